What follows belongs to an exercise in optimizing a design on an open flow for small area and few clock cycles; a production flow would make more cautious choices.
At most, simulation tests tie the RTL to the original design; equivalence was not proved.
Order is by start time. A run may have started before the one above it ended, and the first run may already hold edits.
Not every run is shown, and edits may drop behaviour that the tests do not exercise.
No functional check of the RTL was part of runs 4, 10, 11 and 13.
No activity file was given, so power comes from the tool's default toggle rates.

==> design/flow/design.v <==
`timescale 1ns/1ps
package ka_pkg;
	localparam int WORD_W = 36;
	localparam int ADDR_W = 18;
	localparam int FM_ADDR_W = 4;
	localparam int FM_WORDS = 1 << FM_ADDR_W;
	localparam int NXM_CYCLES = 64;
	localparam int NXM_CNT_W = $clog2(NXM_CYCLES);
	typedef logic [0:WORD_W-1] word_t;
	typedef logic [WORD_W-ADDR_W:WORD_W-1] addr_t;
	typedef logic [WORD_W-FM_ADDR_W:WORD_W-1] fm_addr_t;
	typedef enum logic [1:0] {
		KS_IDLE,
		KS_WAIT_FM,	 
		KS_WAIT_CORE,	 
		KS_FINISH	 
	} key_state_t;
	typedef enum logic [1:0] {
		MC_IDLE,
		MC_ADR_WAIT,	 
		MC_RD_WAIT,
		MC_WR_RS	 
	} mc_state_t;
endpackage
`timescale 1ns/1ps
import ka_pkg::*;
module ka_top (
	input logic clk,
	input logic pi_reset,
	input logic key_exa,
	input logic key_ex_nxt,
	input logic key_dep,
	input logic key_dep_nxt,
	input logic fm_enable_sw,
	input ka_pkg::addr_t as,
	input ka_pkg::word_t ds,
	output ka_pkg::word_t ar,
	output ka_pkg::addr_t ma,
	output logic key_busy,
	output logic key_done,
	output logic nxm,
	input logic membus_addr_ack,
	input logic membus_rd_rs,
	input ka_pkg::word_t membus_mb_in,
	output logic membus_rq_cyc,
	output logic membus_rd_rq,
	output logic membus_wr_rq,
	output logic membus_wr_rs,
	output ka_pkg::addr_t membus_ma,
	output ka_pkg::word_t membus_mb_out
);
	localparam int NR = 4;	 
	localparam int NW = 2;	 
	localparam int SP = FM_WORDS / NR;	 
	localparam int SPW = $clog2(SP);
	localparam int TW = NR > 1 ? $clog2(NR) : 1;
	localparam int SPX = FM_WORDS / NW;	 
	localparam int SPXW = $clog2(SPX);
	localparam logic [5:0] LFSR_SEED = 6'b000001;
	localparam logic [5:0] LFSR_TERM = 6'b100000;
	ka_pkg::word_t rw [0:FM_WORDS-1];
	logic rv [0:FM_WORDS-1];	 
	logic [3:0] ptr;
	ka_pkg::word_t ar_q;
	logic inflight;	 
	logic dep_f;
	logic fm_wait;	 
	logic fm_done;	 
	logic [TW-1:0] wtap;	 
	logic rd_wait;	 
	logic nxm_1;
	logic rq_pend;	 
	logic nxm_done;
	logic [5:0] lfsr;
	logic key_any;
	logic key_next;
	logic key_dep_any;
	logic accept;
	logic to_fm;
	ka_pkg::addr_t ma_next;
	logic rd_end;
	logic [3:0] d_acc;
	logic [3:0] d_cur;
	logic al_acc;
	logic al_cur;
	logic [TW-1:0] t_acc;
	logic [TW-1:0] t_cur;
	logic [TW-1:0] tap_sel;
	ka_pkg::word_t tap_d;
	logic fm_wr;
	assign key_any = key_exa | key_ex_nxt | key_dep | key_dep_nxt;
	assign key_next = ~key_exa & (key_ex_nxt | ~key_dep & key_dep_nxt);
	assign key_dep_any = ~key_exa & ~key_ex_nxt & (key_dep | key_dep_nxt);
	assign ma_next = key_next ? ma + 1'b1 : as;	 
	assign to_fm = fm_enable_sw &&
		ma_next[WORD_W-ADDR_W:WORD_W-FM_ADDR_W-1] == '0;
	assign rd_end = rd_wait & membus_rd_rs;
	assign membus_wr_rs = membus_rq_cyc & dep_f & membus_addr_ack;
	assign key_done = fm_done | nxm_done | membus_wr_rs | rd_end;
	assign key_busy = inflight & ~key_done;
	assign accept = key_any & ~key_busy;
	assign membus_rd_rq = membus_rq_cyc & ~dep_f;
	assign membus_wr_rq = membus_rq_cyc & dep_f;
	assign membus_ma = ma;
	assign membus_mb_out = ar_q;
	assign ar = rd_end ? membus_mb_in : ar_q;
	assign d_acc = ptr - ma_next[WORD_W-FM_ADDR_W:WORD_W-1];
	assign d_cur = ptr - ma[WORD_W-FM_ADDR_W:WORD_W-1];
	assign al_acc = key_dep_any ? (SPXW == 0 || d_acc[SPXW-1:0] == '0) :
		(SPW == 0 || d_acc[SPW-1:0] == '0);
	assign al_cur = dep_f ? (SPXW == 0 || d_cur[SPXW-1:0] == '0) :
		(SPW == 0 || d_cur[SPW-1:0] == '0);
	assign t_acc = NR > 1 ? TW'(d_acc >> SPW) : '0;
	assign t_cur = NR > 1 ? TW'(d_cur >> SPW) : '0;
	always_comb begin
		tap_sel = accept ? t_acc : t_cur;
		tap_d = '0;
		for (int j = 0; j < NR; j++)
			if (tap_sel == TW'(j) && rv[j*SP])
				tap_d = rw[j*SP];
	end
	assign fm_wr = fm_done & dep_f;
	always_ff @(posedge clk) begin
		for (int i = 0; i < FM_WORDS; i++) begin
			if (i % SPX == 2 && fm_wr && wtap == TW'(((i + FM_WORDS - 2) % FM_WORDS) / SP)) begin
				rw[i] <= ar_q;
				rv[i] <= ~pi_reset;
			end else begin
				rw[i] <= rw[(i + FM_WORDS - 1) % FM_WORDS];
				rv[i] <= ~pi_reset & rv[(i + FM_WORDS - 1) % FM_WORDS];
			end
		end
	end
	always_ff @(posedge clk) begin
		if (pi_reset) begin
			ptr <= '0;
			inflight <= 1'b0;
			fm_wait <= 1'b0;
			fm_done <= 1'b0;
			rd_wait <= 1'b0;
			nxm_1 <= 1'b0;
			nxm_done <= 1'b0;
			rq_pend <= 1'b0;
			membus_rq_cyc <= 1'b0;
			ar_q <= '0;
			ma <= '0;
			nxm <= 1'b0;
		end else begin
			ptr <= ptr + 1'b1;
			fm_done <= 1'b0;
			nxm_1 <= 1'b0;
			nxm_done <= nxm_1;
			if (key_done)
				inflight <= 1'b0;
			if (fm_wait && al_cur) begin
				fm_wait <= 1'b0;
				fm_done <= 1'b1;
				wtap <= t_cur;
				if (!dep_f)
					ar_q <= tap_d;
			end
			if (membus_rq_cyc) begin
				lfsr <= {lfsr[4:0], lfsr[5] ^ lfsr[4]};
				if (membus_addr_ack) begin
					membus_rq_cyc <= 1'b0;
					rd_wait <= ~dep_f;
				end else if (lfsr == LFSR_TERM) begin
					membus_rq_cyc <= 1'b0;
					nxm_1 <= 1'b1;
					nxm <= 1'b1;
				end
			end
			rq_pend <= 1'b0;
			if (rq_pend) begin
				membus_rq_cyc <= 1'b1;
				lfsr <= LFSR_SEED;
			end
			if (rd_end) begin
				rd_wait <= 1'b0;
				ar_q <= membus_mb_in;
			end
			if (accept) begin
				inflight <= 1'b1;
				ma <= ma_next;
				dep_f <= key_dep_any;
				nxm <= 1'b0;
				if (key_dep_any)
					ar_q <= ds;
				else if (to_fm && al_acc)
					ar_q <= tap_d;
				else
					ar_q <= '0;
				if (to_fm) begin
					if (al_acc) begin
						fm_done <= 1'b1;
						wtap <= t_acc;
					end else
						fm_wait <= 1'b1;
				end else if (membus_wr_rs)
					rq_pend <= 1'b1;
				else begin
					membus_rq_cyc <= 1'b1;
					lfsr <= LFSR_SEED;
				end
			end
		end
	end
endmodule
==> design/flow/run.sh <==
#!/bin/bash
# synth_recipe.tcl (not shown) runs the flow's synth.tcl, then flattens the netlist and writes it again
# the make line also repeats each setting of config.mk as NAME=value (left out here)
make -C /OpenROAD-flow-scripts/flow DESIGN_CONFIG=/design/flow/config.mk WORK_HOME=/design/flow/orfs CLKGATE_MAP_FILE= SYNTH_SCRIPT=/design/flow/synth_recipe.tcl finish
==> design/flow/config.mk <==
export PLATFORM = sky130hd
export DESIGN_NAME = ka_top
export DESIGN_NICKNAME = ka_top
export VERILOG_FILES = /design/flow/design.v
export SDC_FILE = /design/flow/constraint.sdc
export NUM_CORES = 4
export LEC_CHECK = 0
export CAP_MARGIN = 20
export CORE_MARGIN = 2
export CORE_UTILIZATION = 40
export SLEW_MARGIN = 20
==> design/flow/constraint.sdc <==
create_clock -name core_clock -period 10.0 [get_ports {clk}]
set_input_delay 2.0000 -clock core_clock [delete_from_list [all_inputs] [get_ports {clk}]]
set_output_delay 2.0000 -clock core_clock [all_outputs]
set_load 0.01 [all_outputs]
==> run_results.csv, run 1 <==
group,metric,value,unit
routing,drt_wl_total,42.9,mm
power_and_ir_drop,p_comb_frac,0.073,
routing,vias,11640,
power_and_ir_drop,pwr-share-seq,0.496,
timing,final.period_utilization,0.670,
critical_path,crit_family,"compound AO/OA/AOI/OAI gates",
routing,drtIter0Drc,576,
timing,setup_viol,0,
routing,routedWlPerCell,18.2,um
place,dp.cells,2248,
critical_path,cp.arrival,7.20,ns
synth,syn_inst,1514,
clocking,tritoncts,"done",
routing,antenna_left,0,
clocking,cts.clk_slew.worst_paths,0.06,ns
clocking,cts_max_path_buffers,3,
critical_path,reg2reg_from,"ma[34]",
power_and_ir_drop,p_sw,0.00120,W
synth,postSynthAreaPerCell,12.4,um^2
synth,synthTopCellsByCount,"dfxtp_1 (659), nand2_1 (116), mux2_2 (95)",
clocking,ctsHoldBuffers,0,
die,rows,79,
min_path,worstHoldPathType,"reg2reg",
power_and_ir_drop,clkPwrFrac,0.431,
timing,fmax,0.149,GHz
critical_path,start_kind,"input port",
power_and_ir_drop,sw_frac_of_total,0.219,
grt,grt_pass1_vias,11634,
final_layout,layout.nets,1812,
timing,fin_worst_skew,0.0297,ns
routing,drt-vias-per-instance,4.93,
synth,yosysMostFrequentCell,"dfxtp_1",
die,core_area,0.0466,mm^2
synth,ys_dominant_reg_cell,"dfxtp_1",
die,die_w,221,um
clocking,insertion_delay,0.62,ns
critical_path,path_cells,"clkdlybuf4s50_1, nor2b_1, o21ai_2, buf_4, mux2i_1, ha_1, nor2b_1, o21a_1, o31ai_1, xor2_1, a21oi_1, xnor2_2, buf_4, and3_2, a2111oi_0, a211oi_1",
synth,netlist_area,0.0188,mm^2
power_and_ir_drop,peakVddDrop,0.000146,V
critical_path,path_max_fanout,42,
grt,grt_use_total,0.173,
synth,synth_top_cell_area_share,0.700,
synth,yosysTopAreaCell,"dfxtp_1",
synth,synth.area.top_cells,"dfxtp_1 (70%), mux2_2 (5.7%), a21oi_1 (2.4%), nand2_1 (2.3%), a221oi_1 (2.0%)",
timing,period_minus_slack,6.70,ns
clocking,ctsResizeCount,0,
final_layout,fin_util,0.506,
final_layout,drive_above_1_share,0.134,
critical_path,cp.buffers_inverters,3,
timing,fin_setup_tns,0,ns
grt,overflow,0,
critical_path,critical_path_class,"in2reg",
grt,grt_max_degree,75,
timing,hold_violations,0,
grt,grt_pass1_wl,67.5,mm
timing,tightest_slew,1.02,ns
clocking,cts_num_sinks,668,
timing,relSlewSlack,0.319,
critical_path,cp-startpoint,"key_dep_nxt",
timing,rsz0062_at_grt,"no",
synth,synth_edf_count,9,
min_path,min-delay-start,"rw[14][0]",
synth,ys.warnings.count,3,
critical_path,cpMaxStageDelayCell,"and3_2",
synth,synthDistinctLibCells,56,
power_and_ir_drop,p_leak,9.23,nW
final_layout,final_cells,2360,
clocking,cts_max_level,2,
critical_path,endpoint_kind,"flop",
routing,drtPass1Iterations,4,
clocking,cts_root_buffer,"clkbuf_16",
synth,syn-num-nets,1623,
power_and_ir_drop,power_density,233,mW/mm^2
timing,setup_ws,3.30,ns
job,maxCapViolations,0,
routing,drc,0,
synth,async_flop_share,0,
place,gp_congestion,0.846,
clocking,numCtsBuffers,60,
grt,antenna_found_initial,1,
place,dp_slack,2.69,ns
die,die_area,0.0489,mm^2
power_and_ir_drop,p_int,0.00428,W
critical_path,slowest_delay,0.97,ns
die,num_io_pins,214,
timing,report.final.slew_viol_count,0,
place,portBuffers,213,
die,die_h,221,um
critical_path,crit_required,10.50,ns
synth,synth_seq_cells,668,
status,outcome,"complete, no violations",
synth,ys_seq_area_frac,0.715,
clocking,post-cts-setup-buffer-count,0,
die,start_util,0.405,
place,hpwl,25.7,mm
final_layout,syn_to_final_growth,25.0,%
through the flow:
stage	hold WS (ns)	instance area [um^2]	power, W
after floorplan	0.310	18800	0.00301
after global placement	0.310	21400	0.00317
after detailed placement	0.312	21400	0.00317
after CTS	0.305	23500	0.00553
after global routing	0.308	23600	0.00568
final	0.309	23600	0.00548
cell families (layout without fill, tap and decap cells):
| logic type | Yosys count | count (layout) | synth area share |
|---|---|---|---|
| AO/OA/AOI/OAI | 263 | 263 | 0.0920 |
| multiplexers | 106 | 106 | 0.0626 |
| XOR/XNOR | 17 | 17 | 0.00790 |
| other | 0 | 1 | 0 |
| buffers and inverters | 118 | 356 | 0.0287 |
| adder cells (fa/ha/maj) | 10 | 10 | 0.00744 |
| flip-flops | 668 | 668 | 0.715 |
| AND/OR/NAND/NOR | 332 | 332 | 0.0867 |
state kept, by name, summed over array words and instances, names as in the netlist, 2 cells and up:
name  cells
ar_q     36
lfsr      6
ma       18
ptr       4
rv       16
rw      576
wtap      2
layout by cell type (no fill, tap or decap), types with 11 or more instances in the layout:
cell,count
dfxtp_1,659
clkdlybuf4s50_1,212
nand2_1,115
mux2_2,95
a21oi_1,91
nand3_1,65
clkbuf_16,61
nor2_1,49
a221oi_1,42
o22ai_1,29
o21ai_0,25
a2bb2oi_1,23
nor2b_1,21
clkbuf_8,19
inv_1,18
o31ai_1,15
and3_1,14
buf_4,13
xnor2_1,12
nor3_1,11
mux2i_1,11
clkbuf_1,11
worst paths after layout:
check | to | slack [ns] | depth (start not counted)
setup reg to reg | ar_q[2] | 5.04 | 13
setup / recovery | ar_q[2] | 3.30 | 16
hold reg to reg | rw[15][0] | 0.31 | 0
hold / removal | rw[15][0] | 0.31 | 0
power groups by stage:
stage,registers [W],clock network [W],logic (W)
detailed placement,0.00277,0,0.000400
floorplan,0.00277,0,0.000240
global placement,0.00277,0,0.000393
global route,0.00272,0.00252,0.000439
CTS,0.00271,0.00241,0.000403
finish,0.00271,0.00236,0.000402
routing by layer:
| metal | vias up | track usage | wire length (um) | part of all wire |
|---|---|---|---|---|
| li1 | 5621 | - | - | - |
| met1 | 5669 | 0.251 | 21500 | 0.50 |
| met2 | 290 | 0.267 | 18800 | 0.44 |
| met3 | 60 | 0.0287 | 1840 | 0.043 |
| met4 | 0 | 0.0491 | 787 | 0.018 |
| met5 | - | 0 | 0 | 0 |
area by class of cell:
cell class	instances	area, um^2
Timing Repair Buffer	226	2220
Clock inverter	20	284
Sequential cell	668	13500
Fill cell	4099	23000
Antenna cell	1	2.50
Inverter	19	71.3
Tap cell	607	759
Clock buffer	91	1830
Multi-Input combinational cell	728	4920
Testbench counts, summed over its fixed seeds: cycles 30,042.
==> run 2, diff against run 1 <==
--- a/design/flow/config.mk
+++ b/design/flow/config.mk
@@ -7,5 +7,8 @@
 export LEC_CHECK = 0
 export CAP_MARGIN = 20
 export CORE_MARGIN = 2
-export CORE_UTILIZATION = 40
+export CORE_UTILIZATION = 60
+export CTS_BUF_LIST = sky130_fd_sc_hd__clkbuf_16
+export CTS_CLUSTER_DIAMETER = 60
+export CTS_CLUSTER_SIZE = 25
 export SLEW_MARGIN = 20
==> run_results.csv, run 2 <==
group,metric,value,unit
die,rows,64,
min_path,worstHoldPathType,"reg2reg",
critical_path,endpoint_kind,"flop",
synth,ys_seq_area_frac,0.715,
critical_path,start_kind,"input port",
timing,fmax,0.145,GHz
synth,netlist_area,0.0188,mm^2
min_path,min-delay-start,"rw[6][34]",
critical_path,ff2ff_path_depth,14,
synth,syn_inst,1514,
clocking,post-cts-setup-buffer-count,0,
min_path,min_to,"rw[7][34]",
clocking,cts_num_sinks,668,
timing,report.final.slew_viol_count,0,
min_path,worstHoldPathCells,0,
timing,rsz0062_at_grt,"no",
critical_path,rrSetupSlack,5.22,ns
power_and_ir_drop,peakVddDrop,0.000174,V
die,start_util,0.613,
die,num_io_pins,214,
critical_path,crit_required,10.46,ns
power_and_ir_drop,power_density,208,mW/mm^2
status,outcome,"complete, no violations",
synth,synth_seq_cells,668,
power_and_ir_drop,p_leak,8.72,nW
routing,drtPass1Iterations,5,
die,die_w,181,um
synth,synthTopCellsByCount,"dfxtp_1 (659), nand2_1 (116), mux2_2 (95)",
critical_path,cp.buffers_inverters,4,
synth,async_flop_share,0,
critical_path,critical_path_class,"in2reg",
place,portBuffers,213,
grt,grt_max_degree,73,
timing,final.period_utilization,0.689,
critical_path,cp.arrival,7.35,ns
synth,synth_edf_count,9,
final_layout,largestRegisters,"rw x576, ar_q x36, ma x18",
die,die_area,0.0328,mm^2
critical_path,cp-startpoint,"key_dep_nxt",
place,gp_congestion,0.817,
final_layout,layout.nets,1791,
clocking,cts_max_path_buffers,3,
critical_path,crit_family,"simple AND/OR/NAND/NOR gates",
routing,drt_wl_total,39.4,mm
clocking,tritoncts,"done",
die,core_area,0.0307,mm^2
critical_path,path_cells,"clkdlybuf4s50_1, nor2b_1, o21ai_2, buf_4, o21ai_0, ha_1, inv_1, fa_1, xor2_1, or3_1, a31oi_1, and2_1, buf_4, nor2_1, nor2_1, a2111oi_0, a211oi_1",
grt,grt_pass1_vias,11069,
routing,routedWlPerCell,18.9,um
clocking,cts_root_buffer,"clkbuf_16",
final_layout,max_flop_register,"rw",
critical_path,slowest_delay,0.85,ns
routing,drc,0,
timing,tightest_slew,1.05,ns
grt,grt_pass1_wl,61.4,mm
synth,ys_dominant_reg_cell,"dfxtp_1",
critical_path,r2r-end,"ar_q[7]",
timing,period_minus_slack,6.89,ns
grt,overflow,0,
synth,postSynthAreaPerCell,12.4,um^2
clocking,ctsHoldBuffers,0,
critical_path,reg2reg_from,"ma[34]",
critical_path,worstSetupPathDepth,17,
routing,drtIter0Drc,776,
clocking,ctsResizeCount,0,
clocking,cts.clk_slew.worst_paths,0.09,ns
timing,relSlewSlack,0.299,
power_and_ir_drop,finalPower,0.00463,W
grt,antenna_found_initial,0,
synth,ys.warnings.count,3,
timing,fin_worst_skew,0.0232,ns
final_layout,largest_reg_flops,576,
synth,synth.area.top_cells,"dfxtp_1 (70%), mux2_2 (5.7%), a21oi_1 (2.4%), nand2_1 (2.3%), a221oi_1 (2.0%)",
timing,hold_violations,0,
clocking,insertion_delay,0.55,ns
routing,drt-vias-per-instance,5.51,
final_layout,drive_above_1_share,0.107,
synth,yosysMostFrequentCell,"dfxtp_1",
die,die_h,181,um
clocking,numCtsBuffers,35,
routing,antenna_left,0,
critical_path,path_max_fanout,32,
synth,synth_top_cell_area_share,0.700,
synth,synthDistinctLibCells,56,
timing,setup_viol,0,
critical_path,cpMaxStageDelayCell,"a31oi_1",
place,hpwl,23.9,mm
clocking,cts_max_level,2,
final_layout,diodes,0,
final_layout,final_cell_mix,"dfxtp_1 (659), clkdlybuf4s50_1 (212), nand2_1 (115)",
job,maxCapViolations,0,
routing,vias,11510,
grt,grt_use_total,0.237,
final_layout,final_common_cell,"dfxtp_1",
synth,yosysTopAreaCell,"dfxtp_1",
timing,fin_setup_tns,0,ns
synth,syn-num-nets,1623,
final_layout,syn_to_final_growth,18.0,%
-- run 2: cell count changes in the layout (fill, tap and decap cells not counted), sizes merged --
cell,before,now
buf,14,18
clkinv,13,4
clkinvlp,0,2
bufinv,5,1
inv,21,25
diode,1,0
clkbuf,91,36
-- run 2: worst max path at each step --
stage,endpoint,slack (ns)
floorplan,ar_q[10],4.20
global placement,ar_q[1],2.70
detailed placement,ar_q[1],2.58
CTS,ar_q[26],3.12
global route,ar_q[26],2.78
finish,ar_q[26],3.11
-- run 2: cells by family after synthesis --
| kind of cell | Yosys count | synth area share |
|---|---|---|
| compound gates | 263 | 0.0920 |
| mux | 106 | 0.0626 |
| flops | 668 | 0.715 |
| simple gates | 332 | 0.0867 |
| buf+inv | 118 | 0.0287 |
| fa+ha+maj | 10 | 0.00744 |
| xor+xnor | 17 | 0.00790 |
-- run 2: metrics by stage --
stage / instance area [um^2] / utilization / hold WS, ns / std cells / setup WS [ns]
floorplan: 18800 / - / 0.310 / 1514 / 4.20
detailed placement: 21200 / 0.689 / 0.312 / 2041 / 2.58
finish: 22200 / 0.723 / 0.323 / 2090 / 3.11
CTS: 22200 / 0.723 / 0.328 / 2090 / 3.12
global route: 22200 / 0.723 / 0.331 / 2090 / 2.78
global placement: 21200 / 0.689 / 0.310 / 2041 / 2.70
-- run 2: layout make-up --
class,count,area (um^2)
clock buffer,36,901
clock inverter,13,160
fill,2195,8510
inverter,19,71.3
multi-input combinational,728,4890
sequential,668,13500
tap,396,495
timing repair buffer,230,2250
-- run 2: worst reg2reg max path, cell delays in order (launching register included) --
cell	delay, ns
dfxtp_1	0.56
ha_1	0.31
mux2i_1	0.31
ha_1	0.30
nor2b_1	0.13
o21a_1	0.17
o31ai_1	0.25
xor2_1	0.16
a21oi_1	0.39
xnor2_2	0.15
buf_4	0.53
and3_1	0.52
buf_4	0.46
a221oi_1	0.20
o31ai_1	0.26
-- run 2: report_power, final --
| part | internal (W) | total (W) | switching, W | leakage [nW] |
|---|---|---|---|---|
| Combinational | 0.000195 | 0.000397 | 0.000202 | 2.80 |
| Clock | 0.000701 | 0.00152 | 0.000823 | 0.520 |
| Sequential | 0.00268 | 0.00271 | 0.0000277 | 5.40 |
| Total | 0.00358 | 0.00463 | 0.00105 | 8.72 |
-- run 2: per-layer routing --
layer  up-vias  wire length, um  GRT usage  share of wire
met4         0              729     0.0624          0.018
met1      5588            18700      0.339           0.47
met2       294            18100      0.381           0.46
li1       5567                -          -              -
met5         -                0          0              0
met3        61             1900     0.0320          0.048
==> run 3, diff against run 2 <==
--- a/design/flow/config.mk
+++ b/design/flow/config.mk
@@ -8,7 +8,7 @@
 export CAP_MARGIN = 20
 export CORE_MARGIN = 2
 export CORE_UTILIZATION = 60
-export CTS_BUF_LIST = sky130_fd_sc_hd__clkbuf_16
-export CTS_CLUSTER_DIAMETER = 60
-export CTS_CLUSTER_SIZE = 25
+export CTS_BUF_LIST = sky130_fd_sc_hd__clkbuf_8
+export CTS_CLUSTER_DIAMETER = 50
+export CTS_CLUSTER_SIZE = 18
 export SLEW_MARGIN = 20
==> run_results.csv, run 3 <==
group,metric,value,unit
status,outcome,"complete, no violations",
die,rows,64,
timing,relSlewSlack,0.268,
routing,drtPass1Iterations,5,
routing,drt-vias-per-instance,5.45,
critical_path,rrSetupSlack,5.23,ns
clocking,ctsResizeCount,0,
synth,synth_seq_cells,668,
synth,synthTopCellsByCount,"dfxtp_1 (659), nand2_1 (116), mux2_2 (95)",
critical_path,critical_path_class,"in2reg",
die,die_area,0.0328,mm^2
routing,vias,11474,
critical_path,start_kind,"input port",
timing,period_minus_slack,6.89,ns
die,die_w,181,um
timing,fin_setup_tns,0,ns
grt,overflow,0,
die,core_area,0.0307,mm^2
place,dpl-instance-area,0.0212,mm^2
die,die_h,181,um
clocking,cts_root_buffer,"clkbuf_8",
final_layout,final_cell_mix,"dfxtp_1 (659), clkdlybuf4s50_1 (212), nand2_1 (115)",
synth,synth.area.top_cells,"dfxtp_1 (70%), mux2_2 (5.7%), a21oi_1 (2.4%), nand2_1 (2.3%), a221oi_1 (2.0%)",
critical_path,crit_required,10.50,ns
final_layout,largestRegisters,"rw x576, ar_q x36, ma x18",
job,maxCapViolations,0,
synth,synth_edf_count,9,
grt,grt_pass1_vias,11084,
clocking,tritoncts,"done",
timing,rsz0062_at_grt,"no",
synth,syn_inst,1514,
final_layout,largest_reg_flops,576,
routing,drc,0,
timing,report.final.slew_viol_count,0,
final_layout,syn_to_final_growth,17.1,%
critical_path,path_max_fanout,32,
synth,yosysTopAreaCell,"dfxtp_1",
grt,grt_use_total,0.235,
clocking,numCtsBuffers,48,
die,num_io_pins,214,
clocking,ctsHoldBuffers,0,
min_path,worstHoldPathType,"reg2reg",
critical_path,ff2ff_path_depth,10,
routing,routedWlPerCell,18.7,um
final_layout,layout.nets,1804,
routing,antenna_left,0,
min_path,worstHoldPathCells,0,
final_layout,drive_above_1_share,0.115,
clocking,cts_max_level,2,
synth,synthDistinctLibCells,56,
place,gp_congestion,0.817,
timing,fin_worst_skew,0.0264,ns
routing,drtIter0Drc,662,
synth,yosysMostFrequentCell,"dfxtp_1",
power_and_ir_drop,power_density,202,mW/mm^2
timing,tightest_slew,1.09,ns
timing,final.period_utilization,0.689,
routing,drt_wl_total,39.3,mm
place,hpwl,23.9,mm
synth,async_flop_share,0,
synth,ys_seq_area_frac,0.715,
grt,grt_max_degree,73,
clocking,cts.clk_slew.worst_paths,0.10,ns
grt,antenna_found_initial,0,
clocking,cts_max_path_buffers,3,
synth,syn-num-nets,1623,
power_and_ir_drop,p_leak,8.65,nW
synth,ys.warnings.count,3,
timing,setup_viol,0,
final_layout,diodes,0,
clocking,cts_num_sinks,668,
synth,ys_dominant_reg_cell,"dfxtp_1",
power_and_ir_drop,peakVddDrop,0.000161,V
critical_path,endpoint_kind,"flop",
clocking,post-cts-setup-buffer-count,0,
synth,synth_top_cell_area_share,0.700,
timing,fmax,0.145,GHz
synth,netlist_area,0.0188,mm^2
grt,grt_pass1_wl,61.1,mm
synth,postSynthAreaPerCell,12.4,um^2
clocking,insertion_delay,0.59,ns
final_layout,final_common_cell,"dfxtp_1",
die,start_util,0.613,
place,portBuffers,213,
final_layout,final_area,0.0221,mm^2
critical_path,cp.arrival,7.38,ns
final_layout,max_flop_register,"rw",
timing,hold_violations,0,
[run 3: cell counts after synthesis]
No cell type changed its count.
[run 3: cell families (layout without fill, tap and decap cells)]
logic type	after synthesis	after routing	synth area share
buffers and inverters	118	313	0.0287
XOR/XNOR	17	17	0.00790
flip-flops	668	668	0.715
adder cells (fa/ha/maj)	10	10	0.00744
AND/OR/NAND/NOR	332	332	0.0867
AO/OA/AOI/OAI	263	263	0.0920
multiplexers	106	106	0.0626
[run 3: area by class of cell]
type                       instances  area (um^2)
clock buffer                      50          688
clock inverter                    14          190
fill                            2212         8690
inverter                          19         71.3
multi-input combinational        728         4890
sequential                       668        13500
tap                              396          495
timing repair buffer             230         2250
[run 3: worst max-delay path: stages]
cell	delay, ns
clkdlybuf4s50_1	0.54
nor2b_1	0.32
o21ai_2	0.07
buf_4	0.23
o21ai_0	0.27
ha_1	0.23
inv_1	0.06
fa_1	0.37
xor2_1	0.17
or3_1	0.40
a31oi_1	0.88
and2_1	0.68
buf_4	0.47
nor2_1	0.09
nor2_1	0.21
a2111oi_0	0.11
a211oi_1	0.24
[run 3: worst paths after layout]
| path | start | endpoint |
|---|---|---|
| setup / recovery | key_dep_nxt | ar_q[26] |
| hold / removal | rw[11][6] | rw[12][6] |
| setup reg to reg | membus_rq_cyc | ar_q[26] |
| hold reg to reg | rw[11][6] | rw[12][6] |
[run 3: report_power, final]
group | leakage, nW | internal, W | total, W | switching [W]
registers | 5.40 | 0.00268 | 0.00271 | 0.0000277
logic | 2.80 | 0.000195 | 0.000398 | 0.000202
clock network | 0.449 | 0.000530 | 0.00134 | 0.000807
total | 8.65 | 0.00341 | 0.00444 | 0.00104
[run 3: metal layers]
layer | vias up | wire length (um) | global-route usage
met1 | 5537 | 18900 | 0.340
met4 | 0 | 700 | 0.0585
li1 | 5579 | - | -
met2 | 296 | 17800 | 0.375
met3 | 62 | 1890 | 0.0325
met5 | - | 0 | 0
[run 3: stage by stage]
step	instances	utilization	hold slack, ns	setup WS (ns)	total power, W
floorplan	1514	-	0.310	4.20	0.00301
global placement	2041	0.689	0.310	2.70	0.00316
detailed placement	2041	0.689	0.312	2.58	0.00317
CTS	2105	0.717	0.316	3.15	0.00447
global route	2105	0.717	0.325	2.82	0.00462
finish	2105	0.717	0.316	3.11	0.00444
==> run 4, diff against run 3 <==
--- a/design/flow/design.v
+++ b/design/flow/design.v
@@ -50,7 +50,7 @@
 	output ka_pkg::word_t membus_mb_out
 );
 	localparam int NR = 4;	 
-	localparam int NW = 2;	 
+	localparam int NW = 4;	 
 	localparam int SP = FM_WORDS / NR;	 
 	localparam int SPW = $clog2(SP);
 	localparam int TW = NR > 1 ? $clog2(NR) : 1;
==> run_results.csv, run 4 <==
group,metric,value,unit
status,outcome,"complete, no violations",
critical_path,endpoint_kind,"flop",
die,die_area,0.0353,mm^2
final_layout,max_flop_register,"rw",
synth,synthDistinctLibCells,79,
routing,routedWlPerCell,20.2,um
place,portBuffers,213,
clocking,post-cts-setup-buffer-count,0,
clocking,insertion_delay,0.66,ns
clocking,cts_root_buffer,"clkbuf_8",
synth,muxShareOfSynthArea,0.0900,
synth,synth_seq_cells,668,
timing,final.period_utilization,0.646,
timing,fin_setup_tns,0,ns
routing,antenna_left,0,
synth,syn-num-nets,1816,
synth,syn_inst,1707,
clocking,cts.clk_slew.worst_paths,0.10,ns
clocking,ctsResizeCount,0,
synth,yosysMostFrequentCell,"dfxtp_1",
synth,ys_dominant_reg_cell,"dfxtp_1",
final_layout,final_cell_mix,"dfxtp_1 (659), clkdlybuf4s50_1 (212), nand2_1 (183)",
job,maxCapViolations,0,
die,die_w,188,um
clocking,ctsHoldBuffers,0,
die,rows,67,
routing,drt_wl_total,47.4,mm
synth,synth_comb_area_leader,"simple AND/OR/NAND/NOR gates",
timing,rsz0062_at_grt,"no",
critical_path,crit_required,10.56,ns
clocking,cts_max_level,2,
critical_path,critical_path_class,"in2reg",
routing,drtPass1Iterations,5,
timing,hold_violations,0,
clocking,tritoncts,"done",
synth,synth.area.top_cells,"dfxtp_1 (65%), mux2_2 (8.0%), nand2_1 (3.4%), a221oi_1 (2.7%), nor2_1 (2.0%)",
clocking,cts_num_sinks,668,
synth,synth_compound_area_frac,0.0898,
grt,grt_pass1_wl,73.9,mm
synth,yosysTopAreaCell,"dfxtp_1",
timing,fin_worst_skew,0.0233,ns
routing,drt-vias-per-instance,5.63,
min_path,worstHoldPathType,"reg2reg",
final_layout,syn_to_final_growth,16.0,%
critical_path,path_max_fanout,35,
critical_path,r2r-end,"ar_q[9]",
critical_path,cp.arrival,7.02,ns
timing,report.final.slew_viol_count,0,
timing,fmax,0.155,GHz
routing,vias,13228,
die,num_io_pins,214,
synth,synth_edf_count,9,
critical_path,reg2reg_from,"ma[34]",
place,hpwl,27.5,mm
final_layout,fillers,2478,
critical_path,ff2ff_path_depth,13,
grt,antenna_found_initial,0,
routing,drtIter0Drc,905,
final_layout,final_common_cell,"dfxtp_1",
timing,period_minus_slack,6.46,ns
synth,postSynthAreaPerCell,11.9,um^2
final_layout,layout.nets,1987,
timing,relSlewSlack,0.267,
die,die_h,188,um
critical_path,cp-startpoint,"key_dep_nxt",
synth,synthAdderAreaFrac,0.00691,
grt,grt_max_degree,68,
synth,synthSimpleGateAreaFrac,0.109,
power_and_ir_drop,power_density,197,mW/mm^2
critical_path,start_kind,"input port",
final_layout,fin_util,0.704,
synth,yosys.area_share.xor_xnor,0.00943,
synth,async_flop_share,0,
final_layout,drive_above_1_share,0.146,
critical_path,rrSetupSlack,5.22,ns
grt,overflow,0,
synth,synthTopCellsByCount,"dfxtp_1 (659), nand2_1 (186), mux2_2 (144)",
synth,ys_seq_area_frac,0.663,
grt,grt_pass1_vias,13125,
die,start_util,0.607,
critical_path,crit_path_end,"ar_q[9]",
routing,drc,0,
grt,grt_use_total,0.268,
synth,ys.warnings.count,3,
synth,netlist_area,0.0203,mm^2
timing,setup_viol,0,
synth,synth_top_cell_area_share,0.650,
power_and_ir_drop,peakVddDrop,0.000151,V
final_layout,diodes,0,
final_layout,largestRegisters,"rw x576, ar_q x36, ma x18",
timing,tightest_slew,1.10,ns
final_layout,largest_reg_flops,576,
power_and_ir_drop,p_leak,9.18,nW
place,gp_congestion,0.821,
clocking,cts_max_path_buffers,3,
clocking,numCtsBuffers,49,
die,core_area,0.0334,mm^2
## run 4: cell count changes after synthesis, moves of 23 or more
| cell | previous run | this run |
|---|---|---|
| a311oi_1 | 0 | 30 |
| a21oi_1 | 91 | 59 |
| nor2_1 | 50 | 110 |
| mux2_2 | 95 | 144 |
| o22ai_1 | 29 | 0 |
| nand3_1 | 65 | 41 |
| nand2_1 | 116 | 186 |
| a2bb2oi_1 | 23 | 0 |
## run 4: power breakdown
group	switching, W	internal (W)	total [W]
Sequential	0.0000569	0.00270	0.00275
Combinational	0.000272	0.000234	0.000507
Clock	0.000860	0.000528	0.00139
Total	0.00119	0.00346	0.00465
## run 4: cell type report
cell class                      count  area, um^2  area share
Multi-Input combinational cell    907        6250       0.265
Timing Repair Buffer              235        2290      0.0974
Clock inverter                     22         201     0.00856
Inverter                           17        63.8     0.00271
Clock buffer                       52         716      0.0304
Sequential cell                   668       13500       0.572
Tap cell                          448         561      0.0238
## run 4: how the worst min path moves through the flow
stage,start,endpoint,slack (ns),cells after the start
after floorplan,rw[15][0],rw[0][0],0.31,0
after global placement,rw[15][35],rw[0][35],0.31,0
after detailed placement,rw[10][27],rw[11][27],0.31,0
after CTS,rw[7][18],rw[8][18],0.33,0
after global routing,rw[15][4],rw[0][4],0.32,0
final,rw[15][4],rw[0][4],0.32,0
## run 4: logic make-up (layout without fill, tap and decap cells)
logic type,count (synthesis),count (layout)
muxes,162,162
AOI/OAI and AO/OA,254,254
adders and majority gates,10,10
DFF,668,668
and+or+nand+nor,463,463
xor gates and xnor gates,18,18
buffers and inverters,132,326
## run 4: per-stage QoR
step                worst slack (ns)  instances  total power, W  hold slack, ns  cell area, um^2
floorplan                       4.21       1707         0.00309           0.310            20300
global placement                3.05       2275         0.00330           0.310            22600
detailed placement              2.94       2275         0.00331           0.312            22600
CTS                             3.65       2349         0.00467           0.326            23500
global route                    3.19       2349         0.00482           0.321            23500
finish                          3.54       2349         0.00465           0.321            23500
## run 4: worst max-delay path: stages
cell	delay (ns)
clkdlybuf4s50_1	0.47
nor2b_2	0.21
o21ai_2	0.11
buf_4	0.32
mux2i_1	0.38
ha_1	0.29
nor2b_1	0.14
o21ai_0	0.19
a31oi_2	0.13
xnor2_2	0.20
mux2i_4	0.30
xor2_4	0.87
buf_4	0.48
and3_1	0.45
a221oi_1	0.14
o32ai_1	0.31
## run 4: metal layers
| metal | up-vias | track usage | wire length, um |
|---|---|---|---|
| li1 | 6259 | - | - |
| met1 | 6452 | 0.376 | 22000 |
| met2 | 450 | 0.429 | 21500 |
| met3 | 67 | 0.0415 | 2860 |
| met4 | 0 | 0.0842 | 961 |
| met5 | - | 0 | 0 |
==> run 5, diff against run 4 <==
--- a/design/flow/design.v
+++ b/design/flow/design.v
@@ -50,7 +50,7 @@
 	output ka_pkg::word_t membus_mb_out
 );
 	localparam int NR = 4;	 
-	localparam int NW = 4;	 
+	localparam int NW = 2;	 
 	localparam int SP = FM_WORDS / NR;	 
 	localparam int SPW = $clog2(SP);
 	localparam int TW = NR > 1 ? $clog2(NR) : 1;
@@ -86,7 +86,12 @@
 	logic [TW-1:0] t_acc;
 	logic [TW-1:0] t_cur;
 	logic [TW-1:0] tap_sel;
-	ka_pkg::word_t tap_d;
+	ka_pkg::word_t ar_d;
+	logic rd_now;
+	logic ld_tap;
+	logic s_ds;
+	logic s_mb;
+	logic s_q;
 	logic fm_wr;
 	assign key_any = key_exa | key_ex_nxt | key_dep | key_dep_nxt;
 	assign key_next = ~key_exa & (key_ex_nxt | ~key_dep & key_dep_nxt);
@@ -112,13 +117,20 @@
 		(SPW == 0 || d_cur[SPW-1:0] == '0);
 	assign t_acc = NR > 1 ? TW'(d_acc >> SPW) : '0;
 	assign t_cur = NR > 1 ? TW'(d_cur >> SPW) : '0;
+	assign rd_now = fm_wait & ~dep_f & al_cur;
+	assign tap_sel = accept ? t_acc : t_cur;
+	assign ld_tap = ~pi_reset & (accept ? ~key_dep_any & to_fm & al_acc : rd_now);
+	assign s_ds = ~pi_reset & accept & key_dep_any;
+	assign s_mb = ~pi_reset & ~accept & rd_end;
+	assign s_q = ~pi_reset & ~accept & ~rd_now & ~rd_end;
 	always_comb begin
-		tap_sel = accept ? t_acc : t_cur;
-		tap_d = '0;
+		ar_d = ({WORD_W{s_ds}} & ds) | ({WORD_W{s_mb}} & membus_mb_in) |
+			({WORD_W{s_q}} & ar_q);
 		for (int j = 0; j < NR; j++)
-			if (tap_sel == TW'(j) && rv[j*SP])
-				tap_d = rw[j*SP];
+			ar_d = ar_d | ({WORD_W{ld_tap & tap_sel == TW'(j) & rv[j*SP]}} & rw[j*SP]);
 	end
+	always_ff @(posedge clk)
+		ar_q <= ar_d;
 	assign fm_wr = fm_done & dep_f;
 	always_ff @(posedge clk) begin
 		for (int i = 0; i < FM_WORDS; i++) begin
@@ -142,7 +154,6 @@
 			nxm_done <= 1'b0;
 			rq_pend <= 1'b0;
 			membus_rq_cyc <= 1'b0;
-			ar_q <= '0;
 			ma <= '0;
 			nxm <= 1'b0;
 		end else begin
@@ -156,8 +167,6 @@
 				fm_wait <= 1'b0;
 				fm_done <= 1'b1;
 				wtap <= t_cur;
-				if (!dep_f)
-					ar_q <= tap_d;
 			end
 			if (membus_rq_cyc) begin
 				lfsr <= {lfsr[4:0], lfsr[5] ^ lfsr[4]};
@@ -177,19 +186,12 @@
 			end
 			if (rd_end) begin
 				rd_wait <= 1'b0;
-				ar_q <= membus_mb_in;
 			end
 			if (accept) begin
 				inflight <= 1'b1;
 				ma <= ma_next;
 				dep_f <= key_dep_any;
 				nxm <= 1'b0;
-				if (key_dep_any)
-					ar_q <= ds;
-				else if (to_fm && al_acc)
-					ar_q <= tap_d;
-				else
-					ar_q <= '0;
 				if (to_fm) begin
 					if (al_acc) begin
 						fm_done <= 1'b1;
==> run_results.csv, run 5 <==
group,metric,value,unit
status,outcome,"complete, no violations",
synth,synth.area.top_cells,"dfxtp_1 (70%), mux2_2 (6.6%), nand3_1 (2.3%), a222oi_1 (1.9%), edfxtp_1 (1.4%)",
synth,ys_dominant_reg_cell,"dfxtp_1",
min_path,worstHoldPathType,"reg2reg",
synth,yosysTopAreaCell,"dfxtp_1",
critical_path,path_max_fanout,35,
synth,syn_inst,1413,
critical_path,start_kind,"input port",
final_layout,final_cells,2020,
critical_path,cp.buffers_inverters,2,
critical_path,path_cells,"clkdlybuf4s50_1, nor2b_1, o21bai_2, buf_4, mux2i_1, ha_1, a21oi_1, xor2_1, nand2_1, o22ai_2, and2_1, a221oi_1, o21ai_2",
die,num_io_pins,214,
grt,overflow,0,
synth,synthTopCellsByCount,"dfxtp_1 (659), mux2_2 (109), nand3_1 (85)",
clocking,cts_max_path_buffers,3,
timing,setup_viol,0,
routing,drtPass1Iterations,6,
timing,hold_violations,0,
grt,grt_pass1_wl,59.7,mm
synth,synth_seq_cells,668,
power_and_ir_drop,finalPower,0.00439,W
job,maxCapViolations,0,
clocking,ctsResizeCount,0,
timing,report.final.slew_viol_count,0,
synth,ys.warnings.count,3,
clocking,cts.clk_slew.worst_paths,0.10,ns
final_layout,syn_to_final_growth,17.3,%
timing,fin_worst_skew,0.0380,ns
critical_path,worstSetupPathDepth,13,
timing,tightest_slew,1.20,ns
clocking,numCtsBuffers,49,
critical_path,cp.arrival,6.70,ns
critical_path,reg2reg_from,"ma[34]",
clocking,cts_max_level,2,
timing,period_minus_slack,6.18,ns
final_layout,largest_reg_flops,576,
grt,grt_use_total,0.230,
critical_path,crit_required,10.52,ns
clocking,post-cts-setup-buffer-count,0,
synth,netlist_area,0.0187,mm^2
die,start_util,0.610,
critical_path,crit_path_end,"ar_q[30]",
final_layout,layout.nets,1712,
routing,drt_wl_total,37.7,mm
final_layout,ff_latch_area,0.0135,mm^2
synth,yosysMostFrequentCell,"dfxtp_1",
final_layout,max_flop_register,"rw",
synth,ys_seq_area_frac,0.719,
synth,synth_edf_count,9,
routing,drtIter0Drc,729,
final_layout,diodes,0,
routing,drt-vias-per-instance,5.44,
grt,grt_pass1_vias,10837,
routing,vias,10986,
critical_path,rrSetupSlack,5.44,ns
die,rows,64,
critical_path,slowest_delay,0.91,ns
routing,antenna_left,0,
place,gp_congestion,0.838,
critical_path,ff2ff_path_depth,13,
timing,rsz0062_at_grt,"no",
clocking,tritoncts,"done",
final_layout,final_cell_mix,"dfxtp_1 (659), clkdlybuf4s50_1 (212), mux2_2 (109)",
clocking,insertion_delay,0.61,ns
final_layout,final_common_cell,"dfxtp_1",
clocking,cts_num_sinks,668,
power_and_ir_drop,peakVddDrop,0.000143,V
power_and_ir_drop,p_leak,8.48,nW
synth,syn-num-nets,1521,
clocking,ctsHoldBuffers,0,
place,portBuffers,213,
routing,drc,0,
grt,antenna_found_initial,0,
clocking,cts_root_buffer,"clkbuf_8",
final_layout,fin_util,0.716,
synth,synthDistinctLibCells,57,
critical_path,crit_family,"compound AO/OA/AOI/OAI gates",
synth,synth_top_cell_area_share,0.705,
place,dp.cells,1948,
timing,fmax,0.162,GHz
synth,postSynthAreaPerCell,13.2,um^2
die,die_area,0.0326,mm^2
final_layout,largestRegisters,"rw x576, ar_q x36, ma x18",
critical_path,r2r-end,"ar_q[30]",
power_and_ir_drop,power_density,200,mW/mm^2
timing,fin_setup_tns,0,ns
critical_path,endpoint_kind,"flop",
critical_path,cpMaxStageDelayCell,"o22ai_2",
die,die_w,181,um
die,core_area,0.0307,mm^2
grt,grt_max_degree,53,
critical_path,cp-startpoint,"key_dep_nxt",
timing,final.period_utilization,0.618,
die,die_h,181,um
routing,routedWlPerCell,18.7,um
final_layout,drive_above_1_share,0.151,
synth,async_flop_share,0,
final_layout,multi_input_area,0.00478,mm^2
timing,whs,0.321,ns
critical_path,critical_path_class,"in2reg",
final_layout,fillers,2189,
timing,relSlewSlack,0.201,
place,hpwl,22.8,mm
==> run 5: cell count changes in the layout (fill, tap and decap cells not counted), sizes merged, moves of 23 or more <==
cell / previous run / this run
or3: 25 / 2
nor2: 111 / 39
nand2: 186 / 45
a221oi: 62 / 16
mux2: 144 / 109
a222oi: 0 / 36
a311oi: 30 / 0
nand3: 43 / 85
==> run 5: worst min-delay path by stage <==
stage	cells past startpoint	end	start
floorplan	0	rw[0][0]	rw[15][0]
global placement	0	rw[12][23]	rw[11][23]
detailed placement	0	rw[0][15]	rw[15][15]
CTS	0	rw[11][31]	rw[10][31]
global route	0	rw[12][1]	rw[11][1]
finish	0	rw[14][22]	rw[13][22]
==> run 5: cells by family (layout without fill, tap and decap cells) <==
family          after synthesis  count (layout)  synth area share
compound gates              209             209            0.0844
xor+xnor                     22              22            0.0103
fa+ha+maj                     9               9           0.00602
buf+inv                     106             317            0.0287
flops                       668             668             0.719
mux                         136             136            0.0800
simple gates                263             263            0.0715
==> run 5: metal layers <==
layer | share of wire | vias to the layer above | GRT usage
met2 | 0.44 | 305 | 0.357
li1 | - | 5313 | -
met3 | 0.056 | 57 | 0.0370
met4 | 0.019 | 0 | 0.0610
met1 | 0.48 | 5311 | 0.336
met5 | 0 | - | 0
==> run 5: area by class of cell <==
cell class | count | area share
repair buffers | 232 | 0.104
inverters | 14 | 0.00239
well taps | 396 | 0.0226
flip-flops and latches | 668 | 0.613
multi-input cells | 639 | 0.218
clock buffers | 53 | 0.0332
clock inverters | 18 | 0.00758
==> run 5: stage by stage <==
| step | setup WS (ns) | cell area (um^2) |
|---|---|---|
| floorplan | 4.81 | 18700 |
| global placement | 3.34 | 21000 |
| detailed placement | 3.17 | 21100 |
| CTS | 3.78 | 22000 |
| global route | 3.52 | 22000 |
| finish | 3.82 | 22000 |
==> run 5: power breakdown <==
group	switching, W	internal, W
clock network	0.000829	0.000511
logic	0.000204	0.000138
registers	0.0000246	0.00268
total	0.00106	0.00333
Testbench counts for the RTL of run 5, summed over its fixed seeds: cycles 30,042.
==> run 6, diff against run 5 <==
==> design/flow/flow/run.sh (new file) <==
#!/bin/bash
# The standard layout with three changes: ABC maps for area (no buffering or
# sizing, which the placement repair does anyway), the ports get the smallest
# buffer, and the clock tree uses clkbuf_8 leaves without dummy loads.
set -euo pipefail
cd "$(dirname "$0")/.."
W=$PWD
rm -rf "$W/scripts_mod"
cp -r "$FLOW_HOME/scripts" "$W/scripts_mod"
cp "$W/flow/abc_area.script" "$W/scripts_mod/abc_speed.script"
export SCRIPTS_DIR="$W/scripts_mod"
export BUFFER_PORTS_ARGS="-buffer_cell sky130_fd_sc_hd__buf_1"
export CTS_ARGS="-sink_clustering_enable -repair_clock_nets -dont_use_dummy_load -buf_list sky130_fd_sc_hd__clkbuf_8 -sink_clustering_size 18 -sink_clustering_max_diameter 50"
bash standard.sh > standard_flow.log 2>&1
==> design/flow/flow/abc_area.script (new file) <==
&get -n
&st
&dch
&nf -R 1000
&put
==> design/flow/standard.sh (new file) <==
#!/bin/bash
# synth_recipe.tcl (not shown) runs the flow's synth.tcl, then flattens the netlist and writes it again
# the make line also repeats each setting of config.mk as NAME=value (left out here)
make -C /OpenROAD-flow-scripts/flow DESIGN_CONFIG=/design/flow/config.mk WORK_HOME=/design/flow/orfs CLKGATE_MAP_FILE= SYNTH_SCRIPT=/design/flow/synth_recipe.tcl "${@:-finish}"
--- a/design/flow/config.mk
+++ b/design/flow/config.mk
@@ -8,7 +8,4 @@
 export CAP_MARGIN = 20
 export CORE_MARGIN = 2
 export CORE_UTILIZATION = 60
-export CTS_BUF_LIST = sky130_fd_sc_hd__clkbuf_8
-export CTS_CLUSTER_DIAMETER = 50
-export CTS_CLUSTER_SIZE = 18
 export SLEW_MARGIN = 20
removed: design/flow/run.sh
==> run_results.csv, run 6 <==
group,metric,value,unit
status,outcome,"complete, no violations",
routing,drt_wl_total,31.0,mm
routing,drtIter0Drc,786,
timing,period_minus_slack,6.00,ns
timing,fmax,0.167,GHz
critical_path,cp.arrival,6.48,ns
final_layout,final_area,0.0193,mm^2
synth,synthSimpleGateAreaFrac,0.0562,
final_layout,layout.nets,1548,
grt,grt_pass1_wl,48.9,mm
routing,routedWlPerCell,17.0,um
die,die_area,0.0302,mm^2
synth,syn-num-nets,1290,
critical_path,critical_path_class,"in2reg",
grt,antenna_found_initial,0,
routing,drc,0,
synth,syn_inst,1182,
clocking,cts_num_sinks,668,
synth,netlist_area,0.0173,mm^2
timing,tightest_slew,1.10,ns
synth,synth_top_cell_area_share,0.762,
synth,synthDistinctLibCells,36,
min_path,worstHoldPathType,"reg2reg",
timing,relSlewSlack,0.263,
die,start_util,0.607,
synth,ys_dominant_reg_cell,"dfxtp_1",
power_and_ir_drop,p_leak,7.59,nW
critical_path,path_max_fanout,33,
final_layout,max_flop_register,"rw",
place,portBuffers,213,
routing,drtPass1Iterations,8,
timing,fin_worst_skew,0.0877,ns
synth,yosys.area_share.xor_xnor,0.0116,
clocking,insertion_delay,0.58,ns
critical_path,start_kind,"input port",
critical_path,cp.buffers_inverters,4,
critical_path,endpoint_kind,"flop",
critical_path,crit_required,10.48,ns
power_and_ir_drop,clkPwrFrac,0.285,
die,die_w,174,um
synth,yosysMostFrequentCell,"dfxtp_1",
final_layout,largest_reg_flops,576,
critical_path,cp-startpoint,"key_dep",
clocking,tritoncts,"done",
critical_path,rrSetupSlack,4.60,ns
critical_path,slowest_delay,0.96,ns
clocking,post-cts-setup-buffer-count,0,
routing,drt-vias-per-instance,5.25,
place,dpl-instance-area,0.0186,mm^2
synth,postSynthAreaPerCell,14.7,um^2
grt,grt_use_total,0.204,
synth,muxShareOfSynthArea,0.0757,
final_layout,syn_to_final_growth,11.3,%
critical_path,reg2reg_from,"ma[35]",
power_and_ir_drop,peakVddDrop,0.000163,V
die,core_area,0.0285,mm^2
timing,setup_viol,0,
synth,synth.area.top_cells,"dfxtp_1 (76%), mux2_1 (7.3%), a222oi_1 (4.2%), edfxtp_1 (1.6%), nand2_1 (1.4%)",
synth,yosysTopAreaCell,"dfxtp_1",
synth,synthTopCellsByCount,"dfxtp_1 (659), mux2_1 (112), a222oi_1 (72)",
place,gp_congestion,0.838,
routing,antenna_left,0,
synth,synth_comb_area_leader,"multiplexers",
timing,hold_violations,0,
timing,report.final.slew_viol_count,0,
critical_path,cpMaxStageDelayCell,"and4_1",
critical_path,crit_family,"simple AND/OR/NAND/NOR gates",
clocking,cts_max_level,2,
timing,fin_setup_tns,0,ns
clocking,numCtsBuffers,47,
power_and_ir_drop,sw_frac_of_total,0.212,
critical_path,crit_path_end,"ar_q[23]",
power_and_ir_drop,p_comb_frac,0.042,
grt,overflow,0,
clocking,ctsResizeCount,0,
final_layout,largestRegisters,"rw x576, ar_q x36, ma x18",
power_and_ir_drop,p_sw,0.000855,W
synth,async_flop_share,0,
critical_path,worstSetupPathDepth,15,
synth,synthAdderAreaFrac,0.00650,
die,num_io_pins,214,
synth,synth_compound_area_frac,0.0615,
synth,ys_seq_area_frac,0.777,
synth,ys.warnings.count,3,
clocking,cts_root_buffer,"clkbuf_8",
power_and_ir_drop,pwr-share-seq,0.673,
final_layout,drive_above_1_share,0.0494,
job,maxCapViolations,0,
grt,grt_pass1_vias,9064,
final_layout,diodes,0,
final_layout,fin_util,0.675,
die,die_h,174,um
die,rows,62,
timing,rsz0062_at_grt,"no",
synth,synth_edf_count,9,
critical_path,crit_top_cell,"buf_4",
critical_path,ff2ff_path_depth,14,
clocking,cts_max_path_buffers,3,
clocking,cts.clk_slew.worst_paths,0.10,ns
critical_path,path_cells,"buf_1, clkinv_1, a21oi_1, nor2_2, buf_4, mux2_1, nor4b_1, nand4_1, or4_1, or3_1, o31ai_1, and4_1, buf_4, a222oi_1, nand3_1",
power_and_ir_drop,power_density,209,mW/mm^2
timing,final.period_utilization,0.600,
critical_path,r2r-end,"ar_q[23]",
power_and_ir_drop,p_int,0.00317,W
final_layout,final_cell_mix,"dfxtp_1 (659), buf_1 (213), mux2_1 (112)",
place,hpwl,18.9,mm
clocking,ctsHoldBuffers,0,
final_layout,final_common_cell,"dfxtp_1",
routing,vias,9565,
synth,synth_seq_cells,668,
grt,grt_max_degree,41,
timing,whs,0.303,ns
run 6: cell types whose count changed in the layout (fill, tap and decap cells not counted), moves of 18 or more:
cell,change
mux2_1,+112
a21oi_1,-25
mux2_2,-109
inv_1,-18
and3_1,-20
nand3_1,-44
buf_1,+213
nand2_1,+21
a211oi_1,-21
mux2i_1,-21
clkdlybuf4s50_1,-212
a222oi_1,+36
o21ai_2,-31
run 6: kinds of logic after synthesis:
kind of cell | count (synthesis)
DFF | 668
buffers and inverters | 34
and+or+nand+nor | 204
muxes | 117
AOI/OAI and AO/OA | 127
xor gates and xnor gates | 23
adders and majority gates | 9
run 6: worst min-delay path by stage:
stage                     from          to  slack (ns)  depth (start not counted)
finish              rw[13][26]  rw[14][26]        0.30                          0
floorplan            rw[15][0]    rw[0][0]        0.31                          0
CTS                  rw[0][28]   rw[1][28]        0.29                          0
global route        rw[13][26]  rw[14][26]        0.31                          0
detailed placement   rw[5][17]   rw[6][17]        0.31                          0
global placement    rw[14][19]  rw[15][19]        0.31                          0
run 6: per-layer routing:
metal  share of wire  global-route usage  vias up
met5               0                   0        -
met4           0.016              0.0501        0
met3           0.050              0.0359       47
met2            0.45               0.318      238
met1            0.49               0.299     4621
li1                -                   -     4659
run 6: per-stage QoR:
stage / total power, W / cells / setup slack (ns)
after floorplan: 0.00288 / 1182 / 2.55
after detailed placement: 0.00294 / 1774 / 3.47
final: 0.00403 / 1822 / 4.00
after global placement: 0.00294 / 1774 / 3.63
after global routing: 0.00419 / 1822 / 3.64
after CTS: 0.00407 / 1821 / 4.03
run 6: cell type report:
cell class                      count  area [um^2]
Timing Repair Buffer              227          925
Inverter                           16         60.1
Sequential cell                   668        13500
Fill cell                        2163         9270
Multi-Input combinational cell    480         3700
Tap cell                          384          480
Clock buffer                       47          647
run 6: power groups by stage:
stage          clock (W)  sequential, W  combinational (W)
6_report         0.00115        0.00271           0.000168
3_5_place_dp           0        0.00278           0.000166
5_1_grt          0.00128        0.00272           0.000189
4_1_cts          0.00119        0.00271           0.000167
3_3_place_gp           0        0.00278           0.000164
2_1_floorplan          0        0.00277           0.000104
==> run 7, diff against run 6 <==
==> design/flow/design.v (replaced) <==
`timescale 1ns/1ps
package ka_pkg;
	localparam int WORD_W = 36;
	localparam int ADDR_W = 18;
	localparam int FM_ADDR_W = 4;
	localparam int FM_WORDS = 1 << FM_ADDR_W;
	localparam int NXM_CYCLES = 64;
	localparam int NXM_CNT_W = $clog2(NXM_CYCLES);
	typedef logic [0:WORD_W-1] word_t;
	typedef logic [WORD_W-ADDR_W:WORD_W-1] addr_t;
	typedef logic [WORD_W-FM_ADDR_W:WORD_W-1] fm_addr_t;
	typedef enum logic [1:0] {
		KS_IDLE,
		KS_WAIT_FM,	 
		KS_WAIT_CORE,	 
		KS_FINISH	 
	} key_state_t;
	typedef enum logic [1:0] {
		MC_IDLE,
		MC_ADR_WAIT,	 
		MC_RD_WAIT,
		MC_WR_RS	 
	} mc_state_t;
endpackage
`timescale 1ns/1ps
import ka_pkg::*;
module ka_top (
	input logic clk,
	input logic pi_reset,
	input logic key_exa,
	input logic key_ex_nxt,
	input logic key_dep,
	input logic key_dep_nxt,
	input logic fm_enable_sw,
	input ka_pkg::addr_t as,
	input ka_pkg::word_t ds,
	output ka_pkg::word_t ar,
	output ka_pkg::addr_t ma,
	output logic key_busy,
	output logic key_done,
	output logic nxm,
	input logic membus_addr_ack,
	input logic membus_rd_rs,
	input ka_pkg::word_t membus_mb_in,
	output logic membus_rq_cyc,
	output logic membus_rd_rq,
	output logic membus_wr_rq,
	output logic membus_wr_rs,
	output ka_pkg::addr_t membus_ma,
	output ka_pkg::word_t membus_mb_out
);
	localparam int FA = WORD_W - FM_ADDR_W;	 
	localparam logic [5:0] LFSR_SEED = 6'b000001;
	localparam logic [5:0] LFSR_TERM = 6'b100000;
	localparam logic [5:0] LFSR_NXM = 6'b000010;
	ka_pkg::word_t rw [0:FM_WORDS-1];
	logic rv [0:FM_WORDS-1];	 
	logic [3:0] ptr;
	ka_pkg::word_t ar_q;
	logic inflight;	 
	logic dep_f;
	logic fm_wait;	 
	logic fm_done;	 
	logic rq_pend;	 
	logic rd_wait;	 
	logic [5:0] lfsr;
	logic key_any;
	logic key_next;
	logic key_dep_any;
	logic accept;
	logic to_fm;
	ka_pkg::addr_t ma_next;
	logic rd_end;
	logic nxm_end;
	logic rq_start;
	logic [3:0] d_acc;
	logic [3:0] d_cur;
	logic al_acc;
	logic al_cur;
	logic [1:0] tap_sel;
	logic rd_now;
	logic ld_tap;
	logic s_ds;
	logic s_mb;
	logic s_q;
	logic fm_wr;
	ka_pkg::word_t ar_d;
	assign key_any = key_exa | key_ex_nxt | key_dep | key_dep_nxt;
	assign key_next = ~key_exa & (key_ex_nxt | ~key_dep & key_dep_nxt);
	assign key_dep_any = ~key_exa & ~key_ex_nxt & (key_dep | key_dep_nxt);
	assign ma_next = key_next ? ma + 1'b1 : as;	 
	assign to_fm = fm_enable_sw && ma_next[WORD_W-ADDR_W:FA-1] == '0;
	assign rd_end = rd_wait & membus_rd_rs;
	assign nxm_end = inflight & nxm & lfsr == LFSR_NXM;
	assign membus_wr_rs = membus_rq_cyc & dep_f & membus_addr_ack;
	assign key_done = fm_done | nxm_end | membus_wr_rs | rd_end;
	assign key_busy = inflight & ~key_done;
	assign accept = key_any & ~key_busy;
	assign membus_rd_rq = membus_rq_cyc & ~dep_f;
	assign membus_wr_rq = membus_rq_cyc & dep_f;
	assign membus_ma = ma;
	assign membus_mb_out = ar_q;
	assign ar = rd_end ? membus_mb_in : ar_q;
	assign d_acc = ptr - ma_next[FA:WORD_W-1];
	assign d_cur = ptr - ma[FA:WORD_W-1];
	assign al_acc = key_dep_any ? d_acc[2:0] == '0 : d_acc[1:0] == '0;
	assign al_cur = dep_f ? d_cur[2:0] == '0 : d_cur[1:0] == '0;
	assign tap_sel = accept ? d_acc[3:2] : d_cur[3:2];
	assign rd_now = fm_wait & ~dep_f & al_cur;
	assign ld_tap = ~pi_reset & (accept ? ~key_dep_any & to_fm & al_acc : rd_now);
	assign s_ds = ~pi_reset & accept & key_dep_any;
	assign s_mb = ~pi_reset & ~accept & rd_end;
	assign s_q = ~pi_reset & ~accept & ~rd_now & ~rd_end;
	always_comb begin
		ar_d = ({WORD_W{s_ds}} & ds) | ({WORD_W{s_mb}} & membus_mb_in) |
			({WORD_W{s_q}} & ar_q);
		for (int j = 0; j < 4; j++)
			ar_d = ar_d | ({WORD_W{ld_tap & tap_sel == 2'(j) & rv[4*j]}} & rw[4*j]);
	end
	always_ff @(posedge clk)
		ar_q <= ar_d;
	assign fm_wr = fm_done & dep_f;
	always_ff @(posedge clk) begin
		for (int i = 0; i < FM_WORDS; i++) begin
			if (i % 8 == 2 && fm_wr && d_cur[3] == 1'(i / 8)) begin
				rw[i] <= ar_q;
				rv[i] <= ~pi_reset;
			end else begin
				rw[i] <= rw[(i + FM_WORDS - 1) % FM_WORDS];
				rv[i] <= ~pi_reset & rv[(i + FM_WORDS - 1) % FM_WORDS];
			end
		end
	end
	assign rq_start = accept & ~to_fm & ~membus_wr_rs | rq_pend;
	always_ff @(posedge clk)
		lfsr <= rq_start ? LFSR_SEED : {lfsr[4:0], lfsr[5] ^ lfsr[4]};
	always_ff @(posedge clk) begin
		if (pi_reset) begin
			ptr <= '0;
			inflight <= 1'b0;
			fm_wait <= 1'b0;
			fm_done <= 1'b0;
			rq_pend <= 1'b0;
			rd_wait <= 1'b0;
			membus_rq_cyc <= 1'b0;
			ma <= '0;
			nxm <= 1'b0;
		end else begin
			ptr <= ptr + 1'b1;
			fm_done <= 1'b0;
			rq_pend <= 1'b0;
			if (key_done)
				inflight <= 1'b0;
			if (fm_wait && al_cur) begin
				fm_wait <= 1'b0;
				fm_done <= 1'b1;
			end
			if (rq_pend)
				membus_rq_cyc <= 1'b1;
			if (membus_rq_cyc) begin
				if (membus_addr_ack) begin
					membus_rq_cyc <= 1'b0;
					rd_wait <= ~dep_f;
				end else if (lfsr == LFSR_TERM) begin
					membus_rq_cyc <= 1'b0;
					nxm <= 1'b1;
				end
			end
			if (rd_end)
				rd_wait <= 1'b0;
			if (accept) begin
				inflight <= 1'b1;
				ma <= ma_next;
				dep_f <= key_dep_any;
				nxm <= 1'b0;
				if (to_fm) begin
					if (al_acc)
						fm_done <= 1'b1;
					else
						fm_wait <= 1'b1;
				end else if (membus_wr_rs)
					rq_pend <= 1'b1;
				else
					membus_rq_cyc <= 1'b1;
			end
		end
	end
endmodule
==> run_results.csv, run 7 <==
group,metric,value,unit
status,outcome,"complete, no violations",
synth,synth.area.top_cells,"dfxtp_1 (78%), mux2_1 (7.1%), a222oi_1 (4.2%), nand2_1 (1.3%), nand3_1 (1.3%)",
synth,ys_dominant_reg_cell,"dfxtp_1",
synth,synthDistinctLibCells,33,
synth,synth_edf_count,1,
power_and_ir_drop,power_density,210,mW/mm^2
place,hpwl,18.4,mm
synth,synthTopCellsByCount,"dfxtp_1 (663), mux2_1 (108), a222oi_1 (72)",
routing,drt_wl_total,30.8,mm
final_layout,final_area,0.0190,mm^2
clocking,numCtsBuffers,45,
final_layout,diodes,0,
grt,grt_pass1_wl,48.7,mm
timing,fin_worst_skew,0.0885,ns
grt,grt_max_degree,38,
power_and_ir_drop,peakVddDrop,0.000167,V
synth,yosysTopAreaCell,"dfxtp_1",
routing,vias,9419,
timing,setup_viol,0,
timing,report.final.slew_viol_count,0,
place,dpl-instance-area,0.0184,mm^2
die,start_util,0.612,
clocking,post-cts-setup-buffer-count,0,
die,core_area,0.0279,mm^2
timing,setup_ws,4.42,ns
grt,overflow,0,
critical_path,crit_family,"simple AND/OR/NAND/NOR gates",
clocking,cts_num_sinks,664,
timing,whs,0.294,ns
final_layout,layout.nets,1531,
clocking,cts_root_buffer,"clkbuf_8",
place,dp_slack,3.83,ns
min_path,worstHoldPathType,"reg2reg",
clocking,ctsHoldBuffers,0,
final_layout,fillers,2126,
grt,grt_use_total,0.203,
die,rows,61,
final_layout,max_flop_register,"rw",
synth,syn_inst,1168,
timing,rsz0062_at_grt,"no",
routing,drc,0,
synth,netlist_area,0.0171,mm^2
timing,final.period_utilization,0.558,
job,maxCapViolations,0,
grt,antenna_found_initial,0,
routing,drt-vias-per-instance,5.24,
synth,ys.warnings.count,3,
clocking,tritoncts,"done",
critical_path,cp.arrival,6.08,ns
routing,antenna_left,0,
synth,yosysMostFrequentCell,"dfxtp_1",
critical_path,endpoint_kind,"flop",
critical_path,path_cells,"buf_1, nand2_1, clkinv_1, nor4_1, and2_0, a21oi_1, nand2b_1, clkinv_1, nand3_1, o21ai_0, and3_2, a222oi_1, nand3_1",
clocking,cts.clk_slew.worst_paths,0.10,ns
grt,grt_pass1_vias,9046,
final_layout,fin_util,0.679,
critical_path,cp.buffers_inverters,3,
synth,async_flop_share,0,
synth,syn-num-nets,1278,
critical_path,slowest_delay,0.94,ns
timing,hold_violations,0,
critical_path,path_max_fanout,36,
final_layout,largestRegisters,"rw x576, ar_q x36, ma x18",
die,die_h,173,um
critical_path,crit_required,10.49,ns
critical_path,cpMaxStageDelayCell,"and3_2",
clocking,cts_max_path_buffers,3,
clocking,ctsResizeCount,0,
final_layout,syn_to_final_growth,11.0,%
critical_path,start_kind,"input port",
synth,synth_top_cell_area_share,0.776,
synth,postSynthAreaPerCell,14.6,um^2
timing,period_minus_slack,5.58,ns
final_layout,largest_reg_flops,576,
final_layout,final_cell_mix,"dfxtp_1 (663), buf_1 (213), mux2_1 (108)",
timing,relSlewSlack,0.258,
final_layout,final_common_cell,"dfxtp_1",
critical_path,critical_path_class,"in2reg",
place,gp_congestion,0.806,
place,portBuffers,213,
routing,drtIter0Drc,822,
synth,synth_seq_cells,664,
die,num_io_pins,214,
final_layout,drive_above_1_share,0.0465,
die,die_w,173,um
clocking,cts_max_level,2,
routing,routedWlPerCell,17.1,um
routing,drtPass1Iterations,9,
power_and_ir_drop,p_leak,7.48,nW
die,die_area,0.0299,mm^2
clocking,insertion_delay,0.60,ns
timing,tightest_slew,1.11,ns
synth,ys_seq_area_frac,0.778,
timing,fmax,0.179,GHz
timing,fin_setup_tns,0,ns
-- run 7: cell type report --
cell class | count | area (um^2) | area share
Clock buffer | 45 | 619 | 0.0326
Inverter | 17 | 63.8 | 0.00336
Multi-Input combinational cell | 469 | 3640 | 0.192
Sequential cell | 664 | 13300 | 0.701
Tap cell | 378 | 473 | 0.0249
Timing Repair Buffer | 224 | 882 | 0.0465
-- run 7: path summary, 6_finish.rpt --
check | cells past startpoint | slack (ns) | startpoint | endpoint
worst max-delay path | 13 | 4.42 | membus_addr_ack | ar_q[16]
worst min-delay path | 0 | 0.29 | rw[6][23] | rw[7][23]
worst max register to register | 14 | 5.35 | lfsr[4] | ar_q[16]
worst min register to register | 0 | 0.29 | rw[6][23] | rw[7][23]
-- run 7: layer usage --
metal / track usage / share of wire
met1: 0.295 / 0.49
met2: 0.323 / 0.45
met3: 0.0310 / 0.048
met4: 0.0508 / 0.016
met5: 0 / 0
-- run 7: report_power, final --
group          switching (W)  internal [W]
Sequential         0.0000290       0.00266
Combinational       0.000101     0.0000667
Clock               0.000720      0.000406
Total               0.000850       0.00314
-- run 7: cell families (layout without fill, tap and decap cells) --
| logic type | Yosys count | count (layout) | share of synthesized area |
|---|---|---|---|
| compound gates | 126 | 126 | 0.0618 |
| xor+xnor | 24 | 24 | 0.0123 |
| fa+ha+maj | 11 | 11 | 0.00849 |
| buf+inv | 35 | 286 | 0.0116 |
| flops | 664 | 664 | 0.778 |
| mux | 111 | 111 | 0.0729 |
| simple gates | 197 | 197 | 0.0550 |
-- run 7: metrics by stage --
| step | instances | power (W) |
|---|---|---|
| after floorplan | 1168 | 0.00286 |
| after global placement | 1752 | 0.00292 |
| after detailed placement | 1752 | 0.00292 |
| after CTS | 1797 | 0.00403 |
| after global routing | 1797 | 0.00415 |
| final | 1797 | 0.00399 |
Testbench counts for the RTL of run 7, summed over its fixed seeds: cycles 30,042.
==> run 8, diff against run 7 <==
--- a/design/flow/flow/run.sh
+++ b/design/flow/flow/run.sh
@@ -10,5 +10,5 @@
 cp "$W/flow/abc_area.script" "$W/scripts_mod/abc_speed.script"
 export SCRIPTS_DIR="$W/scripts_mod"
 export BUFFER_PORTS_ARGS="-buffer_cell sky130_fd_sc_hd__buf_1"
-export CTS_ARGS="-sink_clustering_enable -repair_clock_nets -dont_use_dummy_load -buf_list sky130_fd_sc_hd__clkbuf_8 -sink_clustering_size 18 -sink_clustering_max_diameter 50"
+export CTS_ARGS="-sink_clustering_enable -repair_clock_nets -dont_use_dummy_load -buf_list sky130_fd_sc_hd__clkbuf_4 -sink_clustering_size 10 -sink_clustering_max_diameter 40"
 bash standard.sh > standard_flow.log 2>&1
==> run_results.csv, run 8 <==
group,metric,value,unit
clocking,cts_root_buffer,"clkbuf_4",
grt,grt_pass1_wl,49.3,mm
timing,relSlewSlack,0.266,
timing,fmax,0.180,GHz
critical_path,crit_family,"simple AND/OR/NAND/NOR gates",
synth,ys_dominant_reg_cell,"dfxtp_1",
critical_path,slowest_delay,0.95,ns
min_path,worstHoldPathType,"reg2reg",
power_and_ir_drop,p_leak,7.52,nW
die,die_w,173,um
synth,synthDistinctLibCells,33,
synth,synthTopCellsByCount,"dfxtp_1 (663), mux2_1 (108), a222oi_1 (72)",
timing,tightest_slew,1.10,ns
synth,netlist_area,0.0171,mm^2
synth,yosysMostFrequentCell,"dfxtp_1",
power_and_ir_drop,power_density,209,mW/mm^2
timing,setup_viol,0,
final_layout,layout.nets,1564,
timing,rsz0062_at_grt,"no",
routing,antenna_left,0,
routing,drt_wl_total,31.1,mm
die,core_area,0.0279,mm^2
clocking,numCtsBuffers,78,
final_layout,drive_above_1_share,0.0682,
critical_path,cp.buffers_inverters,3,
synth,postSynthAreaPerCell,14.6,um^2
critical_path,endpoint_kind,"flop",
timing,fin_setup_tns,0,ns
die,die_area,0.0299,mm^2
timing,period_minus_slack,5.55,ns
clocking,ctsResizeCount,0,
critical_path,crit_required,10.54,ns
synth,async_flop_share,0,
synth,synth.area.top_cells,"dfxtp_1 (78%), mux2_1 (7.1%), a222oi_1 (4.2%), nand2_1 (1.3%), nand3_1 (1.3%)",
final_layout,syn_to_final_growth,10.8,%
grt,overflow,0,
grt,grt_max_degree,38,
synth,synth_edf_count,1,
timing,final.period_utilization,0.555,
timing,fin_worst_skew,0.116,ns
synth,yosysTopAreaCell,"dfxtp_1",
clocking,tritoncts,"done",
place,hpwl,18.4,mm
synth,ys.warnings.count,3,
place,portBuffers,213,
timing,hold_violations,0,
critical_path,path_max_fanout,36,
clocking,cts_max_path_buffers,3,
routing,drtIter0Drc,779,
die,rows,61,
critical_path,start_kind,"input port",
critical_path,critical_path_class,"in2reg",
clocking,ctsHoldBuffers,0,
die,start_util,0.612,
place,gp_congestion,0.806,
final_layout,max_flop_register,"rw",
die,die_h,173,um
job,maxCapViolations,0,
clocking,insertion_delay,0.69,ns
power_and_ir_drop,peakVddDrop,0.000134,V
synth,ys_seq_area_frac,0.778,
critical_path,cpMaxStageDelayCell,"and3_2",
grt,grt_use_total,0.206,
routing,drtPass1Iterations,6,
critical_path,cp.arrival,6.10,ns
final_layout,final_common_cell,"dfxtp_1",
clocking,cts.clk_slew.worst_paths,0.10,ns
routing,drc,0,
die,num_io_pins,214,
clocking,cts_max_level,3,
timing,report.final.slew_viol_count,0,
clocking,cts_num_sinks,664,
routing,drt-vias-per-instance,5.25,
final_layout,largest_reg_flops,576,
grt,antenna_found_initial,1,
final_layout,final_cell_mix,"dfxtp_1 (663), buf_1 (213), mux2_1 (108)",
clocking,post-cts-setup-buffer-count,0,
synth,syn_inst,1168,
status,outcome,"complete, no violations",
critical_path,path_cells,"buf_1, nand2_1, clkinv_1, nor4_1, and2_0, a21oi_1, nand2b_1, clkinv_1, nand3_1, o21ai_0, and3_2, a222oi_1, nand3_1",
final_layout,fillers,2150,
synth,synth_seq_cells,664,
grt,grt_pass1_vias,9263,
routing,vias,9620,
routing,routedWlPerCell,17.0,um
synth,syn-num-nets,1278,
synth,synth_top_cell_area_share,0.776,
timing,whs,0.292,ns
final_layout,largestRegisters,"rw x576, ar_q x36, ma x18",
## run 8: cell counts after synthesis
Identical to the previous run, type by type.
## run 8: area by class of cell
cell class              count  area, um^2  share of cell area
well taps                 378         473              0.0250
multi-input cells         469        3640               0.192
diodes                      1        2.50            0.000132
flip-flops and latches    664       13300               0.702
repair buffers            224         882              0.0466
inverters                  17        63.8             0.00337
clock buffers              78         586              0.0309
## run 8: power by group
group,switching (W),internal [W]
Sequential,0.0000291,0.00266
Combinational,0.000101,0.0000667
Clock,0.000736,0.000361
Total,0.000866,0.00309
## run 8: worst register-to-register path, stage by stage (launching register included)
cell,delay [ns]
dfxtp_1,0.32
clkinv_1,0.06
ha_1,0.14
nand4_1,0.08
nor4_1,0.24
nor4_1,0.12
and2_0,0.23
a21oi_1,0.79
nand2b_1,0.37
clkinv_1,0.40
nand3_1,0.13
o21ai_0,0.32
and3_2,0.95
a222oi_1,0.30
nand3_1,0.15
## run 8: final timing paths
kind / from / end / slack (ns) / cells past startpoint
max: membus_addr_ack / ar_q[12] / 4.45 / 13
min: rw[10][20] / rw[11][20] / 0.29 / 0
max reg2reg: lfsr[4] / ar_q[12] / 5.30 / 14
min reg2reg: rw[10][20] / rw[11][20] / 0.29 / 0
## run 8: per-layer routing
layer	vias up	GRT usage	share of wire
li1	4685	-	-
met1	4611	0.299	0.49
met2	280	0.318	0.44
met3	44	0.0361	0.055
met4	0	0.0639	0.016
met5	-	0	0
## run 8: kinds of logic after synthesis
logic type / synth area share
compound gates: 0.0618
simple gates: 0.0550
fa+ha+maj: 0.00849
xor+xnor: 0.0123
buf+inv: 0.0116
flops: 0.778
mux: 0.0729
## run 8: stage by stage
| stage | area, um^2 | power, W | util | setup slack, ns | cells |
|---|---|---|---|---|---|
| after floorplan | 17100 | 0.00286 | - | 2.99 | 1168 |
| after global placement | 18400 | 0.00292 | 0.657 | 4.08 | 1752 |
| after detailed placement | 18400 | 0.00292 | 0.657 | 3.83 | 1752 |
| after CTS | 18900 | 0.00400 | 0.678 | 4.50 | 1830 |
| after global routing | 18900 | 0.00413 | 0.678 | 4.03 | 1831 |
| final | 18900 | 0.00396 | 0.678 | 4.45 | 1831 |
==> run 9, diff against run 8 <==
--- a/design/flow/flow/run.sh
+++ b/design/flow/flow/run.sh
@@ -10,5 +10,5 @@
 cp "$W/flow/abc_area.script" "$W/scripts_mod/abc_speed.script"
 export SCRIPTS_DIR="$W/scripts_mod"
 export BUFFER_PORTS_ARGS="-buffer_cell sky130_fd_sc_hd__buf_1"
-export CTS_ARGS="-sink_clustering_enable -repair_clock_nets -dont_use_dummy_load -buf_list sky130_fd_sc_hd__clkbuf_4 -sink_clustering_size 10 -sink_clustering_max_diameter 40"
+export CTS_ARGS="-sink_clustering_enable -repair_clock_nets -dont_use_dummy_load -buf_list sky130_fd_sc_hd__clkbuf_8 -sink_clustering_size 20 -sink_clustering_max_diameter 45"
 bash standard.sh > standard_flow.log 2>&1
==> run_results.csv, run 9 <==
group,metric,value,unit
synth,synth_compound_area_frac,0.0618,
synth,yosys.area_share.xor_xnor,0.0123,
timing,period_minus_slack,5.61,ns
timing,whs,0.269,ns
status,outcome,"complete, no violations",
place,hpwl,18.4,mm
min_path,worstHoldPathType,"reg2reg",
grt,antenna_found_initial,0,
routing,met1_length,15.1,mm
synth,async_flop_share,0,
synth,synth.area.top_cells,"dfxtp_1 (78%), mux2_1 (7.1%), a222oi_1 (4.2%), nand2_1 (1.3%), nand3_1 (1.3%)",
synth,synthAdderAreaFrac,0.00849,
timing,hold_violations,0,
power_and_ir_drop,p_leak,7.49,nW
synth,netlist_area,0.0171,mm^2
synth,ys.warnings.count,3,
final_layout,diodes,0,
critical_path,reg2reg_from,"lfsr[4]",
final_layout,final_common_cell,"dfxtp_1",
grt,grt_max_degree,38,
routing,top_layer,"met4",
die,num_io_pins,214,
power_and_ir_drop,p_sw,0.000855,W
critical_path,ff2ff_path_depth,14,
min_path,min_to,"rw[6][20]",
synth,syn-num-nets,1278,
min_path,min-delay-start,"rw[5][20]",
power_and_ir_drop,p_int,0.00315,W
die,die_h,173,um
synth,synth_seq_cells,664,
final_layout,fin_util,0.680,
die,start_util,0.612,
die,die_area,0.0299,mm^2
timing,rsz0062_at_grt,"no",
timing,setup_ws,4.39,ns
synth,synthTopCellsByCount,"dfxtp_1 (663), mux2_1 (108), a222oi_1 (72)",
timing,report.final.slew_viol_count,0,
synth,syn_inst,1168,
clocking,cts_root_buffer,"clkbuf_8",
timing,fmax,0.178,GHz
power_and_ir_drop,pwr-share-seq,0.672,
routing,vias,9434,
critical_path,endpoint_kind,"flop",
die,core_area,0.0279,mm^2
routing,met2WireLength,13.7,mm
routing,drtIter0Drc,780,
min_path,worstHoldPathCells,0,
routing,drc,0,
power_and_ir_drop,p_comb_frac,0.042,
place,dp_slack,3.83,ns
routing,met3_wirelength,1.48,mm
synth,ys_seq_area_frac,0.778,
synth,muxShareOfSynthArea,0.0729,
synth,ys_dominant_reg_cell,"dfxtp_1",
power_and_ir_drop,finalPower,0.00401,W
clocking,tritoncts,"done",
synth,yosysTopAreaCell,"dfxtp_1",
grt,grt_use_total,0.204,
timing,setup_viol,0,
clocking,cts.clk_slew.worst_paths,0.09,ns
final_layout,drive_above_1_share,0.0479,
final_layout,max_flop_register,"rw",
routing,drt_wl_total,30.9,mm
power_and_ir_drop,power_density,211,mW/mm^2
timing,tightest_slew,1.09,ns
final_layout,final_cell_mix,"dfxtp_1 (663), buf_1 (213), mux2_1 (108)",
timing,fin_setup_tns,0,ns
timing,relSlewSlack,0.269,
grt,grt_pass1_vias,9066,
timing,final.period_utilization,0.561,
routing,drtPass1Iterations,6,
routing,drt-vias-per-instance,5.24,
synth,synth_comb_area_leader,"multiplexers",
die,rows,61,
critical_path,path_max_fanout,36,
clocking,insertion_delay,0.60,ns
critical_path,rrSetupSlack,5.37,ns
timing,fin_worst_skew,0.106,ns
routing,antenna_left,0,
place,gp_congestion,0.806,
final_layout,largest_reg_flops,576,
synth,synth_edf_count,1,
clocking,ctsHoldBuffers,0,
place,portBuffers,213,
synth,synthSimpleGateAreaFrac,0.0550,
clocking,ctsResizeCount,0,
final_layout,largestRegisters,"rw x576, ar_q x36, ma x18",
grt,overflow,0,
critical_path,cp.arrival,6.07,ns
clocking,numCtsBuffers,47,
clocking,cts_max_path_buffers,3,
synth,synth_top_cell_area_share,0.776,
critical_path,start_kind,"input port",
synth,yosysMostFrequentCell,"dfxtp_1",
grt,grt_pass1_wl,48.8,mm
power_and_ir_drop,peakVddDrop,0.000134,V
final_layout,syn_to_final_growth,11.2,%
routing,routedWlPerCell,17.2,um
critical_path,r2r-end,"ar_q[20]",
clocking,cts_num_sinks,664,
power_and_ir_drop,clkPwrFrac,0.286,
clocking,post-cts-setup-buffer-count,0,
power_and_ir_drop,sw_frac_of_total,0.213,
critical_path,crit_required,10.46,ns
final_layout,layout.nets,1533,
critical_path,critical_path_class,"in2reg",
clocking,cts_max_level,2,
synth,postSynthAreaPerCell,14.6,um^2
die,die_w,173,um
synth,synthDistinctLibCells,33,
job,maxCapViolations,0,
-- run 9: layer usage --
metal  up-vias  global-route usage
met2       250               0.322
met3        47              0.0295
li1       4594                   -
met4         0              0.0523
met5         -                   0
met1      4543               0.296
-- run 9: logic make-up after synthesis --
group,Yosys count
AND/OR/NAND/NOR,197
buffers and inverters,35
AO/OA/AOI/OAI,126
flip-flops,664
adder cells (fa/ha/maj),11
XOR/XNOR,24
multiplexers,111
-- run 9: worst max-delay path by stage --
stage / start / endpoint / slack (ns) / cells after the start
floorplan: membus_rd_rs / ar_q[17] / 2.99 / 7
global placement: membus_addr_ack / ar_q[32] / 4.08 / 13
detailed placement: membus_addr_ack / ar_q[25] / 3.83 / 13
CTS: membus_addr_ack / ar_q[20] / 4.42 / 13
global route: membus_addr_ack / ar_q[20] / 3.90 / 13
finish: membus_addr_ack / ar_q[20] / 4.39 / 13
-- run 9: worst max-delay path, cell delays in order --
cell and delay [ns]:
buf_1 0.15, nand2_1 0.12, clkinv_1 0.10, nor4_1 0.07, and2_0 0.23, a21oi_1 0.79, nand2b_1 0.37, clkinv_1 0.40
nand3_1 0.13, o21ai_0 0.33, and3_2 0.94, a222oi_1 0.26, nand3_1 0.15
-- run 9: cell type report --
class	count	area [um^2]
Sequential cell	664	13300
Fill cell	2127	8930
Multi-Input combinational cell	469	3640
Timing Repair Buffer	224	882
Clock buffer	47	647
Tap cell	378	473
Inverter	17	63.8
-- run 9: power by group through the flow --
stage / clock [W] / combinational [W] / sequential [W]
5_1_grt: 0.00129 / 0.000186 / 0.00270
6_report: 0.00115 / 0.000167 / 0.00269
2_1_floorplan: 0 / 0.000103 / 0.00275
4_1_cts: 0.00119 / 0.000168 / 0.00269
3_5_place_dp: 0 / 0.000167 / 0.00275
3_3_place_gp: 0 / 0.000165 / 0.00275
-- run 9: metrics by stage --
step                area, um^2  std cells
finish                   19000       1799
global route             19000       1799
floorplan                17100       1168
detailed placement       18400       1752
global placement         18400       1752
CTS                      19000       1799
==> run 10, diff against run 9 <==
--- a/design/flow/design.v
+++ b/design/flow/design.v
@@ -50,6 +50,8 @@
 	output ka_pkg::word_t membus_mb_out
 );
 	localparam int FA = WORD_W - FM_ADDR_W;	 
+	localparam int NW = 3;
+	localparam logic [4*NW-1:0] WA = {4'd10, 4'd5, 4'd0};	 
 	localparam logic [5:0] LFSR_SEED = 6'b000001;
 	localparam logic [5:0] LFSR_TERM = 6'b100000;
 	localparam logic [5:0] LFSR_NXM = 6'b000010;
@@ -84,6 +86,9 @@
 	logic s_mb;
 	logic s_q;
 	logic fm_wr;
+	logic wal_acc;
+	logic wal_cur;
+	logic wsel;
 	ka_pkg::word_t ar_d;
 	assign key_any = key_exa | key_ex_nxt | key_dep | key_dep_nxt;
 	assign key_next = ~key_exa & (key_ex_nxt | ~key_dep & key_dep_nxt);
@@ -103,8 +108,16 @@
 	assign ar = rd_end ? membus_mb_in : ar_q;
 	assign d_acc = ptr - ma_next[FA:WORD_W-1];
 	assign d_cur = ptr - ma[FA:WORD_W-1];
-	assign al_acc = key_dep_any ? d_acc[2:0] == '0 : d_acc[1:0] == '0;
-	assign al_cur = dep_f ? d_cur[2:0] == '0 : d_cur[1:0] == '0;
+	always_comb begin
+		wal_acc = 1'b0;
+		wal_cur = 1'b0;
+		for (int m = 0; m < NW; m++) begin
+			wal_acc = wal_acc | d_acc == WA[4*m +: 4];
+			wal_cur = wal_cur | d_cur == WA[4*m +: 4];
+		end
+	end
+	assign al_acc = key_dep_any ? wal_acc : d_acc[1:0] == '0;
+	assign al_cur = dep_f ? wal_cur : d_cur[1:0] == '0;
 	assign tap_sel = accept ? d_acc[3:2] : d_cur[3:2];
 	assign rd_now = fm_wait & ~dep_f & al_cur;
 	assign ld_tap = ~pi_reset & (accept ? ~key_dep_any & to_fm & al_acc : rd_now);
@@ -122,7 +135,11 @@
 	assign fm_wr = fm_done & dep_f;
 	always_ff @(posedge clk) begin
 		for (int i = 0; i < FM_WORDS; i++) begin
-			if (i % 8 == 2 && fm_wr && d_cur[3] == 1'(i / 8)) begin
+			wsel = 1'b0;
+			for (int m = 0; m < NW; m++)
+				if (i == int'(WA[4*m +: 4]) + 2 && d_cur == WA[4*m +: 4] + 4'd1)
+					wsel = 1'b1;
+			if (fm_wr && wsel) begin
 				rw[i] <= ar_q;
 				rv[i] <= ~pi_reset;
 			end else begin
--- a/design/flow/flow/run.sh
+++ b/design/flow/flow/run.sh
@@ -10,5 +10,5 @@
 cp "$W/flow/abc_area.script" "$W/scripts_mod/abc_speed.script"
 export SCRIPTS_DIR="$W/scripts_mod"
 export BUFFER_PORTS_ARGS="-buffer_cell sky130_fd_sc_hd__buf_1"
-export CTS_ARGS="-sink_clustering_enable -repair_clock_nets -dont_use_dummy_load -buf_list sky130_fd_sc_hd__clkbuf_8 -sink_clustering_size 20 -sink_clustering_max_diameter 45"
+export CTS_ARGS="-sink_clustering_enable -repair_clock_nets -dont_use_dummy_load -buf_list sky130_fd_sc_hd__clkbuf_8 -sink_clustering_size 18 -sink_clustering_max_diameter 50"
 bash standard.sh > standard_flow.log 2>&1
==> run_results.csv, run 10 <==
group,metric,value,unit
die,num_io_pins,214,
timing,final.period_utilization,0.557,
synth,ys_seq_area_frac,0.755,
grt,grt_pass1_wl,51.1,mm
clocking,cts_root_buffer,"clkbuf_8",
critical_path,critical_path_class,"in2reg",
timing,tightest_slew,0.955,ns
clocking,cts_num_sinks,664,
timing,setup_viol,0,
final_layout,diodes,0,
critical_path,start_kind,"input port",
critical_path,crit_family,"simple AND/OR/NAND/NOR gates",
routing,vias,9777,
clocking,ctsResizeCount,0,
final_layout,ff_latch_area,0.0133,mm^2
final_layout,final_common_cell,"dfxtp_1",
critical_path,cpMaxStageDelayCell,"o21bai_2",
clocking,cts_max_level,2,
place,hpwl,19.4,mm
routing,routedWlPerCell,17.4,um
grt,grt_use_total,0.211,
die,core_area,0.0288,mm^2
clocking,cts_max_path_buffers,3,
final_layout,fillers,2174,
power_and_ir_drop,p_leak,7.76,nW
critical_path,path_max_fanout,21,
synth,synthDistinctLibCells,39,
die,die_area,0.0308,mm^2
final_layout,largest_reg_flops,576,
critical_path,endpoint_kind,"flop",
power_and_ir_drop,p_sw,0.000865,W
final_layout,largestRegisters,"rw x576, ar_q x36, ma x18",
final_layout,max_flop_register,"rw",
synth,synth_seq_cells,664,
synth,async_flop_share,0,
critical_path,path_cells,"buf_1, nor2b_1, o21bai_2, o21ai_0, nor3_1, nand3_1, or4_1, nor4_1, nand3_1, o31a_1, nor2_4, buf_4, a222oi_1, nand3_1",
power_and_ir_drop,sw_frac_of_total,0.215,
routing,drtIter0Drc,776,
power_and_ir_drop,peakVddDrop,0.000125,V
critical_path,crit_required,10.51,ns
final_layout,layout.nets,1585,
clocking,numCtsBuffers,47,
timing,hold_violations,0,
grt,busiest_layer,"met2",
critical_path,slowest_delay,0.58,ns
routing,drtPass1Iterations,7,
place,gp_congestion,0.780,
synth,yosysTopAreaCell,"dfxtp_1",
routing,drt-vias-per-instance,5.26,
power_and_ir_drop,p_comb_frac,0.046,
final_layout,syn_to_final_growth,11.0,%
synth,netlist_area,0.0176,mm^2
routing,drt_wl_total,32.3,mm
synth,ys.warnings.count,3,
timing,fin_worst_skew,0.0657,ns
synth,yosysMostFrequentCell,"dfxtp_1",
power_and_ir_drop,power_density,206,mW/mm^2
timing,fin_setup_tns,0,ns
die,die_w,175,um
routing,drc,0,
die,start_util,0.612,
timing,rsz0062_at_grt,"no",
critical_path,cp.arrival,6.08,ns
timing,fmax,0.180,GHz
status,outcome,"complete, no violations",
clocking,cts.clk_slew.worst_paths,0.10,ns
synth,synth_top_cell_area_share,0.753,
final_layout,multi_input_area,0.00418,mm^2
final_layout,final_cell_mix,"dfxtp_1 (663), buf_1 (213), mux2_1 (144)",
clocking,ctsHoldBuffers,0,
min_path,worstHoldPathType,"reg2reg",
synth,synth_edf_count,1,
die,die_h,175,um
synth,synthTopCellsByCount,"dfxtp_1 (663), mux2_1 (144), a222oi_1 (72)",
job,maxCapViolations,0,
clocking,tritoncts,"done",
die,rows,62,
timing,relSlewSlack,0.361,
synth,syn-num-nets,1328,
final_layout,fin_util,0.680,
grt,grt_pass1_vias,9388,
critical_path,cp.buffers_inverters,2,
timing,report.final.slew_viol_count,0,
routing,antenna_left,0,
critical_path,crit_top_cell,"nand3_1",
synth,postSynthAreaPerCell,14.5,um^2
final_layout,drive_above_1_share,0.0489,
grt,gr-usage-met1,0.306,
clocking,post-cts-setup-buffer-count,0,
synth,synth.area.top_cells,"dfxtp_1 (75%), mux2_1 (9.2%), a222oi_1 (4.1%), nand3_1 (1.4%), nand2_1 (1.3%)",
grt,antenna_found_initial,0,
power_and_ir_drop,clkPwrFrac,0.286,
synth,syn_inst,1218,
synth,ys_dominant_reg_cell,"dfxtp_1",
grt,overflow,0,
grt,use_met3,0.0316,
place,portBuffers,213,
power_and_ir_drop,pwr-share-seq,0.669,
timing,period_minus_slack,5.57,ns
grt,grt_max_degree,38,
clocking,insertion_delay,0.58,ns
power_and_ir_drop,p_int,0.00316,W
grt,grt_use_met2,0.337,
run 10: cell type report:
type,count,area share
flip-flops and latches,664,0.680
repair buffers,226,0.0459
well taps,384,0.0246
multi-input cells,523,0.214
clock buffers,47,0.0331
inverters,13,0.00249
run 10: stage by stage:
| step | hold WS (ns) | cells | total power (W) | area (um^2) | setup WS (ns) |
|---|---|---|---|---|---|
| after floorplan | 0.310 | 1218 | 0.00287 | 17600 | 1.79 |
| after global placement | 0.310 | 1810 | 0.00293 | 18900 | 3.48 |
| after detailed placement | 0.312 | 1810 | 0.00294 | 18900 | 3.87 |
| after CTS | 0.294 | 1857 | 0.00406 | 19600 | 4.47 |
| after global routing | 0.308 | 1857 | 0.00419 | 19600 | 4.07 |
| final | 0.293 | 1857 | 0.00402 | 19600 | 4.43 |
run 10: metal layers:
| metal | wire [um] | vias up |
|---|---|---|
| met5 | 0 | - |
| met4 | 489 | 0 |
| met3 | 1550 | 42 |
| met2 | 14500 | 242 |
| met1 | 15700 | 4702 |
| li1 | - | 4791 |
run 10: cell families after synthesis:
group	after synthesis	synth area share
adder cells (fa/ha/maj)	11	0.00866
buffers and inverters	31	0.0104
multiplexers	146	0.0932
flip-flops	664	0.755
AND/OR/NAND/NOR	210	0.0577
AO/OA/AOI/OAI	130	0.0622
XOR/XNOR	26	0.0129
run 10: final timing paths:
check,startpoint,slack (ns),to,cells after the start
min reg2reg,rw[14][19],0.29,rw[15][19],0
min,rw[14][19],0.29,rw[15][19],0
max,key_dep_nxt,4.43,ar_q[27],14
max reg2reg,ma[35],5.36,ar_q[27],16
run 10: worst register-to-register path, stage by stage, from the launching register on:
cell	delay [ns]
dfxtp_1	0.47
ha_1	0.23
nand3_1	0.12
nor2_1	0.20
nand3_1	0.15
nor2_1	0.18
nand3_1	0.16
xor2_1	0.19
o21ai_0	0.14
or4_1	0.57
nor4_1	0.52
nand3_1	0.16
o31a_1	0.23
nor2_4	0.55
buf_4	0.44
a222oi_1	0.18
nand3_1	0.14
run 10: power by group through the flow:
| stage | combinational [W] | sequential, W | clock, W |
|---|---|---|---|
| floorplan | 0.000118 | 0.00275 | 0 |
| global placement | 0.000181 | 0.00275 | 0 |
| detailed placement | 0.000184 | 0.00275 | 0 |
| CTS | 0.000185 | 0.00269 | 0.00119 |
| global route | 0.000204 | 0.00270 | 0.00129 |
| finish | 0.000183 | 0.00269 | 0.00115 |
==> run 11, diff against run 10 <==
--- a/design/flow/design.v
+++ b/design/flow/design.v
@@ -50,8 +50,8 @@
 	output ka_pkg::word_t membus_mb_out
 );
 	localparam int FA = WORD_W - FM_ADDR_W;	 
-	localparam int NW = 3;
-	localparam logic [4*NW-1:0] WA = {4'd10, 4'd5, 4'd0};	 
+	localparam int NW = 4;
+	localparam logic [4*NW-1:0] WA = {4'd12, 4'd8, 4'd4, 4'd0};	 
 	localparam logic [5:0] LFSR_SEED = 6'b000001;
 	localparam logic [5:0] LFSR_TERM = 6'b100000;
 	localparam logic [5:0] LFSR_NXM = 6'b000010;
==> run_results.csv, run 11 <==
group,metric,value,unit
clocking,ctsResizeCount,0,
grt,busiest_layer,"met2",
timing,tightest_slew,1.06,ns
synth,ys_dominant_reg_cell,"dfxtp_1",
grt,grt_pass1_vias,9547,
die,die_w,177,um
timing,period_minus_slack,6.33,ns
power_and_ir_drop,p_leak,7.98,nW
final_layout,final_cell_mix,"dfxtp_1 (663), buf_1 (213), mux2_1 (180)",
synth,synth.area.top_cells,"dfxtp_1 (74%), mux2_1 (11%), a222oi_1 (4.0%), nand2_1 (1.5%), nand3_1 (1.2%)",
die,core_area,0.0296,mm^2
die,die_h,177,um
grt,grt_max_degree,39,
synth,async_flop_share,0,
final_layout,final_area,0.0199,mm^2
critical_path,endpoint_kind,"flop",
timing,final.period_utilization,0.633,
synth,ys_seq_area_frac,0.741,
grt,grt_use_met2,0.341,
die,num_io_pins,214,
routing,drc,0,
job,maxCapViolations,0,
min_path,worstHoldPathType,"reg2reg",
power_and_ir_drop,peakVddDrop,0.000141,V
routing,vias,10037,
min_path,min-delay-start,"rw[12][4]",
timing,report.final.slew_viol_count,0,
timing,fmax,0.158,GHz
synth,netlist_area,0.0179,mm^2
critical_path,cp-startpoint,"membus_rd_rs",
synth,syn-num-nets,1362,
clocking,cts.clk_slew.worst_paths,0.10,ns
routing,antenna_left,0,
place,hpwl,20.0,mm
clocking,numCtsBuffers,46,
routing,routedWlPerCell,17.6,um
die,die_area,0.0313,mm^2
timing,fin_worst_skew,0.0716,ns
clocking,insertion_delay,0.59,ns
final_layout,final_common_cell,"dfxtp_1",
synth,syn_inst,1252,
final_layout,largestRegisters,"rw x576, ar_q x36, ma x18",
routing,drt_wl_total,33.4,mm
grt,grt_pass1_wl,52.1,mm
final_layout,syn_to_final_growth,10.7,%
synth,ys.warnings.count,3,
status,outcome,"complete, no violations",
die,rows,63,
clocking,post-cts-setup-buffer-count,0,
synth,synth_edf_count,1,
clocking,cts_root_buffer,"clkbuf_8",
final_layout,diodes,0,
critical_path,critical_path_class,"in2reg",
place,gp_congestion,0.774,
critical_path,reg2reg_from,"rd_wait",
synth,synth_top_cell_area_share,0.740,
timing,fin_setup_tns,0,ns
critical_path,path_max_fanout,38,
final_layout,drive_above_1_share,0.0478,
synth,postSynthAreaPerCell,14.3,um^2
final_layout,largest_reg_flops,576,
clocking,tritoncts,"done",
synth,synth_seq_cells,664,
place,dpl-instance-area,0.0192,mm^2
timing,hold_violations,0,
synth,yosysMostFrequentCell,"dfxtp_1",
critical_path,crit_required,10.52,ns
die,start_util,0.607,
place,portBuffers,213,
routing,drtIter0Drc,731,
clocking,cts_max_level,2,
clocking,ctsHoldBuffers,0,
timing,setup_viol,0,
routing,drtPass1Iterations,6,
final_layout,layout.nets,1618,
final_layout,fillers,2250,
timing,relSlewSlack,0.292,
synth,synthDistinctLibCells,38,
grt,gr-usage-met1,0.309,
clocking,cts_num_sinks,664,
grt,overflow,0,
synth,synthTopCellsByCount,"dfxtp_1 (663), mux2_1 (180), nand2_1 (73)",
synth,yosysTopAreaCell,"dfxtp_1",
critical_path,start_kind,"input port",
timing,rsz0062_at_grt,"no",
final_layout,max_flop_register,"rw",
routing,drt-vias-per-instance,5.29,
critical_path,cp.arrival,6.84,ns
clocking,cts_max_path_buffers,3,
power_and_ir_drop,power_density,201,mW/mm^2
grt,grt_use_total,0.213,
grt,use_met3,0.0305,
grt,antenna_found_initial,0,
==> run 11: cell type report <==
type / count / area [um^2] / share of cell area
inverter: 18 / 67.6 / 0.00340
tap: 390 / 488 / 0.0246
multi-input combinational: 552 / 4480 / 0.225
timing repair buffer: 226 / 897 / 0.0452
sequential: 664 / 13300 / 0.670
clock buffer: 46 / 633 / 0.0319
==> run 11: worst paths after layout <==
check / end / slack [ns] / cells after the start
min: rw[13][4] / 0.32 / 0
max reg2reg: ar_q[29] / 4.84 / 13
max: ar_q[29] / 3.67 / 14
min reg2reg: rw[13][4] / 0.32 / 0
==> run 11: cells by family (layout without fill, tap and decap cells) <==
family                   count (synthesis)  after routing  synth area share
flip-flops                             664            664             0.741
adder cells (fa/ha/maj)                 11             11           0.00809
multiplexers                           182            182             0.114
AO/OA/AOI/OAI                          129            129            0.0586
buffers and inverters                   36            290            0.0113
XOR/XNOR                                24             24            0.0117
AND/OR/NAND/NOR                        206            206            0.0547
==> run 11: worst max-delay path: stages <==
cell,delay [ns]
buf_1,0.08
and2_2,0.14
buf_4,0.53
nor4_1,0.14
and2_0,0.24
a21oi_1,0.76
nand2b_1,0.42
clkinv_1,0.32
nand3_1,0.14
o31ai_1,0.48
nor3b_2,0.73
buf_4,0.54
a222oi_1,0.14
nand3_1,0.15
==> run 11: metrics by stage <==
| stage | utilization | hold WS, ns | worst slack, ns | power, W | instances |
|---|---|---|---|---|---|
| 6_report | 0.672 | 0.316 | 3.67 | 0.00400 | 1896 |
| 5_1_grt | 0.672 | 0.315 | 3.24 | 0.00417 | 1896 |
| 4_1_cts | 0.672 | 0.314 | 3.72 | 0.00404 | 1896 |
| 3_5_place_dp | 0.651 | 0.312 | 3.13 | 0.00292 | 1850 |
| 3_3_place_gp | 0.651 | 0.310 | 3.34 | 0.00292 | 1850 |
| 2_1_floorplan | - | 0.310 | 2.36 | 0.00286 | 1252 |
==> run 11: layer usage <==
layer  up-vias  share of wire
li1       4906              -
met1      4843           0.49
met2       242           0.45
met3        46          0.045
met4         0          0.014
met5         -              0
==> run 11: power by group <==
group / switching, W / total [W] / leakage [nW] / internal (W)
logic: 0.000101 / 0.000168 / 2.29 / 0.0000671
registers: 0.0000311 / 0.00269 / 5.36 / 0.00266
clock network: 0.000724 / 0.00114 / 0.331 / 0.000414
==> run 12, diff against run 11 <==
--- a/design/flow/design.v
+++ b/design/flow/design.v
@@ -50,8 +50,6 @@
 	output ka_pkg::word_t membus_mb_out
 );
 	localparam int FA = WORD_W - FM_ADDR_W;	 
-	localparam int NW = 4;
-	localparam logic [4*NW-1:0] WA = {4'd12, 4'd8, 4'd4, 4'd0};	 
 	localparam logic [5:0] LFSR_SEED = 6'b000001;
 	localparam logic [5:0] LFSR_TERM = 6'b100000;
 	localparam logic [5:0] LFSR_NXM = 6'b000010;
@@ -83,12 +81,8 @@
 	logic rd_now;
 	logic ld_tap;
 	logic s_ds;
-	logic s_mb;
 	logic s_q;
 	logic fm_wr;
-	logic wal_acc;
-	logic wal_cur;
-	logic wsel;
 	ka_pkg::word_t ar_d;
 	assign key_any = key_exa | key_ex_nxt | key_dep | key_dep_nxt;
 	assign key_next = ~key_exa & (key_ex_nxt | ~key_dep & key_dep_nxt);
@@ -105,28 +99,18 @@
 	assign membus_wr_rq = membus_rq_cyc & dep_f;
 	assign membus_ma = ma;
 	assign membus_mb_out = ar_q;
-	assign ar = rd_end ? membus_mb_in : ar_q;
+	assign ar = ar_q | {WORD_W{rd_end}} & membus_mb_in;
 	assign d_acc = ptr - ma_next[FA:WORD_W-1];
 	assign d_cur = ptr - ma[FA:WORD_W-1];
-	always_comb begin
-		wal_acc = 1'b0;
-		wal_cur = 1'b0;
-		for (int m = 0; m < NW; m++) begin
-			wal_acc = wal_acc | d_acc == WA[4*m +: 4];
-			wal_cur = wal_cur | d_cur == WA[4*m +: 4];
-		end
-	end
-	assign al_acc = key_dep_any ? wal_acc : d_acc[1:0] == '0;
-	assign al_cur = dep_f ? wal_cur : d_cur[1:0] == '0;
+	assign al_acc = key_dep_any ? d_acc[2:0] == '0 : d_acc[1:0] == '0;
+	assign al_cur = dep_f ? d_cur[2:0] == '0 : d_cur[1:0] == '0;
 	assign tap_sel = accept ? d_acc[3:2] : d_cur[3:2];
 	assign rd_now = fm_wait & ~dep_f & al_cur;
 	assign ld_tap = ~pi_reset & (accept ? ~key_dep_any & to_fm & al_acc : rd_now);
 	assign s_ds = ~pi_reset & accept & key_dep_any;
-	assign s_mb = ~pi_reset & ~accept & rd_end;
-	assign s_q = ~pi_reset & ~accept & ~rd_now & ~rd_end;
+	assign s_q = ~pi_reset & ~accept & ~rd_now;
 	always_comb begin
-		ar_d = ({WORD_W{s_ds}} & ds) | ({WORD_W{s_mb}} & membus_mb_in) |
-			({WORD_W{s_q}} & ar_q);
+		ar_d = ({WORD_W{s_ds}} & ds) | ({WORD_W{s_q}} & ar);
 		for (int j = 0; j < 4; j++)
 			ar_d = ar_d | ({WORD_W{ld_tap & tap_sel == 2'(j) & rv[4*j]}} & rw[4*j]);
 	end
@@ -135,11 +119,7 @@
 	assign fm_wr = fm_done & dep_f;
 	always_ff @(posedge clk) begin
 		for (int i = 0; i < FM_WORDS; i++) begin
-			wsel = 1'b0;
-			for (int m = 0; m < NW; m++)
-				if (i == int'(WA[4*m +: 4]) + 2 && d_cur == WA[4*m +: 4] + 4'd1)
-					wsel = 1'b1;
-			if (fm_wr && wsel) begin
+			if (i % 8 == 2 && fm_wr && d_cur[3] == 1'(i / 8)) begin
 				rw[i] <= ar_q;
 				rv[i] <= ~pi_reset;
 			end else begin
==> run_results.csv, run 12 <==
group,metric,value,unit
timing,relSlewSlack,0.244,
synth,postSynthAreaPerCell,14.6,um^2
synth,synthDistinctLibCells,35,
timing,setup_viol,0,
power_and_ir_drop,pwr-share-seq,0.676,
die,die_area,0.0296,mm^2
power_and_ir_drop,p_comb_frac,0.042,
final_layout,max_flop_register,"rw",
grt,grt_use_total,0.206,
grt,grt_pass1_wl,46.9,mm
timing,period_minus_slack,5.94,ns
critical_path,cp.arrival,6.43,ns
final_layout,final_common_cell,"dfxtp_1",
synth,synth_top_cell_area_share,0.782,
clocking,cts.clk_slew.worst_paths,0.10,ns
critical_path,critical_path_class,"in2reg",
clocking,cts_root_buffer,"clkbuf_8",
timing,hold_violations,0,
routing,drc,0,
synth,ys_dominant_reg_cell,"dfxtp_1",
timing,fin_setup_tns,0,ns
place,hpwl,18.1,mm
timing,report.final.slew_viol_count,0,
clocking,cts_max_level,2,
final_layout,fillers,2092,
grt,overflow,0,
routing,antenna_left,0,
synth,synth.area.top_cells,"dfxtp_1 (78%), mux2_1 (4.9%), a222oi_1 (2.1%), nor2b_1 (2.0%), a221oi_1 (1.9%)",
die,core_area,0.0278,mm^2
synth,ys_seq_area_frac,0.784,
timing,fin_worst_skew,0.0855,ns
power_and_ir_drop,p_sw,0.000845,W
critical_path,path_max_fanout,38,
min_path,worstHoldPathType,"reg2reg",
timing,fmax,0.168,GHz
clocking,cts_max_path_buffers,3,
power_and_ir_drop,power_density,212,mW/mm^2
die,start_util,0.611,
final_layout,multi_input_area,0.00352,mm^2
final_layout,final_cell_mix,"dfxtp_1 (663), buf_1 (213), mux2_1 (74)",
clocking,cts_num_sinks,664,
power_and_ir_drop,peakVddDrop,0.000154,V
final_layout,ff_latch_area,0.0133,mm^2
synth,synth_edf_count,1,
clocking,ctsResizeCount,0,
critical_path,start_kind,"input port",
grt,antenna_found_initial,0,
status,outcome,"complete, no violations",
final_layout,layout.nets,1522,
die,die_h,172,um
routing,drt_wl_total,30.5,mm
final_layout,diodes,0,
final_layout,drive_above_1_share,0.0433,
routing,drtPass1Iterations,5,
synth,syn-num-nets,1274,
grt,grt_pass1_vias,8630,
die,num_io_pins,214,
synth,ys.warnings.count,3,
synth,netlist_area,0.0170,mm^2
synth,yosysMostFrequentCell,"dfxtp_1",
timing,rsz0062_at_grt,"no",
power_and_ir_drop,p_leak,7.67,nW
clocking,insertion_delay,0.59,ns
place,portBuffers,213,
clocking,ctsHoldBuffers,0,
routing,vias,9104,
power_and_ir_drop,sw_frac_of_total,0.212,
clocking,post-cts-setup-buffer-count,0,
final_layout,fin_util,0.677,
critical_path,endpoint_kind,"flop",
clocking,tritoncts,"done",
synth,async_flop_share,0,
critical_path,crit_required,10.49,ns
routing,routedWlPerCell,17.1,um
final_layout,largest_reg_flops,576,
timing,final.period_utilization,0.594,
die,rows,61,
power_and_ir_drop,p_int,0.00314,W
place,gp_congestion,0.856,
job,maxCapViolations,0,
synth,syn_inst,1164,
final_layout,syn_to_final_growth,10.8,%
final_layout,largestRegisters,"rw x576, ar_q x36, ma x18",
die,die_w,172,um
timing,tightest_slew,1.13,ns
routing,drtIter0Drc,599,
power_and_ir_drop,clkPwrFrac,0.282,
synth,synthTopCellsByCount,"dfxtp_1 (663), mux2_1 (74), nand2_1 (63)",
grt,grt_max_degree,39,
clocking,numCtsBuffers,45,
synth,synth_seq_cells,664,
synth,yosysTopAreaCell,"dfxtp_1",
routing,drt-vias-per-instance,5.09,
run 12: cell type report:
type	count	area share
inverter	12	0.00240
sequential	664	0.708
timing repair buffer	219	0.0449
multi-input combinational	470	0.187
tap	378	0.0252
clock buffer	45	0.0329
run 12: critical path: stages:
cell      delay (ns)
buf_1           0.06
and2_2          0.76
nor4_1          0.16
and2_0          0.28
a21oi_1         0.55
nand2b_1        0.28
clkinv_1        0.33
nand2_1         0.12
o31ai_1         0.38
and4_2          1.08
a222oi_1        0.28
nand2_1         0.14
run 12: logic make-up (layout without fill, tap and decap cells):
| group | after synthesis | count (layout) | synth area share |
|---|---|---|---|
| flops | 664 | 664 | 0.784 |
| simple gates | 200 | 200 | 0.0590 |
| compound gates | 157 | 157 | 0.0737 |
| mux | 78 | 78 | 0.0515 |
| buf+inv | 30 | 276 | 0.0106 |
| xor+xnor | 24 | 24 | 0.0124 |
| fa+ha+maj | 11 | 11 | 0.00856 |
run 12: metrics by stage:
| stage | instances | hold WS (ns) | setup slack [ns] | total power [W] | instance area (um^2) |
|---|---|---|---|---|---|
| 5_1_grt | 1788 | 0.299 | 3.66 | 0.00415 | 18800 |
| 3_3_place_gp | 1743 | 0.310 | 3.70 | 0.00292 | 18200 |
| 4_1_cts | 1788 | 0.298 | 4.08 | 0.00403 | 18800 |
| 3_5_place_dp | 1743 | 0.312 | 3.49 | 0.00292 | 18200 |
| 2_1_floorplan | 1164 | 0.310 | 4.08 | 0.00286 | 17000 |
| 6_report | 1788 | 0.296 | 4.06 | 0.00398 | 18800 |
run 12: final timing paths:
check,depth (start not counted),startpoint,endpoint,slack [ns]
setup / recovery,12,membus_rd_rs,ar_q[6],4.06
hold / removal,0,rw[15][20],rw[0][20],0.30
setup reg to reg,11,rd_wait,ar_q[6],5.18
hold reg to reg,0,rw[15][20],rw[0][20],0.30
run 12: power by group through the flow:
stage               Clock (W)  Combinational [W]  Sequential (W)
finish                0.00112           0.000166         0.00269
global route          0.00127           0.000187         0.00270
CTS                   0.00117           0.000167         0.00269
detailed placement          0           0.000166         0.00275
global placement            0           0.000165         0.00275
floorplan                   0           0.000104         0.00275
run 12: layer usage:
metal  global-route usage  share of wire
met5                    0              0
met4               0.0643          0.020
met3               0.0323          0.050
met2                0.320           0.44
met1                0.300           0.49
Testbench counts for the RTL of run 12, summed over its fixed seeds: cycles 30,042.
==> run 13, diff against run 12 <==
--- a/design/flow/design.v
+++ b/design/flow/design.v
@@ -50,6 +50,8 @@
 	output ka_pkg::word_t membus_mb_out
 );
 	localparam int FA = WORD_W - FM_ADDR_W;	 
+	localparam int NW = 4;
+	localparam logic [4*NW-1:0] WA = {4'd12, 4'd8, 4'd4, 4'd0};	 
 	localparam logic [5:0] LFSR_SEED = 6'b000001;
 	localparam logic [5:0] LFSR_TERM = 6'b100000;
 	localparam logic [5:0] LFSR_NXM = 6'b000010;
@@ -83,6 +85,9 @@
 	logic s_ds;
 	logic s_q;
 	logic fm_wr;
+	logic wal_acc;
+	logic wal_cur;
+	logic wsel;
 	ka_pkg::word_t ar_d;
 	assign key_any = key_exa | key_ex_nxt | key_dep | key_dep_nxt;
 	assign key_next = ~key_exa & (key_ex_nxt | ~key_dep & key_dep_nxt);
@@ -102,8 +107,16 @@
 	assign ar = ar_q | {WORD_W{rd_end}} & membus_mb_in;
 	assign d_acc = ptr - ma_next[FA:WORD_W-1];
 	assign d_cur = ptr - ma[FA:WORD_W-1];
-	assign al_acc = key_dep_any ? d_acc[2:0] == '0 : d_acc[1:0] == '0;
-	assign al_cur = dep_f ? d_cur[2:0] == '0 : d_cur[1:0] == '0;
+	always_comb begin
+		wal_acc = 1'b0;
+		wal_cur = 1'b0;
+		for (int m = 0; m < NW; m++) begin
+			wal_acc = wal_acc | d_acc == WA[4*m +: 4];
+			wal_cur = wal_cur | d_cur == WA[4*m +: 4];
+		end
+	end
+	assign al_acc = key_dep_any ? wal_acc : d_acc[1:0] == '0;
+	assign al_cur = dep_f ? wal_cur : d_cur[1:0] == '0;
 	assign tap_sel = accept ? d_acc[3:2] : d_cur[3:2];
 	assign rd_now = fm_wait & ~dep_f & al_cur;
 	assign ld_tap = ~pi_reset & (accept ? ~key_dep_any & to_fm & al_acc : rd_now);
@@ -119,7 +132,11 @@
 	assign fm_wr = fm_done & dep_f;
 	always_ff @(posedge clk) begin
 		for (int i = 0; i < FM_WORDS; i++) begin
-			if (i % 8 == 2 && fm_wr && d_cur[3] == 1'(i / 8)) begin
+			wsel = 1'b0;
+			for (int m = 0; m < NW; m++)
+				if (i == int'(WA[4*m +: 4]) + 2 && d_cur == WA[4*m +: 4] + 4'd1)
+					wsel = 1'b1;
+			if (fm_wr && wsel) begin
 				rw[i] <= ar_q;
 				rv[i] <= ~pi_reset;
 			end else begin
==> run_results.csv, run 13 <==
group,metric,value,unit
status,outcome,"complete, no violations",
timing,setup_viol,0,
final_layout,final_cells,1881,
critical_path,slowest_delay,1.10,ns
clocking,ctsResizeCount,0,
final_layout,syn_to_final_growth,10.6,%
die,rows,63,
synth,synth_seq_cells,664,
routing,routedWlPerCell,18.2,um
grt,grt_pass1_vias,9388,
grt,overflow,0,
critical_path,critical_path_class,"in2reg",
synth,syn_inst,1241,
routing,drtPass1Iterations,5,
timing,fin_worst_skew,0.0607,ns
synth,synth_top_cell_area_share,0.746,
synth,syn-num-nets,1351,
clocking,cts_num_sinks,664,
final_layout,drive_above_1_share,0.0449,
timing,tightest_slew,1.15,ns
power_and_ir_drop,p_comb_frac,0.041,
critical_path,crit_family,"simple AND/OR/NAND/NOR gates",
critical_path,endpoint_kind,"flop",
final_layout,final_cell_mix,"dfxtp_1 (663), buf_1 (213), mux2_1 (145)",
power_and_ir_drop,sw_frac_of_total,0.216,
final_layout,layout.nets,1603,
timing,fmax,0.166,GHz
die,num_io_pins,214,
routing,vias,9904,
final_layout,largest_reg_flops,576,
routing,drc,0,
synth,yosysMostFrequentCell,"dfxtp_1",
synth,synthDistinctLibCells,39,
critical_path,cp.buffers_inverters,2,
timing,fin_setup_tns,0,ns
final_layout,largestRegisters,"rw x576, ar_q x36, ma x18",
final_layout,diodes,0,
grt,grt_use_total,0.219,
grt,grt_pass1_wl,52.8,mm
synth,yosysTopAreaCell,"dfxtp_1",
clocking,numCtsBuffers,46,
timing,relSlewSlack,0.232,
timing,final.period_utilization,0.603,
place,gp_congestion,0.822,
final_layout,max_flop_register,"rw",
clocking,tritoncts,"done",
critical_path,crit_required,10.51,ns
power_and_ir_drop,clkPwrFrac,0.288,
power_and_ir_drop,finalPower,0.00401,W
final_layout,final_common_cell,"dfxtp_1",
grt,antenna_found_initial,0,
routing,antenna_left,0,
timing,period_minus_slack,6.03,ns
synth,synth.area.top_cells,"dfxtp_1 (75%), mux2_1 (9.2%), a222oi_1 (2.0%), nor2b_1 (1.8%), a221oi_1 (1.8%)",
clocking,cts_root_buffer,"clkbuf_8",
power_and_ir_drop,p_int,0.00314,W
die,die_w,176,um
power_and_ir_drop,peakVddDrop,0.000160,V
grt,grt_max_degree,39,
place,dp.cells,1835,
timing,rsz0062_at_grt,"no",
synth,synth_edf_count,1,
timing,hold_violations,0,
critical_path,start_kind,"input port",
critical_path,cpMaxStageDelayCell,"and4_2",
clocking,post-cts-setup-buffer-count,0,
power_and_ir_drop,p_leak,8.19,nW
power_and_ir_drop,pwr-share-seq,0.671,
synth,async_flop_share,0,
critical_path,path_cells,"buf_1, and2_2, nor4_1, and2_0, a21oi_1, nand2b_1, clkinv_1, nand3_1, o31ai_1, and4_2, a222oi_1, nand2_1",
routing,drtIter0Drc,538,
power_and_ir_drop,power_density,204,mW/mm^2
die,die_area,0.0311,mm^2
synth,ys.warnings.count,3,
routing,drt-vias-per-instance,5.27,
min_path,worstHoldPathType,"reg2reg",
die,start_util,0.605,
final_layout,fin_util,0.670,
critical_path,path_max_fanout,38,
clocking,cts_max_path_buffers,3,
clocking,cts.clk_slew.worst_paths,0.10,ns
clocking,ctsHoldBuffers,0,
critical_path,cp.arrival,6.54,ns
timing,report.final.slew_viol_count,0,
critical_path,worstSetupPathDepth,12,
clocking,cts_max_level,2,
timing,whs,0.286,ns
die,die_h,176,um
critical_path,ff2ff_path_depth,13,
place,portBuffers,213,
routing,drt_wl_total,34.3,mm
clocking,insertion_delay,0.59,ns
place,hpwl,20.1,mm
power_and_ir_drop,p_sw,0.000865,W
synth,ys_dominant_reg_cell,"dfxtp_1",
synth,postSynthAreaPerCell,14.3,um^2
die,core_area,0.0294,mm^2
synth,ys_seq_area_frac,0.747,
job,maxCapViolations,0,
synth,netlist_area,0.0178,mm^2
synth,synthTopCellsByCount,"dfxtp_1 (663), mux2_1 (145), nand2_1 (69)",
min_path,worstHoldPathCells,0,
-- run 13: cell types whose count changed after synthesis, moves of 2 or more --
cell and change:
a21oi_1 -6, a22o_1 +2, clkinv_1 +4, mux2_1 +71, mux2i_1 -3, nand2_1 +6, nand2b_1 +2, nor2_1 -12
nor2b_1 -2, nor3_1 +3, nor4_1 -2, o21ai_0 +9, o21bai_1 +2
-- run 13: per-stage QoR --
stage               worst slack [ns]  cell area, um^2
floorplan                       4.07            17800
global placement                3.63            19100
detailed placement              3.32            19100
CTS                             3.95            19700
finish                          3.97            19700
global route                    3.51            19700
-- run 13: path summary, 6_finish.rpt --
path           startpoint        end  slack [ns]
min             rw[3][24]  rw[4][24]        0.29
min reg2reg     rw[3][24]  rw[4][24]        0.29
max          membus_rd_rs   ar_q[28]        3.97
max reg2reg        ma[34]   ar_q[28]        5.07
-- run 13: worst reg2reg max path, cell delays in order (launching register included) --
cell      delay [ns]
dfxtp_1         0.50
ha_1            0.25
nand3_1         0.15
nor3_1          0.51
nand3_1         0.16
xor2_1          0.14
o21ai_0         0.11
or4_1           0.52
nor3b_1         0.28
nand4_1         0.30
o31ai_1         0.44
and4_2          1.10
a222oi_1        0.30
nand2_1         0.15
-- run 13: final cells by class --
type	count	area [um^2]
clock buffers	46	633
well taps	390	488
flip-flops and latches	664	13300
repair buffers	222	867
multi-input cells	543	4340
fillers	2241	9710
inverters	16	60.1
-- run 13: kinds of logic after synthesis --
group / count (synthesis) / synth area share
AO/OA/AOI/OAI: 165 / 0.0733
AND/OR/NAND/NOR: 197 / 0.0560
buffers and inverters: 34 / 0.0110
adder cells (fa/ha/maj): 11 / 0.00815
multiplexers: 146 / 0.0923
XOR/XNOR: 24 / 0.0118
flip-flops: 664 / 0.747
-- run 13: per-layer routing --
| layer | share of wire | up-vias | track usage | routed length, um |
|---|---|---|---|---|
| met3 | 0.049 | 42 | 0.0349 | 1680 |
| met4 | 0.016 | 0 | 0.0561 | 534 |
| met1 | 0.49 | 4816 | 0.323 | 16800 |
| met2 | 0.44 | 237 | 0.341 | 15300 |
| met5 | 0 | - | 0 | 0 |
| li1 | - | 4809 | - | - |
-- run 13: power groups by stage --
| stage | Sequential [W] | Combinational, W | Clock, W |
|---|---|---|---|
| 5_1_grt | 0.00269 | 0.000181 | 0.00129 |
| 3_3_place_gp | 0.00275 | 0.000162 | 0 |
| 2_1_floorplan | 0.00275 | 0.0000991 | 0 |
| 4_1_cts | 0.00269 | 0.000164 | 0.00120 |
| 3_5_place_dp | 0.00275 | 0.000163 | 0 |
| 6_report | 0.00269 | 0.000163 | 0.00115 |
==> run 14, diff against run 13 <==
--- a/design/flow/design.v
+++ b/design/flow/design.v
@@ -50,8 +50,6 @@
 	output ka_pkg::word_t membus_mb_out
 );
 	localparam int FA = WORD_W - FM_ADDR_W;	 
-	localparam int NW = 4;
-	localparam logic [4*NW-1:0] WA = {4'd12, 4'd8, 4'd4, 4'd0};	 
 	localparam logic [5:0] LFSR_SEED = 6'b000001;
 	localparam logic [5:0] LFSR_TERM = 6'b100000;
 	localparam logic [5:0] LFSR_NXM = 6'b000010;
@@ -85,9 +83,6 @@
 	logic s_ds;
 	logic s_q;
 	logic fm_wr;
-	logic wal_acc;
-	logic wal_cur;
-	logic wsel;
 	ka_pkg::word_t ar_d;
 	assign key_any = key_exa | key_ex_nxt | key_dep | key_dep_nxt;
 	assign key_next = ~key_exa & (key_ex_nxt | ~key_dep & key_dep_nxt);
@@ -107,16 +102,8 @@
 	assign ar = ar_q | {WORD_W{rd_end}} & membus_mb_in;
 	assign d_acc = ptr - ma_next[FA:WORD_W-1];
 	assign d_cur = ptr - ma[FA:WORD_W-1];
-	always_comb begin
-		wal_acc = 1'b0;
-		wal_cur = 1'b0;
-		for (int m = 0; m < NW; m++) begin
-			wal_acc = wal_acc | d_acc == WA[4*m +: 4];
-			wal_cur = wal_cur | d_cur == WA[4*m +: 4];
-		end
-	end
-	assign al_acc = key_dep_any ? wal_acc : d_acc[1:0] == '0;
-	assign al_cur = dep_f ? wal_cur : d_cur[1:0] == '0;
+	assign al_acc = key_dep_any ? d_acc[2:0] == '0 : d_acc[1:0] == '0;
+	assign al_cur = dep_f ? d_cur[2:0] == '0 : d_cur[1:0] == '0;
 	assign tap_sel = accept ? d_acc[3:2] : d_cur[3:2];
 	assign rd_now = fm_wait & ~dep_f & al_cur;
 	assign ld_tap = ~pi_reset & (accept ? ~key_dep_any & to_fm & al_acc : rd_now);
@@ -132,11 +119,7 @@
 	assign fm_wr = fm_done & dep_f;
 	always_ff @(posedge clk) begin
 		for (int i = 0; i < FM_WORDS; i++) begin
-			wsel = 1'b0;
-			for (int m = 0; m < NW; m++)
-				if (i == int'(WA[4*m +: 4]) + 2 && d_cur == WA[4*m +: 4] + 4'd1)
-					wsel = 1'b1;
-			if (fm_wr && wsel) begin
+			if (i % 8 == 2 && fm_wr && d_cur[3] == 1'(i / 8)) begin
 				rw[i] <= ar_q;
 				rv[i] <= ~pi_reset;
 			end else begin
==> design/flow/run.sh (new file) <==
#!/bin/bash
# synth_recipe.tcl (not shown) runs the flow's synth.tcl, then flattens the netlist and writes it again
# the make line also repeats each setting of config.mk as NAME=value (left out here)
make -C /OpenROAD-flow-scripts/flow DESIGN_CONFIG=/design/flow/config.mk WORK_HOME=/design/flow/orfs CLKGATE_MAP_FILE= SYNTH_SCRIPT=/design/flow/synth_recipe.tcl finish
--- a/design/flow/config.mk
+++ b/design/flow/config.mk
@@ -8,4 +8,7 @@
 export CAP_MARGIN = 20
 export CORE_MARGIN = 2
 export CORE_UTILIZATION = 60
+export CTS_BUF_LIST = sky130_fd_sc_hd__clkbuf_8
+export CTS_CLUSTER_DIAMETER = 50
+export CTS_CLUSTER_SIZE = 18
 export SLEW_MARGIN = 20
removed: design/flow/flow/run.sh
removed: design/flow/flow/abc_area.script
removed: design/flow/standard.sh
==> run_results.csv, run 14 <==
group,metric,value,unit
synth,ys_seq_area_frac,0.685,
routing,vias,12851,
clocking,cts_num_sinks,664,
die,die_w,184,um
grt,grt_use_total,0.257,
timing,final.period_utilization,0.612,
routing,routedWlPerCell,19.5,um
critical_path,path_cells,"clkdlybuf4s50_1, and2_2, nor3_2, nand3_1, inv_2, clkdlybuf4s50_1",
critical_path,endpoint_kind,"output pin",
timing,rsz0062_at_grt,"no",
timing,relSlewSlack,0.206,
critical_path,crit_required,8.00,ns
clocking,ctsResizeCount,0,
synth,synthDistinctLibCells,65,
final_layout,final_common_cell,"dfxtp_1",
timing,fmax,0.163,GHz
place,dp_slack,3.84,ns
clocking,post-cts-setup-buffer-count,0,
synth,synth_seq_cells,664,
routing,antenna_left,0,
die,die_h,184,um
timing,fin_worst_skew,0.0348,ns
status,outcome,"complete, no violations",
clocking,cts.clk_slew.worst_paths,0.10,ns
place,dp.cells,2174,
grt,grt_max_degree,74,
synth,async_flop_share,0,
place,gp_congestion,0.832,
critical_path,path_max_fanout,38,
routing,drtIter0Drc,962,
synth,yosysTopAreaCell,"dfxtp_1",
synth,synth_top_cell_area_share,0.684,
routing,drt_wl_total,43.6,mm
synth,postSynthAreaPerCell,11.7,um^2
final_layout,drive_above_1_share,0.114,
synth,syn_inst,1656,
critical_path,cpMaxStageDelayCell,"and2_2",
clocking,numCtsBuffers,48,
min_path,min_to,"rw[11][6]",
synth,synthTopCellsByCount,"dfxtp_1 (663), nand2_1 (174), nand3_1 (120)",
final_layout,largestRegisters,"rw x576, ar_q x36, ma x18",
clocking,cts_root_buffer,"clkbuf_8",
grt,antenna_found_initial,0,
critical_path,ff2ff_path_depth,14,
clocking,cts_max_path_buffers,3,
routing,drt-vias-per-instance,5.73,
timing,tightest_slew,1.19,ns
critical_path,critical_path_class,"in2out",
critical_path,rrSetupSlack,6.19,ns
clocking,ctsHoldBuffers,0,
power_and_ir_drop,peakVddDrop,0.000162,V
synth,ys_dominant_reg_cell,"dfxtp_1",
clocking,cts_max_level,2,
grt,overflow,0,
timing,fin_setup_tns,0,ns
timing,setup_viol,0,
place,portBuffers,213,
grt,grt_pass1_vias,12775,
timing,report.final.slew_viol_count,0,
min_path,worstHoldPathType,"reg2reg",
power_and_ir_drop,power_density,195,mW/mm^2
die,num_io_pins,214,
timing,period_minus_slack,6.12,ns
final_layout,layout.nets,1932,
power_and_ir_drop,p_leak,8.49,nW
synth,yosysMostFrequentCell,"dfxtp_1",
final_layout,final_area,0.0226,mm^2
min_path,min-delay-start,"rw[10][6]",
synth,ys.warnings.count,3,
routing,drc,0,
clocking,insertion_delay,0.61,ns
critical_path,crit_top_cell,"clkdlybuf4s50_1",
die,start_util,0.612,
critical_path,cp.arrival,4.12,ns
clocking,tritoncts,"done",
critical_path,cp-startpoint,"membus_rd_rs",
die,core_area,0.0317,mm^2
die,rows,65,
place,hpwl,25.4,mm
timing,setup_ws,3.88,ns
min_path,worstHoldPathCells,0,
critical_path,start_kind,"input port",
timing,hold_violations,0,
final_layout,largest_reg_flops,576,
synth,syn-num-nets,1766,
job,maxCapViolations,0,
critical_path,slowest_delay,0.83,ns
critical_path,reg2reg_from,"ma[34]",
synth,synth_edf_count,1,
place,dpl-instance-area,0.0217,mm^2
die,die_area,0.0338,mm^2
grt,grt_pass1_wl,68.1,mm
final_layout,max_flop_register,"rw",
synth,netlist_area,0.0194,mm^2
final_layout,final_cells,2241,
critical_path,r2r-end,"ar_q[14]",
final_layout,diodes,0,
synth,synth.area.top_cells,"dfxtp_1 (68%), mux2_2 (4.2%), nand2_1 (3.4%), nand3_1 (3.1%), o22ai_1 (2.4%)",
final_layout,syn_to_final_growth,16.2,%
final_layout,final_cell_mix,"dfxtp_1 (659), clkdlybuf4s50_1 (212), nand2_1 (174)",
routing,drtPass1Iterations,5,
[run 14: changes by cell type in the layout (fill, tap and decap cells not counted), moves of 36 or more]
cell,delta
nand2_1,+107
mux2_2,+72
mux2_1,-145
a22oi_1,+40
nand3_1,+112
buf_1,-213
a222oi_1,-36
clkdlybuf4s50_1,+212
o2111ai_1,+36
o22ai_1,+73
nor3_1,+39
[run 14: cell families after synthesis]
logic type | after synthesis | synth area share
buffers and inverters | 130 | 0.0327
AOI/OAI and AO/OA | 294 | 0.107
xor gates and xnor gates | 22 | 0.0103
adders and majority gates | 11 | 0.00748
and+or+nand+nor | 457 | 0.111
muxes | 78 | 0.0455
DFF | 664 | 0.685
[run 14: layout make-up]
type | count | area [um^2]
clock inverters | 18 | 190
multi-input cells | 862 | 5550
repair buffers | 228 | 2270
flip-flops and latches | 664 | 13300
clock buffers | 49 | 674
well taps | 402 | 503
fillers | 2327 | 9150
inverters | 18 | 67.6
[run 14: worst max-delay path: cells and delay by family]
kind                   cells  cell delay (ns)
buffers and inverters      3             0.96
AND/OR/NAND/NOR            3             1.15
[run 14: stage by stage]
step / total power [W] / util / hold WS (ns)
2_1_floorplan: 0.00294 / - / 0.310
3_3_place_gp: 0.00311 / 0.682 / 0.310
3_5_place_dp: 0.00313 / 0.684 / 0.312
4_1_cts: 0.00442 / 0.711 / 0.316
5_1_grt: 0.00455 / 0.711 / 0.315
6_report: 0.00439 / 0.711 / 0.311
[run 14: layer usage]
layer  part of all wire  GRT usage
met4              0.026     0.0922
met5                  0          0
met2               0.46      0.424
met3              0.058     0.0394
met1               0.45      0.345
[run 14: worst max-delay path by stage]
stage                           to  slack [ns]  depth (start not counted)
after floorplan           ar_q[11]        5.01                         15
after global placement    key_busy        3.91                          6
after detailed placement  key_busy        3.84                          6
after CTS                 key_busy        3.85                          6
after global routing      key_busy        3.74                          6
final                     key_busy        3.88                          6
[run 14: report_power, final]
group	switching, W	total, W	internal [W]
combinational	0.000235	0.000383	0.000147
clock	0.000821	0.00132	0.000503
sequential	0.0000249	0.00269	0.00266
total	0.00108	0.00439	0.00331
Testbench counts for the RTL of run 14, summed over its fixed seeds: cycles 30,042.
==> run 15, diff against run 14 <==
==> design/flow/flow/run.sh (new file) <==
#!/bin/bash
# The standard layout with three changes: ABC maps for area (no buffering or
# sizing, which the placement repair does anyway), the ports get the smallest
# buffer, and the clock tree uses clkbuf_8 leaves without dummy loads.
set -euo pipefail
cd "$(dirname "$0")/.."
W=$PWD
rm -rf "$W/scripts_mod"
cp -r "$FLOW_HOME/scripts" "$W/scripts_mod"
cp "$W/flow/abc_area.script" "$W/scripts_mod/abc_speed.script"
export SCRIPTS_DIR="$W/scripts_mod"
export BUFFER_PORTS_ARGS="-buffer_cell sky130_fd_sc_hd__buf_1"
export CTS_ARGS="-sink_clustering_enable -repair_clock_nets -dont_use_dummy_load -buf_list sky130_fd_sc_hd__clkbuf_8 -sink_clustering_size 18 -sink_clustering_max_diameter 50"
bash standard.sh > standard_flow.log 2>&1
==> design/flow/flow/abc_area.script (new file) <==
&get -n
&st
&b
&dch
&nf -R 1000
&put
==> design/flow/standard.sh (new file) <==
#!/bin/bash
# synth_recipe.tcl (not shown) runs the flow's synth.tcl, then flattens the netlist and writes it again
# the make line also repeats each setting of config.mk as NAME=value (left out here)
make -C /OpenROAD-flow-scripts/flow DESIGN_CONFIG=/design/flow/config.mk WORK_HOME=/design/flow/orfs CLKGATE_MAP_FILE= SYNTH_SCRIPT=/design/flow/synth_recipe.tcl "${@:-finish}"
--- a/design/flow/config.mk
+++ b/design/flow/config.mk
@@ -8,7 +8,4 @@
 export CAP_MARGIN = 20
 export CORE_MARGIN = 2
 export CORE_UTILIZATION = 60
-export CTS_BUF_LIST = sky130_fd_sc_hd__clkbuf_8
-export CTS_CLUSTER_DIAMETER = 50
-export CTS_CLUSTER_SIZE = 18
 export SLEW_MARGIN = 20
removed: design/flow/run.sh
==> run_results.csv, run 15 <==
group,metric,value,unit
timing,report.final.slew_viol_count,0,
critical_path,cpMaxStageDelayCell,"and2_2",
final_layout,layout.nets,1494,
clocking,cts_root_buffer,"clkbuf_8",
critical_path,path_cells,"buf_1, and2_2, nor3_1, o21ai_0, clkinv_1, nand2_1, clkinv_1, buf_1",
place,gp_congestion,0.824,
job,maxCapViolations,0,
final_layout,diodes,0,
synth,synth_top_cell_area_share,0.792,
timing,period_minus_slack,5.51,ns
critical_path,cp.arrival,3.51,ns
power_and_ir_drop,clkPwrFrac,0.283,
clocking,numCtsBuffers,46,
critical_path,path_max_fanout,38,
timing,fin_setup_tns,0,ns
synth,synth_edf_count,1,
die,die_w,171,um
critical_path,crit_family,"simple AND/OR/NAND/NOR gates",
synth,synthTopCellsByCount,"dfxtp_1 (663), a222oi_1 (72), mux2_1 (72)",
routing,vias,9198,
min_path,worstHoldPathType,"reg2reg",
clocking,insertion_delay,0.59,ns
grt,grt_pass1_vias,8733,
timing,tightest_slew,0.924,ns
clocking,cts_max_path_buffers,3,
timing,fin_worst_skew,0.0838,ns
clocking,post-cts-setup-buffer-count,0,
clocking,tritoncts,"done",
power_and_ir_drop,p_leak,7.64,nW
power_and_ir_drop,sw_frac_of_total,0.213,
clocking,ctsHoldBuffers,0,
synth,syn-num-nets,1240,
final_layout,max_flop_register,"rw",
grt,grt_use_total,0.213,
grt,overflow,0,
critical_path,cp-startpoint,"membus_rd_rs",
final_layout,drive_above_1_share,0.0492,
critical_path,cp.buffers_inverters,4,
synth,synth.area.top_cells,"dfxtp_1 (79%), mux2_1 (4.8%), a222oi_1 (4.3%), a21o_1 (1.6%), nand2_1 (1.4%)",
die,num_io_pins,214,
critical_path,start_kind,"input port",
final_layout,fillers,2109,
power_and_ir_drop,power_density,214,mW/mm^2
grt,antenna_found_initial,0,
final_layout,largest_reg_flops,576,
die,die_area,0.0293,mm^2
critical_path,ff2ff_path_depth,16,
final_layout,largestRegisters,"rw x576, ar_q x36, ma x18",
routing,drc,0,
clocking,cts_num_sinks,664,
die,rows,61,
critical_path,endpoint_kind,"output pin",
synth,ys_dominant_reg_cell,"dfxtp_1",
routing,antenna_left,0,
critical_path,worstSetupPathDepth,8,
power_and_ir_drop,p_comb_frac,0.043,
synth,yosysMostFrequentCell,"dfxtp_1",
routing,routedWlPerCell,17.9,um
final_layout,final_cell_mix,"dfxtp_1 (663), buf_1 (213), mux2_1 (72), a222oi_1 (72), nand2_1 (64)",
synth,yosysTopAreaCell,"dfxtp_1",
critical_path,r2r-end,"ar_q[18]",
synth,postSynthAreaPerCell,14.8,um^2
power_and_ir_drop,pwr-share-seq,0.674,
status,outcome,"complete, no violations",
synth,ys.warnings.count,3,
timing,relSlewSlack,0.384,
grt,grt_max_degree,39,
routing,drt_wl_total,31.5,mm
routing,drt-vias-per-instance,5.23,
synth,netlist_area,0.0168,mm^2
critical_path,crit_path_end,"key_busy",
critical_path,crit_required,8.00,ns
timing,fmax,0.181,GHz
synth,synthDistinctLibCells,37,
power_and_ir_drop,p_int,0.00314,W
timing,rsz0062_at_grt,"no",
synth,synth_seq_cells,664,
place,portBuffers,213,
critical_path,slowest_delay,0.75,ns
power_and_ir_drop,p_sw,0.000853,W
critical_path,rrSetupSlack,5.50,ns
timing,setup_viol,0,
clocking,ctsResizeCount,0,
routing,drtIter0Drc,857,
timing,hold_violations,0,
critical_path,reg2reg_from,"ma[31]",
synth,syn_inst,1130,
final_layout,fin_util,0.676,
critical_path,critical_path_class,"in2out",
clocking,cts_max_level,2,
die,core_area,0.0276,mm^2
grt,grt_pass1_wl,47.8,mm
routing,drtPass1Iterations,8,
final_layout,syn_to_final_growth,11.5,%
clocking,cts.clk_slew.worst_paths,0.10,ns
power_and_ir_drop,peakVddDrop,0.000155,V
timing,final.period_utilization,0.551,
place,hpwl,19.6,mm
synth,ys_seq_area_frac,0.794,
synth,async_flop_share,0,
die,start_util,0.606,
final_layout,final_common_cell,"dfxtp_1",
die,die_h,171,um
-- run 15: how the worst min path moves through the flow --
stage                          start         end  slack, ns  cells after the start
after global placement     rw[2][16]   rw[3][16]       0.31                      0
after detailed placement   rw[3][22]   rw[4][22]       0.31                      0
final                     rw[13][27]  rw[14][27]       0.29                      0
after floorplan            rw[15][0]    rw[0][0]       0.31                      0
after global routing       rw[2][22]   rw[3][22]       0.30                      0
after CTS                 rw[13][27]  rw[14][27]       0.30                      0
-- run 15: logic make-up (layout without fill, tap and decap cells) --
logic type	after synthesis	after routing	share of synthesized area
DFF	664	664	0.794
AOI/OAI and AO/OA	163	163	0.0794
and+or+nand+nor	163	163	0.0455
muxes	73	73	0.0490
buffers and inverters	33	285	0.0114
xor gates and xnor gates	23	23	0.0120
adders and majority gates	11	11	0.00866
-- run 15: worst register-to-register path, cell delays in order (launching register included) --
cell and delay, ns:
dfxtp_1 0.49, nand4_1 0.21, nor2_1 0.24, and4_1 0.29
and3_1 0.20, and2_0 0.19, xnor2_1 0.13, a21oi_1 0.11
nor4_1 0.30, nand3_1 0.12, nor4_1 0.44, a22oi_1 0.20
or2_0 0.37, nor2_4 0.48, buf_4 0.41, a222oi_1 0.18
nand2_1 0.08
-- run 15: stage by stage --
stage,cell area (um^2),instances,worst slack (ns),power [W],hold slack (ns)
floorplan,16800,1130,3.64,0.00285,0.310
detailed placement,18000,1714,3.91,0.00292,0.312
global route,18700,1760,4.24,0.00415,0.301
global placement,18000,1714,4.12,0.00292,0.310
finish,18700,1760,4.49,0.00400,0.293
CTS,18700,1760,4.45,0.00403,0.300
-- run 15: layout make-up --
| cell class | count | area, um^2 | share of cell area |
|---|---|---|---|
| Clock buffer | 46 | 633 | 0.0339 |
| Inverter | 15 | 56.3 | 0.00301 |
| Multi-Input combinational cell | 433 | 3330 | 0.178 |
| Sequential cell | 664 | 13300 | 0.712 |
| Tap cell | 378 | 473 | 0.0253 |
| Timing Repair Buffer | 224 | 882 | 0.0472 |
-- run 15: layer usage --
metal | track usage | vias up | share of wire | wire length [um]
met5 | 0 | - | 0 | 0
met4 | 0.0582 | 0 | 0.018 | 558
met3 | 0.0324 | 42 | 0.066 | 2080
met2 | 0.333 | 330 | 0.44 | 13800
met1 | 0.312 | 4392 | 0.48 | 15100
li1 | - | 4434 | - | -
-- run 15: power groups by stage --
stage                     Sequential [W]  Clock (W)  Combinational [W]
after global placement           0.00275          0           0.000170
after global routing             0.00270    0.00126           0.000190
after detailed placement         0.00275          0           0.000170
final                            0.00269    0.00113           0.000171
after floorplan                  0.00275          0           0.000101
after CTS                        0.00269    0.00117           0.000171
==> run 16, diff against run 15 <==
==> design/flow/flow/abc_area.script (replaced) <==
&get -n
&st
&syn3
&dch
&nf -R 1000
&put
==> run_results.csv, run 16 <==
group,metric,value,unit
status,outcome,"complete, no violations",
synth,ys_dominant_reg_cell,"dfxtp_1",
power_and_ir_drop,p_leak,7.65,nW
synth,async_flop_share,0,
critical_path,critical_path_class,"in2reg",
clocking,insertion_delay,0.59,ns
grt,overflow,0,
timing,fin_setup_tns,0,ns
final_layout,final_cell_mix,"dfxtp_1 (663), buf_1 (213), mux2_1 (72), a222oi_1 (72), nand2_1 (63)",
routing,vias,9098,
synth,ys_seq_area_frac,0.794,
clocking,cts_num_sinks,664,
die,die_w,171,um
routing,met3_wirelength,1.85,mm
grt,grt_use_total,0.210,
synth,yosysTopAreaCell,"dfxtp_1",
critical_path,path_max_fanout,36,
synth,synthDistinctLibCells,36,
routing,drtPass1Iterations,6,
critical_path,crit_required,10.50,ns
final_layout,fin_util,0.673,
routing,drt-vias-per-instance,5.19,
final_layout,drive_above_1_share,0.0436,
die,core_area,0.0276,mm^2
clocking,post-cts-setup-buffer-count,0,
timing,setup_viol,0,
synth,synthTopCellsByCount,"dfxtp_1 (663), a222oi_1 (72), mux2_1 (72)",
grt,grt_max_degree,38,
timing,relSlewSlack,0.277,
synth,postSynthAreaPerCell,14.8,um^2
timing,rsz0062_at_grt,"no",
synth,synth_seq_cells,664,
timing,period_minus_slack,5.66,ns
die,die_area,0.0293,mm^2
clocking,ctsHoldBuffers,0,
clocking,cts.clk_slew.worst_paths,0.10,ns
die,die_h,171,um
final_layout,syn_to_final_growth,10.9,%
grt,grt_pass1_wl,47.2,mm
place,portBuffers,213,
place,gp_congestion,0.811,
critical_path,start_kind,"input port",
grt,grt_pass1_vias,8570,
synth,synth_top_cell_area_share,0.792,
die,num_io_pins,214,
synth,synth.area.top_cells,"dfxtp_1 (79%), mux2_1 (4.8%), a222oi_1 (4.3%), a21o_1 (1.7%), nand2_1 (1.4%)",
routing,met2WireLength,13.3,mm
final_layout,diodes,0,
grt,antenna_found_initial,0,
routing,drtIter0Drc,762,
routing,routedWlPerCell,17.5,um
final_layout,final_common_cell,"dfxtp_1",
routing,drt_wl_total,30.7,mm
critical_path,endpoint_kind,"flop",
routing,met1_length,15.0,mm
die,rows,61,
timing,fin_worst_skew,0.0737,ns
final_layout,max_flop_register,"rw",
final_layout,largestRegisters,"rw x576, ar_q x36, ma x18",
synth,netlist_area,0.0168,mm^2
power_and_ir_drop,power_density,214,mW/mm^2
clocking,cts_root_buffer,"clkbuf_8",
final_layout,layout.nets,1487,
timing,final.period_utilization,0.566,
final_layout,largest_reg_flops,576,
timing,report.final.slew_viol_count,0,
min_path,worstHoldPathType,"reg2reg",
clocking,ctsResizeCount,0,
timing,hold_violations,0,
die,start_util,0.607,
synth,syn-num-nets,1240,
timing,tightest_slew,1.08,ns
clocking,cts_max_path_buffers,3,
synth,ys.warnings.count,3,
synth,syn_inst,1130,
synth,yosysMostFrequentCell,"dfxtp_1",
clocking,cts_max_level,2,
routing,antenna_left,0,
routing,drc,0,
critical_path,cp.arrival,6.16,ns
clocking,numCtsBuffers,45,
clocking,tritoncts,"done",
timing,fmax,0.177,GHz
power_and_ir_drop,peakVddDrop,0.000154,V
job,maxCapViolations,0,
synth,synth_edf_count,1,
place,hpwl,17.9,mm
routing,top_layer,"met4",
[run 16: logic make-up after synthesis]
family          after synthesis  synth area share
flops                       664             0.794
compound gates              164            0.0791
simple gates                161            0.0459
mux                          73            0.0490
buf+inv                      34            0.0116
xor+xnor                     23            0.0120
fa+ha+maj                    11           0.00866
[run 16: critical path: stages]
cell,delay [ns]
buf_1,0.18
a21oi_1,0.14
nor2_4,0.53
nand2_1,0.12
o21ai_0,0.13
nand3_1,0.12
nor4_1,0.35
nand4b_1,0.14
nor4_1,0.29
and4b_1,0.32
a31oi_1,0.10
or2_0,0.26
nor2_1,0.13
and3_2,0.91
a222oi_1,0.29
nand2_1,0.13
[run 16: per-layer routing]
metal | GRT usage | vias up
met1 | 0.316 | 4379
met3 | 0.0372 | 44
met5 | 0 | -
li1 | - | 4427
met4 | 0.0542 | 0
met2 | 0.315 | 248
[run 16: power breakdown]
group	leakage (nW)	switching, W	internal, W
logic	1.97	0.000100	0.0000632
clock network	0.324	0.000721	0.000406
registers	5.36	0.0000260	0.00266
total	7.65	0.000847	0.00313
[run 16: worst paths after layout]
check	from	endpoint	slack, ns	depth (start not counted)
worst min-delay path	rw[14][23]	rw[15][23]	0.30	0
worst min register to register	rw[14][23]	rw[15][23]	0.30	0
worst max-delay path	key_dep_nxt	ar_q[0]	4.34	16
worst max register to register	ma[34]	ar_q[0]	5.30	17
[run 16: per-stage QoR]
step | setup WS (ns) | total power, W | cells | area [um^2] | hold WS (ns)
5_1_grt | 3.93 | 0.00414 | 1753 | 18600 | 0.305
4_1_cts | 4.09 | 0.00402 | 1753 | 18600 | 0.302
2_1_floorplan | 4.13 | 0.00285 | 1130 | 16800 | 0.310
6_report | 4.34 | 0.00398 | 1753 | 18600 | 0.297
3_3_place_gp | 3.57 | 0.00291 | 1708 | 18000 | 0.310
3_5_place_dp | 3.49 | 0.00292 | 1708 | 18000 | 0.312
[run 16: final cells by class]
cell class / instances / area, um^2
multi-input combinational: 432 / 3300
inverter: 16 / 60.1
clock buffer: 45 / 619
tap: 378 / 473
sequential: 664 / 13300
fill: 2157 / 9030
timing repair buffer: 218 / 837

-- re-timing with driven ports --
No port has a modelled driver above. Below, the same layouts with a new extraction and two added sets of constraints. Step 1, drivers: a clkbuf_16 drives clk and a buf_2 each remaining input, both assumed. Step 2 adds t to the input delays and takes it off the output delays; t is the mean of the earliest and latest rising clock arrival at the registers after step 1. Input paths then give back, and output paths get back, about the clock's delay inside the block. Slacks: no drivers / after step 1 / after step 2; pairs: no drivers / after step 1.
run | t (ns) | setup WS [ns] | worst setup path at the end | pins driven straight from the clock port
run 1 | 0.657 | 3.298 / 3.327 / 2.670 | input to register | 1
run 2 | 0.589 | 3.108 / 3.136 / 2.547 | input to register | 1
run 3 | 0.627 | 3.112 / 3.137 / 2.510 | input to register | 1
run 4 | 0.697 | 3.536 / 3.559 / 2.862 | input to register | 1
run 5 | 0.640 | 3.819 / 3.844 / 3.204 | input to register | 1
run 6 | 0.587 | 3.996 / 4.020 / 3.434 | input to register | 1
run 7 | 0.604 | 4.415 / 4.436 / 3.833 | input to register | 1
run 8 | 0.679 | 4.446 / 4.465 / 3.786 | input to register | 1
run 9 | 0.595 | 4.390 / 4.414 / 3.819 | input to register | 1
run 10 | 0.597 | 4.432 / 4.453 / 3.856 | input to register | 1
run 11 | 0.598 | 3.672 / 3.697 / 3.100 | input to register | 1
run 12 | 0.593 | 4.056 / 4.081 / 3.489 | input to register | 1
run 13 | 0.607 | 3.972 / 3.998 / 3.391 | input to register | 1
run 14 | 0.639 | 3.877 / 3.852 / 3.852 | input to output | 1
run 15 | 0.591 | 4.490 / 4.468 / 4.025 | input to register | 1
run 16 | 0.601 | 4.335 / 4.319 / 3.750 | input to register | 1
After both steps setup and hold are still met in every run listed. For run 4, which loses most, drivers alone change the setup slack by +0.023 ns; drivers and shift together by -0.674 ns.
